This design comes from an exercise in tuning for small area, a short achievable clock period and few clock cycles on the open sky130 flow, not from production work. RTL that was checked went through simulation tests only; none was proved equivalent to the original. The runs stand in the order in which they began. Some may have run side by side, so a run need not build on the results above it, and the first need not be the original design. The series may have gaps, and a smaller design here may also do less where the tests do not look. Function not checked in runs 3, 4, 7, 10, 11 and 15: the RTL went through the layout flow alone. No activity file was given, so power comes from the tool's default toggle rates.

File: design.v
package alu_pkg;
  localparam int unsigned OP_W = 5;
  typedef enum logic [OP_W-1:0] {
    ALU_ADD    = 5'b00000,
    ALU_SUB    = 5'b00001,
    ALU_AND    = 5'b00010,
    ALU_OR     = 5'b00011,
    ALU_XOR    = 5'b00100,
    ALU_SLT    = 5'b00101,
    ALU_SLTU   = 5'b00110,
    ALU_SLL    = 5'b00111,
    ALU_SRL    = 5'b01000,
    ALU_SRA    = 5'b01011,
    ALU_LUI    = 5'b01111,
    ALU_MUL    = 5'b10000,
    ALU_MULH   = 5'b10001,
    ALU_MULHSU = 5'b10010,
    ALU_MULHU  = 5'b10011,
    ALU_DIV    = 5'b10100,
    ALU_DIVU   = 5'b10101,
    ALU_REM    = 5'b10110,
    ALU_REMU   = 5'b10111
  } alu_op_e;
  typedef enum logic [1:0] {
    IDLE = 2'd0,
    MUL  = 2'd1,
    DIV  = 2'd2
  } alu_state_e;
  function automatic logic is_mext(input logic [OP_W-1:0] op);
    is_mext = op[4:3] == 2'b10;
  endfunction
  function automatic logic is_div(input logic [OP_W-1:0] op);
    is_div = op[4:2] == 3'b101;
  endfunction
endpackage
module div_unit #(
  parameter int unsigned LEN = 32
) (
  input  logic           clk,
  input  logic           rst_n,
  input  logic           flush,
  input  logic           start,
  input  logic           sgn,
  input  logic [LEN-1:0] op1,
  input  logic [LEN-1:0] op2,
  output logic           busy,
  output logic           done_c,
  output logic [LEN-1:0] quot_c,
  output logic [LEN-1:0] rem_c
);
  localparam int unsigned CW = $clog2(LEN) + 1;
  logic [CW-1:0]  cnt;
  logic [LEN-1:0] dvd;
  logic [LEN-1:0] rem_r;
  logic [LEN-1:0] dvs;
  logic           q_neg;
  logic           r_neg;
  logic [LEN:0]   part_c;
  logic           lt_c;
  logic [LEN-1:0] q_next_c;
  logic [LEN-1:0] r_next_c;
  always_comb begin
    part_c   = {rem_r, dvd[LEN-1]};
    lt_c     = part_c < {1'b0, dvs};
    r_next_c = lt_c ? part_c[LEN-1:0] : LEN'(part_c - {1'b0, dvs});
    q_next_c = {dvd[LEN-2:0], ~lt_c};
    quot_c   = q_neg ? (~q_next_c + LEN'(1)) : q_next_c;
    rem_c    = r_neg ? (~r_next_c + LEN'(1)) : r_next_c;
    done_c   = busy & (cnt == CW'(1));
  end
  always_ff @(posedge clk or negedge rst_n) begin
    if (!rst_n) begin
      busy  <= 1'b0;
      cnt   <= '0;
      dvd   <= '0;
      rem_r <= '0;
      dvs   <= '0;
      q_neg <= 1'b0;
      r_neg <= 1'b0;
    end else if (flush) begin
      busy <= 1'b0;
      cnt  <= '0;
    end else if (start) begin
      busy  <= 1'b1;
      cnt   <= CW'(LEN);
      dvd   <= (sgn & op1[LEN-1]) ? (~op1 + LEN'(1)) : op1;
      dvs   <= (sgn & op2[LEN-1]) ? (~op2 + LEN'(1)) : op2;
      rem_r <= '0;
      q_neg <= sgn & (op1[LEN-1] ^ op2[LEN-1]);
      r_neg <= sgn & op1[LEN-1];
    end else if (busy) begin
      dvd   <= q_next_c;
      rem_r <= r_next_c;
      cnt   <= cnt - CW'(1);
      if (cnt == CW'(1)) busy <= 1'b0;
    end
  end
endmodule
module alu_muldiv #(
  parameter int unsigned LEN = 32
) (
  input  logic            clk,
  input  logic            rst_n,
  input  logic            flush,
  input  logic            req_valid,
  output logic            req_ready,
  input  logic [alu_pkg::OP_W-1:0] alu_ctrl,
  input  logic [LEN-1:0]  aluop1,
  input  logic [LEN-1:0]  aluop2,
  output logic            resp_valid,
  output logic [LEN-1:0]  aluout,
  output logic            zero
);
  localparam int unsigned SHAMT_W = $clog2(LEN);
  localparam int unsigned PW      = 2 * LEN;
  localparam logic [LEN-1:0] INT_MIN = {1'b1, {(LEN-1){1'b0}}};
  alu_pkg::alu_state_e      state;
  logic [PW-1:0]   prod;
  logic            mul_hi;
  logic            div_rem;
  logic [SHAMT_W-1:0] shamt_c;
  logic [LEN-1:0]  base_c;
  logic [PW-1:0]   ma_c, mb_c, prod_c;
  logic            accept_c, mul_op_c, div_op_c, div_zero_c, div_ovf_c, div_slow_c;
  logic [LEN-1:0]  spec_c;
  logic            load_c;
  logic [LEN-1:0]  load_val_c;
  logic            div_busy, div_done_c;
  logic [LEN-1:0]  div_quot_c, div_rem_c;
  always_comb begin
    shamt_c = aluop2[SHAMT_W-1:0];
    base_c  = '0;
    case (alu_ctrl)
      alu_pkg::ALU_ADD:  base_c = aluop1 + aluop2;
      alu_pkg::ALU_SUB:  base_c = aluop1 - aluop2;
      alu_pkg::ALU_AND:  base_c = aluop1 & aluop2;
      alu_pkg::ALU_OR:   base_c = aluop1 | aluop2;
      alu_pkg::ALU_XOR:  base_c = aluop1 ^ aluop2;
      alu_pkg::ALU_SLT:  base_c = LEN'($signed(aluop1) < $signed(aluop2));
      alu_pkg::ALU_SLTU: base_c = LEN'(aluop1 < aluop2);
      alu_pkg::ALU_SLL:  base_c = aluop1 << shamt_c;
      alu_pkg::ALU_SRL:  base_c = aluop1 >> shamt_c;
      alu_pkg::ALU_SRA:  base_c = LEN'($signed(aluop1) >>> shamt_c);
      alu_pkg::ALU_LUI:  base_c = aluop2;
      default:  base_c = '0;
    endcase
  end
  always_comb begin
    accept_c   = req_valid & req_ready & ~flush;
    div_op_c   = alu_pkg::is_div(alu_ctrl);
    mul_op_c   = alu_pkg::is_mext(alu_ctrl) & ~div_op_c;
    div_zero_c = aluop2 == '0;
    div_ovf_c  = ~alu_ctrl[0] & (aluop1 == INT_MIN) & (aluop2 == '1);
    div_slow_c = div_op_c & ~div_zero_c & ~div_ovf_c;
    if (div_zero_c) spec_c = alu_ctrl[1] ? aluop1 : '1;
    else            spec_c = alu_ctrl[1] ? '0 : aluop1;
    ma_c   = {{LEN{(alu_ctrl[1:0] != 2'b11) & aluop1[LEN-1]}}, aluop1};
    mb_c   = {{LEN{(alu_ctrl[1:0] == 2'b01) & aluop2[LEN-1]}}, aluop2};
    prod_c = ma_c * mb_c;
  end
  always_comb begin
    load_c     = 1'b0;
    load_val_c = '0;
    if (!flush) begin
      case (state)
        alu_pkg::IDLE: begin
          if (accept_c && !mul_op_c && !div_slow_c) begin
            load_c     = 1'b1;
            load_val_c = div_op_c ? spec_c : base_c;
          end
        end
        alu_pkg::MUL: begin
          load_c     = 1'b1;
          load_val_c = mul_hi ? prod[PW-1:LEN] : prod[LEN-1:0];
        end
        alu_pkg::DIV: begin
          if (div_done_c) begin
            load_c     = 1'b1;
            load_val_c = div_rem ? div_rem_c : div_quot_c;
          end
        end
        default: ;
      endcase
    end
  end
  div_unit #(.LEN(LEN)) u_div (
    .clk    (clk),
    .rst_n  (rst_n),
    .flush  (flush),
    .start  (accept_c & div_slow_c),
    .sgn    (~alu_ctrl[0]),
    .op1    (aluop1),
    .op2    (aluop2),
    .busy   (div_busy),
    .done_c (div_done_c),
    .quot_c (div_quot_c),
    .rem_c  (div_rem_c)
  );
  always_ff @(posedge clk or negedge rst_n) begin
    if (!rst_n) begin
      state      <= alu_pkg::IDLE;
      req_ready  <= 1'b1;
      resp_valid <= 1'b0;
      aluout     <= '0;
      zero       <= 1'b1;
      prod       <= '0;
      mul_hi     <= 1'b0;
      div_rem    <= 1'b0;
    end else begin
      resp_valid <= load_c;
      if (load_c) begin
        aluout <= load_val_c;
        zero   <= load_val_c == '0;
      end
      if (flush) begin
        state     <= alu_pkg::IDLE;
        req_ready <= 1'b1;
      end else begin
        case (state)
          alu_pkg::IDLE: begin
            if (accept_c && mul_op_c) begin
              state     <= alu_pkg::MUL;
              req_ready <= 1'b0;
              prod      <= prod_c;
              mul_hi    <= alu_ctrl[1:0] != 2'b00;
            end else if (accept_c && div_slow_c) begin
              state     <= alu_pkg::DIV;
              req_ready <= 1'b0;
              div_rem   <= alu_ctrl[1];
            end
          end
          alu_pkg::MUL: begin
            state     <= alu_pkg::IDLE;
            req_ready <= 1'b1;
          end
          alu_pkg::DIV: begin
            if (div_done_c || !div_busy) begin
              state     <= alu_pkg::IDLE;
              req_ready <= 1'b1;
            end
          end
          default: begin
            state     <= alu_pkg::IDLE;
            req_ready <= 1'b1;
          end
        endcase
      end
    end
  end
endmodule
File: run.sh
#!/bin/bash
# synth_recipe.tcl (not shown) runs the flow's synth.tcl, then flattens the netlist and writes it again
# the make line also repeats each setting of config.mk as NAME=value (left out here)
make -C /OpenROAD-flow-scripts/flow DESIGN_CONFIG=/design/flow/config.mk WORK_HOME=/design/flow/orfs CLKGATE_MAP_FILE= SYNTH_SCRIPT=/design/flow/synth_recipe.tcl finish
File: config.mk
export PLATFORM = sky130hd
export DESIGN_NAME = alu_muldiv
export DESIGN_NICKNAME = alu_muldiv
export VERILOG_FILES = /design/flow/design.v
export SDC_FILE = /design/flow/constraint.sdc
export NUM_CORES = 4
export LEC_CHECK = 0
export CAP_MARGIN = 20
export CORE_MARGIN = 2
export CORE_UTILIZATION = 40
export SLEW_MARGIN = 20
File: constraint.sdc
create_clock -name core_clock -period 12.0 [get_ports {clk}]
set_input_delay 2.4000 -clock core_clock [delete_from_list [all_inputs] [get_ports {clk}]]
set_output_delay 2.4000 -clock core_clock [all_outputs]
set_load 0.01 [all_outputs]
==> results.yml, run 1 <==
drt:
  drt-total-wl_um: 280000
  drt_iter0_markers: 6847
  ant_nets: 0
  dr.pass1.iters: 7
  vias: 56700
  wl_per_cell_um: 29.7
  viasPerCell: 6.00
  route.detailed.drc: 0
die:
  num_io_pins: 108
  dieHeight_um: 395
  rows: 143
  initial_core_util_pct: 40.3
  die_x_um: 395
  fp.coreArea_um2: 152000
  die-area_um2: 156000
yosys:
  ys_async_sr_fraction_pct: 100
  syn-num-nets: 8988
  ys_ff_latch: 208
  synth_ff_type: "dfrtp_1"
  postSynthAreaPerCell_um2: 8.22
  synth-edff-count: 0
  synth_seq_area_share_pct: 8.51
  post_synth_num_cell_types: 92
  synthCells: 7439
  ys_warn_count: 2
  synth_area_um2: 61200
timing:
  finalCriticalPeriod_ps: 11380
  worst_pin_slew_ps: 1280
  fmax_ghz: 0.0879
  finalSetupTns_ps: 0
  max-slew-margin-rel_pct: 13.6
  finalCritPeriodShare_pct: 94.8
  finalHoldViolations: 0
  grt_setup_unrepaired: "false"
  setup_viol: 0
  skew_ps: 26.9
  slew_viol_final: 0
worst_setup_path:
  crit_arrival_ps: 11860
  required_ps: 12480
  start_kind: "input port"
  crit_path_frequent_cell: "fa_1"
  criticalPathCategory: "input port to register"
  worstSetupEndpointType: "register"
  r2r_cells: 21
  reg2reg_from: "u_div.rem_r[9]"
  path_max_fanout: 15
  cpMaxStageDelayCell: "buf_2"
  cpPeakStageDelay_ps: 590
  critPathLaunch: "aluop2[6]"
hold_path:
  hold_depth: 2
  hold_start: "prod[33]"
  min_path_type: "register to register"
global_routing:
  grt_max_degree: 130
  grt_pass1_wl_um: 405000
  antenna_found_initial: 30
  grt_use_total_pct: 35.7
  grt_pass1_vias: 56800
  overflow: 0
cells_and_area:
  fillers: 15300
  fin_util_pct: 43.4
  design_area_um2: 65900
  area_growth_syn_to_layout_pct: 7.69
  final_nets: 8938
  stdcell_count: 9446
  layout-drive-gt1-share_pct: 7.09
clocking:
  clock_latency_ps: 590
  cts_tree: "built"
  ctsHoldBuffers: 0
  cts_max_path_buffers: 3
  numCtsBuffers: 27
  post_cts_buffers: 0
  h-tree-depth: 1
  cts.clk_slew.worst_paths_ps: 60
  cts_root_buffer: "clkbuf_16"
  ctsResizeCount: 0
  clock_sinks: 208
run:
  maxCapViolCount: 0
placed_design:
  gp_congestion: 1.09
  port_buffers: 107
  detailed_place.area_um2: 65000
  dp_hpwl_um: 223000
  placed_cells: 9390
run_status:
  status: "no timing/DRC/antenna violations"
-- flip-flops by register name (all words and copies together), names as in the netlist --
| register | count |
|---|---|
| aluout | 32 |
| div_rem | 1 |
| mul_hi | 1 |
| prod | 64 |
| req_ready | 1 |
| resp_valid | 1 |
| state | 2 |
| u_div.busy | 1 |
| u_div.cnt | 6 |
| u_div.dvd | 32 |
| u_div.dvs | 32 |
| u_div.q_neg | 1 |
| u_div.r_neg | 1 |
| u_div.rem_r | 32 |
| zero | 1 |
-- worst max-delay path, delay by kind of cell --
| family | cells | cell delay [ps] |
|---|---|---|
| buffers and inverters | 10 | 2080 |
| adders and majority gates | 10 | 3920 |
| AOI/OAI and AO/OA | 9 | 2670 |
| and+or+nand+nor | 4 | 730 |
-- synthesized netlist by cell type (20+ instances only) --
| cell type | instances | area (um^2) |
|---|---|---|
| dfrtp_1 | 206 | 5150 |
| a22oi_1 | 20 | 150 |
| a211oi_1 | 76 | 571 |
| nand2_1 | 1165 | 4370 |
| fa_1 | 1128 | 22600 |
| nor4_1 | 43 | 269 |
| xnor2_1 | 137 | 1200 |
| mux2_2 | 64 | 721 |
| o22ai_1 | 33 | 206 |
| xor2_1 | 73 | 639 |
| a211o_1 | 21 | 184 |
| o41ai_1 | 20 | 175 |
| ha_1 | 348 | 4350 |
| nand2b_1 | 46 | 288 |
| o21a_1 | 22 | 165 |
| a21o_1 | 75 | 563 |
| nor3_1 | 93 | 465 |
| a221oi_1 | 31 | 272 |
| mux4_2 | 28 | 631 |
| mux2i_1 | 97 | 971 |
| clkbuf_1 | 313 | 1170 |
| and3_1 | 32 | 200 |
| and2_1 | 33 | 206 |
| o31ai_1 | 51 | 383 |
| nand3_1 | 66 | 330 |
| o211ai_1 | 58 | 435 |
| buf_1 | 134 | 503 |
| clkinv_1 | 20 | 75.1 |
| o21ai_0 | 300 | 1500 |
| inv_1 | 1328 | 4980 |
| nor2_1 | 645 | 2420 |
| or3_1 | 40 | 250 |
| a21oi_1 | 246 | 1230 |
| a31oi_1 | 67 | 419 |
| nand4_1 | 38 | 238 |
-- path summary, 6_finish.rpt --
path,end,slack [ps]
setup / recovery,prod[50],620
hold / removal,prod[33],470
setup reg to reg,zero,4320
hold reg to reg,prod[33],470
max in group asynchronous,prod[29],8780
min in group asynchronous,prod[9],1840
-- kinds of logic after synthesis --
family	Yosys count	share of synthesized area, %
and+or+nand+nor	2303	16.1
buffers and inverters	1817	11.2
adders and majority gates	1477	44.0
AOI/OAI and AO/OA	1235	13.4
xor gates and xnor gates	210	3.01
DFF	208	8.51
muxes	189	3.80
-- area by class of cell --
cell class	count	area, um^2	share of cell area, %
diodes	11	27.5	0.0418
clock buffers	33	748	1.14
clock inverters	12	144	0.218
inverters	1359	5100	7.74
multi-input cells	5414	49200	74.7
flip-flops and latches	208	5210	7.91
well taps	2030	2540	3.86
repair buffers	379	2910	4.42
-- through the flow --
| stage | hold WS [ps] | setup slack [ps] |
|---|---|---|
| floorplan | 438 | 164 |
| global placement | 450 | 227 |
| detailed placement | 461 | 261 |
| CTS | 474 | 843 |
| global route | 496 | 508 |
| finish | 468 | 620 |
-- metal layers --
metal	part of all wire [%]	GRT usage, %	vias up
met3	11	8.68	888
met5	0.048	0	-
met2	43	53.7	3494
met4	8.0	22.1	20
met1	38	46.4	28700
li1	-	-	23600
-- placed cells by master (no fill, tap or decap), types with 75 or more instances in the layout --
master,instances
inv_1,1328
nand2_1,1164
fa_1,1128
nor2_1,641
ha_1,348
o21ai_0,300
buf_4,271
a21oi_1,246
dfrtp_1,205
xnor2_1,137
mux2i_1,97
nor3_1,89
a211oi_1,76
a21o_1,75
Testbench counts, summed over its fixed seeds: cycles 82,949.
Power of run 1 is not shown: default switching activity piles up to over one toggle a cycle in this logic, so the estimate is an artifact.
==> inputs of run 2 (changes only) <==
==> design.v (replaced) <==
package alu_pkg;
  localparam int unsigned OP_W = 5;
  typedef enum logic [OP_W-1:0] {
    ALU_ADD    = 5'b00000,
    ALU_SUB    = 5'b00001,
    ALU_AND    = 5'b00010,
    ALU_OR     = 5'b00011,
    ALU_XOR    = 5'b00100,
    ALU_SLT    = 5'b00101,
    ALU_SLTU   = 5'b00110,
    ALU_SLL    = 5'b00111,
    ALU_SRL    = 5'b01000,
    ALU_SRA    = 5'b01011,
    ALU_LUI    = 5'b01111,
    ALU_MUL    = 5'b10000,
    ALU_MULH   = 5'b10001,
    ALU_MULHSU = 5'b10010,
    ALU_MULHU  = 5'b10011,
    ALU_DIV    = 5'b10100,
    ALU_DIVU   = 5'b10101,
    ALU_REM    = 5'b10110,
    ALU_REMU   = 5'b10111
  } alu_op_e;
  typedef enum logic [1:0] {
    IDLE = 2'd0,
    MUL  = 2'd1,
    DIV  = 2'd2
  } alu_state_e;
  function automatic logic is_mext(input logic [OP_W-1:0] op);
    is_mext = op[4:3] == 2'b10;
  endfunction
  function automatic logic is_div(input logic [OP_W-1:0] op);
    is_div = op[4:2] == 3'b101;
  endfunction
endpackage
module div_unit #(
  parameter int unsigned LEN = 32
) (
  input  logic [LEN-1:0]         x,
  output logic [$clog2(LEN):0]   lz
);
  always_comb begin
    lz = ($clog2(LEN)+1)'(LEN);
    for (int i = 0; i < LEN; i++)
      if (x[i]) lz = ($clog2(LEN)+1)'(LEN - 1 - i);
  end
endmodule
module alu_muldiv #(
  parameter int unsigned LEN = 32
) (
  input  logic            clk,
  input  logic            rst_n,
  input  logic            flush,
  input  logic            req_valid,
  output logic            req_ready,
  input  logic [alu_pkg::OP_W-1:0] alu_ctrl,
  input  logic [LEN-1:0]  aluop1,
  input  logic [LEN-1:0]  aluop2,
  output logic            resp_valid,
  output logic [LEN-1:0]  aluout,
  output logic            zero
);
  localparam int unsigned SHAMT_W = $clog2(LEN);
  localparam int unsigned K       = 8;             
  localparam int unsigned NSTEP   = LEN / K;       
  localparam int unsigned AW      = LEN + K + 2;   
  typedef enum logic [2:0] {
    S_IDLE = 3'd0,
    S_MUL  = 3'd1,
    S_DALN = 3'd2,
    S_DIT  = 3'd3,
    S_POST = 3'd4
  } state_e;
  logic                    v_q;
  logic [alu_pkg::OP_W-1:0] op_q;
  logic [LEN-1:0]          a_q, b_q;
  state_e                  state;
  logic [SHAMT_W-1:0]      cnt;
  logic signed [AW-1:0]    acc;
  logic                    bsg;
  logic [LEN-1:0]          rr, dd, qq;
  logic                    q_neg, r_neg;
  logic accept_c;
  assign accept_c = req_valid & req_ready & ~flush;
  logic mext_q, div_q;
  assign mext_q = op_q[4:3] == 2'b10;
  assign div_q  = mext_q & op_q[2];
  logic            sub_c;
  logic [LEN:0]    sum_c;
  logic            lt_c, ltu_c;
  logic [LEN-1:0]  sh_in_c, sh_out_c, sll_c;
  logic [LEN-1:0]  base_c;
  logic            sh_left_c;
  always_comb begin
    sub_c = |op_q[2:0];
    sum_c = {1'b0, a_q} + {1'b0, b_q ^ {LEN{sub_c}}} + (LEN+1)'(sub_c);
    ltu_c = ~sum_c[LEN];
    lt_c  = (a_q[LEN-1] ^ b_q[LEN-1]) ? a_q[LEN-1] : sum_c[LEN-1];
    sh_left_c = ~op_q[3];
    for (int i = 0; i < LEN; i++) sh_in_c[i] = sh_left_c ? a_q[LEN-1-i] : a_q[i];
    sh_out_c = LEN'($signed({op_q[3] & op_q[0] & a_q[LEN-1], sh_in_c}) >>> b_q[SHAMT_W-1:0]);
    for (int i = 0; i < LEN; i++) sll_c[i] = sh_out_c[LEN-1-i];
    case (op_q)
      5'b00000, 5'b00001: base_c = sum_c[LEN-1:0];
      5'b00010: base_c = a_q & b_q;
      5'b00011: base_c = a_q | b_q;
      5'b00100: base_c = a_q ^ b_q;
      5'b00101: base_c = LEN'(lt_c);
      5'b00110: base_c = LEN'(ltu_c);
      5'b00111: base_c = sll_c;
      5'b01000, 5'b01011: base_c = sh_out_c;
      5'b01111: base_c = b_q;
      default:  base_c = '0;
    endcase
  end
  logic               mul_first_c;
  logic signed [K:0]  dig_c;
  logic signed [LEN:0] a33_c;
  logic signed [AW-1:0] pp_c, acc_nx_c;
  always_comb begin
    mul_first_c = state == S_IDLE;
    a33_c  = {(op_q[1:0] != 2'b11) & a_q[LEN-1], a_q};
    dig_c  = {(state == S_MUL) && (cnt == SHAMT_W'(NSTEP-1)) && bsg, b_q[K-1:0]};
    pp_c   = AW'(a33_c * dig_c);
    acc_nx_c = (mul_first_c ? AW'(0) : AW'(acc >>> K));
    acc_nx_c = acc_nx_c + pp_c;
  end
  logic               sgn_c;
  logic [LEN-1:0]     amag_c, bmag_c;
  logic [SHAMT_W:0]   lzr_c, lzd_c;
  logic [SHAMT_W:0]   dsh_c;
  logic [LEN:0]       diff_c;
  always_comb begin
    sgn_c  = ~op_q[0];
    amag_c = (sgn_c & a_q[LEN-1]) ? -a_q : a_q;
    bmag_c = (sgn_c & b_q[LEN-1]) ? -b_q : b_q;
    dsh_c  = lzd_c - lzr_c;
    diff_c = {1'b0, rr} - {1'b0, dd};
  end
  div_unit #(.LEN(LEN)) u_lzr (.x(rr), .lz(lzr_c));
  div_unit #(.LEN(LEN)) u_lzd (.x(dd), .lz(lzd_c));
  logic [LEN-1:0] dx_c, post_c;
  always_comb begin
    dx_c = op_q[1] ? rr : qq;
    if (div_q) post_c = (op_q[1] ? r_neg : q_neg) ? -dx_c : dx_c;
    else if (op_q[1:0] != 2'b00) post_c = acc[LEN+K-1:K];
    else post_c = {acc[K-1:0], b_q[LEN-1:K]};
  end
  logic           wr_c;
  logic [LEN-1:0] out_c;
  always_comb begin
    wr_c  = (state == S_IDLE && v_q && !mext_q) || state == S_POST;
    out_c = (state == S_POST) ? post_c : base_c;
  end
  always_ff @(posedge clk or negedge rst_n) begin
    if (!rst_n) begin
      state      <= S_IDLE;
      req_ready  <= 1'b1;
      resp_valid <= 1'b0;
      v_q        <= 1'b0;
      cnt        <= '0;
    end else begin
      resp_valid <= wr_c & ~flush;
      v_q        <= accept_c;
      if (flush) begin
        state     <= S_IDLE;
        req_ready <= 1'b1;
      end else begin
        if (accept_c) req_ready <= alu_ctrl[4:3] != 2'b10;
        case (state)
          S_IDLE: begin
            if (v_q && mext_q) begin
              state <= div_q ? S_DALN : S_MUL;
              cnt   <= SHAMT_W'(1);
            end
          end
          S_MUL: begin
            cnt <= cnt + SHAMT_W'(1);
            if (cnt == SHAMT_W'(NSTEP-1)) begin
              state     <= S_POST;
              req_ready <= 1'b1;
            end
          end
          S_DALN: begin
            cnt <= dsh_c[SHAMT_W-1:0];
            if (lzd_c[SHAMT_W] || lzd_c < lzr_c) begin
              state     <= S_POST;
              req_ready <= 1'b1;
            end else begin
              state <= S_DIT;
            end
          end
          S_DIT: begin
            cnt <= cnt - SHAMT_W'(1);
            if (cnt == '0) begin
              state     <= S_POST;
              req_ready <= 1'b1;
            end
          end
          default: state <= S_IDLE;
        endcase
      end
    end
  end
  always_ff @(posedge clk) begin
    if (req_ready) begin
      op_q <= alu_ctrl;
      a_q  <= aluop1;
      b_q  <= aluop2;
    end else if (state == S_MUL || (state == S_IDLE && v_q && mext_q && !div_q)) begin
      b_q  <= {acc[K-1:0], b_q[LEN-1:K]};
    end
    if (wr_c) begin
      aluout <= out_c;
      zero   <= out_c == '0;
    end
    if (state == S_IDLE && v_q) bsg <= (op_q[1:0] == 2'b01) & b_q[LEN-1];
    if (state == S_MUL || state == S_IDLE) acc <= acc_nx_c;
    if (state == S_IDLE) begin
      rr    <= amag_c;
      dd    <= bmag_c;
      q_neg <= sgn_c & (a_q[LEN-1] ^ b_q[LEN-1]);
      r_neg <= sgn_c & a_q[LEN-1];
    end else if (state == S_DALN) begin
      if (lzd_c[SHAMT_W]) begin
        qq    <= '1;
        q_neg <= 1'b0;
      end else begin
        qq    <= '0;
        dd    <= dd << dsh_c[SHAMT_W-1:0];
      end
    end else if (state == S_DIT) begin
      if (!diff_c[LEN]) rr <= diff_c[LEN-1:0];
      qq <= {qq[LEN-2:0], ~diff_c[LEN]};
      dd <= dd >> 1;
    end
  end
endmodule
==> results.yml, run 2 <==
global_routing:
  grt_use_total_pct: 33.8
  antenna_found_initial: 11
  overflow: 0
  grt_pass1_vias: 31800
  grt_pass1_wl_um: 222000
  grt_max_degree: 88
placed_design:
  dp_hpwl_um: 119000
  place_ws_ps: 3240
  port_buffers: 107
  gp_congestion: 1.09
yosys:
  yosys.area_share.adder_pct: 24.5
  synthXorXnorAreaFrac_pct: 5.24
  ys_ff_latch: 254
  synth-edff-count: 243
  synth_simple_gate_area_share_pct: 15.9
  synth_ff_type: "edfxtp_1"
  post_synth_num_cell_types: 91
  synthTopCellsByArea: "edfxtp_1 21%, fa_1 16%, ha_1 8.4%"
  yosys.area.top_type_share_pct: 21.0
  syn-num-nets: 4539
  synthCells: 3953
  ys_async_sr_fraction_pct: 4.33
  postSynthAreaPerCell_um2: 8.80
  yosys-top-cells-count: "481 x nand2_1, 344 x inv_1, 328 x nor2_1, 279 x fa_1, 243 x edfxtp_1"
  synth_seq_area_share_pct: 21.8
  synth_area_um2: 34800
  yosysMostFrequentCell: "nand2_1"
  synth_comb_area_leader: "adder cells"
  synth_area_leader_cell: "edfxtp_1"
  synthMuxAreaShare_pct: 7.42
  synth_compound_area_share_pct: 18.4
  ys_warn_count: 2
die:
  rows: 108
  num_io_pins: 108
  initial_core_util_pct: 40.2
  die_x_um: 299
  dieHeight_um: 299
  fp.coreArea_um2: 86500
  die-area_um2: 89300
clocking:
  cts_max_path_buffers: 3
  cts_root_buffer: "clkbuf_16"
  h-tree-depth: 2
  numCtsBuffers: 35
  clock_sinks: 254
  ctsResizeCount: 0
  cts_tree: "built"
  clock_latency_ps: 600
  cts.clk_slew.worst_paths_ps: 60
  ctsHoldBuffers: 0
  post_cts_buffers: 0
timing:
  grt_setup_unrepaired: "false"
  hold_slack_ps: 528
  finalSetupTns_ps: 0
  setup_viol: 0
  finalHoldViolations: 0
  slew_viol_final: 0
  finalCritPeriodShare_pct: 73.3
  fmax_ghz: 0.114
  max-slew-margin-rel_pct: 19.0
  finalCriticalPeriod_ps: 8800
  worst_pin_slew_ps: 1220
  fin_ws_ps: 3200
  skew_ps: 35.9
cells_and_area:
  final_nets: 4537
  regMostFlops: "acc"
  fillers: 8615
  layout-drive-gt1-share_pct: 7.34
  largest_reg_flops: 42
  area_growth_syn_to_layout_pct: 10.2
  layout_common_cells: "481 x nand2_1, 342 x inv_1, 323 x nor2_1, 279 x fa_1, 243 x edfxtp_1"
  layout_commonest_cell: "nand2_1"
worst_setup_path:
  cpMaxStageDelayCell: "o41ai_1"
  required_ps: 12320
  start_kind: "register"
  r2r_slack_ps: 3200
  crit_path_frequent_cell: "fa_1"
  r2r_cells: 26
  criticalPathCategory: "register to register"
  path_max_fanout: 44
  r2r_end: "acc[41]"
  crit_arrival_ps: 9120
  cpPeakStageDelay_ps: 660
  worstSetupEndpointType: "register"
  reg2reg_from: "state[2]"
drt:
  dr.pass1.iters: 7
  ant_nets: 0
  drt_iter0_markers: 4101
  wl_per_cell_um: 29.7
  vias: 32700
  drt-total-wl_um: 152000
  viasPerCell: 6.36
  route.detailed.drc: 0
hold_path:
  holdPathEnd: "cnt[3]"
  min_path_type: "register to register"
  hold_start: "cnt[3]"
  hold_depth: 2
run:
  maxCapViolCount: 0
run_status:
  status: "no timing/DRC/antenna violations"
[run 2: cell count changes after synthesis, sizes merged, moves of 196 or more]
cell,change
dfrtp,-196
edfxtp,+243
fa,-849
inv,-992
nand2,-684
nor2,-317
[run 2: final cells by class]
class                      count  area, um^2  share of cell area (%)
tap                         1155        1450                    3.77
clock inverter                21         228                   0.594
multi-input combinational   3089       25000                    65.2
timing repair buffer         200        1790                    4.68
clock buffer                  42         902                    2.35
inverter                     371        1390                    3.63
antenna                        4        10.0                  0.0261
sequential                   254        7580                    19.8
[run 2: routing by layer]
layer	vias up	GRT usage, %	routed length (um)
met5	-	0	59
met2	2067	51.7	66900
li1	14000	-	-
met4	8	18.9	10100
met1	16100	44.8	59500
met3	460	6.82	15800
[run 2: cells by family after synthesis]
kind of cell,count (synthesis)
simple gates,1226
compound gates,956
buf+inv,610
fa+ha+maj,513
flops,254
xor+xnor,208
mux,186
[run 2: how the worst max path moves through the flow]
stage / startpoint / to / slack, ps
after floorplan: state[1] / acc[41] / 2900
after global placement: state[2] / acc[41] / 3250
after detailed placement: state[2] / acc[41] / 3240
after CTS: state[2] / acc[41] / 3190
after global routing: state[2] / acc[41] / 2700
final: state[2] / acc[41] / 3200
[run 2: worst max-delay path, delay by kind of cell, from the launching register on]
kind | cells | cell delay (ps)
AOI/OAI and AO/OA | 10 | 3440
xor gates and xnor gates | 1 | 80
adders and majority gates | 6 | 2650
buffers and inverters | 5 | 1030
DFF | 1 | 560
and+or+nand+nor | 4 | 720
[run 2: stage by stage]
stage          area (um^2)  util (%)  std cells
4_1_cts              38300      44.3       5130
3_5_place_dp         37100      42.9       5067
3_3_place_gp         37100      42.9       5067
6_report             38300      44.3       5136
5_1_grt              38300      44.3       5132
2_1_floorplan        34800         -       3953
Testbench counts for the RTL of run 2, summed over its fixed seeds: cycles 50,577.
Power of run 2 is not shown: the default activity estimate is doubtful for this run.
==> inputs of run 3 (changes only) <==
==> design.v (replaced) <==
package alu_pkg;
  localparam int unsigned OP_W = 5;
  typedef enum logic [OP_W-1:0] {
    ALU_ADD    = 5'b00000,
    ALU_SUB    = 5'b00001,
    ALU_AND    = 5'b00010,
    ALU_OR     = 5'b00011,
    ALU_XOR    = 5'b00100,
    ALU_SLT    = 5'b00101,
    ALU_SLTU   = 5'b00110,
    ALU_SLL    = 5'b00111,
    ALU_SRL    = 5'b01000,
    ALU_SRA    = 5'b01011,
    ALU_LUI    = 5'b01111,
    ALU_MUL    = 5'b10000,
    ALU_MULH   = 5'b10001,
    ALU_MULHSU = 5'b10010,
    ALU_MULHU  = 5'b10011,
    ALU_DIV    = 5'b10100,
    ALU_DIVU   = 5'b10101,
    ALU_REM    = 5'b10110,
    ALU_REMU   = 5'b10111
  } alu_op_e;
  typedef enum logic [1:0] {
    IDLE = 2'd0,
    MUL  = 2'd1,
    DIV  = 2'd2
  } alu_state_e;
  function automatic logic is_mext(input logic [OP_W-1:0] op);
    is_mext = op[4:3] == 2'b10;
  endfunction
  function automatic logic is_div(input logic [OP_W-1:0] op);
    is_div = op[4:2] == 3'b101;
  endfunction
endpackage
module div_unit #(
  parameter int unsigned LEN = 32
) (
  input  logic [LEN-1:0]         x,
  output logic [$clog2(LEN):0]   lz
);
  always_comb begin
    lz = ($clog2(LEN)+1)'(LEN);
    for (int i = 0; i < LEN; i++)
      if (x[i]) lz = ($clog2(LEN)+1)'(LEN - 1 - i);
  end
endmodule
module alu_muldiv #(
  parameter int unsigned LEN = 32
) (
  input  logic            clk,
  input  logic            rst_n,
  input  logic            flush,
  input  logic            req_valid,
  output logic            req_ready,
  input  logic [alu_pkg::OP_W-1:0] alu_ctrl,
  input  logic [LEN-1:0]  aluop1,
  input  logic [LEN-1:0]  aluop2,
  output logic            resp_valid,
  output logic [LEN-1:0]  aluout,
  output logic            zero
);
  localparam int unsigned SHAMT_W = $clog2(LEN);
  localparam int unsigned K       = 8;             
  localparam int unsigned NSTEP   = LEN / K;
  localparam int unsigned W       = LEN + 12;      
  localparam int unsigned DW      = LEN + 2;       
  localparam int unsigned CW      = SHAMT_W + 1;
  typedef enum logic [2:0] {
    S_IDLE = 3'd0,
    S_MUL  = 3'd1,
    S_DSHF = 3'd2,
    S_DIT  = 3'd3,
    S_POST = 3'd4
  } state_e;
  logic                     v_q;
  logic [alu_pkg::OP_W-1:0] op_q;
  logic [LEN-1:0]           a_q, b_q;    
  logic                     sub_q;
  state_e                   state;
  logic [CW-1:0]            cnt;
  logic [W-1:0]             acc_s, acc_c;
  logic                     bprev;       
  logic [1:0]               cout_q;      
  logic                     nlast_q;     
  logic                     corr_q;      
  logic                     q_neg, r_neg;
  logic accept_c;
  assign accept_c = req_valid & req_ready & ~flush;
  logic mext_q, div_q;
  assign mext_q = op_q[4:3] == 2'b10;
  assign div_q  = mext_q & op_q[2];
  logic in_sub_c, in_sll_c;
  logic [LEN-1:0] in_a_c;
  always_comb begin
    in_sub_c = (alu_ctrl == 5'b00001) || (alu_ctrl == 5'b00101) || (alu_ctrl == 5'b00110);
    in_sll_c = alu_ctrl == 5'b00111;
    for (int i = 0; i < LEN; i++) in_a_c[i] = in_sll_c ? aluop1[LEN-1-i] : aluop1[i];
  end
  logic [LEN:0]    sum_c;
  logic            lt_c, ltu_c, b31_c;
  logic [LEN-1:0]  sh_out_c, sll_c;
  logic [LEN-1:0]  base_c;
  always_comb begin
    sum_c = {1'b0, a_q} + {1'b0, b_q} + (LEN+1)'(sub_q);
    b31_c = b_q[LEN-1] ^ sub_q;
    ltu_c = ~sum_c[LEN];
    lt_c  = (a_q[LEN-1] ^ b31_c) ? a_q[LEN-1] : sum_c[LEN-1];
    sh_out_c = LEN'($signed({op_q[3] & op_q[0] & a_q[LEN-1], a_q}) >>> b_q[SHAMT_W-1:0]);
    for (int i = 0; i < LEN; i++) sll_c[i] = sh_out_c[LEN-1-i];
    case (op_q)
      5'b00000, 5'b00001: base_c = sum_c[LEN-1:0];
      5'b00010: base_c = a_q & b_q;
      5'b00011: base_c = a_q | b_q;
      5'b00100: base_c = a_q ^ b_q;
      5'b00101: base_c = LEN'(lt_c);
      5'b00110: base_c = LEN'(ltu_c);
      5'b00111: base_c = sll_c;
      5'b01000, 5'b01011: base_c = sh_out_c;
      5'b01111: base_c = b_q;
      default:  base_c = '0;
    endcase
  end
  function automatic logic [W-1:0] csa_s(input logic [W-1:0] x, y, z);
    csa_s = x ^ y ^ z;
  endfunction
  function automatic logic [W-1:0] csa_c(input logic [W-1:0] x, y, z);
    csa_c = ((x & y) | (x & z) | (y & z)) << 1;
  endfunction
  logic              mfirst_c;
  logic [LEN+1:0]    a34_c;
  logic [W-1:0]      row_c [4];
  logic [3:0]        neg_c;
  logic [W-1:0]      sin_c, cin_c;
  logic [W-1:0]      s1, c1, s2, c2, s3, c3, s4, c4;
  logic [K+1:0]      byte_c;
  always_comb begin
    mfirst_c = state == S_IDLE;
    a34_c    = {{2{(op_q[1:0] != 2'b11) & a_q[LEN-1]}}, a_q};
    for (int j = 0; j < 4; j++) begin
      logic hi, mid, lo, one, two;
      logic [LEN+1:0] m;
      hi  = b_q[2*j+1];
      mid = b_q[2*j];
      lo  = (j == 0) ? (bprev & ~mfirst_c) : b_q[2*j-1];
      one = mid ^ lo;
      two = hi ? (~mid & ~lo) : (mid & lo);
      m   = one ? a34_c : two ? {a34_c[LEN:0], 1'b0} : '0;
      m   = m ^ {(LEN+2){hi}};
      neg_c[j] = hi;
      row_c[j] = W'({{(W-LEN-2){m[LEN+1]}}, m} << (2*j));
    end
    row_c[1][0] = neg_c[0];
    row_c[2][2] = neg_c[1];
    row_c[3][4] = neg_c[2];
    sin_c = mfirst_c ? '0 : W'($signed(acc_s) >>> K);
    cin_c = mfirst_c ? '0 : W'($signed(acc_c) >>> K);
    s1 = csa_s(row_c[0], row_c[1], row_c[2]);
    c1 = csa_c(row_c[0], row_c[1], row_c[2]);
    s2 = csa_s(row_c[3], sin_c, cin_c);
    c2 = csa_c(row_c[3], sin_c, cin_c);
    s3 = csa_s(s1, c1, s2);
    c3 = csa_c(s1, c1, s2);
    s4 = csa_s(s3, c3, c2);
    c4 = csa_c(s3, c3, c2);
    byte_c = (K+2)'(acc_s[K-1:0]) + (K+2)'(acc_c[K-1:0]) + (K+2)'({nlast_q, 6'b0}) + (K+2)'(cout_q);
  end
  logic               sgn_c;
  logic [LEN-1:0]     lza_in_c, lzb_in_c, amag_c, bmag_c;
  logic [CW-1:0]      lza_c, lzb_c;
  logic [CW:0]        dsh_c;
  logic               bz_c;
  logic [DW:0]        diff_c;
  always_comb begin
    sgn_c    = ~op_q[0];
    lza_in_c = (sgn_c & a_q[LEN-1]) ? ~a_q : a_q;
    lzb_in_c = (sgn_c & b_q[LEN-1]) ? ~b_q : b_q;
    amag_c   = (sgn_c & a_q[LEN-1]) ? -a_q : a_q;
    bmag_c   = (sgn_c & b_q[LEN-1]) ? -b_q : b_q;
    bz_c     = b_q == '0;
    dsh_c    = {1'b0, lzb_c} - {1'b0, lza_c} + (CW+1)'(sgn_c & a_q[LEN-1]);
    diff_c   = {1'b0, acc_s[DW-1:0]} - {1'b0, acc_c[DW-1:0]};
  end
  div_unit #(.LEN(LEN)) u_lza (.x(lza_in_c), .lz(lza_c));
  div_unit #(.LEN(LEN)) u_lzb (.x(lzb_in_c), .lz(lzb_c));
  logic [LEN-1:0] dx_c, post_c;
  logic [W-1:0]   tot_c, corr_c;
  always_comb begin
    corr_c = corr_q ? W'({a34_c, 8'b0}) : '0;
    corr_c[6]   = nlast_q;
    corr_c[1:0] = cout_q;
    tot_c  = acc_s + acc_c + corr_c;
    dx_c   = op_q[1] ? acc_s[LEN-1:0] : b_q;
    if (div_q) post_c = (op_q[1] ? r_neg : q_neg) ? -dx_c : dx_c;
    else if (op_q[1:0] != 2'b00) post_c = tot_c[LEN+K-1:K];
    else post_c = {tot_c[K-1:0], b_q[LEN-1:K]};
  end
  logic           wr_c;
  logic [LEN-1:0] out_c;
  always_comb begin
    wr_c  = (state == S_IDLE && v_q && !mext_q) || state == S_POST;
    out_c = (state == S_POST) ? post_c : base_c;
  end
  always_ff @(posedge clk or negedge rst_n) begin
    if (!rst_n) begin
      state      <= S_IDLE;
      req_ready  <= 1'b1;
      resp_valid <= 1'b0;
      v_q        <= 1'b0;
      cnt        <= '0;
    end else begin
      resp_valid <= wr_c & ~flush;
      v_q        <= accept_c;
      if (flush) begin
        state     <= S_IDLE;
        req_ready <= 1'b1;
      end else begin
        if (accept_c) req_ready <= alu_ctrl[4:3] != 2'b10;
        case (state)
          S_IDLE: begin
            if (v_q && mext_q) begin
              if (!div_q) begin
                state <= S_MUL;
                cnt   <= CW'(1);
              end else if (bz_c || dsh_c[CW]) begin
                state     <= S_POST;
                req_ready <= 1'b1;
              end else begin
                state <= S_DSHF;
                cnt   <= dsh_c[CW-1:0];
              end
            end
          end
          S_MUL: begin
            cnt <= cnt + CW'(1);
            if (cnt == CW'(NSTEP-1)) begin
              state     <= S_POST;
              req_ready <= 1'b1;
            end
          end
          S_DSHF: state <= S_DIT;
          S_DIT: begin
            cnt <= cnt - CW'(1);
            if (cnt == '0) begin
              state     <= S_POST;
              req_ready <= 1'b1;
            end
          end
          default: state <= S_IDLE;
        endcase
      end
    end
  end
  always_ff @(posedge clk) begin
    if (req_ready) begin
      op_q  <= alu_ctrl;
      a_q   <= in_a_c;
      b_q   <= in_sub_c ? ~aluop2 : aluop2;
      sub_q <= in_sub_c;
    end else if (state == S_MUL || (state == S_IDLE && v_q && mext_q && !div_q)) begin
      b_q   <= {byte_c[K-1:0], b_q[LEN-1:K]};
    end else if (state == S_IDLE && v_q && div_q) begin
      b_q   <= bz_c ? '1 : '0;
    end else if (state == S_DIT) begin
      b_q   <= {b_q[LEN-2:0], ~diff_c[DW]};
    end
    if (wr_c) begin
      aluout <= out_c;
      zero   <= out_c == '0;
    end
    if (state == S_IDLE && v_q && mext_q && !div_q) begin
      corr_q <= (op_q[1] == 1'b1) & b_q[LEN-1];
    end
    if (state == S_MUL || (state == S_IDLE && !div_q)) begin
      acc_s   <= s4;
      acc_c   <= c4;
      bprev   <= b_q[K-1];
      nlast_q <= neg_c[3];
      cout_q  <= mfirst_c ? 2'b00 : byte_c[K+1:K];
    end else if (state == S_IDLE) begin
      acc_s <= W'(amag_c);
      acc_c <= W'(bmag_c);
      q_neg <= sgn_c & (a_q[LEN-1] ^ b_q[LEN-1]) & ~bz_c;
      r_neg <= sgn_c & a_q[LEN-1];
    end else if (state == S_DSHF) begin
      acc_c <= W'(acc_c[DW-1:0] << cnt);
    end else if (state == S_DIT) begin
      if (!diff_c[DW]) acc_s <= W'(diff_c[DW-1:0]);
      acc_c <= W'(acc_c[DW-1:0] >> 1);
    end
  end
endmodule
==> results.yml, run 3 <==
run_status:
  status: "no timing/DRC/antenna violations"
cells_and_area:
  area_growth_syn_to_layout_pct: 9.50
  largest_reg_flops: 44
  layout_common_cells: "409 x nand2_1, 325 x inv_1, 320 x a21oi_1, 306 x nor2_1, 292 x xnor2_1"
  layout_commonest_cell: "nand2_1"
  top_regs: "acc_c (44), acc_s (41)"
  regMostFlops: "acc_c"
  fillers: 8289
  layout-drive-gt1-share_pct: 7.85
  final_nets: 4492
die:
  die_x_um: 292
  die-area_um2: 85500
  initial_core_util_pct: 40.5
  fp.coreArea_um2: 82200
  rows: 105
  num_io_pins: 108
  dieHeight_um: 292
global_routing:
  grt_pass1_wl_um: 228000
  grt_max_degree: 78
  grt_pass1_vias: 31300
  antenna_found_initial: 10
  overflow: 0
  grt_use_total_pct: 36.8
worst_setup_path:
  worstSetupEndpointType: "register"
  crit_arrival_ps: 7740
  required_ps: 12480
  crit_path_frequent_cell: "a221oi_1"
  path_max_fanout: 38
  cpPeakStageDelay_ps: 730
  critPathLaunch: "op_q[0]"
  reg2reg_from: "op_q[0]"
  criticalPathCategory: "register to register"
  cpMaxStageDelayCell: "inv_1"
  start_kind: "register"
placed_design:
  port_buffers: 107
  dp_hpwl_um: 123000
  gp_congestion: 1.09
clocking:
  post_cts_buffers: 0
  h-tree-depth: 1
  numCtsBuffers: 28
  cts_max_path_buffers: 3
  clock_latency_ps: 620
  cts_root_buffer: "clkbuf_16"
  ctsHoldBuffers: 0
  cts_tree: "built"
  ctsResizeCount: 0
  cts.clk_slew.worst_paths_ps: 60
  clock_sinks: 206
yosys:
  synth_area_um2: 33300
  post_synth_num_cell_types: 90
  synth_seq_area_share_pct: 18.4
  yosysMostFrequentCell: "nand2_1"
  synth_ff_type: "edfxtp_1"
  yosys-top-cells-count: "409 x nand2_1, 327 x inv_1, 321 x a21oi_1, 312 x nor2_1, 292 x xnor2_1"
  ys_ff_latch: 206
  synthCells: 4127
  syn-num-nets: 4563
  yosys.area.top_type_share_pct: 17.4
  synth_area_leader_cell: "edfxtp_1"
  ys_async_sr_fraction_pct: 5.83
  ys_warn_count: 3
  synth-edff-count: 193
  synthTopCellsByArea: "edfxtp_1 17%, fa_1 11%, xnor2_1 7.7%"
  postSynthAreaPerCell_um2: 8.06
drt:
  ant_nets: 0
  wl_per_cell_um: 31.4
  dr.pass1.iters: 9
  drt_iter0_markers: 5508
  vias: 34100
  drt-total-wl_um: 162000
  viasPerCell: 6.62
  route.detailed.drc: 0
timing:
  slew_viol_final: 0
  skew_ps: 29.1
  finalHoldViolations: 0
  finalSetupTns_ps: 0
  worst_pin_slew_ps: 1330
  fmax_ghz: 0.138
  finalCriticalPeriod_ps: 7260
  finalCritPeriodShare_pct: 60.5
  grt_setup_unrepaired: "false"
  max-slew-margin-rel_pct: 10.7
  setup_viol: 0
run:
  maxCapViolCount: 0
hold_path:
  min_path_type: "register to register"
  hold_start: "acc_c[0]"
[run 3: changes by cell type after synthesis, sizes merged, moves of 50 or more]
cell    before  now
xnor2      161  292
a22oi       29  151
fa         279  187
a21oi      230  321
clkbuf     175  262
o21ai      192  274
nand2      481  409
ha         234  176
edfxtp     243  193
[run 3: cells by family (layout without fill, tap and decap cells)]
kind of cell | after synthesis | count (layout) | share of synthesized area, %
other cells | 0 | 4 | 0
simple gates | 1120 | 1120 | 15.3
fa+ha+maj | 364 | 364 | 17.9
compound gates | 1250 | 1250 | 24.3
mux | 183 | 183 | 7.70
flops | 206 | 206 | 18.4
buf+inv | 674 | 624 | 7.73
xor+xnor | 330 | 330 | 8.69
[run 3: layout make-up]
type,instances,area [um^2],share of cell area (%)
Antenna cell,4,10.0,0.0275
Multi-Input combinational cell,3247,24700,67.9
Clock buffer,31,712,1.95
Clock inverter,20,220,0.604
Tap cell,1070,1340,3.67
Timing Repair Buffer,236,2040,5.60
Sequential cell,206,6120,16.8
Inverter,337,1260,3.47
[run 3: critical path: cells and delay by family, from the launching register on]
family / cells / cell delay (ps)
AO/OA/AOI/OAI: 17 / 3300
AND/OR/NAND/NOR: 8 / 1300
buffers and inverters: 2 / 1000
adder cells (fa/ha/maj): 2 / 730
flip-flops: 1 / 650
XOR/XNOR: 1 / 140
[run 3: metrics by stage]
| step | cell area, um^2 | utilization (%) | setup slack (ps) | cells | hold WS, ps |
|---|---|---|---|---|---|
| final | 36400 | 44.3 | 4740 | 5151 | 736 |
| after floorplan | 33300 | - | 6370 | 4127 | 455 |
| after global routing | 36400 | 44.3 | 4120 | 5147 | 776 |
| after CTS | 36400 | 44.3 | 4960 | 5147 | 733 |
| after detailed placement | 35500 | 43.1 | 4980 | 5096 | 723 |
| after global placement | 35500 | 43.1 | 4980 | 5096 | 712 |
[run 3: final timing paths]
kind / endpoint / slack [ps] / cells after the start
worst max-delay path: cnt[1] / 4740 / 30
worst min-delay path: acc_c[0] / 740 / 3
worst max register to register: cnt[1] / 4740 / 30
worst min register to register: acc_c[0] / 740 / 3
max in group asynchronous: cnt[0] / 9300 / 1
min in group asynchronous: state[2] / 2210 / 1
[run 3: per-layer routing]
layer  part of all wire [%]  track usage (%)
met1                     39             50.2
met2                     39             50.0
met3                     14             11.7
met4                    7.5             22.6
met5                  0.025                0
Power of run 3 is not shown: the default activity estimate is doubtful for this run.
==> inputs of run 4 (changes only) <==
--- a/design.v
+++ b/design.v
@@ -39,10 +39,28 @@
   input  logic [LEN-1:0]         x,
   output logic [$clog2(LEN):0]   lz
 );
+  localparam int unsigned LW = $clog2(LEN);
+  logic [LEN-1:0] v [LW+1];
+  logic [LW-1:0]  c [LW+1][LEN];
   always_comb begin
-    lz = ($clog2(LEN)+1)'(LEN);
-    for (int i = 0; i < LEN; i++)
-      if (x[i]) lz = ($clog2(LEN)+1)'(LEN - 1 - i);
+    for (int i = 0; i < LEN; i++) begin
+      v[0][i] = x[i];
+      c[0][i] = '0;
+    end
+    for (int l = 1; l <= LW; l++) begin
+      for (int i = 0; i < (LEN >> l); i++) begin
+        v[l][i] = v[l-1][2*i+1] | v[l-1][2*i];
+        c[l][i] = '0;
+        for (int k = 0; k < l - 1; k++)
+          c[l][i][k] = v[l-1][2*i+1] ? c[l-1][2*i+1][k] : c[l-1][2*i][k];
+        c[l][i][l-1] = ~v[l-1][2*i+1];
+      end
+      for (int i = (LEN >> l); i < LEN; i++) begin
+        v[l][i] = 1'b0;
+        c[l][i] = '0;
+      end
+    end
+    lz = v[LW][0] ? {1'b0, c[LW][0]} : ($clog2(LEN)+1)'(LEN);
   end
 endmodule
 module alu_muldiv #(
@@ -66,18 +84,11 @@
   localparam int unsigned W       = LEN + 12;      
   localparam int unsigned DW      = LEN + 2;       
   localparam int unsigned CW      = SHAMT_W + 1;
-  typedef enum logic [2:0] {
-    S_IDLE = 3'd0,
-    S_MUL  = 3'd1,
-    S_DSHF = 3'd2,
-    S_DIT  = 3'd3,
-    S_POST = 3'd4
-  } state_e;
   logic                     v_q;
   logic [alu_pkg::OP_W-1:0] op_q;
   logic [LEN-1:0]           a_q, b_q;    
   logic                     sub_q;
-  state_e                   state;
+  logic st_idle, st_mul, st_dshf, st_dit, st_post;
   logic [CW-1:0]            cnt;
   logic [W-1:0]             acc_s, acc_c;
   logic                     bprev;       
@@ -135,7 +146,7 @@
   logic [W-1:0]      s1, c1, s2, c2, s3, c3, s4, c4;
   logic [K+1:0]      byte_c;
   always_comb begin
-    mfirst_c = state == S_IDLE;
+    mfirst_c = st_idle;
     a34_c    = {{2{(op_q[1:0] != 2'b11) & a_q[LEN-1]}}, a_q};
     for (int j = 0; j < 4; j++) begin
       logic hi, mid, lo, one, two;
@@ -198,12 +209,16 @@
   logic           wr_c;
   logic [LEN-1:0] out_c;
   always_comb begin
-    wr_c  = (state == S_IDLE && v_q && !mext_q) || state == S_POST;
-    out_c = (state == S_POST) ? post_c : base_c;
+    wr_c  = (st_idle && v_q && !mext_q) || st_post;
+    out_c = (st_post) ? post_c : base_c;
   end
   always_ff @(posedge clk or negedge rst_n) begin
     if (!rst_n) begin
-      state      <= S_IDLE;
+      st_idle    <= 1'b1;
+      st_mul     <= 1'b0;
+      st_dshf    <= 1'b0;
+      st_dit     <= 1'b0;
+      st_post    <= 1'b0;
       req_ready  <= 1'b1;
       resp_valid <= 1'b0;
       v_q        <= 1'b0;
@@ -212,42 +227,51 @@
       resp_valid <= wr_c & ~flush;
       v_q        <= accept_c;
       if (flush) begin
-        state     <= S_IDLE;
+        st_idle   <= 1'b1;
+        st_mul    <= 1'b0;
+        st_dshf   <= 1'b0;
+        st_dit    <= 1'b0;
+        st_post   <= 1'b0;
         req_ready <= 1'b1;
       end else begin
         if (accept_c) req_ready <= alu_ctrl[4:3] != 2'b10;
-        case (state)
-          S_IDLE: begin
-            if (v_q && mext_q) begin
-              if (!div_q) begin
-                state <= S_MUL;
-                cnt   <= CW'(1);
-              end else if (bz_c || dsh_c[CW]) begin
-                state     <= S_POST;
-                req_ready <= 1'b1;
-              end else begin
-                state <= S_DSHF;
-                cnt   <= dsh_c[CW-1:0];
-              end
-            end
+        if (st_idle && v_q && mext_q) begin
+          st_idle <= 1'b0;
+          if (!div_q) begin
+            st_mul <= 1'b1;
+            cnt    <= CW'(1);
+          end else if (bz_c || dsh_c[CW]) begin
+            st_post   <= 1'b1;
+            req_ready <= 1'b1;
+          end else begin
+            st_dshf <= 1'b1;
+            cnt     <= dsh_c[CW-1:0];
           end
-          S_MUL: begin
-            cnt <= cnt + CW'(1);
-            if (cnt == CW'(NSTEP-1)) begin
-              state     <= S_POST;
-              req_ready <= 1'b1;
-            end
+        end
+        if (st_mul) begin
+          cnt <= cnt + CW'(1);
+          if (cnt == CW'(NSTEP-1)) begin
+            st_mul    <= 1'b0;
+            st_post   <= 1'b1;
+            req_ready <= 1'b1;
           end
-          S_DSHF: state <= S_DIT;
-          S_DIT: begin
-            cnt <= cnt - CW'(1);
-            if (cnt == '0) begin
-              state     <= S_POST;
-              req_ready <= 1'b1;
-            end
+        end
+        if (st_dshf) begin
+          st_dshf <= 1'b0;
+          st_dit  <= 1'b1;
+        end
+        if (st_dit) begin
+          cnt <= cnt - CW'(1);
+          if (cnt == '0) begin
+            st_dit    <= 1'b0;
+            st_post   <= 1'b1;
+            req_ready <= 1'b1;
           end
-          default: state <= S_IDLE;
-        endcase
+        end
+        if (st_post) begin
+          st_post <= 1'b0;
+          st_idle <= 1'b1;
+        end
       end
     end
   end
@@ -257,34 +281,34 @@
       a_q   <= in_a_c;
       b_q   <= in_sub_c ? ~aluop2 : aluop2;
       sub_q <= in_sub_c;
-    end else if (state == S_MUL || (state == S_IDLE && v_q && mext_q && !div_q)) begin
+    end else if (st_mul || (st_idle && v_q && mext_q && !div_q)) begin
       b_q   <= {byte_c[K-1:0], b_q[LEN-1:K]};
-    end else if (state == S_IDLE && v_q && div_q) begin
+    end else if (st_idle && v_q && div_q) begin
       b_q   <= bz_c ? '1 : '0;
-    end else if (state == S_DIT) begin
+    end else if (st_dit) begin
       b_q   <= {b_q[LEN-2:0], ~diff_c[DW]};
     end
     if (wr_c) begin
       aluout <= out_c;
       zero   <= out_c == '0;
     end
-    if (state == S_IDLE && v_q && mext_q && !div_q) begin
+    if (st_idle && v_q && mext_q && !div_q) begin
       corr_q <= (op_q[1] == 1'b1) & b_q[LEN-1];
     end
-    if (state == S_MUL || (state == S_IDLE && !div_q)) begin
+    if (st_mul || (st_idle && !div_q)) begin
       acc_s   <= s4;
       acc_c   <= c4;
       bprev   <= b_q[K-1];
       nlast_q <= neg_c[3];
       cout_q  <= mfirst_c ? 2'b00 : byte_c[K+1:K];
-    end else if (state == S_IDLE) begin
+    end else if (st_idle) begin
       acc_s <= W'(amag_c);
       acc_c <= W'(bmag_c);
       q_neg <= sgn_c & (a_q[LEN-1] ^ b_q[LEN-1]) & ~bz_c;
       r_neg <= sgn_c & a_q[LEN-1];
-    end else if (state == S_DSHF) begin
+    end else if (st_dshf) begin
       acc_c <= W'(acc_c[DW-1:0] << cnt);
-    end else if (state == S_DIT) begin
+    end else if (st_dit) begin
       if (!diff_c[DW]) acc_s <= W'(diff_c[DW-1:0]);
       acc_c <= W'(acc_c[DW-1:0] >> 1);
     end
==> flow/run.sh (new file) <==
#!/bin/bash
# Own flow: the standard layout (standard.sh: unchanged synthesis, floorplan, placement, CTS,
# routing), with the same SDC and clock period, but with timing repair asked to leave a larger
# setup margin so that the resizer keeps working on paths shorter than the clock period.
# ORFS writes each step's full log under orfs/logs/; make's own output goes to standard.log.
set -euo pipefail
export SETUP_SLACK_MARGIN=8
bash standard.sh > standard.log 2>&1
==> standard.sh (new file) <==
#!/bin/bash
# synth_recipe.tcl (not shown) runs the flow's synth.tcl, then flattens the netlist and writes it again
# the make line also repeats each setting of config.mk as NAME=value (left out here)
make -C /OpenROAD-flow-scripts/flow DESIGN_CONFIG=/design/flow/config.mk WORK_HOME=/design/flow/orfs CLKGATE_MAP_FILE= SYNTH_SCRIPT=/design/flow/synth_recipe.tcl "${@:-finish}"
removed: run.sh
==> results.yml, run 4 <==
yosys:
  synth_ff_type: "edfxtp_1"
  postSynthAreaPerCell_um2: 7.99
  yosys-top-cells-count: "372 x nand2_1, 359 x a21oi_1, 346 x nor2_1, 329 x inv_1, 302 x clkbuf_1"
  syn-num-nets: 4787
  ys_warn_count: 5
  ys_ff_latch: 208
  yosysMostFrequentCell: "nand2_1"
  post_synth_num_cell_types: 94
  yosys.area.top_type_share_pct: 16.7
  synth_area_um2: 34800
  synth-edff-count: 193
  ys_async_sr_fraction_pct: 6.73
  synthCells: 4352
  synth_seq_area_share_pct: 17.7
  synth_area_leader_cell: "edfxtp_1"
  synthTopCellsByArea: "edfxtp_1 17%, fa_1 11%, xnor2_1 6.7%"
worst_setup_path:
  path_max_fanout: 35
  cpPeakStageDelay_ps: 440
  crit_chain: "buf_4 > inv_2 > buf_12 > nand3_1 > a222oi_1 > a21oi_1 > nand2_1 > a21oi_1 > o221ai_1 > a31oi_1 > ha_1 > inv_1 > fa_2 > nor2b_4 > o21ai_2 > nand2b_1 > a21o_1 > a21oi_2 > xor2_1 > nor2_2 > o21ai_4 > a21o_4 > a21o_1 > a211o_1"
  crit_arrival_ps: 5640
  start_kind: "register"
  worstSetupEndpointType: "register"
  required_ps: 12520
  cpMaxStageDelayCell: "a222oi_1"
  criticalPathCategory: "register to register"
cells_and_area:
  layout_common_cells: "363 x nand2_1, 336 x a21oi_1, 314 x nor2_1, 300 x inv_1, 255 x buf_4"
  design_area_um2: 43700
  final_nets: 4938
  largest_reg_flops: 44
  stdcell_count: 5686
  fin_util_pct: 50.5
  regMostFlops: "acc_c"
  area_growth_syn_to_layout_pct: 25.8
  layout-drive-gt1-share_pct: 21.6
  layout_commonest_cell: "nand2_1"
  top_regs: "acc_c (44), acc_s (41)"
drt:
  ant_nets: 0
  vias: 38900
  viasPerCell: 6.85
  route.detailed.drc: 0
  drt-total-wl_um: 200000
  wl_per_cell_um: 35.2
  drt_iter0_markers: 6126
  dr.pass1.iters: 10
placed_design:
  detailed_place.area_um2: 37100
  port_buffers: 107
  placed_cells: 5371
  gp_congestion: 1.04
  place_ws_ps: 5860
  dp_hpwl_um: 139000
timing:
  finalCriticalPeriod_ps: 5120
  finalCritPeriodShare_pct: 42.6
  setup_viol: 0
  worst_pin_slew_ps: 1280
  hold_slack_ps: 560
  fmax_ghz: 0.195
  grt_setup_unrepaired: "true"
  skew_ps: 50.0
  max-slew-margin-rel_pct: 13.2
  finalHoldViolations: 0
  finalSetupTns_ps: 0
  slew_viol_final: 0
  fin_ws_ps: 6880
power:
  vdd_drop_max_uv: 206
  leakage_nw: 17.2
  p_per_area_nw_per_um2: 289
  p_total_mw: 12.6
die:
  rows: 108
  fp.coreArea_um2: 86500
  initial_core_util_pct: 40.2
  num_io_pins: 108
  die-area_um2: 89300
  die_x_um: 299
  dieHeight_um: 299
global_routing:
  grt_util_met2_pct: 60.2
  use_met1_pct: 55.1
  busiest_layer: "met2"
  antenna_found_initial: 14
  overflow: 0
  grt_max_degree: 83
  met3_usage_pct: 15.6
  grt_pass1_wl_um: 275000
  grt_use_total_pct: 43.0
  grt_pass1_vias: 35800
clocking:
  clock_latency_ps: 670
  h-tree-depth: 1
  clock_sinks: 208
  cts_tree: "built"
  numCtsBuffers: 29
  cts_root_buffer: "clkbuf_16"
  cts.clk_slew.worst_paths_ps: 60
  cts_max_path_buffers: 3
run:
  maxCapViolCount: 0
run_status:
  status: "no timing/DRC/antenna violations"
hold_path:
  min_path_type: "register to register"
[run 4: cell count changes after synthesis, sizes merged, moves of 14 or more]
cell,delta
nand2b,+55
clkbuf,+40
a21oi,+38
nand2,-37
nor2,+33
xnor2,-28
a211oi,-24
a221oi,-22
a22o,+21
o211ai,+21
o21ai,-16
a21o,-15
nor2b,+14
[run 4: cell type report]
class,instances,area [um^2]
Timing Repair inverter,1,16.3
Clock buffer,34,764
Sequential cell,208,6180
Tap cell,1155,1450
Antenna cell,5,12.5
Timing Repair Buffer,486,5360
Fill cell,8269,42800
Clock inverter,20,315
Multi-Input combinational cell,3435,28200
Inverter,342,1420
[run 4: power by group]
| part | internal, mW | switching, mW | total [mW] |
|---|---|---|---|
| registers | 1.15 | 0.436 | 1.59 |
| clock network | 0.609 | 0.419 | 1.03 |
| logic | 3.94 | 6.07 | 10.0 |
| total | 5.70 | 6.93 | 12.6 |
[run 4: timing repair]
action | CTS | global route
gates resized for setup | 370 | 249
pin swaps | 111 | 147
setup endpoints to repair | 196 | 172
cloned | 30 | 5
hold buffers | 0 | 0
setup buffers | 160 | 60
[run 4: kinds of logic (layout without fill, tap and decap cells)]
| family | after synthesis | in the layout | share of synthesized area, % |
|---|---|---|---|
| other | 0 | 5 | 0 |
| buffers and inverters | 713 | 883 | 7.81 |
| muxes | 191 | 191 | 7.39 |
| DFF | 208 | 208 | 17.7 |
| xor gates and xnor gates | 309 | 309 | 7.79 |
| and+or+nand+nor | 1230 | 1233 | 16.8 |
| adders and majority gates | 362 | 362 | 17.0 |
| AOI/OAI and AO/OA | 1339 | 1340 | 25.4 |
[run 4: critical path, delay by kind of cell (launching register included)]
family | cells | cell delay (ps)
compound gates | 12 | 1960
simple gates | 5 | 910
buf+inv | 4 | 820
fa+ha+maj | 2 | 780
flops | 1 | 350
xor+xnor | 1 | 150
[run 4: metal layers]
| layer | part of all wire (%) | vias to the layer above | routed length [um] |
|---|---|---|---|
| li1 | - | 16000 | - |
| met1 | 37 | 19000 | 74100 |
| met2 | 40 | 3070 | 79900 |
| met3 | 14 | 825 | 28300 |
| met4 | 8.7 | 20 | 17400 |
| met5 | 0.27 | - | 531 |
[run 4: path summary, 6_finish.rpt]
path | start | slack (ps) | depth (start not counted) | end
worst max-delay path | b_q[7] | 6880 | 24 | cnt[5]
max in group asynchronous | rst_n | 9190 | 1 | cnt[1]
worst min register to register | cnt[5] | 560 | 1 | cnt[5]
worst max register to register | b_q[7] | 6880 | 24 | cnt[5]
min in group asynchronous | rst_n | 2240 | 1 | cnt[4]
worst min-delay path | cnt[5] | 560 | 1 | cnt[5]
==> inputs of run 5 (changes only) <==
==> design.v (replaced) <==
package alu_pkg;
  localparam int unsigned OP_W = 5;
  typedef enum logic [OP_W-1:0] {
    ALU_ADD    = 5'b00000,
    ALU_SUB    = 5'b00001,
    ALU_AND    = 5'b00010,
    ALU_OR     = 5'b00011,
    ALU_XOR    = 5'b00100,
    ALU_SLT    = 5'b00101,
    ALU_SLTU   = 5'b00110,
    ALU_SLL    = 5'b00111,
    ALU_SRL    = 5'b01000,
    ALU_SRA    = 5'b01011,
    ALU_LUI    = 5'b01111,
    ALU_MUL    = 5'b10000,
    ALU_MULH   = 5'b10001,
    ALU_MULHSU = 5'b10010,
    ALU_MULHU  = 5'b10011,
    ALU_DIV    = 5'b10100,
    ALU_DIVU   = 5'b10101,
    ALU_REM    = 5'b10110,
    ALU_REMU   = 5'b10111
  } alu_op_e;
  typedef enum logic [1:0] {
    IDLE = 2'd0,
    MUL  = 2'd1,
    DIV  = 2'd2
  } alu_state_e;
  function automatic logic is_mext(input logic [OP_W-1:0] op);
    is_mext = op[4:3] == 2'b10;
  endfunction
  function automatic logic is_div(input logic [OP_W-1:0] op);
    is_div = op[4:2] == 3'b101;
  endfunction
endpackage
module div_unit #(
  parameter int unsigned LEN = 32
) (
  input  logic [LEN-1:0]         x,
  output logic [$clog2(LEN):0]   lz
);
  localparam int unsigned LW = $clog2(LEN);
  logic [LEN-1:0] v [LW+1];
  logic [LW-1:0]  c [LW+1][LEN];
  always_comb begin
    for (int i = 0; i < LEN; i++) begin
      v[0][i] = x[i];
      c[0][i] = '0;
    end
    for (int l = 1; l <= LW; l++) begin
      for (int i = 0; i < (LEN >> l); i++) begin
        v[l][i] = v[l-1][2*i+1] | v[l-1][2*i];
        c[l][i] = '0;
        for (int k = 0; k < l - 1; k++)
          c[l][i][k] = v[l-1][2*i+1] ? c[l-1][2*i+1][k] : c[l-1][2*i][k];
        c[l][i][l-1] = ~v[l-1][2*i+1];
      end
      for (int i = (LEN >> l); i < LEN; i++) begin
        v[l][i] = 1'b0;
        c[l][i] = '0;
      end
    end
    lz = v[LW][0] ? {1'b0, c[LW][0]} : ($clog2(LEN)+1)'(LEN);
  end
endmodule
module alu_muldiv #(
  parameter int unsigned LEN = 32
) (
  input  logic            clk,
  input  logic            rst_n,
  input  logic            flush,
  input  logic            req_valid,
  output logic            req_ready,
  input  logic [alu_pkg::OP_W-1:0] alu_ctrl,
  input  logic [LEN-1:0]  aluop1,
  input  logic [LEN-1:0]  aluop2,
  output logic            resp_valid,
  output logic [LEN-1:0]  aluout,
  output logic            zero
);
  localparam int unsigned SHAMT_W = $clog2(LEN);
  localparam int unsigned K       = 12;            
  localparam int unsigned ND      = K / 2;         
  localparam int unsigned NSTEP   = 3;
  localparam int unsigned W       = LEN + 17;      
  localparam int unsigned DW      = LEN;           
  localparam int unsigned CW      = SHAMT_W + 1;
  logic                     v_q;         
  logic [alu_pkg::OP_W-1:0] op_q;
  logic [LEN-1:0]           a_q, b_q;    
  logic                     sub_q;
  logic                     mag_ok;      
  logic                     busy_q;      
  logic m_f1, m_f2, m_dit, m_post;    
  logic m_mul;
  logic [CW-1:0]            cnt;
  logic                     mo_div, mo_rem, mo_lo;
  logic [W-1:0]             acc_s, acc_c;
  logic [LEN-1:0]           pq;          
  logic [5:0]               e_one, e_two, e_neg;   
  logic [1:0]               cout_q;      
  logic                     nlast_q;     
  logic                     bsg_q;       
  logic                     q_neg, r_neg;
  logic                     h_v, h_z;
  logic [LEN-1:0]           h_val;
  logic accept_c;
  assign accept_c = req_valid & ~busy_q & ~flush;
  logic mext_q, div_q, mul_q;
  assign mext_q = op_q[4:3] == 2'b10;
  assign div_q  = mext_q & op_q[2];
  assign mul_q  = mext_q & ~op_q[2];
  logic in_sub_c, in_sll_c, in_mul_c, in_div_c;
  logic [LEN-1:0] in_a_c;
  always_comb begin
    in_sub_c = (alu_ctrl == 5'b00001) || (alu_ctrl == 5'b00101) || (alu_ctrl == 5'b00110);
    in_sll_c = alu_ctrl == 5'b00111;
    in_mul_c = alu_ctrl[4:2] == 3'b100;
    in_div_c = alu_ctrl[4:2] == 3'b101;
    for (int i = 0; i < LEN; i++) in_a_c[i] = in_sll_c ? aluop1[LEN-1-i] : aluop1[i];
  end
  logic m_free, ex, mag_cyc, ex_base, ex_mul, ex_div, mlast, dlast;
  always_comb begin
    m_mul   = m_f1 | m_f2;
    m_free  = ~m_mul & ~m_dit;
    ex      = v_q & m_free & (~div_q | mag_ok);
    mag_cyc = v_q & m_free & div_q & ~mag_ok;
    ex_base = ex & ~mext_q;
    ex_mul  = ex & mul_q;
    ex_div  = ex & div_q;
    mlast   = m_f2;
    dlast   = m_dit & (cnt == '0);
  end
  logic [LEN+1:0]  sum_c;
  logic            lt_c, ltu_c, b31_c;
  logic [LEN-1:0]  sh_out_c, sll_c;
  logic [LEN-1:0]  base_c;
  always_comb begin
    sum_c = {1'b0, a_q, 1'b1} + {1'b0, b_q, sub_q};
    b31_c = b_q[LEN-1] ^ sub_q;
    ltu_c = ~sum_c[LEN+1];
    lt_c  = (a_q[LEN-1] ^ b31_c) ? a_q[LEN-1] : sum_c[LEN];
    sh_out_c = LEN'($signed({op_q[3] & op_q[0] & a_q[LEN-1], a_q}) >>> b_q[SHAMT_W-1:0]);
    for (int i = 0; i < LEN; i++) sll_c[i] = sh_out_c[LEN-1-i];
    case (op_q)
      5'b00000, 5'b00001: base_c = sum_c[LEN:1];
      5'b00010: base_c = a_q & b_q;
      5'b00011: base_c = a_q | b_q;
      5'b00100: base_c = a_q ^ b_q;
      5'b00101: base_c = LEN'(lt_c);
      5'b00110: base_c = LEN'(ltu_c);
      5'b00111: base_c = sll_c;
      5'b01000, 5'b01011: base_c = sh_out_c;
      5'b01111: base_c = b_q;
      default:  base_c = '0;
    endcase
  end
  function automatic logic [W-1:0] csa_s(input logic [W-1:0] x, y, z);
    csa_s = x ^ y ^ z;
  endfunction
  function automatic logic [W-1:0] csa_c(input logic [W-1:0] x, y, z);
    csa_c = ((x & y) | (x & z) | (y & z)) << 1;
  endfunction
  function automatic logic [17:0] booth_enc(input logic [K-1:0] b, input logic lo);
    logic [5:0] one, two, neg;
    for (int j = 0; j < ND; j++) begin
      logic h, m, l;
      h = b[2*j+1];
      m = b[2*j];
      l = (j == 0) ? lo : b[2*j-1];
      one[j] = m ^ l;
      two[j] = h ? (~m & ~l) : (m & l);
      neg[j] = h;
    end
    booth_enc = {neg, two, one};
  endfunction
  logic [LEN+1:0]    ma_c;
  logic [K-1:0]      nb_c;
  logic [17:0]       in_enc_c, nx_enc_c;
  logic [W-1:0]      row_c [ND];
  logic [ND-1:0]     neg_c;
  logic [W-1:0]      sin_c, cin_c;
  logic [W-1:0]      sa1, ca1, sa2, ca2, sb1, cb1, sb2, cb2, sc1, cc1, s4, c4;
  logic [K+1:0]      chunk_c;
  always_comb begin
    in_enc_c = booth_enc(aluop2[K-1:0], 1'b0);
    nb_c = b_q[2*K-1:K];
    if (m_f1) nb_c[K-1:LEN-2*K] = {(3*K-LEN){bsg_q}};
    nx_enc_c = booth_enc(nb_c, b_q[K-1]);
    ma_c  = {{2{(op_q[1:0] != 2'b11) & a_q[LEN-1]}}, a_q};
    sin_c = m_mul ? W'($signed(acc_s) >>> K) : '0;
    cin_c = m_mul ? W'($signed(acc_c) >>> K) : '0;
    for (int j = 0; j < ND; j++) begin
      logic [LEN+1:0] m;
      m = ({(LEN+2){e_one[j]}} & ma_c) | ({(LEN+2){e_two[j]}} & {ma_c[LEN:0], 1'b0});
      m = m ^ {(LEN+2){e_neg[j]}};
      neg_c[j] = e_neg[j];
      row_c[j] = W'({{(W-LEN-2){m[LEN+1]}}, m} << (2*j));
    end
    for (int j = 0; j < ND - 1; j++) row_c[j+1][2*j] = neg_c[j];
    sa1 = csa_s(row_c[0], row_c[1], row_c[2]);
    ca1 = csa_c(row_c[0], row_c[1], row_c[2]);
    sa2 = csa_s(row_c[3], row_c[4], row_c[5]);
    ca2 = csa_c(row_c[3], row_c[4], row_c[5]);
    sb1 = csa_s(sa1, ca1, sa2);
    cb1 = csa_c(sa1, ca1, sa2);
    sb2 = csa_s(ca2, sin_c, cin_c);
    cb2 = csa_c(ca2, sin_c, cin_c);
    sc1 = csa_s(sb1, cb1, sb2);
    cc1 = csa_c(sb1, cb1, sb2);
    s4  = csa_s(sc1, cc1, cb2);
    c4  = csa_c(sc1, cc1, cb2);
    chunk_c = (K+2)'(acc_s[K-1:0]) + (K+2)'(acc_c[K-1:0]) + (K+2)'({nlast_q, 10'b0}) + (K+2)'(cout_q);
  end
  logic               mg_sgn_c;
  logic [LEN-1:0]     mg_a_c, mg_b_c, amag_c, bmag_c;
  logic [CW-1:0]      lza_c, lzb_c;
  logic [CW+1:0]      dsh_c;
  logic               bz_c, dfast_c;
  logic [DW:0]        diff_c;
  always_comb begin
    mg_sgn_c  = mag_cyc ? ~op_q[0] : ~alu_ctrl[0];
    mg_a_c    = mag_cyc ? a_q : aluop1;
    mg_b_c    = mag_cyc ? b_q : aluop2;
    amag_c    = (mg_sgn_c & mg_a_c[LEN-1]) ? -mg_a_c : mg_a_c;
    bmag_c    = (mg_sgn_c & mg_b_c[LEN-1]) ? -mg_b_c : mg_b_c;
    bz_c      = lzb_c[CW-1];
    dsh_c     = {1'b0, lzb_c, 1'b1} + {1'b1, ~lza_c, 1'b1};    
    dfast_c   = bz_c | dsh_c[CW+1];
    diff_c    = {1'b0, acc_s[DW-1:0]} - {1'b0, acc_c[DW-1:0]};
  end
  div_unit #(.LEN(LEN)) u_lza (.x(acc_s[LEN-1:0]), .lz(lza_c));
  div_unit #(.LEN(LEN)) u_lzb (.x(acc_c[LEN-1:0]), .lz(lzb_c));
  logic [LEN-1:0] dx_c, post_c;
  logic [W-1:0]   tot_c, ext_c;
  always_comb begin
    ext_c = '0;
    ext_c[10]  = nlast_q;
    ext_c[1:0] = cout_q;
    tot_c  = acc_s + acc_c + ext_c;
    dx_c   = mo_rem ? acc_s[LEN-1:0] : pq;
    if (mo_div) post_c = (mo_rem ? r_neg : q_neg) ? -dx_c : dx_c;
    else if (!mo_lo) post_c = tot_c[LEN+7:8];
    else post_c = {tot_c[7:0], pq[LEN-1:8]};
  end
  logic           r1_c, r2_c;
  logic [LEN-1:0] r2val_c, out_c;
  logic           out_z_c;
  always_comb begin
    r1_c    = m_post;
    r2_c    = ex_base | (ex_div & dfast_c);
    r2val_c = mext_q ? (op_q[1] ? a_q : {LEN{bz_c}}) : base_c;
    if (h_v) begin
      out_c   = h_val;
      out_z_c = h_z;
    end else if (r1_c) begin
      out_c   = post_c;
      out_z_c = post_c == '0;
    end else begin
      out_c   = r2val_c;
      out_z_c = r2val_c == '0;
    end
  end
  logic v_n, mag_ok_n, m_mul_n, m_dit_n, m_free_n, mul_n, div_n, ex_n, hold_n, acc_busy_n;
  logic [CW-1:0] cnt_n;
  always_comb begin
    v_n      = accept_c | (v_q & ~ex);
    mul_n    = accept_c ? in_mul_c : mul_q;
    div_n    = accept_c ? in_div_c : div_q;
    m_mul_n  = ex_mul | m_f1;
    m_dit_n  = (ex_div & ~dfast_c) | (m_dit & ~dlast);
    acc_busy_n = m_mul_n | m_dit_n | mlast | dlast;
    mag_ok_n = accept_c ? ~acc_busy_n : (mag_ok | mag_cyc);
    m_free_n = ~m_mul_n & ~m_dit_n;
    ex_n     = v_n & m_free_n & (~div_n | mag_ok_n);
    hold_n   = ex_mul | (ex_n & mul_n);
  end
  always_ff @(posedge clk or negedge rst_n) begin
    if (!rst_n) begin
      m_f1       <= 1'b0;
      m_f2       <= 1'b0;
      m_dit      <= 1'b0;
      m_post     <= 1'b0;
      req_ready  <= 1'b1;
      busy_q     <= 1'b0;
      resp_valid <= 1'b0;
      v_q        <= 1'b0;
      mag_ok     <= 1'b0;
      h_v        <= 1'b0;
      cnt        <= '0;
    end else begin
      resp_valid <= (h_v | r1_c | r2_c) & ~flush;
      h_v        <= ((h_v & r2_c) | (r1_c & r2_c)) & ~flush;
      if (flush) begin
        m_f1      <= 1'b0;
        m_f2      <= 1'b0;
        m_dit     <= 1'b0;
        m_post    <= 1'b0;
        v_q       <= 1'b0;
        mag_ok    <= 1'b0;
        req_ready <= 1'b1;
        busy_q    <= 1'b0;
      end else begin
        v_q       <= v_n;
        mag_ok    <= mag_ok_n;
        m_f1      <= ex_mul;
        m_f2      <= m_f1;
        m_dit     <= m_dit_n;
        m_post    <= mlast | dlast;
        req_ready <= ~hold_n & ~(v_n & ~ex_n);
        busy_q    <= hold_n | (v_n & ~ex_n);
        if (ex_div) cnt <= dsh_c[CW:1];
        else if (m_dit) cnt <= cnt - CW'(1);
      end
    end
  end
  always_ff @(posedge clk) begin
    if (!busy_q) begin
      op_q  <= alu_ctrl;
      a_q   <= in_a_c;
      b_q   <= in_sub_c ? ~aluop2 : aluop2;
      sub_q <= in_sub_c;
      bsg_q <= (alu_ctrl[1:0] == 2'b01) & aluop2[LEN-1];
      {e_neg, e_two, e_one} <= in_enc_c;
    end else if (ex_mul || m_mul) begin
      b_q   <= {{K{1'b0}}, b_q[LEN-1:K]};
      {e_neg, e_two, e_one} <= nx_enc_c;
    end
    aluout <= out_c;
    zero   <= out_z_c;
    h_val  <= r2val_c;
    h_z    <= r2val_c == '0;
    if (ex && mext_q) begin
      mo_div <= div_q;
      mo_rem <= op_q[1];
      mo_lo  <= op_q[1:0] == 2'b00;
    end
    if (ex_mul || m_mul) begin
      acc_s   <= s4;
      acc_c   <= c4;
      pq      <= {chunk_c[K-1:0], pq[LEN-1:K]};
      nlast_q <= neg_c[ND-1];
      cout_q  <= m_mul ? chunk_c[K+1:K] : 2'b00;
    end else if (ex_div && !dfast_c) begin
      acc_c <= W'(acc_c[DW-1:0] << dsh_c[CW:1]);
      pq    <= '0;
    end else if (m_dit) begin
      if (!diff_c[DW]) acc_s <= W'(diff_c[DW-1:0]);
      acc_c <= W'(acc_c[DW-1:0] >> 1);
      pq    <= {pq[LEN-2:0], ~diff_c[DW]};
    end else if (mag_cyc || (accept_c && !acc_busy_n)) begin
      acc_s <= W'(amag_c);
      acc_c <= W'(bmag_c);
      q_neg <= mg_sgn_c & (mg_a_c[LEN-1] ^ mg_b_c[LEN-1]);
      r_neg <= mg_sgn_c & mg_a_c[LEN-1];
    end
  end
endmodule
--- a/flow/run.sh
+++ b/flow/run.sh
@@ -4,5 +4,5 @@
 # setup margin so that the resizer keeps working on paths shorter than the clock period.
 # ORFS writes each step's full log under orfs/logs/; make's own output goes to standard.log.
 set -euo pipefail
-export SETUP_SLACK_MARGIN=8
+export SETUP_SLACK_MARGIN=7
 bash standard.sh > standard.log 2>&1
==> results.yml, run 5 <==
power:
  leakage_nw: 18.6
  p_sw_mw: 5.61
  p_per_area_nw_per_um2: 226
  vdd_drop_max_uv: 193
  pwr-share-clk_pct: 13.2
  internal_power_mw: 4.70
  swShare_pct: 54.4
  seqPwrFrac_pct: 14.3
  power_frac_comb_pct: 72.4
drt:
  ant_nets: 0
  vias: 42200
  route.detailed.drc: 0
  drt_iter0_markers: 7238
  drt-total-wl_um: 229000
  dr.pass1.iters: 8
  wl_per_cell_um: 36.6
  viasPerCell: 6.74
cells_and_area:
  layout_commonest_cell: "nand2_1"
  layout_common_cells: "439 x nand2_1, 404 x inv_1, 362 x nor2_1, 346 x a21oi_1, 308 x o21ai_0"
  regMostFlops: "acc_c"
  largest_reg_flops: 49
  final_nets: 5391
  fin_util_pct: 45.6
  layout-drive-gt1-share_pct: 11.0
  design_area_um2: 45700
  top_regs: "acc_c (49), acc_s (46)"
  area_growth_syn_to_layout_pct: 12.7
hold_path:
  min_path_type: "register to register"
die:
  fp.coreArea_um2: 100000
  num_io_pins: 108
  dieHeight_um: 322
  die-area_um2: 104000
  initial_core_util_pct: 40.5
  die_x_um: 322
  rows: 116
yosys:
  yosys-top-cells-count: "450 x nand2_1, 410 x inv_1, 369 x nor2_1, 355 x a21oi_1, 323 x o21ai_0"
  ys_ff_latch: 306
  yosys.area.top_type_share_pct: 16.5
  postSynthAreaPerCell_um2: 8.29
  post_synth_num_cell_types: 96
  ys_async_sr_fraction_pct: 5.23
  synth_seq_area_share_pct: 20.8
  synth_ff_type: "edfxtp_1"
  synth_area_um2: 40600
  synthCells: 4893
  ys_warn_count: 5
  synth-edff-count: 223
  syn-num-nets: 5424
  synth_area_leader_cell: "edfxtp_1"
  synthTopCellsByArea: "edfxtp_1 17%, fa_1 12%, ha_1 6.8%"
  yosysMostFrequentCell: "nand2_1"
timing:
  finalHoldViolations: 0
  hold_slack_ps: 431
  fmax_ghz: 0.198
  finalCritPeriodShare_pct: 42.1
  worst_pin_slew_ps: 1230
  max-slew-margin-rel_pct: 17.1
  grt_setup_unrepaired: "true"
  finalSetupTns_ps: 0
  finalCriticalPeriod_ps: 5050
  skew_ps: 19.9
  fin_ws_ps: 6950
  slew_viol_final: 0
  setup_viol: 0
placed_design:
  place_ws_ps: 5740
  dp_hpwl_um: 176000
  port_buffers: 107
  gp_congestion: 1.07
  detailed_place.area_um2: 43000
global_routing:
  grt_pass1_vias: 38500
  antenna_found_initial: 23
  grt_max_degree: 79
  grt_pass1_wl_um: 312000
  overflow: 0
  grt_use_total_pct: 42.9
clocking:
  cts_root_buffer: "clkbuf_16"
  clock_sinks: 306
  cts_tree: "built"
  clock_latency_ps: 610
  h-tree-depth: 2
  cts.clk_slew.worst_paths_ps: 60
  cts_max_path_buffers: 3
  numCtsBuffers: 41
worst_setup_path:
  crit_arrival_ps: 5480
  required_ps: 12430
  criticalPathCategory: "register to register"
  path_max_fanout: 19
  worstSetupEndpointType: "register"
  r2r_slack_ps: 6950
  start_kind: "register"
run_status:
  status: "no timing/DRC/antenna violations"
run:
  maxCapViolCount: 0
## run 5: metal layers
layer	part of all wire, %	GRT usage, %
met5	0.050	0
met4	8.9	30.5
met3	13	13.3
met2	39	58.9
met1	38	56.7
## run 5: logic make-up (layout without fill, tap and decap cells)
group	count (synthesis)	in the layout	share of synthesized area, %
AO/OA/AOI/OAI	1427	1427	22.8
AND/OR/NAND/NOR	1262	1262	14.2
buffers and inverters	803	802	7.53
adder cells (fa/ha/maj)	458	458	18.5
XOR/XNOR	406	406	8.76
flip-flops	306	306	20.8
multiplexers	231	231	7.43
other	0	9	0
## run 5: layout make-up
class	instances	area (um^2)
fill	9857	54600
multi-input combinational	3784	29700
sequential	306	8440
timing repair buffer	310	2800
tap	1357	1700
inverter	417	1590
clock buffer	50	1120
clock inverter	25	294
antenna	9	22.5
## run 5: power groups by stage
stage	clock network [mW]	registers [mW]	logic, mW
floorplan	0	1.40	3.89
global placement	0	1.49	7.01
detailed placement	0	1.49	7.00
CTS	1.36	1.47	7.13
global route	1.39	1.48	7.82
finish	1.37	1.48	7.47
## run 5: final timing paths
check	from	end	depth (start not counted)
setup / recovery	a_q[1]	aluout[14]	12
hold / removal	h_val[15]	aluout[15]	1
setup reg to reg	a_q[1]	aluout[14]	12
hold reg to reg	h_val[15]	aluout[15]	1
max in group asynchronous	rst_n	m_dit	1
min in group asynchronous	rst_n	resp_valid	1
## run 5: timing repair
| action | CTS | global route |
|---|---|---|
| pin swaps | 2 | 12 |
| resized for setup | 56 | 86 |
| gates cloned | 2 | 2 |
| endpoints found under the setup margin | 225 | 215 |
| hold buffers | 0 | 0 |
| setup buffers | 20 | 53 |
## run 5: worst max-delay path, cell delays in order, from the launching register on
cell,delay (ps)
edfxtp_1,320
buf_4,460
inv_1,440
ha_1,550
o211ai_1,130
o21ai_1,420
a31oi_4,240
a31oi_1,330
a31oi_1,140
xor2_1,180
o21ai_0,960
mux2i_1,150
o21ai_0,540
## run 5: stage by stage
step,instances,total power [mW]
floorplan,4893,5.29
detailed placement,6097,8.50
global route,6250,10.7
CTS,6194,9.96
global placement,6096,8.50
finish,6258,10.3
Testbench counts for the RTL of run 5, summed over its fixed seeds: cycles 38,386.
==> inputs of run 6 (changes only) <==
--- a/design.v
+++ b/design.v
@@ -94,30 +94,46 @@
   logic m_f1, m_f2, m_dit, m_post;    
   logic m_mul;
   logic [CW-1:0]            cnt;
-  logic                     mo_div, mo_rem, mo_lo;
+  logic                     mo_div, mo_rem, mo_lo, mo_e0, mo_e1;
+  logic                     e0_q, e1_q;  
   logic [W-1:0]             acc_s, acc_c;
   logic [LEN-1:0]           pq;          
   logic [5:0]               e_one, e_two, e_neg;   
   logic [1:0]               cout_q;      
   logic                     nlast_q;     
+  logic                     asg_q;       
   logic                     bsg_q;       
   logic                     q_neg, r_neg;
-  logic                     h_v, h_z;
-  logic [LEN-1:0]           h_val;
+  logic                     h_v;
+  logic                     res_v;
+  logic [LEN-1:0]           res;
   logic accept_c;
   assign accept_c = req_valid & ~busy_q & ~flush;
   logic mext_q, div_q, mul_q;
   assign mext_q = op_q[4:3] == 2'b10;
   assign div_q  = mext_q & op_q[2];
   assign mul_q  = mext_q & ~op_q[2];
-  logic in_sub_c, in_sll_c, in_mul_c, in_div_c;
+  logic in_sub_c, in_sll_c, in_mul_c, in_div_c, in_bsg_c, in_e0_c, in_e1_c;
+  logic in_sa_c, in_sb_c, e0a_c, e1a_c, e0b_c, e1b_c, in_swap_c;
+  logic [LEN-1:0] in_mb_c;
   logic [LEN-1:0] in_a_c;
   always_comb begin
     in_sub_c = (alu_ctrl == 5'b00001) || (alu_ctrl == 5'b00101) || (alu_ctrl == 5'b00110);
     in_sll_c = alu_ctrl == 5'b00111;
     in_mul_c = alu_ctrl[4:2] == 3'b100;
     in_div_c = alu_ctrl[4:2] == 3'b101;
-    for (int i = 0; i < LEN; i++) in_a_c[i] = in_sll_c ? aluop1[LEN-1-i] : aluop1[i];
+    in_sa_c  = alu_ctrl[1:0] != 2'b11;
+    in_sb_c  = ~alu_ctrl[1];
+    e0a_c = &{in_sa_c & aluop1[LEN-1], aluop1[LEN-1:K-1]} | ~|{in_sa_c & aluop1[LEN-1], aluop1[LEN-1:K-1]};
+    e1a_c = &{in_sa_c & aluop1[LEN-1], aluop1[LEN-1:2*K-1]} | ~|{in_sa_c & aluop1[LEN-1], aluop1[LEN-1:2*K-1]};
+    e0b_c = &{in_sb_c & aluop2[LEN-1], aluop2[LEN-1:K-1]} | ~|{in_sb_c & aluop2[LEN-1], aluop2[LEN-1:K-1]};
+    e1b_c = &{in_sb_c & aluop2[LEN-1], aluop2[LEN-1:2*K-1]} | ~|{in_sb_c & aluop2[LEN-1], aluop2[LEN-1:2*K-1]};
+    in_swap_c = in_mul_c & ((e0a_c & ~e0b_c) | (e1a_c & ~e1b_c));
+    in_mb_c   = in_swap_c ? aluop1 : aluop2;
+    in_bsg_c  = in_swap_c ? (in_sa_c & aluop1[LEN-1]) : (in_sb_c & aluop2[LEN-1]);
+    in_e0_c   = in_swap_c ? e0a_c : e0b_c;
+    in_e1_c   = in_swap_c ? e1a_c : e1b_c;
+    for (int i = 0; i < LEN; i++) in_a_c[i] = in_sll_c ? aluop1[LEN-1-i] : in_swap_c ? aluop2[i] : aluop1[i];
   end
   logic m_free, ex, mag_cyc, ex_base, ex_mul, ex_div, mlast, dlast;
   always_comb begin
@@ -128,8 +144,8 @@
     ex_base = ex & ~mext_q;
     ex_mul  = ex & mul_q;
     ex_div  = ex & div_q;
-    mlast   = m_f2;
-    dlast   = m_dit & (cnt == '0);
+    mlast   = (ex_mul & e0_q) | (m_f1 & e1_q) | m_f2;
+    dlast   = m_dit & (cnt[CW-1:1] == '0);
   end
   logic [LEN+1:0]  sum_c;
   logic            lt_c, ltu_c, b31_c;
@@ -183,11 +199,11 @@
   logic [W-1:0]      sa1, ca1, sa2, ca2, sb1, cb1, sb2, cb2, sc1, cc1, s4, c4;
   logic [K+1:0]      chunk_c;
   always_comb begin
-    in_enc_c = booth_enc(aluop2[K-1:0], 1'b0);
+    in_enc_c = in_swap_c ? booth_enc(aluop1[K-1:0], 1'b0) : booth_enc(aluop2[K-1:0], 1'b0);
     nb_c = b_q[2*K-1:K];
     if (m_f1) nb_c[K-1:LEN-2*K] = {(3*K-LEN){bsg_q}};
     nx_enc_c = booth_enc(nb_c, b_q[K-1]);
-    ma_c  = {{2{(op_q[1:0] != 2'b11) & a_q[LEN-1]}}, a_q};
+    ma_c  = {{2{asg_q & a_q[LEN-1]}}, a_q};
     sin_c = m_mul ? W'($signed(acc_s) >>> K) : '0;
     cin_c = m_mul ? W'($signed(acc_c) >>> K) : '0;
     for (int j = 0; j < ND; j++) begin
@@ -217,7 +233,10 @@
   logic [CW-1:0]      lza_c, lzb_c;
   logic [CW+1:0]      dsh_c;
   logic               bz_c, dfast_c;
-  logic [DW:0]        diff_c;
+  logic [DW+1:0]      xa_c, xb_c, xc_c, xs_c, xk_c;
+  logic [DW+2:0]      xt_c;
+  logic [1:0]         qd_c;
+  logic [DW-1:0]      rn_c;
   always_comb begin
     mg_sgn_c  = mag_cyc ? ~op_q[0] : ~alu_ctrl[0];
     mg_a_c    = mag_cyc ? a_q : aluop1;
@@ -227,7 +246,30 @@
     bz_c      = lzb_c[CW-1];
     dsh_c     = {1'b0, lzb_c, 1'b1} + {1'b1, ~lza_c, 1'b1};    
     dfast_c   = bz_c | dsh_c[CW+1];
-    diff_c    = {1'b0, acc_s[DW-1:0]} - {1'b0, acc_c[DW-1:0]};
+    xa_c      = {2'b0, acc_s[DW-1:0]} - {3'b0, acc_c[DW-1:1]};
+    xb_c      = {2'b0, acc_s[DW-1:0]} - {2'b0, acc_c[DW-1:0]};
+    xs_c      = {2'b0, acc_s[DW-1:0]} ^ ~{2'b0, acc_c[DW-1:0]} ^ ~{3'b0, acc_c[DW-1:1]};
+    xk_c      = (({2'b0, acc_s[DW-1:0]} & ~{2'b0, acc_c[DW-1:0]}) |
+                 ({2'b0, acc_s[DW-1:0]} & ~{3'b0, acc_c[DW-1:1]}) |
+                 (~{2'b0, acc_c[DW-1:0]} & ~{3'b0, acc_c[DW-1:1]})) << 1;
+    xt_c      = {xs_c, 1'b1} + {xk_c[DW+1:1], 1'b1, 1'b1};
+    xc_c      = xt_c[DW+2:1];
+    if (cnt == '0) begin
+      qd_c = {1'b0, ~xb_c[DW+1]};
+      rn_c = xb_c[DW+1] ? acc_s[DW-1:0] : xb_c[DW-1:0];
+    end else if (!xc_c[DW+1]) begin
+      qd_c = 2'b11;
+      rn_c = xc_c[DW-1:0];
+    end else if (!xb_c[DW+1]) begin
+      qd_c = 2'b10;
+      rn_c = xb_c[DW-1:0];
+    end else if (!xa_c[DW+1]) begin
+      qd_c = 2'b01;
+      rn_c = xa_c[DW-1:0];
+    end else begin
+      qd_c = 2'b00;
+      rn_c = acc_s[DW-1:0];
+    end
   end
   div_unit #(.LEN(LEN)) u_lza (.x(acc_s[LEN-1:0]), .lz(lza_c));
   div_unit #(.LEN(LEN)) u_lzb (.x(acc_c[LEN-1:0]), .lz(lzb_c));
@@ -240,40 +282,32 @@
     tot_c  = acc_s + acc_c + ext_c;
     dx_c   = mo_rem ? acc_s[LEN-1:0] : pq;
     if (mo_div) post_c = (mo_rem ? r_neg : q_neg) ? -dx_c : dx_c;
-    else if (!mo_lo) post_c = tot_c[LEN+7:8];
-    else post_c = {tot_c[7:0], pq[LEN-1:8]};
+    else if (mo_e0) post_c = mo_lo ? tot_c[LEN-1:0] : {{(2*LEN-W){tot_c[W-1]}}, tot_c[W-1:LEN]};
+    else if (mo_e1) post_c = mo_lo ? {tot_c[LEN-K-1:0], pq[LEN-1:LEN-K]} : {{(2*LEN+K-W){tot_c[W-1]}}, tot_c[W-1:LEN-K]};
+    else post_c = mo_lo ? {tot_c[7:0], pq[LEN-1:8]} : tot_c[LEN+7:8];
   end
   logic           r1_c, r2_c;
   logic [LEN-1:0] r2val_c, out_c;
-  logic           out_z_c;
   always_comb begin
     r1_c    = m_post;
     r2_c    = ex_base | (ex_div & dfast_c);
     r2val_c = mext_q ? (op_q[1] ? a_q : {LEN{bz_c}}) : base_c;
-    if (h_v) begin
-      out_c   = h_val;
-      out_z_c = h_z;
-    end else if (r1_c) begin
-      out_c   = post_c;
-      out_z_c = post_c == '0;
-    end else begin
-      out_c   = r2val_c;
-      out_z_c = r2val_c == '0;
-    end
+    out_c = h_v ? pq : r1_c ? post_c : r2val_c;
   end
-  logic v_n, mag_ok_n, m_mul_n, m_dit_n, m_free_n, mul_n, div_n, ex_n, hold_n, acc_busy_n;
+  logic v_n, mag_ok_n, m_mul_n, m_dit_n, m_free_n, mul_n, div_n, ex_n, hold_n, acc_busy_n, e0_n;
   logic [CW-1:0] cnt_n;
   always_comb begin
     v_n      = accept_c | (v_q & ~ex);
     mul_n    = accept_c ? in_mul_c : mul_q;
     div_n    = accept_c ? in_div_c : div_q;
-    m_mul_n  = ex_mul | m_f1;
+    e0_n     = accept_c ? in_e0_c : e0_q;
+    m_mul_n  = (ex_mul & ~e0_q) | (m_f1 & ~e1_q);
     m_dit_n  = (ex_div & ~dfast_c) | (m_dit & ~dlast);
     acc_busy_n = m_mul_n | m_dit_n | mlast | dlast;
     mag_ok_n = accept_c ? ~acc_busy_n : (mag_ok | mag_cyc);
     m_free_n = ~m_mul_n & ~m_dit_n;
     ex_n     = v_n & m_free_n & (~div_n | mag_ok_n);
-    hold_n   = ex_mul | (ex_n & mul_n);
+    hold_n   = (ex_mul & ~e0_q & ~e1_q) | (ex_n & mul_n & ~e0_n);
   end
   always_ff @(posedge clk or negedge rst_n) begin
     if (!rst_n) begin
@@ -284,12 +318,14 @@
       req_ready  <= 1'b1;
       busy_q     <= 1'b0;
       resp_valid <= 1'b0;
+      res_v      <= 1'b0;
       v_q        <= 1'b0;
       mag_ok     <= 1'b0;
       h_v        <= 1'b0;
       cnt        <= '0;
     end else begin
-      resp_valid <= (h_v | r1_c | r2_c) & ~flush;
+      res_v      <= (h_v | r1_c | r2_c) & ~flush;
+      resp_valid <= res_v & ~flush;
       h_v        <= ((h_v & r2_c) | (r1_c & r2_c)) & ~flush;
       if (flush) begin
         m_f1      <= 1'b0;
@@ -303,14 +339,14 @@
       end else begin
         v_q       <= v_n;
         mag_ok    <= mag_ok_n;
-        m_f1      <= ex_mul;
-        m_f2      <= m_f1;
+        m_f1      <= ex_mul & ~e0_q;
+        m_f2      <= m_f1 & ~e1_q;
         m_dit     <= m_dit_n;
         m_post    <= mlast | dlast;
         req_ready <= ~hold_n & ~(v_n & ~ex_n);
         busy_q    <= hold_n | (v_n & ~ex_n);
         if (ex_div) cnt <= dsh_c[CW:1];
-        else if (m_dit) cnt <= cnt - CW'(1);
+        else if (m_dit) cnt <= cnt - CW'(2);
       end
     end
   end
@@ -318,22 +354,26 @@
     if (!busy_q) begin
       op_q  <= alu_ctrl;
       a_q   <= in_a_c;
-      b_q   <= in_sub_c ? ~aluop2 : aluop2;
+      b_q   <= in_sub_c ? ~aluop2 : in_mb_c;
       sub_q <= in_sub_c;
-      bsg_q <= (alu_ctrl[1:0] == 2'b01) & aluop2[LEN-1];
+      bsg_q <= in_bsg_c;
+      asg_q <= in_swap_c ? in_sb_c : in_sa_c;
+      e0_q  <= in_e0_c;
+      e1_q  <= in_e1_c;
       {e_neg, e_two, e_one} <= in_enc_c;
     end else if (ex_mul || m_mul) begin
       b_q   <= {{K{1'b0}}, b_q[LEN-1:K]};
       {e_neg, e_two, e_one} <= nx_enc_c;
     end
-    aluout <= out_c;
-    zero   <= out_z_c;
-    h_val  <= r2val_c;
-    h_z    <= r2val_c == '0;
+    res    <= out_c;
+    aluout <= res;
+    zero   <= res == '0;
     if (ex && mext_q) begin
       mo_div <= div_q;
       mo_rem <= op_q[1];
       mo_lo  <= op_q[1:0] == 2'b00;
+      mo_e0  <= e0_q;
+      mo_e1  <= e1_q;
     end
     if (ex_mul || m_mul) begin
       acc_s   <= s4;
@@ -345,14 +385,15 @@
       acc_c <= W'(acc_c[DW-1:0] << dsh_c[CW:1]);
       pq    <= '0;
     end else if (m_dit) begin
-      if (!diff_c[DW]) acc_s <= W'(diff_c[DW-1:0]);
-      acc_c <= W'(acc_c[DW-1:0] >> 1);
-      pq    <= {pq[LEN-2:0], ~diff_c[DW]};
+      acc_s <= W'(rn_c);
+      acc_c <= W'(acc_c[DW-1:0] >> 2);
+      pq    <= (cnt == '0) ? {pq[LEN-2:0], qd_c[0]} : {pq[LEN-3:0], qd_c};
     end else if (mag_cyc || (accept_c && !acc_busy_n)) begin
       acc_s <= W'(amag_c);
       acc_c <= W'(bmag_c);
       q_neg <= mg_sgn_c & (mg_a_c[LEN-1] ^ mg_b_c[LEN-1]);
       r_neg <= mg_sgn_c & mg_a_c[LEN-1];
     end
+    if (r2_c && (r1_c || h_v)) pq <= r2val_c;
   end
 endmodule
==> flow/run.sh (replaced) <==
#!/bin/bash
# Own flow: the standard layout (standard.sh: unchanged synthesis, floorplan, placement, CTS,
# routing) with the same SDC and clock period. Two settings differ from the defaults:
#  - timing repair is asked to leave a larger setup margin, so the resizer keeps working on paths
#    shorter than the clock period;
#  - every input and output port still gets its own buffer, but a plain buf_4 rather than the
#    delay-style buffer the resizer picks by default.
# ORFS writes each step's full log under orfs/logs/; make's own output goes to standard.log.
set -euo pipefail
export SETUP_SLACK_MARGIN=7
export BUFFER_PORTS_ARGS="-buffer_cell sky130_fd_sc_hd__buf_4"
bash standard.sh > standard.log 2>&1
==> results.yml, run 6 <==
worst_setup_path:
  crit_arrival_ps: 5590
  cpPeakStageDelay_ps: 530
  required_ps: 12480
  worstSetupEndpointType: "register"
  r2r_end: "res[2]"
  crit_chain: "buf_4 > clkinvlp_4 > ha_1 > inv_1 > ha_1 > a21oi_1 > o21ai_0 > a221oi_4 > a2111oi_4 > nor3_1 > o211ai_1 > xnor2_1 > mux2i_1 > a211oi_1 > o21ai_0"
  cpMaxStageDelayCell: "a21oi_1"
  start_kind: "register"
  reg2reg_from: "acc_c[17]"
  r2r_slack_ps: 6900
  r2r_cells: 15
  path_max_fanout: 6
  criticalPathCategory: "register to register"
power:
  pwr-share-clk_pct: 8.5
  vdd_drop_max_uv: 379
  p_per_area_nw_per_um2: 306
  seqPwrFrac_pct: 10.0
  p_sw_mw: 9.78
  swShare_pct: 58.4
  internal_power_mw: 6.98
  power_frac_comb_pct: 81.4
  p_total_mw: 16.8
  leakage_nw: 22.6
placed_design:
  detailed_place.area_um2: 50900
  port_buffers: 107
  gp_congestion: 1.15
  dp_hpwl_um: 201000
  place_ws_ps: 5660
run_status:
  status: "no timing/DRC/antenna violations"
cells_and_area:
  top_regs: "acc_c (49), acc_s (46)"
  largest_reg_flops: 49
  layout_common_cells: "521 x nand2_1, 427 x buf_4, 426 x inv_1, 419 x a21oi_1, 387 x nor2_1"
  layout-drive-gt1-share_pct: 13.6
  final_nets: 6616
  fin_util_pct: 45.5
  regMostFlops: "acc_c"
  area_growth_syn_to_layout_pct: 12.7
  layout_commonest_cell: "nand2_1"
  design_area_um2: 54700
clocking:
  clock_latency_ps: 670
  cts_root_buffer: "clkbuf_16"
  cts_tree: "built"
  ctsHoldBuffers: 0
  cts.clk_slew.worst_paths_ps: 70
  clock_sinks: 311
  cts_max_path_buffers: 3
  h-tree-depth: 2
  numCtsBuffers: 43
yosys:
  synth-edff-count: 228
  synth_area_um2: 48500
  synth_ff_type: "edfxtp_1"
  postSynthAreaPerCell_um2: 8.20
  synth_seq_area_share_pct: 17.7
  ys_ff_latch: 311
  synthTopCellsByArea: "edfxtp_1 14%, fa_1 11%, ha_1 8.0%"
  yosys.area.top_type_share_pct: 14.1
  yosys-top-cells-count: "529 x nand2_1, 444 x inv_1, 430 x a21oi_1, 399 x nor2_1, 387 x o21ai_0"
  ys_warn_count: 5
  post_synth_num_cell_types: 106
  synthCells: 5912
  yosysMostFrequentCell: "nand2_1"
  syn-num-nets: 6568
  synth_area_leader_cell: "edfxtp_1"
  ys_async_sr_fraction_pct: 5.47
hold_path:
  holdPathEnd: "aluout[10]"
  hold_start: "res[10]"
  hold_depth: 0
  min_path_type: "register to register"
die:
  dieHeight_um: 352
  initial_core_util_pct: 40.4
  num_io_pins: 108
  rows: 127
  die-area_um2: 124000
  fp.coreArea_um2: 120000
  die_x_um: 352
drt:
  ant_nets: 0
  dr.pass1.iters: 10
  drt-total-wl_um: 266000
  viasPerCell: 6.84
  wl_per_cell_um: 34.9
  drt_iter0_markers: 8370
  route.detailed.drc: 0
  vias: 52100
timing:
  max-slew-margin-rel_pct: 12.0
  fin_ws_ps: 6900
  worst_pin_slew_ps: 1310
  finalCritPeriodShare_pct: 42.5
  finalCriticalPeriod_ps: 5100
  skew_ps: 55.8
  grt_setup_unrepaired: "true"
  slew_viol_final: 0
  fmax_ghz: 0.196
  setup_viol: 0
  finalHoldViolations: 0
  finalSetupTns_ps: 0
global_routing:
  grt_max_degree: 70
  grt_pass1_vias: 48400
  grt_use_total_pct: 41.0
  overflow: 0
  grt_pass1_wl_um: 370000
  antenna_found_initial: 11
run:
  maxCapViolCount: 0
[run 6: changes by cell type after synthesis, sizes merged, moves of 50 or more]
cell	delta
buf	+50
o21ai	+70
nand2	+79
a21oi	+75
ha	+92
mux2i	+151
[run 6: per-stage QoR]
stage / hold slack (ps) / cells
after floorplan: 331 / 5912
after global placement: 337 / 7344
after detailed placement: 343 / 7345
after CTS: 353 / 7500
after global routing: 360 / 7605
final: 352 / 7614
[run 6: kinds of logic after synthesis]
kind of cell / count (synthesis) / share of synthesized area, %
fa+ha+maj: 583 / 19.2
simple gates: 1515 / 14.6
compound gates: 1814 / 24.7
xor+xnor: 436 / 7.87
buf+inv: 898 / 7.10
mux: 355 / 8.72
flops: 311 / 17.7
[run 6: layout make-up]
| class | count | area (um^2) |
|---|---|---|
| clock buffer | 52 | 1150 |
| timing repair buffer | 445 | 3520 |
| tap | 1612 | 2020 |
| clock inverter | 26 | 327 |
| antenna | 9 | 22.5 |
| sequential | 311 | 8600 |
| multi-input combinational | 4704 | 37300 |
| inverter | 455 | 1770 |
| fill | 12000 | 65500 |
[run 6: worst max path at each step]
stage / from / end / slack, ps / depth (start not counted)
CTS: acc_c[14] / acc_s[16] / 6990 / 15
global route: acc_c[21] / res[13] / 6920 / 18
finish: acc_c[17] / res[2] / 6900 / 15
global placement: acc_c[1] / acc_s[16] / 5470 / 16
floorplan: acc_c[25] / acc_c[25] / 7110 / 14
detailed placement: acc_c[31] / acc_s[43] / 5660 / 15
[run 6: power by group through the flow]
stage | sequential [mW] | combinational [mW] | clock [mW]
2_1_floorplan | 1.59 | 7.04 | 0
3_3_place_gp | 1.75 | 12.4 | 0
3_5_place_dp | 1.76 | 12.3 | 0
4_1_cts | 1.70 | 12.8 | 1.42
5_1_grt | 1.68 | 14.3 | 1.46
6_report | 1.68 | 13.6 | 1.43
[run 6: critical path: cells and delay by family, from the launching register on]
family,cells,cell delay (ps)
compound gates,7,2200
xor+xnor,1,180
fa+ha+maj,2,820
buf+inv,3,510
flops,1,470
mux,1,400
simple gates,1,320
[run 6: routing by layer]
metal  vias up  part of all wire (%)  track usage, %
met5         -                 0.021               0
met4        10                   9.9            31.4
met3      1081                    12            10.7
met2      4075                    41            60.6
met1     25300                    37            51.1
li1      21600                     -               -
[run 6: what timing repair did]
| item | CTS | global route |
|---|---|---|
| resized for setup | 104 | 83 |
| setup endpoints to repair | 332 | 264 |
| setup buffers | 76 | 102 |
| cloned | 1 | 1 |
| pin swaps | 13 | 14 |
Testbench counts for the RTL of run 6, summed over its fixed seeds: cycles 25,980.
==> inputs of run 7 (changes only) <==
--- a/design.v
+++ b/design.v
@@ -83,7 +83,7 @@
   localparam int unsigned ND      = K / 2;         
   localparam int unsigned NSTEP   = 3;
   localparam int unsigned W       = LEN + 17;      
-  localparam int unsigned DW      = LEN;           
+  localparam int unsigned DW      = LEN + 2;       
   localparam int unsigned CW      = SHAMT_W + 1;
   logic                     v_q;         
   logic [alu_pkg::OP_W-1:0] op_q;
@@ -104,11 +104,17 @@
   logic                     asg_q;       
   logic                     bsg_q;       
   logic                     q_neg, r_neg;
+  logic [SHAMT_W:0]         lza_q, lzb_q;    
+  logic                     bz_q;            
   logic                     h_v;
   logic                     res_v;
   logic [LEN-1:0]           res;
-  logic accept_c;
-  assign accept_c = req_valid & ~busy_q & ~flush;
+  logic                     r_v, nrdy_q;
+  logic [alu_pkg::OP_W-1:0] r_ctrl;
+  logic [LEN-1:0]           r_a, r_b;
+  logic accept_c, move_c, r_v_n;
+  assign accept_c = req_valid & ~nrdy_q & ~flush;
+  assign move_c   = r_v & ~busy_q;
   logic mext_q, div_q, mul_q;
   assign mext_q = op_q[4:3] == 2'b10;
   assign div_q  = mext_q & op_q[2];
@@ -118,22 +124,22 @@
   logic [LEN-1:0] in_mb_c;
   logic [LEN-1:0] in_a_c;
   always_comb begin
-    in_sub_c = (alu_ctrl == 5'b00001) || (alu_ctrl == 5'b00101) || (alu_ctrl == 5'b00110);
-    in_sll_c = alu_ctrl == 5'b00111;
-    in_mul_c = alu_ctrl[4:2] == 3'b100;
-    in_div_c = alu_ctrl[4:2] == 3'b101;
-    in_sa_c  = alu_ctrl[1:0] != 2'b11;
-    in_sb_c  = ~alu_ctrl[1];
-    e0a_c = &{in_sa_c & aluop1[LEN-1], aluop1[LEN-1:K-1]} | ~|{in_sa_c & aluop1[LEN-1], aluop1[LEN-1:K-1]};
-    e1a_c = &{in_sa_c & aluop1[LEN-1], aluop1[LEN-1:2*K-1]} | ~|{in_sa_c & aluop1[LEN-1], aluop1[LEN-1:2*K-1]};
-    e0b_c = &{in_sb_c & aluop2[LEN-1], aluop2[LEN-1:K-1]} | ~|{in_sb_c & aluop2[LEN-1], aluop2[LEN-1:K-1]};
-    e1b_c = &{in_sb_c & aluop2[LEN-1], aluop2[LEN-1:2*K-1]} | ~|{in_sb_c & aluop2[LEN-1], aluop2[LEN-1:2*K-1]};
+    in_sub_c = (r_ctrl == 5'b00001) || (r_ctrl == 5'b00101) || (r_ctrl == 5'b00110);
+    in_sll_c = r_ctrl == 5'b00111;
+    in_mul_c = r_ctrl[4:2] == 3'b100;
+    in_div_c = r_ctrl[4:2] == 3'b101;
+    in_sa_c  = r_ctrl[1:0] != 2'b11;
+    in_sb_c  = ~r_ctrl[1];
+    e0a_c = &{in_sa_c & r_a[LEN-1], r_a[LEN-1:K-1]} | ~|{in_sa_c & r_a[LEN-1], r_a[LEN-1:K-1]};
+    e1a_c = &{in_sa_c & r_a[LEN-1], r_a[LEN-1:2*K-1]} | ~|{in_sa_c & r_a[LEN-1], r_a[LEN-1:2*K-1]};
+    e0b_c = &{in_sb_c & r_b[LEN-1], r_b[LEN-1:K-1]} | ~|{in_sb_c & r_b[LEN-1], r_b[LEN-1:K-1]};
+    e1b_c = &{in_sb_c & r_b[LEN-1], r_b[LEN-1:2*K-1]} | ~|{in_sb_c & r_b[LEN-1], r_b[LEN-1:2*K-1]};
     in_swap_c = in_mul_c & ((e0a_c & ~e0b_c) | (e1a_c & ~e1b_c));
-    in_mb_c   = in_swap_c ? aluop1 : aluop2;
-    in_bsg_c  = in_swap_c ? (in_sa_c & aluop1[LEN-1]) : (in_sb_c & aluop2[LEN-1]);
+    in_mb_c   = in_swap_c ? r_a : r_b;
+    in_bsg_c  = in_swap_c ? (in_sa_c & r_a[LEN-1]) : (in_sb_c & r_b[LEN-1]);
     in_e0_c   = in_swap_c ? e0a_c : e0b_c;
     in_e1_c   = in_swap_c ? e1a_c : e1b_c;
-    for (int i = 0; i < LEN; i++) in_a_c[i] = in_sll_c ? aluop1[LEN-1-i] : in_swap_c ? aluop2[i] : aluop1[i];
+    for (int i = 0; i < LEN; i++) in_a_c[i] = in_sll_c ? r_a[LEN-1-i] : in_swap_c ? r_b[i] : r_a[i];
   end
   logic m_free, ex, mag_cyc, ex_base, ex_mul, ex_div, mlast, dlast;
   always_comb begin
@@ -199,7 +205,7 @@
   logic [W-1:0]      sa1, ca1, sa2, ca2, sb1, cb1, sb2, cb2, sc1, cc1, s4, c4;
   logic [K+1:0]      chunk_c;
   always_comb begin
-    in_enc_c = in_swap_c ? booth_enc(aluop1[K-1:0], 1'b0) : booth_enc(aluop2[K-1:0], 1'b0);
+    in_enc_c = in_swap_c ? booth_enc(r_a[K-1:0], 1'b0) : booth_enc(r_b[K-1:0], 1'b0);
     nb_c = b_q[2*K-1:K];
     if (m_f1) nb_c[K-1:LEN-2*K] = {(3*K-LEN){bsg_q}};
     nx_enc_c = booth_enc(nb_c, b_q[K-1]);
@@ -228,24 +234,26 @@
     c4  = csa_c(sc1, cc1, cb2);
     chunk_c = (K+2)'(acc_s[K-1:0]) + (K+2)'(acc_c[K-1:0]) + (K+2)'({nlast_q, 10'b0}) + (K+2)'(cout_q);
   end
-  logic               mg_sgn_c;
+  logic               mg_sgn_c, mg_an_c, mg_bn_c;
   logic [LEN-1:0]     mg_a_c, mg_b_c, amag_c, bmag_c;
   logic [CW-1:0]      lza_c, lzb_c;
-  logic [CW+1:0]      dsh_c;
-  logic               bz_c, dfast_c;
+  logic [CW:0]        dsh_c;
+  logic               dfast_c;
   logic [DW+1:0]      xa_c, xb_c, xc_c, xs_c, xk_c;
   logic [DW+2:0]      xt_c;
+  logic               last1_c, g3_c, g2_c, g1_c;
   logic [1:0]         qd_c;
   logic [DW-1:0]      rn_c;
   always_comb begin
-    mg_sgn_c  = mag_cyc ? ~op_q[0] : ~alu_ctrl[0];
-    mg_a_c    = mag_cyc ? a_q : aluop1;
-    mg_b_c    = mag_cyc ? b_q : aluop2;
-    amag_c    = (mg_sgn_c & mg_a_c[LEN-1]) ? -mg_a_c : mg_a_c;
-    bmag_c    = (mg_sgn_c & mg_b_c[LEN-1]) ? -mg_b_c : mg_b_c;
-    bz_c      = lzb_c[CW-1];
-    dsh_c     = {1'b0, lzb_c, 1'b1} + {1'b1, ~lza_c, 1'b1};    
-    dfast_c   = bz_c | dsh_c[CW+1];
+    mg_sgn_c  = mag_cyc ? ~op_q[0] : ~r_ctrl[0];
+    mg_a_c    = mag_cyc ? a_q : r_a;
+    mg_b_c    = mag_cyc ? b_q : r_b;
+    mg_an_c   = mg_sgn_c & mg_a_c[LEN-1];
+    mg_bn_c   = mg_sgn_c & mg_b_c[LEN-1];
+    amag_c    = mg_an_c ? -mg_a_c : mg_a_c;
+    bmag_c    = mg_bn_c ? -mg_b_c : mg_b_c;
+    dsh_c     = {1'b0, lzb_q} - {1'b0, lza_q};
+    dfast_c   = bz_q | dsh_c[CW];
     xa_c      = {2'b0, acc_s[DW-1:0]} - {3'b0, acc_c[DW-1:1]};
     xb_c      = {2'b0, acc_s[DW-1:0]} - {2'b0, acc_c[DW-1:0]};
     xs_c      = {2'b0, acc_s[DW-1:0]} ^ ~{2'b0, acc_c[DW-1:0]} ^ ~{3'b0, acc_c[DW-1:1]};
@@ -254,25 +262,16 @@
                  (~{2'b0, acc_c[DW-1:0]} & ~{3'b0, acc_c[DW-1:1]})) << 1;
     xt_c      = {xs_c, 1'b1} + {xk_c[DW+1:1], 1'b1, 1'b1};
     xc_c      = xt_c[DW+2:1];
-    if (cnt == '0) begin
-      qd_c = {1'b0, ~xb_c[DW+1]};
-      rn_c = xb_c[DW+1] ? acc_s[DW-1:0] : xb_c[DW-1:0];
-    end else if (!xc_c[DW+1]) begin
-      qd_c = 2'b11;
-      rn_c = xc_c[DW-1:0];
-    end else if (!xb_c[DW+1]) begin
-      qd_c = 2'b10;
-      rn_c = xb_c[DW-1:0];
-    end else if (!xa_c[DW+1]) begin
-      qd_c = 2'b01;
-      rn_c = xa_c[DW-1:0];
-    end else begin
-      qd_c = 2'b00;
-      rn_c = acc_s[DW-1:0];
-    end
+    last1_c   = cnt == '0;
+    g3_c      = ~last1_c & ~xc_c[DW+1];
+    g2_c      = ~xb_c[DW+1] & (last1_c | xc_c[DW+1]);
+    g1_c      = ~last1_c & ~xa_c[DW+1] & xb_c[DW+1];
+    qd_c      = last1_c ? {1'b0, g2_c} : {g3_c | g2_c, g3_c | g1_c};
+    rn_c      = ({DW{g3_c}} & xc_c[DW-1:0]) | ({DW{g2_c}} & xb_c[DW-1:0]) |
+                ({DW{g1_c}} & xa_c[DW-1:0]) | ({DW{~(g3_c | g2_c | g1_c)}} & acc_s[DW-1:0]);
   end
-  div_unit #(.LEN(LEN)) u_lza (.x(acc_s[LEN-1:0]), .lz(lza_c));
-  div_unit #(.LEN(LEN)) u_lzb (.x(acc_c[LEN-1:0]), .lz(lzb_c));
+  div_unit #(.LEN(LEN)) u_lza (.x(mg_a_c ^ {LEN{mg_an_c}}), .lz(lza_c));
+  div_unit #(.LEN(LEN)) u_lzb (.x(mg_b_c ^ {LEN{mg_bn_c}}), .lz(lzb_c));
   logic [LEN-1:0] dx_c, post_c;
   logic [W-1:0]   tot_c, ext_c;
   always_comb begin
@@ -291,20 +290,21 @@
   always_comb begin
     r1_c    = m_post;
     r2_c    = ex_base | (ex_div & dfast_c);
-    r2val_c = mext_q ? (op_q[1] ? a_q : {LEN{bz_c}}) : base_c;
+    r2val_c = mext_q ? (op_q[1] ? a_q : {LEN{bz_q}}) : base_c;
     out_c = h_v ? pq : r1_c ? post_c : r2val_c;
   end
   logic v_n, mag_ok_n, m_mul_n, m_dit_n, m_free_n, mul_n, div_n, ex_n, hold_n, acc_busy_n, e0_n;
   logic [CW-1:0] cnt_n;
   always_comb begin
-    v_n      = accept_c | (v_q & ~ex);
-    mul_n    = accept_c ? in_mul_c : mul_q;
-    div_n    = accept_c ? in_div_c : div_q;
-    e0_n     = accept_c ? in_e0_c : e0_q;
+    v_n      = move_c | (v_q & ~ex);
+    mul_n    = move_c ? in_mul_c : mul_q;
+    div_n    = move_c ? in_div_c : div_q;
+    e0_n     = move_c ? in_e0_c : e0_q;
     m_mul_n  = (ex_mul & ~e0_q) | (m_f1 & ~e1_q);
     m_dit_n  = (ex_div & ~dfast_c) | (m_dit & ~dlast);
     acc_busy_n = m_mul_n | m_dit_n | mlast | dlast;
-    mag_ok_n = accept_c ? ~acc_busy_n : (mag_ok | mag_cyc);
+    mag_ok_n = move_c ? ~acc_busy_n : (mag_ok | mag_cyc);
+    r_v_n    = accept_c | (r_v & ~move_c);
     m_free_n = ~m_mul_n & ~m_dit_n;
     ex_n     = v_n & m_free_n & (~div_n | mag_ok_n);
     hold_n   = (ex_mul & ~e0_q & ~e1_q) | (ex_n & mul_n & ~e0_n);
@@ -316,6 +316,8 @@
       m_dit      <= 1'b0;
       m_post     <= 1'b0;
       req_ready  <= 1'b1;
+      nrdy_q     <= 1'b0;
+      r_v        <= 1'b0;
       busy_q     <= 1'b0;
       resp_valid <= 1'b0;
       res_v      <= 1'b0;
@@ -335,6 +337,8 @@
         v_q       <= 1'b0;
         mag_ok    <= 1'b0;
         req_ready <= 1'b1;
+        nrdy_q    <= 1'b0;
+        r_v       <= 1'b0;
         busy_q    <= 1'b0;
       end else begin
         v_q       <= v_n;
@@ -343,18 +347,25 @@
         m_f2      <= m_f1 & ~e1_q;
         m_dit     <= m_dit_n;
         m_post    <= mlast | dlast;
-        req_ready <= ~hold_n & ~(v_n & ~ex_n);
+        r_v       <= r_v_n;
+        req_ready <= ~r_v_n | ~(hold_n | (v_n & ~ex_n));
+        nrdy_q    <= r_v_n & (hold_n | (v_n & ~ex_n));
         busy_q    <= hold_n | (v_n & ~ex_n);
-        if (ex_div) cnt <= dsh_c[CW:1];
+        if (ex_div) cnt <= dsh_c[CW-1:0];
         else if (m_dit) cnt <= cnt - CW'(2);
       end
     end
   end
   always_ff @(posedge clk) begin
+    if (!nrdy_q) begin
+      r_ctrl <= alu_ctrl;
+      r_a    <= aluop1;
+      r_b    <= aluop2;
+    end
     if (!busy_q) begin
-      op_q  <= alu_ctrl;
+      op_q  <= r_ctrl;
       a_q   <= in_a_c;
-      b_q   <= in_sub_c ? ~aluop2 : in_mb_c;
+      b_q   <= in_sub_c ? ~r_b : in_mb_c;
       sub_q <= in_sub_c;
       bsg_q <= in_bsg_c;
       asg_q <= in_swap_c ? in_sb_c : in_sa_c;
@@ -382,17 +393,20 @@
       nlast_q <= neg_c[ND-1];
       cout_q  <= m_mul ? chunk_c[K+1:K] : 2'b00;
     end else if (ex_div && !dfast_c) begin
-      acc_c <= W'(acc_c[DW-1:0] << dsh_c[CW:1]);
+      acc_c <= W'(acc_c[DW-1:0] << dsh_c[CW-1:0]);
       pq    <= '0;
     end else if (m_dit) begin
       acc_s <= W'(rn_c);
       acc_c <= W'(acc_c[DW-1:0] >> 2);
       pq    <= (cnt == '0) ? {pq[LEN-2:0], qd_c[0]} : {pq[LEN-3:0], qd_c};
-    end else if (mag_cyc || (accept_c && !acc_busy_n)) begin
+    end else if (mag_cyc || (move_c && !acc_busy_n)) begin
       acc_s <= W'(amag_c);
       acc_c <= W'(bmag_c);
-      q_neg <= mg_sgn_c & (mg_a_c[LEN-1] ^ mg_b_c[LEN-1]);
-      r_neg <= mg_sgn_c & mg_a_c[LEN-1];
+      q_neg <= mg_an_c ^ mg_bn_c;
+      r_neg <= mg_an_c;
+      lza_q <= lza_c - CW'(mg_an_c);
+      lzb_q <= lzb_c;
+      bz_q  <= lzb_c[CW-1] & ~mg_bn_c;
     end
     if (r2_c && (r1_c || h_v)) pq <= r2val_c;
   end
--- a/flow/run.sh
+++ b/flow/run.sh
@@ -7,6 +7,6 @@
 #    delay-style buffer the resizer picks by default.
 # ORFS writes each step's full log under orfs/logs/; make's own output goes to standard.log.
 set -euo pipefail
-export SETUP_SLACK_MARGIN=7
+export SETUP_SLACK_MARGIN=7.5
 export BUFFER_PORTS_ARGS="-buffer_cell sky130_fd_sc_hd__buf_4"
 bash standard.sh > standard.log 2>&1
==> results.yml, run 7 <==
run_status:
  status: "no timing/DRC/antenna violations"
drt:
  ant_nets: 0
  wl_per_cell_um: 32.5
  drt-total-wl_um: 258000
  viasPerCell: 6.58
  drt_iter0_markers: 8352
  dr.pass1.iters: 8
  route.detailed.drc: 0
  vias: 52100
yosys:
  synth_ff_type: "edfxtp_1"
  synthCells: 6166
  synth-edff-count: 310
  yosysMostFrequentCell: "nand2_1"
  post_synth_num_cell_types: 96
  yosys-top-cells-count: "522 x nand2_1, 510 x a21oi_1, 465 x inv_1, 406 x nor2_1, 382 x clkbuf_1"
  yosys.area.top_type_share_pct: 18.0
  syn-num-nets: 6832
  ys_ff_latch: 395
  synthTopCellsByArea: "edfxtp_1 18%, fa_1 11%, ha_1 7.7%"
  postSynthAreaPerCell_um2: 8.40
  synth_area_um2: 51800
  synth_area_leader_cell: "edfxtp_1"
  ys_warn_count: 5
  ys_async_sr_fraction_pct: 4.81
  synth_seq_area_share_pct: 21.4
placed_design:
  place_ws_ps: 6340
  gp_congestion: 1.10
  detailed_place.area_um2: 54200
  dp_hpwl_um: 196000
  port_buffers: 107
  placed_cells: 7692
timing:
  grt_setup_unrepaired: "true"
  worst_pin_slew_ps: 1290
  skew_ps: 52.4
  finalCriticalPeriod_ps: 4620
  slew_viol_final: 0
  setup_viol: 0
  finalCritPeriodShare_pct: 38.5
  finalSetupTns_ps: 0
  max-slew-margin-rel_pct: 13.8
  fin_ws_ps: 7380
  finalHoldViolations: 0
  fmax_ghz: 0.216
cells_and_area:
  largest_reg_flops: 49
  layout_common_cells: "513 x nand2_1, 498 x a21oi_1, 435 x inv_1, 399 x nor2_1, 356 x o21ai_0"
  final_nets: 6804
  top_regs: "acc_c (49), acc_s (46)"
  design_area_um2: 58100
  regMostFlops: "acc_c"
  layout_commonest_cell: "nand2_1"
  stdcell_count: 7925
  area_growth_syn_to_layout_pct: 12.1
  layout-drive-gt1-share_pct: 12.6
worst_setup_path:
  criticalPathCategory: "register to register"
  required_ps: 12410
  cpMaxStageDelayCell: "a41o_2"
  crit_chain: "clkinvlp_4 > buf_4 > ha_1 > nand4_1 > nor2_1 > nand4_1 > a21oi_1 > nand4_1 > nand3_1 > a41o_2 > nor2_2 > buf_4 > a222oi_1 > o21ai_1 > a221o_1"
  crit_arrival_ps: 5030
  cpPeakStageDelay_ps: 510
  worstSetupEndpointType: "register"
  crit_path_frequent_cell: "nand4_1"
  start_kind: "register"
  path_max_fanout: 31
die:
  fp.coreArea_um2: 129000
  die_x_um: 364
  rows: 132
  num_io_pins: 108
  die-area_um2: 132000
  dieHeight_um: 364
  initial_core_util_pct: 40.2
run:
  maxCapViolCount: 0
global_routing:
  grt_use_total_pct: 37.7
  overflow: 0
  grt_pass1_vias: 47400
  antenna_found_initial: 8
  grt_pass1_wl_um: 359000
  grt_max_degree: 80
clocking:
  cts_tree: "built"
  cts_max_path_buffers: 3
  clock_latency_ps: 680
  cts_root_buffer: "clkbuf_16"
  cts.clk_slew.worst_paths_ps: 60
  clock_sinks: 395
  ctsHoldBuffers: 0
  h-tree-depth: 2
  numCtsBuffers: 50
power:
  p_per_area_nw_per_um2: 224
  vdd_drop_max_uv: 217
  leakage_nw: 24.1
hold_path:
  min_path_type: "register to register"
==> run 7: worst paths after layout <==
kind                            from    endpoint  slack, ps  cells after the start
setup reg to reg           acc_c[10]   acc_s[26]       7380                     15
min in group asynchronous      rst_n  resp_valid       1630                      1
max in group asynchronous      rst_n       m_dit      10000                      1
hold reg to reg               res[4]   aluout[4]        350                      0
setup / recovery           acc_c[10]   acc_s[26]       7380                     15
hold / removal                res[4]   aluout[4]        350                      0
==> run 7: cells by family after synthesis <==
family	count (synthesis)	share of synthesized area, %
fa+ha+maj	593	18.3
compound gates	1930	24.2
mux	361	8.21
flops	395	21.4
buf+inv	939	6.98
simple gates	1500	13.3
xor+xnor	448	7.57
==> run 7: what timing repair did <==
item                       4_1_cts  5_1_grt
pin swaps                       24       47
setup buffers                   73       55
setup endpoints to repair      221      260
gates cloned                     4        3
gates resized for setup         85      163
==> run 7: layout make-up <==
class	count	area [um^2]
antenna	4	10.0
clock buffer	54	1290
clock inverter	39	534
fill	12800	70900
inverter	471	1810
multi-input combinational	4836	38100
sequential	395	11100
tap	1742	2180
timing repair buffer	384	3070
==> run 7: layer usage <==
layer  vias to the layer above  part of all wire (%)  GRT usage [%]
met5                         -                 0.024              0
met4                        10                   7.6           22.3
met3                       627                    12           8.97
met2                      3723                    40           53.9
met1                     25500                    40           51.3
li1                      22300                     -              -
==> run 7: critical path, delay by kind of cell, from the launching register on <==
kind / cells / cell delay (ps)
compound gates: 5 / 1720
fa+ha+maj: 1 / 390
buf+inv: 3 / 700
flops: 1 / 420
simple gates: 6 / 1110
==> run 7: power by group <==
group / leakage [nW] / internal (mW) / switching [mW]
combinational: 19.3 / 3.41 / 5.94
sequential: 3.90 / 1.68 / 0.229
clock: 0.883 / 1.02 / 0.707
==> run 7: through the flow <==
step           hold WS, ps  utilization (%)  total power, mW
2_1_floorplan          331                -             6.93
3_3_place_gp           339             42.0             10.5
3_5_place_dp           338             42.0             10.6
4_1_cts                346             44.2             12.5
5_1_grt                348             45.0             13.6
6_report               348             45.0             13.0
==> inputs of run 8 (changes only) <==
--- a/design.v
+++ b/design.v
@@ -102,6 +102,8 @@
   logic [1:0]               cout_q;      
   logic                     nlast_q;     
   logic                     asg_q;       
+  logic                     asx_q;       
+  logic                     magc_q;      
   logic                     bsg_q;       
   logic                     q_neg, r_neg;
   logic [SHAMT_W:0]         lza_q, lzb_q;    
@@ -146,7 +148,7 @@
     m_mul   = m_f1 | m_f2;
     m_free  = ~m_mul & ~m_dit;
     ex      = v_q & m_free & (~div_q | mag_ok);
-    mag_cyc = v_q & m_free & div_q & ~mag_ok;
+    mag_cyc = magc_q;
     ex_base = ex & ~mext_q;
     ex_mul  = ex & mul_q;
     ex_div  = ex & div_q;
@@ -209,7 +211,7 @@
     nb_c = b_q[2*K-1:K];
     if (m_f1) nb_c[K-1:LEN-2*K] = {(3*K-LEN){bsg_q}};
     nx_enc_c = booth_enc(nb_c, b_q[K-1]);
-    ma_c  = {{2{asg_q & a_q[LEN-1]}}, a_q};
+    ma_c  = {{2{asx_q}}, a_q};
     sin_c = m_mul ? W'($signed(acc_s) >>> K) : '0;
     cin_c = m_mul ? W'($signed(acc_c) >>> K) : '0;
     for (int j = 0; j < ND; j++) begin
@@ -324,6 +326,7 @@
       v_q        <= 1'b0;
       mag_ok     <= 1'b0;
       h_v        <= 1'b0;
+      magc_q     <= 1'b0;
       cnt        <= '0;
     end else begin
       res_v      <= (h_v | r1_c | r2_c) & ~flush;
@@ -336,12 +339,14 @@
         m_post    <= 1'b0;
         v_q       <= 1'b0;
         mag_ok    <= 1'b0;
+        magc_q    <= 1'b0;
         req_ready <= 1'b1;
         nrdy_q    <= 1'b0;
         r_v       <= 1'b0;
         busy_q    <= 1'b0;
       end else begin
         v_q       <= v_n;
+        magc_q    <= v_n & m_free_n & div_n & ~mag_ok_n;
         mag_ok    <= mag_ok_n;
         m_f1      <= ex_mul & ~e0_q;
         m_f2      <= m_f1 & ~e1_q;
@@ -369,6 +374,7 @@
       sub_q <= in_sub_c;
       bsg_q <= in_bsg_c;
       asg_q <= in_swap_c ? in_sb_c : in_sa_c;
+      asx_q <= in_swap_c ? (in_sb_c & r_b[LEN-1]) : (in_sa_c & r_a[LEN-1]);
       e0_q  <= in_e0_c;
       e1_q  <= in_e1_c;
       {e_neg, e_two, e_one} <= in_enc_c;
@@ -386,28 +392,30 @@
       mo_e0  <= e0_q;
       mo_e1  <= e1_q;
     end
-    if (ex_mul || m_mul) begin
+    if (m_dit) begin
+      acc_s <= W'(rn_c);
+      acc_c <= W'(acc_c[DW-1:0] >> 2);
+      pq    <= (cnt == '0) ? {pq[LEN-2:0], qd_c[0]} : {pq[LEN-3:0], qd_c};
+    end else if (ex_mul || m_mul) begin
       acc_s   <= s4;
       acc_c   <= c4;
       pq      <= {chunk_c[K-1:0], pq[LEN-1:K]};
       nlast_q <= neg_c[ND-1];
       cout_q  <= m_mul ? chunk_c[K+1:K] : 2'b00;
-    end else if (ex_div && !dfast_c) begin
-      acc_c <= W'(acc_c[DW-1:0] << dsh_c[CW-1:0]);
-      pq    <= '0;
-    end else if (m_dit) begin
-      acc_s <= W'(rn_c);
-      acc_c <= W'(acc_c[DW-1:0] >> 2);
-      pq    <= (cnt == '0) ? {pq[LEN-2:0], qd_c[0]} : {pq[LEN-3:0], qd_c};
-    end else if (mag_cyc || (move_c && !acc_busy_n)) begin
-      acc_s <= W'(amag_c);
-      acc_c <= W'(bmag_c);
-      q_neg <= mg_an_c ^ mg_bn_c;
-      r_neg <= mg_an_c;
-      lza_q <= lza_c - CW'(mg_an_c);
-      lzb_q <= lzb_c;
-      bz_q  <= lzb_c[CW-1] & ~mg_bn_c;
+    end else begin
+      if (ex_div && !dfast_c) begin
+        acc_c <= W'(acc_c[DW-1:0] << dsh_c[CW-1:0]);
+        pq    <= '0;
+      end else if (mag_cyc || (move_c && !acc_busy_n)) begin
+        acc_s <= W'(amag_c);
+        acc_c <= W'(bmag_c);
+        q_neg <= mg_an_c ^ mg_bn_c;
+        r_neg <= mg_an_c;
+        lza_q <= lza_c - CW'(mg_an_c);
+        lzb_q <= lzb_c;
+        bz_q  <= lzb_c[CW-1] & ~mg_bn_c;
+      end
+      if (r2_c && (r1_c || h_v)) pq <= r2val_c;
     end
-    if (r2_c && (r1_c || h_v)) pq <= r2val_c;
   end
 endmodule
==> results.yml, run 8 <==
power:
  leakage_nw: 23.4
  vdd_drop_max_uv: 236
  p_per_area_nw_per_um2: 275
yosys:
  syn-num-nets: 6810
  synth_ff_type: "edfxtp_1"
  ys_ff_latch: 396
  synth_comb_area_leader: "compound AO/OA/AOI/OAI gates"
  ys_async_sr_fraction_pct: 5.05
  synthTopCellsByArea: "edfxtp_1 16%, fa_1 11%, ha_1 7.7%"
  synth_compound_area_share_pct: 24.4
  synth_area_um2: 52000
  synth_area_leader_cell: "edfxtp_1"
  synth_seq_area_share_pct: 20.9
  yosys.area_share.adder_pct: 18.2
  synthMuxAreaShare_pct: 8.73
  synth-edff-count: 282
  yosys-top-cells-count: "479 x nand2_1, 475 x a21oi_1, 454 x inv_1, 451 x nor2_1, 374 x clkbuf_1"
  postSynthAreaPerCell_um2: 8.47
  synth_simple_gate_area_share_pct: 13.4
  yosysMostFrequentCell: "nand2_1"
  ys_warn_count: 5
  synthXorXnorAreaFrac_pct: 7.43
  synthCells: 6144
  post_synth_num_cell_types: 110
  yosys.area.top_type_share_pct: 16.3
worst_setup_path:
  worstSetupEndpointType: "register"
  r2r_slack_ps: 7360
  cp_top_family: "adder cells"
  crit_path_frequent_cell: "fa_1"
  critPathLaunch: "e_two[3]"
  criticalPathCategory: "register to register"
  required_ps: 12360
  crit_chain: "buf_4 > a22oi_1 > xor2_1 > fa_1 > fa_1 > fa_1 > inv_1 > fa_1 > a211oi_1 > a21oi_1"
  r2r_end: "acc_s[12]"
  crit_arrival_ps: 5010
  r2r_cells: 10
  reg2reg_from: "e_two[3]"
  cpMaxStageDelayCell: "a211oi_1"
  start_kind: "register"
  cpPeakStageDelay_ps: 1050
  path_buf_inv: 2
  path_max_fanout: 33
run_status:
  status: "no timing/DRC/antenna violations"
drt:
  drt-total-wl_um: 266000
  drt_iter0_markers: 9045
  viasPerCell: 6.77
  ant_nets: 0
  vias: 53500
  dr.pass1.iters: 10
  route.detailed.drc: 0
  wl_per_cell_um: 33.6
clocking:
  clock_latency_ps: 710
  cts.clk_slew.worst_paths_ps: 70
  h-tree-depth: 2
  cts_root_buffer: "clkbuf_16"
  cts_max_path_buffers: 3
  numCtsBuffers: 51
  clock_sinks: 396
  cts_tree: "built"
timing:
  grt_setup_unrepaired: "true"
  fmax_ghz: 0.215
  finalSetupTns_ps: 0
  max-slew-margin-rel_pct: 10.6
  finalHoldViolations: 0
  setup_viol: 0
  skew_ps: 85.5
  finalCritPeriodShare_pct: 38.7
  slew_viol_final: 0
  finalCriticalPeriod_ps: 4640
  worst_pin_slew_ps: 1330
cells_and_area:
  stdcell_count: 7895
  multi_input_area_um2: 38400
  largest_reg_flops: 49
  area_growth_syn_to_layout_pct: 11.6
  final_nets: 6772
  layout-drive-gt1-share_pct: 12.8
  layout_commonest_cell: "nand2_1"
  layout_common_cells: "475 x nand2_1, 466 x a21oi_1, 446 x nor2_1, 434 x inv_1, 342 x buf_4"
  fillers: 12700
  regMostFlops: "acc_c"
  top_regs: "acc_c (49), acc_s (46)"
  seq_area_um2: 10900
placed_design:
  gp_congestion: 1.10
  placed_cells: 7676
  port_buffers: 107
  dp_hpwl_um: 201000
hold_path:
  holdPathEnd: "aluout[11]"
  hold_depth: 0
  hold_start: "res[11]"
  min_path_type: "register to register"
die:
  rows: 132
  dieHeight_um: 365
  num_io_pins: 108
  initial_core_util_pct: 40.2
  die_x_um: 365
  die-area_um2: 133000
  fp.coreArea_um2: 129000
global_routing:
  grt_max_degree: 85
  overflow: 0
  grt_pass1_wl_um: 371000
  grt_pass1_vias: 48800
  antenna_found_initial: 15
  grt_use_total_pct: 38.6
run:
  maxCapViolCount: 0
[run 8: cell types whose count changed after synthesis, sizes merged, moves of 21 or more]
cell and delta:
nand2 -43, mux2 +22, dfxtp +28, nor2 +45
edfxtp -28, a21oi -32, o22ai -39, a222oi +28
o221ai +21, o21ai -38
[run 8: logic make-up after synthesis]
| family | count (synthesis) |
|---|---|
| AOI/OAI and AO/OA | 1898 |
| xor gates and xnor gates | 441 |
| adders and majority gates | 593 |
| buffers and inverters | 932 |
| DFF | 396 |
| muxes | 377 |
| and+or+nand+nor | 1507 |
[run 8: worst max path at each step]
stage           endpoint  slack (ps)  depth (start not counted)
3_5_place_dp   acc_s[16]        6880                         14
4_1_cts          res[14]        7440                         14
5_1_grt        acc_s[25]        7360                         16
6_report       acc_s[12]        7360                         10
2_1_floorplan   acc_s[0]        7860                         15
3_3_place_gp   acc_s[16]        6950                         11
[run 8: metrics by stage]
step | power [mW] | worst slack [ps] | hold WS [ps] | cell area (um^2) | util, %
after global routing | 16.8 | 7360 | 372 | 58000 | 44.9
after detailed placement | 13.3 | 6880 | 349 | 54500 | 42.1
after floorplan | 9.12 | 7860 | 331 | 52000 | -
after CTS | 15.2 | 7440 | 363 | 56800 | 43.9
final | 16.0 | 7360 | 360 | 58100 | 44.9
after global placement | 13.2 | 6950 | 339 | 54500 | 42.1
[run 8: power by group]
group	switching, mW	total [mW]	internal (mW)	leakage, nW
clock network	0.733	1.61	0.879	0.825
logic	7.56	12.2	4.66	18.8
registers	0.385	2.14	1.75	3.86
[run 8: cell type report]
type | instances | area share [%]
repair buffers | 379 | 5.31
repair inverters | 1 | 0.00862
well taps | 1742 | 3.75
clock inverters | 31 | 0.500
inverters | 460 | 3.05
flip-flops and latches | 396 | 18.7
diodes | 4 | 0.0172
multi-input cells | 4817 | 66.2
clock buffers | 65 | 2.47
[run 8: layer usage]
layer  vias to the layer above  global-route usage (%)  share of wire, %
li1                      22300                       -                 -
met1                     26000                    52.1                39
met2                      4243                    53.7                40
met3                       851                    12.3                14
met4                        16                    22.6               7.6
met5                         -                       0             0.042
[run 8: repair_timing]
item,4_1_cts,5_1_grt
hold buffers,0,0
pin swaps,10,18
resized for setup,71,139
setup buffers,32,83
cloned,2,2
setup endpoints to repair,162,144
[run 8: worst reg2reg max path, stage by stage, from the launching register on]
cell      delay (ps)
edfxtp_1         330
buf_4            450
a22oi_1          210
xor2_1           180
fa_1             470
fa_1             530
fa_1             460
inv_1            120
fa_1             430
a211oi_1        1050
a21oi_1           60
Testbench counts for the RTL of run 8, summed over its fixed seeds: cycles 26,121.
==> inputs of run 9 (changes only) <==
--- a/config.mk
+++ b/config.mk
@@ -8,4 +8,5 @@
 export CAP_MARGIN = 20
 export CORE_MARGIN = 2
 export CORE_UTILIZATION = 40
+export PLACE_DENSITY = 0.72
 export SLEW_MARGIN = 20
==> results.yml, run 9 <==
timing:
  finalCritPeriodShare_pct: 37.7
  finalSetupTns_ps: 0
  finalCriticalPeriod_ps: 4530
  slew_viol_final: 0
  setup_viol: 0
  finalHoldViolations: 0
  fmax_ghz: 0.221
  skew_ps: 66.0
  grt_setup_unrepaired: "true"
  worst_pin_slew_ps: 1250
  max-slew-margin-rel_pct: 16.2
global_routing:
  grt_use_total_pct: 38.1
  antenna_found_initial: 12
  grt_max_degree: 76
  overflow: 0
  grt_pass1_wl_um: 366000
  grt_pass1_vias: 49100
power:
  seqPwrFrac_pct: 13.3
  swShare_pct: 55.0
  pwr-share-clk_pct: 10.0
  p_per_area_nw_per_um2: 280
  p_total_mw: 16.2
  vdd_drop_max_uv: 247
  internal_power_mw: 7.30
  leakage_nw: 23.4
  p_sw_mw: 8.91
  power_frac_comb_pct: 76.7
clocking:
  clock_sinks: 396
  h-tree-depth: 2
  cts_root_buffer: "clkbuf_16"
  clock_latency_ps: 710
  numCtsBuffers: 49
  cts_tree: "built"
  cts_max_path_buffers: 3
  cts.clk_slew.worst_paths_ps: 80
cells_and_area:
  seq_area_um2: 10900
  layout_commonest_cell: "nand2_1"
  layout-drive-gt1-share_pct: 12.6
  fillers: 12700
  regMostFlops: "acc_c"
  design_area_um2: 57800
  area_growth_syn_to_layout_pct: 11.2
  top_regs: "acc_c (49), acc_s (46)"
  layout_common_cells: "471 x nand2_1, 464 x a21oi_1, 446 x nor2_1, 435 x inv_1, 340 x buf_4"
  final_nets: 6759
  largest_reg_flops: 49
  multi_input_area_um2: 38300
drt:
  drt_iter0_markers: 8848
  drt-total-wl_um: 261000
  vias: 52900
  viasPerCell: 6.71
  ant_nets: 0
  route.detailed.drc: 0
  dr.pass1.iters: 10
  wl_per_cell_um: 33.2
run_status:
  status: "no timing/DRC/antenna violations"
yosys:
  ys_async_sr_fraction_pct: 5.05
  postSynthAreaPerCell_um2: 8.47
  synth-edff-count: 282
  synth_seq_area_share_pct: 20.9
  post_synth_num_cell_types: 110
  yosys-top-cells-count: "479 x nand2_1, 475 x a21oi_1, 454 x inv_1, 451 x nor2_1, 374 x clkbuf_1"
  yosysMostFrequentCell: "nand2_1"
  synth_ff_type: "edfxtp_1"
  ys_warn_count: 5
  synthCells: 6144
  synth_area_um2: 52000
  synthTopCellsByArea: "edfxtp_1 16%, fa_1 11%, ha_1 7.7%"
  syn-num-nets: 6810
  synth_area_leader_cell: "edfxtp_1"
  ys_ff_latch: 396
  yosys.area.top_type_share_pct: 16.3
die:
  initial_core_util_pct: 40.2
  dieHeight_um: 365
  fp.coreArea_um2: 129000
  rows: 132
  num_io_pins: 108
  die-area_um2: 133000
  die_x_um: 365
worst_setup_path:
  start_kind: "register"
  required_ps: 12410
  criticalPathCategory: "register to register"
  crit_arrival_ps: 4940
  worstSetupEndpointType: "register"
  crit_chain: "nor3_1 > a31oi_1 > or3_4 > or4_4 > or2_4 > o31ai_4 > xnor2_1 > nor2_1 > a211oi_1 > a21oi_2"
  cpPeakStageDelay_ps: 690
  cpMaxStageDelayCell: "a211oi_1"
  path_max_fanout: 8
placed_design:
  detailed_place.area_um2: 54400
  gp_congestion: 1.09
  dp_hpwl_um: 202000
  port_buffers: 107
run:
  maxCapViolCount: 0
hold_path:
  min_path_type: "register to register"
[run 9: power groups by stage]
stage	registers, mW	logic (mW)	clock network (mW)
after floorplan	1.95	7.17	0
after detailed placement	2.19	11.5	0
after CTS	2.14	11.8	1.63
after global routing	2.15	13.2	1.68
after global placement	2.18	11.4	0
final	2.16	12.4	1.63
[run 9: worst paths after layout]
check,from,slack [ps],cells after the start,end
setup / recovery,r_a[5],7470,10,acc_s[27]
hold / removal,res[20],370,0,aluout[20]
setup reg to reg,r_a[5],7470,10,acc_s[27]
hold reg to reg,res[20],370,0,aluout[20]
max in group asynchronous,rst_n,10060,1,m_dit
min in group asynchronous,rst_n,1620,1,nrdy_q
[run 9: repair_timing]
item                                    CTS  global route
endpoints found under the setup margin  200           189
hold buffers                              0             0
gates resized for setup                  76           114
pin swaps                                12            14
setup buffers                            37            80
gates cloned                              2             1
[run 9: worst max-delay path, delay by kind of cell, from the launching register on]
kind | cells | cell delay, ps
simple gates | 5 | 2120
compound gates | 4 | 1320
flops | 1 | 620
xor+xnor | 1 | 140
[run 9: cell type report]
type                       count  area share (%)
clock buffer                  62            2.27
clock inverter                30           0.677
inverter                     460            3.08
multi-input combinational   4817            66.3
tap                         1742            3.77
sequential                   396            18.8
timing repair inverter         1         0.00865
timing repair buffer         368            5.09
antenna                        6          0.0260
[run 9: cells by family (layout without fill, tap and decap cells)]
logic type               after synthesis  after routing  share of synthesized area [%]
AO/OA/AOI/OAI                       1898           1898                           24.4
XOR/XNOR                             441            441                           7.43
adder cells (fa/ha/maj)              593            593                           18.2
buffers and inverters                932            921                           6.94
flip-flops                           396            396                           20.9
multiplexers                         377            377                           8.73
other                                  0              6                              0
AND/OR/NAND/NOR                     1507           1508                           13.4
[run 9: metal layers]
| metal | GRT usage, % | part of all wire, % | vias up | wire [um] |
|---|---|---|---|---|
| met2 | 55.1 | 41 | 4067 | 106000 |
| met5 | 0.399 | 0.051 | - | 134 |
| met4 | 24.9 | 8.4 | 10 | 22000 |
| met1 | 48.8 | 37 | 25600 | 97800 |
| li1 | - | - | 22300 | - |
| met3 | 12.1 | 13 | 881 | 35000 |
[run 9: per-stage QoR]
| stage | util, % | setup WS (ps) | std cells | hold WS (ps) |
|---|---|---|---|---|
| after global routing | 44.7 | 7390 | 7877 | 380 |
| after global placement | 42.0 | 6460 | 7664 | 349 |
| after floorplan | - | 7860 | 6144 | 331 |
| final | 44.7 | 7470 | 7882 | 371 |
| after detailed placement | 42.0 | 6410 | 7664 | 363 |
| after CTS | 43.9 | 7300 | 7795 | 372 |
==> inputs of run 10 (changes only) <==
--- a/design.v
+++ b/design.v
@@ -104,6 +104,8 @@
   logic                     asg_q;       
   logic                     asx_q;       
   logic                     magc_q;      
+  logic                     smul_q;      
+  logic                     sexd_q;      
   logic                     bsg_q;       
   logic                     q_neg, r_neg;
   logic [SHAMT_W:0]         lza_q, lzb_q;    
@@ -299,12 +301,12 @@
   logic [CW-1:0] cnt_n;
   always_comb begin
     v_n      = move_c | (v_q & ~ex);
+    acc_busy_n = smul_q | m_dit | (sexd_q & ~dfast_c);
     mul_n    = move_c ? in_mul_c : mul_q;
     div_n    = move_c ? in_div_c : div_q;
     e0_n     = move_c ? in_e0_c : e0_q;
     m_mul_n  = (ex_mul & ~e0_q) | (m_f1 & ~e1_q);
     m_dit_n  = (ex_div & ~dfast_c) | (m_dit & ~dlast);
-    acc_busy_n = m_mul_n | m_dit_n | mlast | dlast;
     mag_ok_n = move_c ? ~acc_busy_n : (mag_ok | mag_cyc);
     r_v_n    = accept_c | (r_v & ~move_c);
     m_free_n = ~m_mul_n & ~m_dit_n;
@@ -327,6 +329,8 @@
       mag_ok     <= 1'b0;
       h_v        <= 1'b0;
       magc_q     <= 1'b0;
+      smul_q     <= 1'b0;
+      sexd_q     <= 1'b0;
       cnt        <= '0;
     end else begin
       res_v      <= (h_v | r1_c | r2_c) & ~flush;
@@ -340,6 +344,8 @@
         v_q       <= 1'b0;
         mag_ok    <= 1'b0;
         magc_q    <= 1'b0;
+        smul_q    <= 1'b0;
+        sexd_q    <= 1'b0;
         req_ready <= 1'b1;
         nrdy_q    <= 1'b0;
         r_v       <= 1'b0;
@@ -347,6 +353,8 @@
       end else begin
         v_q       <= v_n;
         magc_q    <= v_n & m_free_n & div_n & ~mag_ok_n;
+        smul_q    <= (ex_n & mul_n) | m_mul_n;
+        sexd_q    <= ex_n & div_n;
         mag_ok    <= mag_ok_n;
         m_f1      <= ex_mul & ~e0_q;
         m_f2      <= m_f1 & ~e1_q;
@@ -396,14 +404,14 @@
       acc_s <= W'(rn_c);
       acc_c <= W'(acc_c[DW-1:0] >> 2);
       pq    <= (cnt == '0) ? {pq[LEN-2:0], qd_c[0]} : {pq[LEN-3:0], qd_c};
-    end else if (ex_mul || m_mul) begin
+    end else if (smul_q) begin
       acc_s   <= s4;
       acc_c   <= c4;
       pq      <= {chunk_c[K-1:0], pq[LEN-1:K]};
       nlast_q <= neg_c[ND-1];
       cout_q  <= m_mul ? chunk_c[K+1:K] : 2'b00;
     end else begin
-      if (ex_div && !dfast_c) begin
+      if (sexd_q && !dfast_c) begin
         acc_c <= W'(acc_c[DW-1:0] << dsh_c[CW-1:0]);
         pq    <= '0;
       end else if (mag_cyc || (move_c && !acc_busy_n)) begin
==> results.yml, run 10 <==
hold_path:
  hold_depth: 0
  min_path_type: "register to register"
  holdPathEnd: "aluout[3]"
  hold_start: "res[3]"
yosys:
  ys_ff_latch: 398
  synthTopCellsByArea: "edfxtp_1 16%, fa_1 10%, ha_1 7.6%"
  ys_async_sr_fraction_pct: 5.53
  synthCells: 6165
  synth_area_um2: 52800
  syn-num-nets: 6831
  synth_ff_type: "edfxtp_1"
  post_synth_num_cell_types: 123
  yosysMostFrequentCell: "nand2_1"
  yosys-top-cells-count: "547 x nand2_1, 453 x inv_1, 452 x a21oi_1, 436 x nor2_1, 333 x clkbuf_1"
  synth_seq_area_share_pct: 20.6
  synth-edff-count: 282
  ys_warn_count: 5
  yosys.area.top_type_share_pct: 16.0
  postSynthAreaPerCell_um2: 8.57
  synth_area_leader_cell: "edfxtp_1"
timing:
  skew_ps: 59.1
  setup_viol: 0
  finalHoldViolations: 0
  worst_pin_slew_ps: 1310
  grt_setup_unrepaired: "true"
  finalCriticalPeriod_ps: 4680
  finalCritPeriodShare_pct: 39.0
  slew_viol_final: 0
  finalSetupTns_ps: 0
  fmax_ghz: 0.214
  max-slew-margin-rel_pct: 11.6
  hold_slack_ps: 355
clocking:
  cts_root_buffer: "clkbuf_16"
  clock_sinks: 398
  cts.clk_slew.worst_paths_ps: 60
  h-tree-depth: 2
  cts_max_path_buffers: 3
  cts_tree: "built"
  numCtsBuffers: 51
  clock_latency_ps: 700
  ctsHoldBuffers: 0
global_routing:
  grt_max_degree: 83
  grt_use_total_pct: 36.9
  overflow: 0
  grt_pass1_vias: 49200
  antenna_found_initial: 6
  grt_pass1_wl_um: 365000
cells_and_area:
  layout-drive-gt1-share_pct: 12.9
  multi_input_area_um2: 38700
  top_regs: "acc_c (49), acc_s (46)"
  seq_area_um2: 10900
  area_growth_syn_to_layout_pct: 10.5
  stdcell_count: 7917
  layout_common_cells: "542 x nand2_1, 441 x inv_1, 438 x a21oi_1, 434 x nor2_1, 341 x buf_4"
  layout_commonest_cell: "nand2_1"
  largest_reg_flops: 49
  fillers: 12800
  regMostFlops: "acc_c"
  final_nets: 6782
drt:
  ant_nets: 0
  dr.pass1.iters: 10
  drt_iter0_markers: 8420
  route.detailed.drc: 0
  wl_per_cell_um: 32.7
  vias: 52900
  viasPerCell: 6.69
  drt-total-wl_um: 259000
worst_setup_path:
  criticalPathCategory: "register to register"
  r2r_cells: 8
  start_kind: "register"
  path_max_fanout: 82
  reg2reg_from: "r_a[11]"
  r2r_end: "e_one[1]"
  worstSetupEndpointType: "register"
  crit_arrival_ps: 5010
  r2r_slack_ps: 7320
  required_ps: 12340
die:
  dieHeight_um: 367
  initial_core_util_pct: 40.2
  rows: 133
  die_x_um: 367
  fp.coreArea_um2: 131000
  die-area_um2: 135000
  num_io_pins: 108
run:
  maxCapViolCount: 0
placed_design:
  gp_congestion: 1.16
  placed_cells: 7715
  port_buffers: 107
  dp_hpwl_um: 199000
run_status:
  status: "no timing/DRC/antenna violations"
[run 10: cell count changes after synthesis, moves of 19 or more]
cell / before / now
a21oi_1: 475 / 452
a22oi_1: 226 / 250
and3_1: 49 / 30
clkbuf_1: 374 / 333
nand2_1: 479 / 547
o21ai_0: 330 / 277
[run 10: how the worst max path moves through the flow]
stage | start | end | slack (ps) | cells past startpoint
6_report | r_a[11] | e_one[1] | 7320 | 8
5_1_grt | b_q[1] | res[17] | 7430 | 14
4_1_cts | b_q[1] | res[17] | 7380 | 14
3_5_place_dp | acc_s[1] | res[17] | 6930 | 14
3_3_place_gp | acc_c[16] | acc_s[21] | 7000 | 14
2_1_floorplan | a_q[7] | acc_s[12] | 7850 | 15
[run 10: area by class of cell]
cell class | count | area share [%]
multi-input combinational | 4837 | 66.3
tap | 1755 | 3.76
clock buffer | 58 | 2.41
clock inverter | 38 | 0.759
antenna | 3 | 0.0129
timing repair buffer | 365 | 5.01
sequential | 398 | 18.7
inverter | 463 | 3.01
[run 10: critical path: stages, from the launching register on]
cell and delay, ps:
edfxtp_1 620, nor4_1 390, nand3_1 110, o21ai_0 1020
a22oi_1 570, nor2_4 210, clkbuf_8 600, mux2i_1 160
o21ai_0 620
[run 10: per-stage QoR]
step                      instance area (um^2)  utilization, %  setup WS (ps)
after detailed placement                 55100            42.0           6930
after CTS                                57400            43.7           7380
after global placement                   55100            42.0           7000
after global routing                     58400            44.5           7430
final                                    58400            44.5           7320
after floorplan                          52800               -           7850
[run 10: cell families after synthesis]
logic type	count (synthesis)	share of synthesized area, %
flip-flops	398	20.6
buffers and inverters	930	7.15
multiplexers	390	9.20
AO/OA/AOI/OAI	1892	24.4
AND/OR/NAND/NOR	1527	13.4
adder cells (fa/ha/maj)	593	17.9
XOR/XNOR	435	7.21
[run 10: repair_timing]
action                                  CTS  global route
gates resized for setup                  42            81
setup buffers                            26            75
endpoints found under the setup margin   87           135
pin swaps                                 5            12
cloned                                    1             0
[run 10: routing by layer]
layer / part of all wire [%] / track usage, %
met4: 7.8 / 23.0
met2: 41 / 53.9
met3: 13 / 10.0
met1: 38 / 48.3
met5: 0.0089 / 0
Power of run 10 is not shown: the default activity estimate is doubtful for this run.
==> inputs of run 11 (changes only) <==
--- a/flow/run.sh
+++ b/flow/run.sh
@@ -7,6 +7,6 @@
 #    delay-style buffer the resizer picks by default.
 # ORFS writes each step's full log under orfs/logs/; make's own output goes to standard.log.
 set -euo pipefail
-export SETUP_SLACK_MARGIN=7.5
+export SETUP_SLACK_MARGIN=8
 export BUFFER_PORTS_ARGS="-buffer_cell sky130_fd_sc_hd__buf_4"
 bash standard.sh > standard.log 2>&1
==> results.yml, run 11 <==
cells_and_area:
  layout-drive-gt1-share_pct: 20.3
  layout_commonest_cell: "nand2_1"
  layout_common_cells: "531 x nand2_1, 431 x buf_4, 424 x nor2_1, 414 x a21oi_1, 411 x inv_1"
  stdcell_count: 8096
  area_growth_syn_to_layout_pct: 18.4
  fillers: 12300
  regMostFlops: "acc_c"
  largest_reg_flops: 49
  final_nets: 6959
  top_regs: "acc_c (49), acc_s (46)"
yosys:
  synth_area_um2: 52800
  yosysMostFrequentCell: "nand2_1"
  syn-num-nets: 6831
  synth-edff-count: 282
  synth_area_leader_cell: "edfxtp_1"
  post_synth_num_cell_types: 123
  synth_ff_type: "edfxtp_1"
  postSynthAreaPerCell_um2: 8.57
  synth_seq_area_share_pct: 20.6
  synthXorXnorAreaFrac_pct: 7.21
  synthMuxAreaShare_pct: 9.20
  ys_async_sr_fraction_pct: 5.53
  synthCells: 6165
  yosys-top-cells-count: "547 x nand2_1, 453 x inv_1, 452 x a21oi_1, 436 x nor2_1, 333 x clkbuf_1"
  ys_ff_latch: 398
  synth_simple_gate_area_share_pct: 13.4
  synthTopCellsByArea: "edfxtp_1 16%, fa_1 10%, ha_1 7.6%"
  ys_warn_count: 5
  yosys.area_share.adder_pct: 17.9
  synth_comb_area_leader: "compound AO/OA/AOI/OAI gates"
  synth_compound_area_share_pct: 24.4
  yosys.area.top_type_share_pct: 16.0
clocking:
  cts_tree: "built"
  clock_sinks: 398
  h-tree-depth: 2
  cts_max_path_buffers: 3
  cts_root_buffer: "clkbuf_16"
  clock_latency_ps: 700
  cts.clk_slew.worst_paths_ps: 70
  numCtsBuffers: 53
worst_setup_path:
  criticalPathCategory: "register to register"
  r2r_end: "res[8]"
  r2r_slack_ps: 7580
  path_buf_inv: 4
  crit_chain: "clkinvlp_4 > buf_4 > ha_4 > clkinvlp_4 > ha_4 > buf_4 > a21oi_4 > o21ai_2 > o21ba_2 > a211oi_4 > o21ai_4 > o21ai_4 > mux2i_1 > a2111oi_2 > o21ai_0 > a222oi_1"
  cp.depth: 16
  crit_arrival_ps: 4920
  r2r_cells: 16
  start_kind: "register"
  cpMaxStageDelayCell: "a222oi_1"
  cp-endpoint: "res[8]"
  worstSetupEndpointType: "register"
  reg2reg_from: "acc_c[15]"
  required_ps: 12500
  critPathLaunch: "acc_c[15]"
  cp_top_family: "compound AO/OA/AOI/OAI gates"
  path_max_fanout: 4
  cpPeakStageDelay_ps: 800
global_routing:
  grt_max_degree: 86
  overflow: 0
  grt_pass1_wl_um: 368000
  grt_pass1_vias: 50200
  antenna_found_initial: 18
  grt_use_total_pct: 37.2
drt:
  drt_iter0_markers: 9027
  wl_per_cell_um: 32.7
  drt-total-wl_um: 265000
  ant_nets: 0
  route.detailed.drc: 0
  dr.pass1.iters: 13
  viasPerCell: 6.74
  vias: 54500
run_status:
  status: "no timing/DRC/antenna violations"
die:
  num_io_pins: 108
  initial_core_util_pct: 40.2
  fp.coreArea_um2: 131000
  die_x_um: 367
  dieHeight_um: 367
  die-area_um2: 135000
  rows: 133
timing:
  finalCritPeriodShare_pct: 36.8
  finalHoldViolations: 0
  setup_viol: 0
  worst_pin_slew_ps: 1210
  skew_ps: 50.3
  finalCriticalPeriod_ps: 4420
  fmax_ghz: 0.226
  slew_viol_final: 0
  finalSetupTns_ps: 0
  max-slew-margin-rel_pct: 19.1
  grt_setup_unrepaired: "true"
placed_design:
  gp_congestion: 1.10
  dp_hpwl_um: 192000
  placed_cells: 7700
  port_buffers: 107
hold_path:
  min_path_type: "register to register"
run:
  maxCapViolCount: 0
[run 11: per-layer routing]
metal	share of wire (%)	track usage (%)
met1	37	48.6
met2	41	52.6
met3	14	11.2
met4	8.7	25.0
met5	0.070	0.641
[run 11: how the worst min path moves through the flow]
stage | from | endpoint | slack [ps] | depth (start not counted)
6_report | res[19] | aluout[19] | 350 | 0
5_1_grt | res[19] | aluout[19] | 360 | 0
4_1_cts | res[12] | aluout[12] | 350 | 0
3_5_place_dp | res[16] | aluout[16] | 340 | 0
3_3_place_gp | res[16] | aluout[16] | 340 | 0
2_1_floorplan | res[16] | aluout[16] | 330 | 0
[run 11: layout make-up]
class                           instances  area [um^2]  share of cell area [%]
Tap cell                             1755         2200                    3.51
Inverter                              463         1820                    2.91
Clock buffer                           67         1500                    2.40
Multi-Input combinational cell       4840        40800                    65.3
Antenna cell                            6         15.0                  0.0240
Sequential cell                       398        10900                    17.5
Clock inverter                         30          305                   0.488
Timing Repair Buffer                  536         4970                    7.94
Timing Repair inverter                  1         8.76                  0.0140
[run 11: repair_timing]
action                                 in CTS  in global routing
setup endpoints to repair                 267                194
gates cloned                                7                  9
endpoints found under the hold margin       0                  0
pin swaps                                  64                157
setup buffers                             192                 85
gates resized for setup                   329                334
hold buffers                                0                  0
[run 11: logic make-up (layout without fill, tap and decap cells)]
logic type / Yosys count / after routing
multiplexers: 390 / 391
buffers and inverters: 930 / 1097
other: 0 / 6
adder cells (fa/ha/maj): 593 / 593
flip-flops: 398 / 398
XOR/XNOR: 435 / 435
AO/OA/AOI/OAI: 1892 / 1892
AND/OR/NAND/NOR: 1527 / 1529
[run 11: per-stage QoR]
stage / utilization [%] / hold slack (ps) / setup slack (ps) / instance area, um^2
3_3_place_gp: 41.9 / 336 / 6840 / 55000
3_5_place_dp: 41.9 / 341 / 6850 / 55000
6_report: 47.6 / 351 / 7580 / 62500
4_1_cts: 45.8 / 352 / 7860 / 60200
5_1_grt: 47.6 / 356 / 7580 / 62500
2_1_floorplan: - / 331 / 8000 / 52900
Power of run 11 is not shown: the default activity estimate is doubtful for this run.
==> inputs of run 12 (changes only) <==
--- a/design.v
+++ b/design.v
@@ -89,7 +89,6 @@
   logic [alu_pkg::OP_W-1:0] op_q;
   logic [LEN-1:0]           a_q, b_q;    
   logic                     sub_q;
-  logic                     mag_ok;      
   logic                     busy_q;      
   logic m_f1, m_f2, m_dit, m_post;    
   logic m_mul;
@@ -103,7 +102,6 @@
   logic                     nlast_q;     
   logic                     asg_q;       
   logic                     asx_q;       
-  logic                     magc_q;      
   logic                     smul_q;      
   logic                     sexd_q;      
   logic                     bsg_q;       
@@ -118,7 +116,9 @@
   logic [LEN-1:0]           r_a, r_b;
   logic accept_c, move_c, r_v_n;
   assign accept_c = req_valid & ~nrdy_q & ~flush;
-  assign move_c   = r_v & ~busy_q;
+  logic r_div_c, acc_busy_n;
+  assign r_div_c  = r_ctrl[4:2] == 3'b101;
+  assign move_c   = r_v & ~busy_q & ~(r_div_c & acc_busy_n);
   logic mext_q, div_q, mul_q;
   assign mext_q = op_q[4:3] == 2'b10;
   assign div_q  = mext_q & op_q[2];
@@ -145,12 +145,11 @@
     in_e1_c   = in_swap_c ? e1a_c : e1b_c;
     for (int i = 0; i < LEN; i++) in_a_c[i] = in_sll_c ? r_a[LEN-1-i] : in_swap_c ? r_b[i] : r_a[i];
   end
-  logic m_free, ex, mag_cyc, ex_base, ex_mul, ex_div, mlast, dlast;
+  logic m_free, ex, ex_base, ex_mul, ex_div, mlast, dlast;
   always_comb begin
     m_mul   = m_f1 | m_f2;
     m_free  = ~m_mul & ~m_dit;
-    ex      = v_q & m_free & (~div_q | mag_ok);
-    mag_cyc = magc_q;
+    ex      = v_q & m_free;
     ex_base = ex & ~mext_q;
     ex_mul  = ex & mul_q;
     ex_div  = ex & div_q;
@@ -249,9 +248,9 @@
   logic [1:0]         qd_c;
   logic [DW-1:0]      rn_c;
   always_comb begin
-    mg_sgn_c  = mag_cyc ? ~op_q[0] : ~r_ctrl[0];
-    mg_a_c    = mag_cyc ? a_q : r_a;
-    mg_b_c    = mag_cyc ? b_q : r_b;
+    mg_sgn_c  = ~r_ctrl[0];
+    mg_a_c    = r_a;
+    mg_b_c    = r_b;
     mg_an_c   = mg_sgn_c & mg_a_c[LEN-1];
     mg_bn_c   = mg_sgn_c & mg_b_c[LEN-1];
     amag_c    = mg_an_c ? -mg_a_c : mg_a_c;
@@ -297,7 +296,7 @@
     r2val_c = mext_q ? (op_q[1] ? a_q : {LEN{bz_q}}) : base_c;
     out_c = h_v ? pq : r1_c ? post_c : r2val_c;
   end
-  logic v_n, mag_ok_n, m_mul_n, m_dit_n, m_free_n, mul_n, div_n, ex_n, hold_n, acc_busy_n, e0_n;
+  logic v_n, m_mul_n, m_dit_n, m_free_n, mul_n, div_n, ex_n, hold_n, e0_n, busy_n, accb2_n, rdiv_n;
   logic [CW-1:0] cnt_n;
   always_comb begin
     v_n      = move_c | (v_q & ~ex);
@@ -307,11 +306,13 @@
     e0_n     = move_c ? in_e0_c : e0_q;
     m_mul_n  = (ex_mul & ~e0_q) | (m_f1 & ~e1_q);
     m_dit_n  = (ex_div & ~dfast_c) | (m_dit & ~dlast);
-    mag_ok_n = move_c ? ~acc_busy_n : (mag_ok | mag_cyc);
     r_v_n    = accept_c | (r_v & ~move_c);
     m_free_n = ~m_mul_n & ~m_dit_n;
-    ex_n     = v_n & m_free_n & (~div_n | mag_ok_n);
+    ex_n     = v_n & m_free_n;
     hold_n   = (ex_mul & ~e0_q & ~e1_q) | (ex_n & mul_n & ~e0_n);
+    busy_n   = hold_n | (v_n & ~ex_n);
+    accb2_n  = (ex_n & mul_n) | m_mul_n | m_dit_n | (ex_n & div_n);
+    rdiv_n   = accept_c ? (alu_ctrl[4:2] == 3'b101) : r_div_c;
   end
   always_ff @(posedge clk or negedge rst_n) begin
     if (!rst_n) begin
@@ -326,9 +327,7 @@
       resp_valid <= 1'b0;
       res_v      <= 1'b0;
       v_q        <= 1'b0;
-      mag_ok     <= 1'b0;
       h_v        <= 1'b0;
-      magc_q     <= 1'b0;
       smul_q     <= 1'b0;
       sexd_q     <= 1'b0;
       cnt        <= '0;
@@ -342,8 +341,6 @@
         m_dit     <= 1'b0;
         m_post    <= 1'b0;
         v_q       <= 1'b0;
-        mag_ok    <= 1'b0;
-        magc_q    <= 1'b0;
         smul_q    <= 1'b0;
         sexd_q    <= 1'b0;
         req_ready <= 1'b1;
@@ -352,18 +349,16 @@
         busy_q    <= 1'b0;
       end else begin
         v_q       <= v_n;
-        magc_q    <= v_n & m_free_n & div_n & ~mag_ok_n;
         smul_q    <= (ex_n & mul_n) | m_mul_n;
         sexd_q    <= ex_n & div_n;
-        mag_ok    <= mag_ok_n;
         m_f1      <= ex_mul & ~e0_q;
         m_f2      <= m_f1 & ~e1_q;
         m_dit     <= m_dit_n;
         m_post    <= mlast | dlast;
         r_v       <= r_v_n;
-        req_ready <= ~r_v_n | ~(hold_n | (v_n & ~ex_n));
-        nrdy_q    <= r_v_n & (hold_n | (v_n & ~ex_n));
-        busy_q    <= hold_n | (v_n & ~ex_n);
+        req_ready <= ~r_v_n | ~(busy_n | (rdiv_n & accb2_n));
+        nrdy_q    <= r_v_n & (busy_n | (rdiv_n & accb2_n));
+        busy_q    <= busy_n;
         if (ex_div) cnt <= dsh_c[CW-1:0];
         else if (m_dit) cnt <= cnt - CW'(2);
       end
@@ -414,7 +409,7 @@
       if (sexd_q && !dfast_c) begin
         acc_c <= W'(acc_c[DW-1:0] << dsh_c[CW-1:0]);
         pq    <= '0;
-      end else if (mag_cyc || (move_c && !acc_busy_n)) begin
+      end else if (move_c && !acc_busy_n) begin
         acc_s <= W'(amag_c);
         acc_c <= W'(bmag_c);
         q_neg <= mg_an_c ^ mg_bn_c;
--- a/flow/run.sh
+++ b/flow/run.sh
@@ -7,6 +7,6 @@
 #    delay-style buffer the resizer picks by default.
 # ORFS writes each step's full log under orfs/logs/; make's own output goes to standard.log.
 set -euo pipefail
-export SETUP_SLACK_MARGIN=8
+export SETUP_SLACK_MARGIN=7
 export BUFFER_PORTS_ARGS="-buffer_cell sky130_fd_sc_hd__buf_4"
 bash standard.sh > standard.log 2>&1
==> results.yml, run 12 <==
run_status:
  status: "no timing/DRC/antenna violations"
yosys:
  ys_async_sr_fraction_pct: 5.05
  post_synth_num_cell_types: 105
  syn-num-nets: 6773
  ys_ff_latch: 396
  yosys.area.top_type_share_pct: 16.5
  yosys-top-cells-count: "598 x nand2_1, 449 x inv_1, 446 x a21oi_1, 424 x clkbuf_1, 377 x nor2_1"
  yosys.area_share.adder_pct: 18.5
  synth_ff_type: "edfxtp_1"
  synthMuxAreaShare_pct: 7.26
  synth_area_um2: 51200
  synth_seq_area_share_pct: 21.2
  synth-edff-count: 282
  synth_simple_gate_area_share_pct: 13.7
  ys_warn_count: 5
  synthTopCellsByArea: "edfxtp_1 17%, fa_1 11%, ha_1 7.9%"
  synthCells: 6105
  yosysMostFrequentCell: "nand2_1"
  synth_comb_area_leader: "compound AO/OA/AOI/OAI gates"
  synth_compound_area_share_pct: 24.6
  synth_area_leader_cell: "edfxtp_1"
  postSynthAreaPerCell_um2: 8.39
  synthXorXnorAreaFrac_pct: 7.49
timing:
  finalCritPeriodShare_pct: 42.5
  skew_ps: 32.9
  max-slew-margin-rel_pct: 13.9
  finalCriticalPeriod_ps: 5100
  worst_pin_slew_ps: 1290
  fin_ws_ps: 6900
  grt_setup_unrepaired: "true"
  finalSetupTns_ps: 0
  setup_viol: 0
  finalHoldViolations: 0
  fmax_ghz: 0.196
  slew_viol_final: 0
placed_design:
  dp_hpwl_um: 187000
  gp_congestion: 1.11
  placed_cells: 7520
  place_ws_ps: 6640
  port_buffers: 107
clocking:
  cts.clk_slew.worst_paths_ps: 60
  clock_latency_ps: 670
  cts_root_buffer: "clkbuf_16"
  numCtsBuffers: 51
  clock_sinks: 396
  h-tree-depth: 2
  cts_max_path_buffers: 3
  cts_tree: "built"
worst_setup_path:
  path_buf_inv: 1
  path_max_fanout: 68
  crit_arrival_ps: 5570
  cpMaxStageDelayCell: "edfxtp_1"
  crit_chain: "buf_4 > a21oi_1 > nor4_1 > nor2b_1 > a31oi_1 > xnor2_1 > a221o_1 > a2111oi_0 > a22oi_1"
  start_kind: "register"
  reg2reg_from: "mo_rem"
  criticalPathCategory: "register to register"
  worstSetupEndpointType: "register"
  cpPeakStageDelay_ps: 890
  required_ps: 12470
  critPathLaunch: "mo_rem"
  cp_top_family: "compound AO/OA/AOI/OAI gates"
cells_and_area:
  largest_reg_flops: 49
  stdcell_count: 7637
  multi_input_area_um2: 36900
  layout_common_cells: "597 x nand2_1, 447 x inv_1, 443 x a21oi_1, 375 x nor2_1, 370 x o21ai_0"
  layout-drive-gt1-share_pct: 9.16
  final_nets: 6594
  layout_commonest_cell: "nand2_1"
  top_regs: "acc_c (49), acc_s (46)"
  regMostFlops: "acc_c"
  fillers: 12500
  fin_util_pct: 43.4
  seq_area_um2: 10900
  area_growth_syn_to_layout_pct: 7.79
power:
  leakage_nw: 22.9
  p_per_area_nw_per_um2: 214
  vdd_drop_max_uv: 144
drt:
  wl_per_cell_um: 31.9
  ant_nets: 0
  dr.pass1.iters: 8
  drt-total-wl_um: 244000
  route.detailed.drc: 0
  viasPerCell: 6.78
  drt_iter0_markers: 8196
  vias: 51800
hold_path:
  min_path_type: "register to register"
  hold_start: "res[22]"
global_routing:
  grt_use_total_pct: 36.1
  overflow: 0
  grt_max_degree: 70
  grt_pass1_vias: 49000
  antenna_found_initial: 17
  grt_pass1_wl_um: 348000
die:
  rows: 131
  fp.coreArea_um2: 127000
  die-area_um2: 131000
  initial_core_util_pct: 40.2
  num_io_pins: 108
  dieHeight_um: 362
  die_x_um: 362
run:
  maxCapViolCount: 0
run 12: changes by cell type after synthesis, sizes merged, moves of 21 or more:
cell,previous run,this run
o21ai,306,385
mux2i,271,193
nand2,547,599
clkbuf,333,424
nor2,441,378
buf,134,68
a211oi,101,76
o221ai,45,66
run 12: layout make-up:
type / instances / area share (%)
multi-input combinational: 4755 / 66.8
sequential: 396 / 19.7
tap: 1662 / 3.76
timing repair buffer: 260 / 3.61
inverter: 462 / 3.14
clock buffer: 63 / 2.51
clock inverter: 33 / 0.541
antenna: 6 / 0.0272
run 12: per-layer routing:
| layer | wire [um] | vias to the layer above | GRT usage [%] |
|---|---|---|---|
| li1 | - | 21800 | - |
| met1 | 90600 | 25100 | 46.5 |
| met2 | 103000 | 3970 | 54.2 |
| met3 | 31500 | 873 | 9.35 |
| met4 | 17900 | 22 | 21.5 |
| met5 | 155 | - | 0 |
run 12: worst reg2reg max path, stage by stage (launching register included):
cell and delay, ps:
edfxtp_1 890, buf_4 780, a21oi_1 230, nor4_1 750, nor2b_1 540, a31oi_1 180, xnor2_1 190, a221o_1 370
a2111oi_0 840, a22oi_1 150
run 12: where the power goes:
group	total (mW)	leakage [nW]	internal (mW)	switching, mW
registers	2.06	3.88	1.69	0.376
logic	8.12	18.2	3.05	5.07
clock network	1.61	0.828	0.894	0.715
total	11.8	22.9	5.63	6.16
run 12: per-stage QoR:
step | power, mW | area (um^2) | hold WS (ps)
2_1_floorplan | 7.15 | 51200 | 331
3_3_place_gp | 9.76 | 53300 | 336
3_5_place_dp | 9.92 | 53300 | 340
4_1_cts | 11.5 | 55100 | 353
5_1_grt | 12.6 | 55200 | 361
6_report | 11.8 | 55200 | 354
run 12: path summary, 6_finish.rpt:
check / slack [ps] / endpoint / depth (start not counted)
min in group asynchronous: 1640 / cnt[3] / 1
setup reg to reg: 6900 / res[27] / 9
hold / removal: 350 / aluout[22] / 0
max in group asynchronous: 10060 / smul_q / 1
hold reg to reg: 350 / aluout[22] / 0
setup / recovery: 6900 / res[27] / 9
run 12: kinds of logic (layout without fill, tap and decap cells):
| logic type | after synthesis | count (layout) |
|---|---|---|
| fa+ha+maj | 595 | 595 |
| buf+inv | 954 | 818 |
| compound gates | 1889 | 1889 |
| simple gates | 1539 | 1539 |
| mux | 294 | 294 |
| flops | 396 | 396 |
| other cells | 0 | 6 |
| xor+xnor | 438 | 438 |
run 12: timing repair:
action | in CTS | in global routing
resized for setup | 4 | 11
endpoints found under the setup margin | 28 | 41
hold buffers | 0 | 0
setup buffers | 5 | 9
Testbench counts for the RTL of run 12, summed over its fixed seeds: cycles 26,164.
==> inputs of run 13 (changes only) <==
--- a/flow/run.sh
+++ b/flow/run.sh
@@ -7,6 +7,6 @@
 #    delay-style buffer the resizer picks by default.
 # ORFS writes each step's full log under orfs/logs/; make's own output goes to standard.log.
 set -euo pipefail
-export SETUP_SLACK_MARGIN=7
+export SETUP_SLACK_MARGIN=7.5
 export BUFFER_PORTS_ARGS="-buffer_cell sky130_fd_sc_hd__buf_4"
 bash standard.sh > standard.log 2>&1
==> results.yml, run 13 <==
run_status:
  status: "no timing/DRC/antenna violations"
timing:
  finalHoldViolations: 0
  fmax_ghz: 0.222
  worst_pin_slew_ps: 1220
  fin_ws_ps: 7490
  setup_viol: 0
  hold_slack_ps: 354
  skew_ps: 29.5
  finalCritPeriodShare_pct: 37.6
  grt_setup_unrepaired: "true"
  slew_viol_final: 0
  finalSetupTns_ps: 0
  max-slew-margin-rel_pct: 17.8
  finalCriticalPeriod_ps: 4510
yosys:
  yosys.area.top_type_share_pct: 16.5
  ys_ff_latch: 396
  synth_area_leader_cell: "edfxtp_1"
  synth_area_um2: 51200
  synth_ff_type: "edfxtp_1"
  synth_seq_area_share_pct: 21.2
  synthCells: 6105
  yosys-top-cells-count: "598 x nand2_1, 449 x inv_1, 446 x a21oi_1, 424 x clkbuf_1, 377 x nor2_1"
  synth-edff-count: 282
  postSynthAreaPerCell_um2: 8.39
  ys_warn_count: 5
  ys_async_sr_fraction_pct: 5.05
  synthTopCellsByArea: "edfxtp_1 17%, fa_1 11%, ha_1 7.9%"
  yosysMostFrequentCell: "nand2_1"
  post_synth_num_cell_types: 105
  syn-num-nets: 6773
drt:
  dr.pass1.iters: 8
  drt-total-wl_um: 245000
  wl_per_cell_um: 31.8
  route.detailed.drc: 0
  viasPerCell: 6.74
  vias: 51800
  ant_nets: 0
  drt_iter0_markers: 7977
placed_design:
  dp_hpwl_um: 187000
  detailed_place.area_um2: 53300
  place_ws_ps: 6640
  gp_congestion: 1.11
  port_buffers: 107
global_routing:
  overflow: 0
  grt_pass1_wl_um: 349000
  antenna_found_initial: 16
  grt_max_degree: 70
  grt_pass1_vias: 49200
  grt_use_total_pct: 36.2
worst_setup_path:
  path_max_fanout: 4
  worstSetupEndpointType: "register"
  start_kind: "register"
  cpPeakStageDelay_ps: 580
  crit_arrival_ps: 5050
  crit_path_frequent_cell: "nand4_1"
  cpMaxStageDelayCell: "or4b_4"
  crit_chain: "buf_6 > fa_1 > ha_2 > inv_2 > fa_2 > nand2b_4 > a21o_4 > a211o_4 > nand2_4 > nand4_1 > a2111oi_4 > o41ai_4 > or4b_4 > nand4_1 > a21oi_2"
  criticalPathCategory: "register to register"
  required_ps: 12540
clocking:
  clock_latency_ps: 670
  cts_root_buffer: "clkbuf_16"
  ctsHoldBuffers: 0
  h-tree-depth: 2
  cts_max_path_buffers: 3
  numCtsBuffers: 51
  cts_tree: "built"
  cts.clk_slew.worst_paths_ps: 70
  clock_sinks: 396
power:
  p_per_area_nw_per_um2: 213
  p_total_mw: 12.0
  leakage_nw: 23.3
  vdd_drop_max_uv: 144
cells_and_area:
  largest_reg_flops: 49
  layout_common_cells: "593 x nand2_1, 437 x a21oi_1, 436 x inv_1, 374 x nor2_1, 363 x o21ai_0"
  top_regs: "acc_c (49), acc_s (46)"
  fillers: 12400
  area_growth_syn_to_layout_pct: 9.75
  regMostFlops: "acc_c"
  layout_commonest_cell: "nand2_1"
  design_area_um2: 56200
  final_nets: 6642
  layout-drive-gt1-share_pct: 11.2
die:
  initial_core_util_pct: 40.2
  dieHeight_um: 362
  rows: 131
  num_io_pins: 108
  die_x_um: 362
  fp.coreArea_um2: 127000
  die-area_um2: 131000
hold_path:
  min_path_type: "register to register"
run:
  maxCapViolCount: 0
[run 13: cell count changes in the layout (fill, tap and decap cells not counted), sizes merged]
cell / previous run / this run
buf: 260 / 307
clkbuf: 63 / 64
clkinvlp: 2 / 3
inv: 464 / 462
clkinv: 26 / 27
diode: 6 / 5
[run 13: final timing paths]
path | slack [ps] | from | cells past startpoint | to
max in group asynchronous | 10060 | rst_n | 1 | m_dit
min in group asynchronous | 1650 | rst_n | 1 | cnt[3]
worst max register to register | 7490 | acc_c[1] | 15 | res[15]
worst min register to register | 350 | res[22] | 0 | aluout[22]
worst max-delay path | 7490 | acc_c[1] | 15 | res[15]
worst min-delay path | 350 | res[22] | 0 | aluout[22]
[run 13: per-layer routing]
metal / GRT usage, % / up-vias / wire (um)
met2: 54.5 / 3982 / 103000
met5: 0 / - / 141
met4: 21.7 / 20 / 19100
met3: 10.0 / 926 / 32100
li1: - / 21900 / -
met1: 46.0 / 25000 / 90000
[run 13: power breakdown]
group / switching (mW) / internal, mW
Combinational: 5.19 / 3.17
Sequential: 0.350 / 1.69
Clock: 0.717 / 0.894
[run 13: kinds of logic (layout without fill, tap and decap cells)]
logic type,Yosys count,in the layout,synth area share (%)
muxes,294,294,7.26
and+or+nand+nor,1539,1539,13.7
buffers and inverters,954,866,7.20
DFF,396,396,21.2
xor gates and xnor gates,438,438,7.49
adders and majority gates,595,595,18.5
AOI/OAI and AO/OA,1889,1889,24.6
other,0,5,0
[run 13: final cells by class]
type | count | area, um^2 | share of cell area (%)
clock inverters | 33 | 299 | 0.532
inverters | 462 | 1750 | 3.11
repair buffers | 308 | 2490 | 4.43
clock buffers | 63 | 1380 | 2.46
multi-input cells | 4755 | 37400 | 66.4
diodes | 5 | 12.5 | 0.0222
well taps | 1662 | 2080 | 3.70
flip-flops and latches | 396 | 10900 | 19.3
[run 13: through the flow]
stage | cells | utilization (%)
after detailed placement | 7520 | 41.9
final | 7684 | 44.2
after CTS | 7642 | 43.5
after floorplan | 6105 | -
after global routing | 7680 | 44.2
after global placement | 7518 | 41.9
[run 13: repair_timing]
action | 4_1_cts | 5_1_grt
resized for setup | 36 | 100
pin swaps | 2 | 22
setup endpoints to repair | 81 | 102
setup buffers | 26 | 36
cloned | 0 | 1
hold endpoints to repair | 0 | 0
[run 13: worst max-delay path, delay by kind of cell (launching register included)]
family	cells	cell delay (ps)
AO/OA/AOI/OAI	5	1440
adder cells (fa/ha/maj)	3	1070
buffers and inverters	2	190
flip-flops	1	390
AND/OR/NAND/NOR	5	1280
==> inputs of run 14 (changes only) <==
--- a/flow/run.sh
+++ b/flow/run.sh
@@ -7,6 +7,6 @@
 #    delay-style buffer the resizer picks by default.
 # ORFS writes each step's full log under orfs/logs/; make's own output goes to standard.log.
 set -euo pipefail
-export SETUP_SLACK_MARGIN=7.5
+export SETUP_SLACK_MARGIN=8
 export BUFFER_PORTS_ARGS="-buffer_cell sky130_fd_sc_hd__buf_4"
 bash standard.sh > standard.log 2>&1
==> results.yml, run 14 <==
power:
  p_total_mw: 13.3
  seqPwrFrac_pct: 14.8
  leakage_nw: 24.6
  pwr-share-clk_pct: 12.6
  p_sw_mw: 6.92
  swShare_pct: 52.1
  vdd_drop_max_uv: 181
  power_frac_comb_pct: 72.5
  internal_power_mw: 6.37
  p_per_area_nw_per_um2: 223
worst_setup_path:
  start_kind: "register"
  required_ps: 12580
  worstSetupEndpointType: "register"
  criticalPathCategory: "register to register"
  crit_arrival_ps: 5030
  path_max_fanout: 4
drt:
  ant_nets: 0
  viasPerCell: 6.70
  route.detailed.drc: 0
  wl_per_cell_um: 32.0
  drt-total-wl_um: 252000
  dr.pass1.iters: 9
  vias: 52800
  drt_iter0_markers: 8392
die:
  rows: 131
  num_io_pins: 108
  die-area_um2: 131000
  die_x_um: 362
  fp.coreArea_um2: 127000
  initial_core_util_pct: 40.2
  dieHeight_um: 362
yosys:
  yosys.area_share.adder_pct: 18.5
  yosysMostFrequentCell: "nand2_1"
  synth_area_um2: 51200
  syn-num-nets: 6773
  ys_async_sr_fraction_pct: 5.05
  synth_simple_gate_area_share_pct: 13.7
  synthCells: 6105
  yosys-top-cells-count: "598 x nand2_1, 449 x inv_1, 446 x a21oi_1, 424 x clkbuf_1, 377 x nor2_1"
  synth_seq_area_share_pct: 21.2
  synth_ff_type: "edfxtp_1"
  postSynthAreaPerCell_um2: 8.39
  synth-edff-count: 282
  synthTopCellsByArea: "edfxtp_1 17%, fa_1 11%, ha_1 7.9%"
  synthMuxAreaShare_pct: 7.26
  synth_area_leader_cell: "edfxtp_1"
  ys_warn_count: 5
  post_synth_num_cell_types: 105
  ys_ff_latch: 396
  synth_compound_area_share_pct: 24.6
  synth_comb_area_leader: "compound AO/OA/AOI/OAI gates"
  synthXorXnorAreaFrac_pct: 7.49
  yosys.area.top_type_share_pct: 16.5
placed_design:
  gp_congestion: 1.05
  dp_hpwl_um: 187000
  port_buffers: 107
cells_and_area:
  largest_reg_flops: 49
  layout-drive-gt1-share_pct: 17.4
  area_growth_syn_to_layout_pct: 16.5
  multi_input_area_um2: 38900
  seq_area_um2: 10900
  final_nets: 6824
  top_regs: "acc_c (49), acc_s (46)"
  regMostFlops: "acc_c"
  fillers: 12100
  layout_common_cells: "587 x nand2_1, 419 x inv_1, 416 x a21oi_1, 403 x buf_4, 369 x nor2_1"
  layout_commonest_cell: "nand2_1"
global_routing:
  grt_use_total_pct: 36.9
  grt_max_degree: 70
  overflow: 0
  grt_pass1_vias: 49100
  grt_pass1_wl_um: 355000
  antenna_found_initial: 12
timing:
  skew_ps: 57.4
  finalSetupTns_ps: 0
  slew_viol_final: 0
  finalHoldViolations: 0
  setup_viol: 0
  grt_setup_unrepaired: "true"
  finalCritPeriodShare_pct: 37.1
  finalCriticalPeriod_ps: 4450
  fmax_ghz: 0.225
  max-slew-margin-rel_pct: 17.9
  hold_slack_ps: 347
  worst_pin_slew_ps: 1220
run_status:
  status: "no timing/DRC/antenna violations"
clocking:
  cts_max_path_buffers: 3
  cts.clk_slew.worst_paths_ps: 70
  cts_tree: "built"
  cts_root_buffer: "clkbuf_16"
  clock_sinks: 396
  h-tree-depth: 2
  clock_latency_ps: 700
  ctsHoldBuffers: 0
  numCtsBuffers: 50
run:
  maxCapViolCount: 0
hold_path:
  min_path_type: "register to register"
==> run 14: worst paths after layout <==
kind	start	to	depth (start not counted)	slack [ps]
setup / recovery	acc_c[1]	res[9]	18	7550
min in group asynchronous	rst_n	cnt[2]	1	1600
hold / removal	res[12]	aluout[12]	0	350
max in group asynchronous	rst_n	req_ready	1	10040
hold reg to reg	res[12]	aluout[12]	0	350
setup reg to reg	acc_c[1]	res[9]	18	7550
==> run 14: cell families (layout without fill, tap and decap cells) <==
| kind of cell | Yosys count | in the layout |
|---|---|---|
| AO/OA/AOI/OAI | 1889 | 1889 |
| AND/OR/NAND/NOR | 1539 | 1543 |
| buffers and inverters | 954 | 1042 |
| adder cells (fa/ha/maj) | 595 | 595 |
| XOR/XNOR | 438 | 438 |
| flip-flops | 396 | 396 |
| multiplexers | 294 | 294 |
| other | 0 | 9 |
==> run 14: worst max-delay path, cell delays in order, from the launching register on <==
cell and delay [ps]:
edfxtp_1 480, buf_6 170, fa_1 490, ha_2 180, inv_2 40, fa_2 370, nand2b_4 160, a21o_4 230
a211o_4 370, buf_12 140, a211oi_4 300, buf_4 180, o21ai_4 90, o21ai_2 190, xor2_2 160, buf_6 150
a21oi_2 70, o31a_1 300, a222oi_1 250
==> run 14: what timing repair did <==
action	in CTS	in global routing
cloned	5	4
endpoints found under the setup margin	242	150
setup buffers	179	73
gates resized for setup	248	286
pin swaps	55	91
==> run 14: power by group through the flow <==
stage               Sequential, mW  Clock [mW]  Combinational, mW
floorplan                     1.84           0               5.31
global placement              2.07           0               7.75
detailed placement            2.08           0               7.84
CTS                           1.96        1.68               8.59
global route                  1.98        1.73               10.3
finish                        1.97        1.68               9.64
==> run 14: area by class of cell <==
class | count | area share (%)
repair buffers | 487 | 7.22
diodes | 9 | 0.0377
clock buffers | 57 | 2.23
inverters | 462 | 2.98
multi-input cells | 4759 | 65.2
well taps | 1662 | 3.48
flip-flops and latches | 396 | 18.2
clock inverters | 36 | 0.690
==> run 14: layer usage <==
metal  GRT usage (%)  share of wire (%)  vias up  routed length (um)
met3            12.2                 14      892               34800
met5               0              0.029        -                  72
met1            47.5                 37    25500               93400
li1                -                  -    22300                   -
met2            53.1                 41     4064              103000
met4            23.1                8.2       12               20700
==> run 14: stage by stage <==
| stage | utilization, % | std cells | instance area [um^2] | setup WS [ps] |
|---|---|---|---|---|
| 6_report | 46.9 | 7868 | 59700 | 7550 |
| 5_1_grt | 46.8 | 7860 | 59700 | 7480 |
| 4_1_cts | 45.3 | 7782 | 57700 | 7600 |
| 3_5_place_dp | 41.8 | 7505 | 53200 | 6790 |
| 3_3_place_gp | 41.8 | 7503 | 53200 | 6300 |
| 2_1_floorplan | - | 6105 | 51300 | 8000 |
==> inputs of run 15 (changes only) <==
--- a/design.v
+++ b/design.v
@@ -89,6 +89,7 @@
   logic [alu_pkg::OP_W-1:0] op_q;
   logic [LEN-1:0]           a_q, b_q;    
   logic                     sub_q;
+  logic s_add, s_and, s_or, s_xor, s_slt, s_sltu, s_sll, s_sr, s_lui, s_drem, s_dquo, s_sra;
   logic                     busy_q;      
   logic m_f1, m_f2, m_dit, m_post;    
   logic m_mul;
@@ -165,20 +166,17 @@
     b31_c = b_q[LEN-1] ^ sub_q;
     ltu_c = ~sum_c[LEN+1];
     lt_c  = (a_q[LEN-1] ^ b31_c) ? a_q[LEN-1] : sum_c[LEN];
-    sh_out_c = LEN'($signed({op_q[3] & op_q[0] & a_q[LEN-1], a_q}) >>> b_q[SHAMT_W-1:0]);
+    sh_out_c = LEN'($signed({s_sra & a_q[LEN-1], a_q}) >>> b_q[SHAMT_W-1:0]);
     for (int i = 0; i < LEN; i++) sll_c[i] = sh_out_c[LEN-1-i];
-    case (op_q)
-      5'b00000, 5'b00001: base_c = sum_c[LEN:1];
-      5'b00010: base_c = a_q & b_q;
-      5'b00011: base_c = a_q | b_q;
-      5'b00100: base_c = a_q ^ b_q;
-      5'b00101: base_c = LEN'(lt_c);
-      5'b00110: base_c = LEN'(ltu_c);
-      5'b00111: base_c = sll_c;
-      5'b01000, 5'b01011: base_c = sh_out_c;
-      5'b01111: base_c = b_q;
-      default:  base_c = '0;
-    endcase
+    base_c = ({LEN{s_add}}  & sum_c[LEN:1]) |
+             ({LEN{s_and}}  & (a_q & b_q)) |
+             ({LEN{s_or}}   & (a_q | b_q)) |
+             ({LEN{s_xor}}  & (a_q ^ b_q)) |
+             ({LEN{s_slt}}  & LEN'(lt_c)) |
+             ({LEN{s_sltu}} & LEN'(ltu_c)) |
+             ({LEN{s_sll}}  & sll_c) |
+             ({LEN{s_sr}}   & sh_out_c) |
+             ({LEN{s_lui}}  & b_q);
   end
   function automatic logic [W-1:0] csa_s(input logic [W-1:0] x, y, z);
     csa_s = x ^ y ^ z;
@@ -255,7 +253,7 @@
     mg_bn_c   = mg_sgn_c & mg_b_c[LEN-1];
     amag_c    = mg_an_c ? -mg_a_c : mg_a_c;
     bmag_c    = mg_bn_c ? -mg_b_c : mg_b_c;
-    dsh_c     = {1'b0, lzb_q} - {1'b0, lza_q};
+    dsh_c     = {1'b0, lzb_q} - {1'b0, lza_q} + (CW+1)'(r_neg);    
     dfast_c   = bz_q | dsh_c[CW];
     xa_c      = {2'b0, acc_s[DW-1:0]} - {3'b0, acc_c[DW-1:1]};
     xb_c      = {2'b0, acc_s[DW-1:0]} - {2'b0, acc_c[DW-1:0]};
@@ -293,7 +291,7 @@
   always_comb begin
     r1_c    = m_post;
     r2_c    = ex_base | (ex_div & dfast_c);
-    r2val_c = mext_q ? (op_q[1] ? a_q : {LEN{bz_q}}) : base_c;
+    r2val_c = base_c | ({LEN{s_drem}} & a_q) | {LEN{s_dquo & bz_q}};
     out_c = h_v ? pq : r1_c ? post_c : r2val_c;
   end
   logic v_n, m_mul_n, m_dit_n, m_free_n, mul_n, div_n, ex_n, hold_n, e0_n, busy_n, accb2_n, rdiv_n;
@@ -375,6 +373,18 @@
       a_q   <= in_a_c;
       b_q   <= in_sub_c ? ~r_b : in_mb_c;
       sub_q <= in_sub_c;
+      s_add  <= r_ctrl[4:1] == 4'b0000;
+      s_and  <= r_ctrl == 5'b00010;
+      s_or   <= r_ctrl == 5'b00011;
+      s_xor  <= r_ctrl == 5'b00100;
+      s_slt  <= r_ctrl == 5'b00101;
+      s_sltu <= r_ctrl == 5'b00110;
+      s_sll  <= r_ctrl == 5'b00111;
+      s_sr   <= (r_ctrl == 5'b01000) || (r_ctrl == 5'b01011);
+      s_sra  <= r_ctrl == 5'b01011;
+      s_lui  <= r_ctrl == 5'b01111;
+      s_drem <= r_ctrl[4:2] == 3'b101 && r_ctrl[1];
+      s_dquo <= r_ctrl[4:2] == 3'b101 && !r_ctrl[1];
       bsg_q <= in_bsg_c;
       asg_q <= in_swap_c ? in_sb_c : in_sa_c;
       asx_q <= in_swap_c ? (in_sb_c & r_b[LEN-1]) : (in_sa_c & r_a[LEN-1]);
@@ -414,7 +424,7 @@
         acc_c <= W'(bmag_c);
         q_neg <= mg_an_c ^ mg_bn_c;
         r_neg <= mg_an_c;
-        lza_q <= lza_c - CW'(mg_an_c);
+        lza_q <= lza_c;
         lzb_q <= lzb_c;
         bz_q  <= lzb_c[CW-1] & ~mg_bn_c;
       end
--- a/flow/run.sh
+++ b/flow/run.sh
@@ -7,6 +7,6 @@
 #    delay-style buffer the resizer picks by default.
 # ORFS writes each step's full log under orfs/logs/; make's own output goes to standard.log.
 set -euo pipefail
-export SETUP_SLACK_MARGIN=8
+export SETUP_SLACK_MARGIN=7.5
 export BUFFER_PORTS_ARGS="-buffer_cell sky130_fd_sc_hd__buf_4"
 bash standard.sh > standard.log 2>&1
==> results.yml, run 15 <==
drt:
  drt-total-wl_um: 257000
  ant_nets: 0
  wl_per_cell_um: 32.9
  drt_iter0_markers: 8779
  dr.pass1.iters: 8
  viasPerCell: 6.71
  vias: 52500
  route.detailed.drc: 0
cells_and_area:
  fin_util_pct: 45.1
  largest_reg_flops: 49
  layout-drive-gt1-share_pct: 12.8
  final_nets: 6787
  design_area_um2: 57600
  top_regs: "acc_c (49), acc_s (46)"
  regMostFlops: "acc_c"
  layout_common_cells: "611 x nand2_1, 460 x inv_1, 447 x a21oi_1, 391 x nor2_1, 373 x buf_4"
  area_growth_syn_to_layout_pct: 11.9
  stdcell_count: 7820
  layout_commonest_cell: "nand2_1"
die:
  dieHeight_um: 363
  die_x_um: 363
  num_io_pins: 108
  rows: 131
  die-area_um2: 132000
  initial_core_util_pct: 40.3
  fp.coreArea_um2: 128000
yosys:
  synth_seq_area_share_pct: 21.8
  synth_area_um2: 51500
  synth_area_leader_cell: "edfxtp_1"
  post_synth_num_cell_types: 97
  synth-edff-count: 294
  ys_warn_count: 5
  synth_ff_type: "edfxtp_1"
  ys_ff_latch: 408
  ys_async_sr_fraction_pct: 4.90
  postSynthAreaPerCell_um2: 8.37
  yosys-top-cells-count: "615 x nand2_1, 481 x inv_1, 460 x a21oi_1, 426 x clkbuf_1, 398 x nor2_1"
  yosys.area.top_type_share_pct: 17.2
  yosysMostFrequentCell: "nand2_1"
  syn-num-nets: 6825
  synthCells: 6153
  synthTopCellsByArea: "edfxtp_1 17%, fa_1 11%, ha_1 7.9%"
timing:
  max-slew-margin-rel_pct: 12.2
  grt_setup_unrepaired: "true"
  slew_viol_final: 0
  worst_pin_slew_ps: 1300
  skew_ps: 81.3
  finalSetupTns_ps: 0
  finalCriticalPeriod_ps: 4510
  finalHoldViolations: 0
  setup_viol: 0
  hold_slack_ps: 352
  finalCritPeriodShare_pct: 37.6
  fmax_ghz: 0.222
hold_path:
  hold_start: "res[10]"
  holdPathEnd: "aluout[10]"
  hold_depth: 0
  min_path_type: "register to register"
clocking:
  cts_root_buffer: "clkbuf_16"
  ctsHoldBuffers: 0
  cts_max_path_buffers: 3
  clock_latency_ps: 710
  cts_tree: "built"
  h-tree-depth: 2
  clock_sinks: 408
  numCtsBuffers: 50
  cts.clk_slew.worst_paths_ps: 90
global_routing:
  grt_max_degree: 78
  grt_pass1_vias: 49000
  overflow: 0
  grt_pass1_wl_um: 362000
  grt_use_total_pct: 37.9
  antenna_found_initial: 7
placed_design:
  port_buffers: 107
  dp_hpwl_um: 198000
  detailed_place.area_um2: 53700
  gp_congestion: 1.07
  placed_cells: 7574
worst_setup_path:
  criticalPathCategory: "register to register"
  path_buf_inv: 1
  crit_chain: "inv_1 > ha_1 > and3b_1 > nand4_1 > nor2_1 > nand2_1 > or4_1 > nor4_1 > a21oi_1 > xnor2_1 > mux2i_1 > a32oi_1"
  cp_top_family: "simple AND/OR/NAND/NOR gates"
  r2r_cells: 12
  cpMaxStageDelayCell: "edfxtp_1"
  reg2reg_from: "r_a[1]"
  crit_arrival_ps: 5010
  path_max_fanout: 7
  start_kind: "register"
  r2r_slack_ps: 7490
  worstSetupEndpointType: "register"
  required_ps: 12500
  cpPeakStageDelay_ps: 700
  r2r_end: "acc_s[29]"
power:
  leakage_nw: 23.5
  p_sw_mw: 5.95
  power_frac_comb_pct: 68.3
  vdd_drop_max_uv: 164
  seqPwrFrac_pct: 17.2
  swShare_pct: 51.9
  internal_power_mw: 5.52
  p_per_area_nw_per_um2: 199
  pwr-share-clk_pct: 14.5
run_status:
  status: "no timing/DRC/antenna violations"
run:
  maxCapViolCount: 0
[run 15: changes by cell type in the layout (fill, tap and decap cells not counted), moves of 15 or more]
cell	change
a21oi_1	+31
o21ai_0	+25
a211oi_1	+35
buf_6	-34
a221oi_1	+26
ha_1	+17
nand2_1	+24
buf_4	-30
inv_1	+41
o21ai_1	-15
a21oi_2	-17
a221o_1	+21
nor2_1	+22
[run 15: worst max path at each step]
stage / startpoint / endpoint / slack [ps] / cells past startpoint
after floorplan: mo_rem / res[30] / 7530 / 18
after global placement: acc_c[2] / acc_s[21] / 6570 / 15
after detailed placement: acc_c[2] / acc_s[10] / 6590 / 16
after CTS: e_neg[2] / acc_s[4] / 7410 / 10
after global routing: acc_c[19] / res[20] / 7400 / 17
final: r_a[1] / acc_s[29] / 7490 / 12
[run 15: cell type report]
type                    instances  area (um^2)
well taps                    1662         2080
repair inverters                3         15.0
fillers                     12500        70100
inverters                     487         1850
clock inverters                38          460
flip-flops and latches        408        11200
multi-input cells            4766        37400
repair buffers                399         3220
clock buffers                  55         1300
diodes                          2         5.00
[run 15: cell families (layout without fill, tap and decap cells)]
family | after synthesis | after routing | synth area share (%)
AOI/OAI and AO/OA | 1905 | 1905 | 24.5
xor gates and xnor gates | 440 | 440 | 7.49
adders and majority gates | 599 | 599 | 18.5
buffers and inverters | 980 | 982 | 7.25
DFF | 408 | 408 | 21.8
muxes | 265 | 265 | 6.68
other | 0 | 2 | 0
and+or+nand+nor | 1556 | 1557 | 13.7
[run 15: layer usage]
layer / part of all wire [%] / GRT usage [%] / vias up / routed length, um
met5: 0.065 / 0.629 / - / 167
met4: 7.2 / 22.0 / 10 / 18500
met3: 14 / 10.8 / 717 / 35200
met2: 40 / 53.2 / 3926 / 103000
met1: 39 / 51.7 / 25700 / 100000
li1: - / - / 22200 / -
[run 15: stage by stage]
stage	power, mW	setup slack, ps
finish	11.5	7490
global route	12.0	7400
CTS	11.0	7410
detailed placement	9.05	6590
global placement	9.05	6570
floorplan	6.15	7530
[run 15: power by group through the flow]
stage               registers (mW)  clock network (mW)  logic [mW]
CTS                           1.97                1.67        7.36
global placement              2.01                   0        7.03
global route                  1.97                1.72        8.30
detailed placement            2.02                   0        7.03
finish                        1.97                1.66        7.83
floorplan                     1.85                   0        4.30
[run 15: timing repair]
action,in CTS,in global routing
cloned,4,1
setup endpoints to repair,119,150
setup buffers,48,98
pin swaps,9,13
resized for setup,85,119
[run 15: worst reg2reg max path, cell delays in order, from the launching register on]
cell      delay [ps]
edfxtp_1         700
inv_1            340
ha_1             250
and3b_1          280
nand4_1          330
nor2_1           180
nand2_1           80
or4_1            510
nor4_1           440
a21oi_1          160
xnor2_1          490
mux2i_1          340
a32oi_1          240
==> inputs of run 16 (changes only) <==
==> design.v: back to that of run 12 <==
--- a/flow/run.sh
+++ b/flow/run.sh
@@ -7,6 +7,6 @@
 #    delay-style buffer the resizer picks by default.
 # ORFS writes each step's full log under orfs/logs/; make's own output goes to standard.log.
 set -euo pipefail
-export SETUP_SLACK_MARGIN=7.5
+export SETUP_SLACK_MARGIN=7.75
 export BUFFER_PORTS_ARGS="-buffer_cell sky130_fd_sc_hd__buf_4"
 bash standard.sh > standard.log 2>&1
==> results.yml, run 16 <==
run_status:
  status: "no timing/DRC/antenna violations"
timing:
  finalCriticalPeriod_ps: 4360
  grt_setup_unrepaired: "true"
  fin_ws_ps: 7640
  setup_viol: 0
  worst_pin_slew_ps: 1230
  finalSetupTns_ps: 0
  max-slew-margin-rel_pct: 18.0
  slew_viol_final: 0
  finalHoldViolations: 0
  finalCritPeriodShare_pct: 36.3
  fmax_ghz: 0.230
  skew_ps: 34.2
  hold_slack_ps: 353
die:
  die_x_um: 362
  rows: 131
  num_io_pins: 108
  fp.coreArea_um2: 127000
  dieHeight_um: 362
  initial_core_util_pct: 40.2
  die-area_um2: 131000
placed_design:
  detailed_place.area_um2: 53300
  gp_congestion: 1.11
  port_buffers: 107
  dp_hpwl_um: 187000
  place_ws_ps: 6640
hold_path:
  hold_start: "res[22]"
  hold_depth: 0
  min_path_type: "register to register"
yosys:
  synth-edff-count: 282
  synthCells: 6105
  ys_ff_latch: 396
  syn-num-nets: 6773
  synthTopCellsByArea: "edfxtp_1 17%, fa_1 11%, ha_1 7.9%"
  synth_area_um2: 51200
  synth_area_leader_cell: "edfxtp_1"
  ys_async_sr_fraction_pct: 5.05
  yosys.area.top_type_share_pct: 16.5
  yosysMostFrequentCell: "nand2_1"
  yosys-top-cells-count: "598 x nand2_1, 449 x inv_1, 446 x a21oi_1, 424 x clkbuf_1, 377 x nor2_1"
  synth_ff_type: "edfxtp_1"
  postSynthAreaPerCell_um2: 8.39
  post_synth_num_cell_types: 105
  ys_warn_count: 5
  synth_seq_area_share_pct: 21.2
cells_and_area:
  area_growth_syn_to_layout_pct: 12.5
  layout_common_cells: "593 x nand2_1, 427 x a21oi_1, 417 x inv_1, 380 x buf_4, 374 x nor2_1"
  largest_reg_flops: 49
  top_regs: "acc_c (49), acc_s (46)"
  layout_commonest_cell: "nand2_1"
  layout-drive-gt1-share_pct: 14.1
  design_area_um2: 57600
  final_nets: 6747
  fillers: 12300
  regMostFlops: "acc_c"
  fin_util_pct: 45.3
  seq_area_um2: 10900
  multi_input_area_um2: 37800
clocking:
  ctsHoldBuffers: 0
  cts_root_buffer: "clkbuf_16"
  h-tree-depth: 2
  cts_max_path_buffers: 3
  numCtsBuffers: 51
  clock_latency_ps: 680
  cts_tree: "built"
  clock_sinks: 396
  cts.clk_slew.worst_paths_ps: 60
drt:
  vias: 52700
  wl_met1_um: 90600
  wl_met3_um: 33200
  route.detailed.drc: 0
  wl_met2_um: 105000
  drt-total-wl_um: 248000
  ant_nets: 0
  dr.pass1.iters: 7
  drt_iter0_markers: 8409
  viasPerCell: 6.76
  wl_per_cell_um: 31.9
  top_layer: "met5"
worst_setup_path:
  criticalPathCategory: "register to register"
  worstSetupEndpointType: "register"
  path_max_fanout: 4
  reg2reg_from: "acc_c[1]"
  critPathLaunch: "acc_c[1]"
  r2r_cells: 17
  required_ps: 12550
  crit_arrival_ps: 4900
  r2r_slack_ps: 7640
  start_kind: "register"
global_routing:
  grt_pass1_wl_um: 351000
  grt_use_total_pct: 36.4
  grt_pass1_vias: 49500
  grt_max_degree: 70
  overflow: 0
  antenna_found_initial: 13
power:
  vdd_drop_max_uv: 148
  leakage_nw: 23.9
  p_per_area_nw_per_um2: 214
run:
  maxCapViolCount: 0
## run 16: cells by family after synthesis
logic type | after synthesis | synth area share, %
AND/OR/NAND/NOR | 1539 | 13.7
buffers and inverters | 954 | 7.20
multiplexers | 294 | 7.26
adder cells (fa/ha/maj) | 595 | 18.5
flip-flops | 396 | 21.2
AO/OA/AOI/OAI | 1889 | 24.6
XOR/XNOR | 438 | 7.49
## run 16: final timing paths
path / to
hold / removal: aluout[22]
hold reg to reg: aluout[22]
max in group asynchronous: smul_q
setup / recovery: res[31]
min in group asynchronous: cnt[3]
setup reg to reg: res[31]
## run 16: what timing repair did
item	4_1_cts	5_1_grt
gates resized for setup	138	146
pin swaps	20	41
gates cloned	0	5
setup endpoints to repair	137	117
setup buffers	81	82
endpoints found under the hold margin	0	0
## run 16: per-stage QoR
step                      power (mW)  instances
after floorplan                 7.15       6105
after global placement          9.76       7518
after detailed placement        9.92       7520
after CTS                       11.7       7697
after global routing            13.1       7785
final                           12.4       7792
## run 16: critical path, stage by stage, from the launching register on
cell and delay (ps):
edfxtp_1 390, buf_6 150, fa_1 550, ha_2 200, inv_2 40, fa_2 350, nand2b_4 150, a21o_1 200
a211o_4 380, nand2_4 80, nand4_1 240, a2111oi_4 530, buf_4 190, or4_4 140, nand3_4 100, o31ai_2 240
buf_4 210, o221ai_2 90
## run 16: where the power goes
part           total [mW]  internal [mW]  leakage (nW)  switching, mW
sequential           2.00           1.69          3.88          0.318
clock                1.61          0.894         0.828          0.721
combinational        8.73           3.35          19.2           5.38
total                12.4           5.93          23.9           6.42
## run 16: metal layers
| metal | vias to the layer above | GRT usage (%) |
|---|---|---|
| li1 | 22100 | - |
| met1 | 25500 | 46.4 |
| met2 | 4093 | 54.8 |
| met3 | 958 | 10.1 |
| met4 | 12 | 21.8 |
| met5 | - | 0 |
## run 16: cell type report
cell class	count	share of cell area [%]
Timing Repair Buffer	413	5.91
Tap cell	1662	3.61
Clock buffer	63	2.40
Inverter	462	3.06
Multi-Input combinational cell	4755	65.6
Sequential cell	396	18.8
Clock inverter	33	0.519
Antenna cell	8	0.0347
Testbench counts for the RTL of run 16, summed over its fixed seeds: cycles 26,164.
==> inputs of run 17 (changes only) <==
--- a/config.mk
+++ b/config.mk
@@ -8,5 +8,5 @@
 export CAP_MARGIN = 20
 export CORE_MARGIN = 2
 export CORE_UTILIZATION = 40
-export PLACE_DENSITY = 0.72
+export PLACE_DENSITY = 0.8
 export SLEW_MARGIN = 20
==> results.yml, run 17 <==
yosys:
  synth_simple_gate_area_share_pct: 13.7
  postSynthAreaPerCell_um2: 8.39
  synthXorXnorAreaFrac_pct: 7.49
  synth_ff_type: "edfxtp_1"
  synthCells: 6105
  synth_area_leader_cell: "edfxtp_1"
  synth_area_um2: 51200
  synthMuxAreaShare_pct: 7.26
  yosys-top-cells-count: "598 x nand2_1, 449 x inv_1, 446 x a21oi_1, 424 x clkbuf_1, 377 x nor2_1"
  yosysMostFrequentCell: "nand2_1"
  synth-edff-count: 282
  post_synth_num_cell_types: 105
  synth_compound_area_share_pct: 24.6
  yosys.area.top_type_share_pct: 16.5
  yosys.area_share.adder_pct: 18.5
  synth_comb_area_leader: "compound AO/OA/AOI/OAI gates"
  syn-num-nets: 6773
  synth_seq_area_share_pct: 21.2
  ys_ff_latch: 396
  ys_async_sr_fraction_pct: 5.05
  synthTopCellsByArea: "edfxtp_1 17%, fa_1 11%, ha_1 7.9%"
  ys_warn_count: 5
global_routing:
  grt_use_total_pct: 39.1
  overflow: 0
  grt_pass1_wl_um: 370000
  grt_pass1_vias: 49100
  antenna_found_initial: 17
  grt_max_degree: 80
clocking:
  h-tree-depth: 2
  cts_root_buffer: "clkbuf_16"
  cts.clk_slew.worst_paths_ps: 70
  numCtsBuffers: 52
  ctsHoldBuffers: 0
  cts_max_path_buffers: 3
  cts_tree: "built"
  clock_latency_ps: 720
  clock_sinks: 396
run_status:
  violatedChecks: "capacitance limit, slew limit"
  status: "complete, but fails checks"
power:
  p_sw_mw: 7.28
  pwr-share-clk_pct: 12.8
  swShare_pct: 53.4
  internal_power_mw: 6.34
  vdd_drop_max_uv: 238
  p_total_mw: 13.6
  p_per_area_nw_per_um2: 233
  seqPwrFrac_pct: 14.4
  power_frac_comb_pct: 72.8
  leakage_nw: 24.2
drt:
  wl_per_cell_um: 34.0
  dr.pass1.iters: 7
  route.detailed.drc: 0
  drt_iter0_markers: 8348
  vias: 52700
  drt-total-wl_um: 266000
  ant_nets: 0
  viasPerCell: 6.74
timing:
  worst_pin_slew_ps: 1510
  finalSetupTns_ps: 0
  setup_viol: 0
  finalCritPeriodShare_pct: 36.9
  finalCriticalPeriod_ps: 4420
  hold_slack_ps: 344
  slew_viol_final: 3
  fmax_ghz: 0.226
  skew_ps: 90.4
  finalHoldViolations: 0
  grt_setup_unrepaired: "true"
  fin_ws_ps: 7580
  max-slew-margin-rel_pct: -1.93
cells_and_area:
  area_growth_syn_to_layout_pct: 13.9
  fin_util_pct: 45.8
  top_regs: "acc_c (49), acc_s (46)"
  stdcell_count: 7812
  layout_commonest_cell: "nand2_1"
  final_nets: 6774
  regMostFlops: "acc_c"
  largest_reg_flops: 49
  design_area_um2: 58400
  layout_common_cells: "593 x nand2_1, 419 x a21oi_1, 416 x inv_1, 405 x buf_4, 373 x nor2_1"
  layout-drive-gt1-share_pct: 15.6
placed_design:
  detailed_place.area_um2: 53300
  place_ws_ps: 6580
  placed_cells: 7517
  port_buffers: 107
  dp_hpwl_um: 199000
  gp_congestion: 1.06
hold_path:
  min_path_type: "register to register"
die:
  die-area_um2: 131000
  num_io_pins: 108
  dieHeight_um: 362
  rows: 131
  initial_core_util_pct: 40.2
  fp.coreArea_um2: 127000
  die_x_um: 362
worst_setup_path:
  required_ps: 12500
  path_max_fanout: 3
  crit_arrival_ps: 4930
  start_kind: "register"
  worstSetupEndpointType: "register"
  criticalPathCategory: "register to register"
run:
  maxCapViolCount: 1
[run 17: cell count changes in the layout (fill, tap and decap cells not counted), sizes merged]
cell and delta:
and2 +1, and3b +3, buf +22, bufbuf +1, bufinv +4, clkbuf -6, clkinv +6, clkinvlp -1
diode -7, inv -5, nand2 +1, or2 +1
[run 17: cell type report]
| class | count | area, um^2 |
|---|---|---|
| timing repair buffer | 433 | 3480 |
| multi-input combinational | 4761 | 38300 |
| tap | 1662 | 2080 |
| clock inverter | 37 | 453 |
| clock buffer | 60 | 1390 |
| sequential | 396 | 10900 |
| fill | 12500 | 69000 |
| antenna | 1 | 2.50 |
| inverter | 462 | 1760 |
[run 17: metal layers]
layer,up-vias,part of all wire [%],global-route usage [%]
met5,-,0.048,0
met2,3846,41,56.7
met4,14,8.9,26.8
met1,25700,38,51.0
li1,22200,-,-
met3,904,12,9.82
[run 17: what timing repair did]
action,in CTS,in global routing
setup buffers,107,82
gates resized for setup,182,178
pin swaps,42,60
cloned,6,2
hold endpoints to repair,0,0
setup endpoints to repair,152,150
[run 17: cells by family after synthesis]
| kind of cell | count (synthesis) |
|---|---|
| AO/OA/AOI/OAI | 1889 |
| XOR/XNOR | 438 |
| adder cells (fa/ha/maj) | 595 |
| buffers and inverters | 954 |
| flip-flops | 396 |
| multiplexers | 294 |
| AND/OR/NAND/NOR | 1539 |
[run 17: power groups by stage]
stage	logic, mW	clock network [mW]	registers, mW
CTS	9.23	1.75	1.97
detailed placement	8.68	0	2.06
global placement	8.66	0	2.05
finish	9.90	1.74	1.96
global route	10.4	1.80	1.97
floorplan	5.31	0	1.84
[run 17: worst paths after layout]
check / startpoint / endpoint / slack (ps) / depth (start not counted)
max: acc_c[1] / res[5] / 7580 / 17
min in group asynchronous: rst_n / m_dit / 1590 / 1
max reg2reg: acc_c[1] / res[5] / 7580 / 17
max in group asynchronous: rst_n / req_ready / 10110 / 1
min: res[1] / aluout[1] / 340 / 0
min reg2reg: res[1] / aluout[1] / 340 / 0
[run 17: critical path: stages (launching register included)]
cell	delay (ps)
edfxtp_1	430
buf_6	150
fa_1	490
ha_2	210
inv_2	50
fa_2	390
nand2b_4	150
a21o_1	170
a211o_1	310
buf_6	140
a211oi_4	290
o211ai_1	310
and2_4	300
nor3_4	110
nor3_2	60
buf_4	170
a221oi_4	320
o221ai_4	160
==> inputs of run 18 (changes only) <==
--- a/config.mk
+++ b/config.mk
@@ -8,5 +8,6 @@
 export CAP_MARGIN = 20
 export CORE_MARGIN = 2
 export CORE_UTILIZATION = 40
-export PLACE_DENSITY = 0.8
+export PLACE_DENSITY = 0.72
 export SLEW_MARGIN = 20
+export TNS_END_PERCENT = 30
==> results.yml, run 18 <==
run:
  maxCapViolCount: 0
drt:
  drt-total-wl_um: 247000
  vias: 52300
  drt_iter0_markers: 7978
  wl_per_cell_um: 31.8
  dr.pass1.iters: 9
  route.detailed.drc: 0
  viasPerCell: 6.73
  ant_nets: 0
worst_setup_path:
  criticalPathCategory: "register to register"
  cp_top_family: "compound AO/OA/AOI/OAI gates"
  start_kind: "register"
  cp.depth: 15
  cpPeakStageDelay_ps: 560
  required_ps: 12550
  crit_arrival_ps: 5000
  r2r_cells: 15
  cpMaxStageDelayCell: "fa_1"
  path_max_fanout: 4
  path_buf_inv: 2
  crit_chain: "buf_6 > fa_1 > ha_2 > inv_2 > fa_2 > nand2b_4 > a21o_1 > a211o_1 > nand2_2 > nand4_1 > a2111oi_4 > o41ai_4 > or4b_4 > nand4_1 > a21oi_2"
  worstSetupEndpointType: "register"
  crit_path_frequent_cell: "nand4_1"
clocking:
  clock_sinks: 396
  cts.clk_slew.worst_paths_ps: 70
  h-tree-depth: 2
  cts_tree: "built"
  ctsHoldBuffers: 0
  cts_max_path_buffers: 3
  clock_latency_ps: 680
  cts_root_buffer: "clkbuf_16"
  numCtsBuffers: 51
placed_design:
  port_buffers: 107
  place_ws_ps: 6640
  dp_hpwl_um: 187000
  gp_congestion: 1.11
timing:
  grt_setup_unrepaired: "true"
  finalSetupTns_ps: 0
  fin_ws_ps: 7550
  finalCritPeriodShare_pct: 37.1
  setup_viol: 0
  fmax_ghz: 0.225
  max-slew-margin-rel_pct: 19.2
  worst_pin_slew_ps: 1210
  slew_viol_final: 0
  finalCriticalPeriod_ps: 4450
  skew_ps: 37.1
  finalHoldViolations: 0
yosys:
  ys_async_sr_fraction_pct: 5.05
  syn-num-nets: 6773
  ys_ff_latch: 396
  synth_seq_area_share_pct: 21.2
  synthCells: 6105
  ys_warn_count: 5
  synth_area_um2: 51200
  post_synth_num_cell_types: 105
  synth_area_leader_cell: "edfxtp_1"
  postSynthAreaPerCell_um2: 8.39
  synth_ff_type: "edfxtp_1"
  synth-edff-count: 282
  yosys.area.top_type_share_pct: 16.5
  synthTopCellsByArea: "edfxtp_1 17%, fa_1 11%, ha_1 7.9%"
  yosysMostFrequentCell: "nand2_1"
  yosys-top-cells-count: "598 x nand2_1, 449 x inv_1, 446 x a21oi_1, 424 x clkbuf_1, 377 x nor2_1"
power:
  p_per_area_nw_per_um2: 213
  vdd_drop_max_uv: 148
  leakage_nw: 23.8
cells_and_area:
  fin_util_pct: 45.0
  layout-drive-gt1-share_pct: 13.4
  top_regs: "acc_c (49), acc_s (46)"
  layout_commonest_cell: "nand2_1"
  largest_reg_flops: 49
  final_nets: 6732
  regMostFlops: "acc_c"
  layout_common_cells: "592 x nand2_1, 435 x a21oi_1, 418 x inv_1, 374 x nor2_1, 365 x buf_4"
  area_growth_syn_to_layout_pct: 11.9
global_routing:
  grt_pass1_vias: 49500
  grt_max_degree: 70
  grt_use_total_pct: 36.4
  antenna_found_initial: 12
  overflow: 0
  grt_pass1_wl_um: 351000
die:
  num_io_pins: 108
  dieHeight_um: 362
  rows: 131
  fp.coreArea_um2: 127000
  die_x_um: 362
  initial_core_util_pct: 40.2
  die-area_um2: 131000
run_status:
  status: "no timing/DRC/antenna violations"
hold_path:
  min_path_type: "register to register"
  hold_depth: 0
run 18: cell counts after synthesis:
No cell type changed its count.
run 18: kinds of logic (layout without fill, tap and decap cells):
kind of cell	Yosys count	in the layout	share of synthesized area, %
mux	294	294	7.26
buf+inv	954	956	7.20
fa+ha+maj	595	595	18.5
compound gates	1889	1889	24.6
xor+xnor	438	438	7.49
simple gates	1539	1539	13.7
other cells	0	8	0
flops	396	396	21.2
run 18: path summary, 6_finish.rpt:
kind / startpoint / endpoint / slack (ps)
max in group asynchronous: rst_n / smul_q / 10060
max: acc_c[1] / res[15] / 7550
min reg2reg: res[22] / aluout[22] / 350
min: res[22] / aluout[22] / 350
min in group asynchronous: rst_n / cnt[3] / 1640
max reg2reg: acc_c[1] / res[15] / 7550
run 18: what timing repair did:
item | 4_1_cts | 5_1_grt
gates cloned | 0 | 4
endpoints found under the setup margin | 137 | 163
setup buffers | 63 | 86
pin swaps | 14 | 32
gates resized for setup | 97 | 138
run 18: power breakdown:
part	switching, mW	internal [mW]
sequential	0.320	1.69
combinational	5.31	3.29
clock	0.722	0.894
run 18: through the flow:
step	cells	area, um^2	hold slack [ps]	power (mW)
2_1_floorplan	6105	51200	331	7.15
3_3_place_gp	7518	53300	336	9.76
3_5_place_dp	7520	53300	340	9.92
4_1_cts	7679	56000	353	11.7
5_1_grt	7770	57300	361	13.0
6_report	7777	57300	353	12.2
run 18: final cells by class:
type                       count  area (um^2)
clock buffer                  63         1380
multi-input combinational   4755        37600
sequential                   396        10900
timing repair buffer         398         3320
inverter                     462         1770
tap                         1662         2080
fill                       12300        70000
clock inverter                33          299
antenna                        8         20.0
run 18: layer usage:
layer / vias up / global-route usage (%) / part of all wire (%)
met3: 918 / 10.7 / 13
met5: - / 0 / 0.037
li1: 22100 / - / -
met1: 25300 / 45.9 / 37
met2: 4018 / 54.9 / 43
met4: 14 / 21.6 / 7.6
==> inputs of run 19 (changes only) <==
--- a/config.mk
+++ b/config.mk
@@ -10,4 +10,4 @@
 export CORE_UTILIZATION = 40
 export PLACE_DENSITY = 0.72
 export SLEW_MARGIN = 20
-export TNS_END_PERCENT = 30
+export TNS_END_PERCENT = 60
==> results.yml, run 19 <==
worst_setup_path:
  cpMaxStageDelayCell: "fa_1"
  worstSetupEndpointType: "register"
  required_ps: 12550
  path_buf_inv: 4
  cp_top_family: "compound AO/OA/AOI/OAI gates"
  r2r_slack_ps: 7590
  cpPeakStageDelay_ps: 550
  crit_path_frequent_cell: "buf_4"
  r2r_cells: 17
  start_kind: "register"
  crit_chain: "buf_6 > fa_1 > ha_2 > inv_2 > fa_2 > nand2b_4 > a21o_1 > a211o_4 > nand2_4 > nand4_1 > a2111oi_4 > buf_4 > o21ai_1 > nand3_4 > buf_4 > mux2i_1 > a21oi_1"
  reg2reg_from: "acc_c[1]"
  r2r_end: "res[7]"
  path_max_fanout: 4
  crit_arrival_ps: 4960
  criticalPathCategory: "register to register"
cells_and_area:
  largest_reg_flops: 49
  layout_common_cells: "589 x nand2_1, 429 x a21oi_1, 419 x inv_1, 393 x buf_4, 374 x nor2_1"
  final_nets: 6763
  layout-drive-gt1-share_pct: 14.5
  fillers: 12300
  layout_commonest_cell: "nand2_1"
  area_growth_syn_to_layout_pct: 12.9
  regMostFlops: "acc_c"
  fin_util_pct: 45.4
  design_area_um2: 57800
  top_regs: "acc_c (49), acc_s (46)"
timing:
  max-slew-margin-rel_pct: 20.2
  setup_viol: 0
  grt_setup_unrepaired: "true"
  finalSetupTns_ps: 0
  finalCritPeriodShare_pct: 36.7
  skew_ps: 37.5
  slew_viol_final: 0
  worst_pin_slew_ps: 1190
  finalHoldViolations: 0
  fin_ws_ps: 7590
  fmax_ghz: 0.227
  finalCriticalPeriod_ps: 4410
die:
  initial_core_util_pct: 40.2
  dieHeight_um: 362
  die-area_um2: 131000
  die_x_um: 362
  num_io_pins: 108
  rows: 131
  fp.coreArea_um2: 127000
drt:
  vias: 52500
  ant_nets: 0
  drt_iter0_markers: 8274
  wl_per_cell_um: 31.8
  drt-total-wl_um: 248000
  viasPerCell: 6.72
  dr.pass1.iters: 10
  route.detailed.drc: 0
run:
  maxCapViolCount: 0
yosys:
  yosys-top-cells-count: "598 x nand2_1, 449 x inv_1, 446 x a21oi_1, 424 x clkbuf_1, 377 x nor2_1"
  synth-edff-count: 282
  synthMuxAreaShare_pct: 7.26
  synth_compound_area_share_pct: 24.6
  synth_ff_type: "edfxtp_1"
  yosysMostFrequentCell: "nand2_1"
  synth_comb_area_leader: "compound AO/OA/AOI/OAI gates"
  syn-num-nets: 6773
  synthCells: 6105
  synth_area_leader_cell: "edfxtp_1"
  synth_seq_area_share_pct: 21.2
  ys_async_sr_fraction_pct: 5.05
  synth_area_um2: 51200
  ys_ff_latch: 396
  post_synth_num_cell_types: 105
  synth_simple_gate_area_share_pct: 13.7
  synthXorXnorAreaFrac_pct: 7.49
  synthTopCellsByArea: "edfxtp_1 17%, fa_1 11%, ha_1 7.9%"
  ys_warn_count: 5
  yosys.area_share.adder_pct: 18.5
  postSynthAreaPerCell_um2: 8.39
  yosys.area.top_type_share_pct: 16.5
placed_design:
  detailed_place.area_um2: 53300
  gp_congestion: 1.11
  place_ws_ps: 6640
  dp_hpwl_um: 187000
  port_buffers: 107
hold_path:
  holdPathEnd: "aluout[22]"
  hold_depth: 0
  hold_start: "res[22]"
  min_path_type: "register to register"
global_routing:
  antenna_found_initial: 12
  overflow: 0
  grt_max_degree: 70
  grt_pass1_vias: 49500
  grt_use_total_pct: 36.4
  grt_pass1_wl_um: 351000
clocking:
  numCtsBuffers: 51
  clock_latency_ps: 680
  cts_max_path_buffers: 3
  h-tree-depth: 2
  cts_tree: "built"
  ctsHoldBuffers: 0
  cts_root_buffer: "clkbuf_16"
  cts.clk_slew.worst_paths_ps: 60
  clock_sinks: 396
power:
  p_per_area_nw_per_um2: 214
  vdd_drop_max_uv: 147
  leakage_nw: 24.0
run_status:
  status: "no timing/DRC/antenna violations"
## run 19: cell counts after synthesis
Identical to the previous run, type by type.
## run 19: kinds of logic (layout without fill, tap and decap cells)
family,Yosys count,count (layout)
AO/OA/AOI/OAI,1889,1889
XOR/XNOR,438,438
adder cells (fa/ha/maj),595,595
buffers and inverters,954,987
flip-flops,396,396
multiplexers,294,294
other,0,7
AND/OR/NAND/NOR,1539,1539
## run 19: worst max-delay path by stage
stage,cells past startpoint,from,slack [ps],endpoint
after detailed placement,13,b_q[3],6640,pq[31]
after floorplan,16,lzb_q[0],7770,acc_c[37]
final,17,acc_c[1],7590,res[7]
after CTS,11,asx_q,7560,acc_c[47]
after global routing,17,acc_c[1],7540,res[31]
after global placement,13,b_q[3],6700,pq[31]
## run 19: through the flow
stage,std cells,power (mW),hold slack (ps)
floorplan,6105,7.15,331
global placement,7518,9.76,336
detailed placement,7520,9.92,340
CTS,7693,11.7,353
global route,7801,13.2,361
finish,7807,12.4,353
## run 19: layout make-up
cell class | count | area [um^2] | area share [%]
clock inverter | 33 | 299 | 0.517
timing repair buffer | 429 | 3560 | 6.16
inverter | 462 | 1770 | 3.06
antenna | 7 | 17.5 | 0.0303
clock buffer | 63 | 1380 | 2.39
multi-input combinational | 4755 | 37900 | 65.5
sequential | 396 | 10900 | 18.8
tap | 1662 | 2080 | 3.60
## run 19: power by group
group | internal (mW) | switching (mW)
Combinational | 3.38 | 5.39
Sequential | 1.69 | 0.320
Clock | 0.894 | 0.720
Total | 5.96 | 6.43
## run 19: metal layers
metal  up-vias  global-route usage (%)  share of wire, %
met3       927                    10.4                14
met4        16                    22.0               7.8
met5         -                       0             0.046
li1      22100                       -                 -
met1     25300                    46.2                36
met2      4130                    54.7                42
## run 19: repair_timing
item,4_1_cts,5_1_grt
cloned,0,5
setup endpoints to repair,137,133
resized for setup,130,162
pin swaps,20,44
setup buffers,77,102

[what the ideal ports hide]
The results above use ideal ports. As a check the final layouts listed here were re-extracted and re-timed, cells and wires unchanged.
Step 1: set_driving_cell puts a clkbuf_16 on clk and a buf_2 on each other input, an assumption about the parent block.
Step 2 times the ports against the registers' clock, not the clock port: input delays grow and output delays shrink by t, the midpoint of the rising clock arrivals with the driver on.
Slacks: ideal / step 1 / step 2; pairs: ideal / step 1.
| run | shift t [ns] | slack for setup (ns) | worst setup path after step 2 | pins driven straight from the clock port |
|---|---|---|---|---|
| run 1 | 0.634 | 0.620 / 0.639 / 0.005 | input to register | 1 |
| run 2 | 0.653 | 3.202 / 3.202 / 3.202 | register to register | 1 |
| run 3 | 0.671 | 4.740 / 4.740 / 4.740 | register to register | 1 |
| run 4 | 0.722 | 6.883 / 6.883 / 6.883 | register to register | 1 |
| run 5 | 0.675 | 6.948 / 6.948 / 6.281 | input to register | 1 |
| run 6 | 0.728 | 6.897 / 6.897 / 6.395 | input to register | 1 |
| run 7 | 0.736 | 7.378 / 7.378 / 7.378 | register to register | 1 |
| run 8 | 0.746 | 7.357 / 7.357 / 7.357 | register to register | 1 |
| run 9 | 0.756 | 7.472 / 7.472 / 7.472 | register to register | 1 |
| run 10 | 0.744 | 7.320 / 7.320 / 7.320 | register to register | 1 |
| run 11 | 0.752 | 7.584 / 7.584 / 7.584 | register to register | 1 |
| run 12 | 0.732 | 6.902 / 6.902 / 6.902 | register to register | 1 |
| run 13 | 0.728 | 7.492 / 7.492 / 7.492 | register to register | 1 |
| run 14 | 0.745 | 7.547 / 7.547 / 7.547 | register to register | 1 |
| run 15 | 0.746 | 7.489 / 7.489 / 7.489 | register to register | 1 |
| run 16 | 0.735 | 7.644 / 7.644 / 7.644 | register to register | 1 |
| run 17 | 0.749 | 7.578 / 7.578 / 7.578 | register to register | 1 |
| run 18 | 0.738 | 7.550 / 7.550 / 7.550 | register to register | 1 |
| run 19 | 0.733 | 7.591 / 7.591 / 7.591 | register to register | 1 |
For run 5, which loses most, drivers alone change the setup slack by 0.000 ns; drivers and shift together by -0.667 ns.
